Background: an optimization exercise with open tools, aiming at small area, a short achievable clock period and few clock cycles per item. Do not read the settings as production practice.
At most, simulation tests tie the RTL to the original design; equivalence was not proved.
Runs are listed by start time; runs that overlapped did not see each other's results, and the first one shown may already differ from the original design.
Not every run is shown, and edits may drop behaviour that the tests do not exercise.
For runs 3 to 7, 10 and 24, only the layout was checked, not whether the RTL still works.

===== design/flow/config.mk =====
export PLATFORM = sky130hd
export DESIGN_NAME = ntt_core
export DESIGN_NICKNAME = ntt_core
export VERILOG_FILES = /design/flow/design.v
export SDC_FILE = /design/flow/constraint.sdc
export NUM_CORES = 4
export LEC_CHECK = 0
export CAP_MARGIN = 20
export CORE_MARGIN = 2
export CORE_UTILIZATION = 40
export SLEW_MARGIN = 20

===== design/flow/constraint.sdc =====
create_clock -name core_clock -period 7.0 [get_ports {clk}]
set_input_delay 1.4000 -clock core_clock [delete_from_list [all_inputs] [get_ports {clk}]]
set_output_delay 1.4000 -clock core_clock [all_outputs]
set_load 0.01 [all_outputs]

===== design/flow/design.v =====
package ntt_pkg;
    localparam int RING_SIZE  = 16;
    localparam int RING_DEPTH = 4;
    localparam int HALF_SIZE  = RING_SIZE / 2;
    localparam int DATA_W    = 14;
    localparam int ADDR_W    = $clog2(RING_SIZE);
    localparam int TW_ADDR_W = $clog2(HALF_SIZE);
    localparam logic [DATA_W-1:0] Q = 14'd12289;
    localparam int BARRETT_K = 2 * DATA_W;
    localparam logic [DATA_W:0] BARRETT_M = (DATA_W+1)'((64'd1 << BARRETT_K) / Q);
    localparam int MULT_DELAY = 3;
    localparam int BFLY_DELAY = 1 + MULT_DELAY;
    localparam int PIPE_DELAY = 1 + BFLY_DELAY;
    typedef logic [DATA_W-1:0]    coef_t;
    typedef logic [ADDR_W-1:0]    addr_t;
    typedef logic [TW_ADDR_W-1:0] tw_addr_t;
    typedef enum logic [2:0] {
        IDLE,
        LOAD_TW,
        LOAD_DATA,
        COMPUTE,
        OUTPUT
    } core_state_t;
endpackage
`timescale 1ns/1ps
import ntt_pkg::*;
module coef_regfile (
    input  logic           clk,
    input  ntt_pkg::addr_t rd_addr_a,
    input  ntt_pkg::addr_t rd_addr_b,
    output ntt_pkg::coef_t rd_data_a,
    output ntt_pkg::coef_t rd_data_b,
    input  logic           wr_en_a,
    input  logic           wr_en_b,
    input  ntt_pkg::addr_t wr_addr_a,
    input  ntt_pkg::addr_t wr_addr_b,
    input  ntt_pkg::coef_t wr_data_a,
    input  ntt_pkg::coef_t wr_data_b
);
    ntt_pkg::coef_t mem [0:RING_SIZE-1];
    always_ff @(posedge clk) begin
        if (wr_en_a) begin
            mem[wr_addr_a] <= wr_data_a;
        end
        if (wr_en_b) begin
            mem[wr_addr_b] <= wr_data_b;
        end
        rd_data_a <= mem[rd_addr_a];
        rd_data_b <= mem[rd_addr_b];
    end
endmodule
`timescale 1ns/1ps
import ntt_pkg::*;
module twiddle_ram (
    input  logic              clk,
    input  logic              wr_en,
    input  ntt_pkg::tw_addr_t wr_addr,
    input  ntt_pkg::coef_t    wr_data,
    input  ntt_pkg::tw_addr_t rd_addr,
    output ntt_pkg::coef_t    rd_data
);
    ntt_pkg::coef_t mem [0:HALF_SIZE-1];
    always_ff @(posedge clk) begin
        if (wr_en) begin
            mem[wr_addr] <= wr_data;
        end
        rd_data <= mem[rd_addr];
    end
endmodule
`timescale 1ns/1ps
import ntt_pkg::*;
module mod_mult (
    input  logic           clk,
    input  logic           reset,
    input  ntt_pkg::coef_t a,
    input  ntt_pkg::coef_t b,
    output ntt_pkg::coef_t p
);
    logic [2*DATA_W-1:0] prod_s1;
    logic [2*DATA_W-1:0] prod_s2;
    logic [DATA_W:0]     quot_s2;
    logic [3*DATA_W:0]   prod_m;
    logic [DATA_W:0]     quot_est;
    logic [DATA_W:0]     rem;
    always_comb begin
        prod_m   = prod_s1 * BARRETT_M;
        quot_est = (DATA_W+1)'(prod_m >> BARRETT_K);
        rem      = (DATA_W+1)'(prod_s2 - quot_s2 * Q);
    end
    always_ff @(posedge clk or posedge reset) begin
        if (reset) begin
            prod_s1 <= '0;
            prod_s2 <= '0;
            quot_s2 <= '0;
            p       <= '0;
        end else begin
            prod_s1 <= a * b;
            prod_s2 <= prod_s1;
            quot_s2 <= quot_est;
            if (rem >= {1'b0, Q}) begin
                p <= ntt_pkg::coef_t'(rem - {1'b0, Q});
            end else begin
                p <= ntt_pkg::coef_t'(rem);
            end
        end
    end
endmodule
`timescale 1ns/1ps
import ntt_pkg::*;
module butterfly_unit (
    input  logic           clk,
    input  logic           reset,
    input  ntt_pkg::coef_t a,
    input  ntt_pkg::coef_t b,
    input  ntt_pkg::coef_t w,
    output ntt_pkg::coef_t sum,
    output ntt_pkg::coef_t diff
);
    logic [DATA_W:0] add_raw;
    ntt_pkg::coef_t           add_mod;
    ntt_pkg::coef_t           sub_mod;
    ntt_pkg::coef_t           sum_s1;
    ntt_pkg::coef_t           diff_s1;
    ntt_pkg::coef_t           w_s1;
    ntt_pkg::coef_t           sum_dly [0:MULT_DELAY-1];
    always_comb begin
        add_raw = {1'b0, a} + {1'b0, b};
        add_mod = (add_raw >= {1'b0, Q}) ? ntt_pkg::coef_t'(add_raw - {1'b0, Q}) : ntt_pkg::coef_t'(add_raw);
        sub_mod = (a >= b) ? ntt_pkg::coef_t'(a - b) : ntt_pkg::coef_t'(a + Q - b);
    end
    always_ff @(posedge clk or posedge reset) begin
        if (reset) begin
            sum_s1  <= '0;
            diff_s1 <= '0;
            w_s1    <= '0;
            for (int i = 0; i < MULT_DELAY; i++) begin
                sum_dly[i] <= '0;
            end
        end else begin
            sum_s1  <= add_mod;
            diff_s1 <= sub_mod;
            w_s1    <= w;
            sum_dly[0] <= sum_s1;
            for (int i = 1; i < MULT_DELAY; i++) begin
                sum_dly[i] <= sum_dly[i-1];
            end
        end
    end
    mod_mult mult_i (
        .clk  (clk),
        .reset(reset),
        .a    (diff_s1),
        .b    (w_s1),
        .p    (diff)
    );
    assign sum = sum_dly[MULT_DELAY-1];
endmodule
`timescale 1ns/1ps
import ntt_pkg::*;
module addr_gen (
    input  logic        clk,
    input  logic        reset,
    input  logic        start,
    output ntt_pkg::addr_t    rd_addr_a,
    output ntt_pkg::addr_t    rd_addr_b,
    output ntt_pkg::tw_addr_t tw_addr,
    output ntt_pkg::addr_t    wr_addr_a,
    output ntt_pkg::addr_t    wr_addr_b,
    output logic              wr_en,
    output logic              finished
);
    logic                          active;
    logic                          issuing;
    logic                          finished_q;
    logic [$clog2(RING_DEPTH)-1:0] stage;
    logic [TW_ADDR_W-1:0]          bfly;
    logic [$clog2(PIPE_DELAY)-1:0] drain;
    ntt_pkg::addr_t                         half;
    ntt_pkg::addr_t                         mask;
    ntt_pkg::addr_t                         j_ext;
    ntt_pkg::addr_t                         a_addr;
    ntt_pkg::addr_t                         b_addr;
    ntt_pkg::tw_addr_t                      tw;
    logic [PIPE_DELAY-1:0]         wb_valid;
    ntt_pkg::addr_t                         wb_addr_a [0:PIPE_DELAY-1];
    ntt_pkg::addr_t                         wb_addr_b [0:PIPE_DELAY-1];
    always_comb begin
        half   = ntt_pkg::addr_t'(HALF_SIZE >> stage);
        mask   = half - 1'b1;
        j_ext  = ntt_pkg::addr_t'(bfly);
        a_addr = ((j_ext & ~mask) << 1) | (j_ext & mask);
        b_addr = a_addr | half;
        tw     = ntt_pkg::tw_addr_t'((j_ext & mask) << stage);
    end
    always_ff @(posedge clk or posedge reset) begin
        if (reset) begin
            active     <= 1'b0;
            issuing    <= 1'b0;
            finished_q <= 1'b0;
            stage      <= '0;
            bfly       <= '0;
            drain      <= '0;
        end else begin
            finished_q <= 1'b0;
            if (!active) begin
                if (start) begin
                    active  <= 1'b1;
                    issuing <= 1'b1;
                    stage   <= '0;
                    bfly    <= '0;
                end
            end else if (issuing) begin
                bfly <= bfly + 1'b1;
                if (bfly == ntt_pkg::tw_addr_t'(HALF_SIZE - 1)) begin
                    issuing <= 1'b0;
                    drain   <= '0;
                end
            end else begin
                drain <= drain + 1'b1;
                if (drain == ($clog2(PIPE_DELAY))'(PIPE_DELAY - 1)) begin
                    if (stage == ($clog2(RING_DEPTH))'(RING_DEPTH - 1)) begin
                        active     <= 1'b0;
                        finished_q <= 1'b1;
                    end else begin
                        stage   <= stage + 1'b1;
                        issuing <= 1'b1;
                        bfly    <= '0;
                    end
                end
            end
        end
    end
    always_ff @(posedge clk or posedge reset) begin
        if (reset) begin
            wb_valid <= '0;
        end else begin
            wb_valid <= {wb_valid[PIPE_DELAY-2:0], issuing};
        end
    end
    always_ff @(posedge clk) begin
        wb_addr_a[0] <= a_addr;
        wb_addr_b[0] <= b_addr;
        for (int i = 1; i < PIPE_DELAY; i++) begin
            wb_addr_a[i] <= wb_addr_a[i-1];
            wb_addr_b[i] <= wb_addr_b[i-1];
        end
    end
    assign rd_addr_a = issuing ? a_addr : '0;
    assign rd_addr_b = issuing ? b_addr : '0;
    assign tw_addr   = issuing ? tw : '0;
    assign wr_addr_a = wb_addr_a[PIPE_DELAY-1];
    assign wr_addr_b = wb_addr_b[PIPE_DELAY-1];
    assign wr_en     = wb_valid[PIPE_DELAY-1];
    assign finished  = finished_q;
endmodule
`timescale 1ns/1ps
import ntt_pkg::*;
module ntt_core (
    input  logic           clk,
    input  logic           reset,
    input  logic           load_w,
    input  logic           load_data,
    input  logic           start,
    input  ntt_pkg::coef_t din,
    output logic           done,
    output ntt_pkg::coef_t dout
);
    ntt_pkg::core_state_t state;
    ntt_pkg::addr_t       seq;
    logic        start_ok;
    logic        out_rd_q;
    ntt_pkg::addr_t       rf_rd_addr_a;
    ntt_pkg::coef_t       rf_rd_data_a;
    ntt_pkg::coef_t       rf_rd_data_b;
    logic        rf_wr_en_a;
    logic        rf_wr_en_b;
    ntt_pkg::addr_t       rf_wr_addr_a;
    ntt_pkg::coef_t       rf_wr_data_a;
    ntt_pkg::coef_t       tw_rd_data;
    ntt_pkg::coef_t       bf_sum;
    ntt_pkg::coef_t       bf_diff;
    ntt_pkg::addr_t    sched_rd_addr_a;
    ntt_pkg::addr_t    sched_rd_addr_b;
    ntt_pkg::tw_addr_t sched_tw_addr;
    ntt_pkg::addr_t    sched_wr_addr_a;
    ntt_pkg::addr_t    sched_wr_addr_b;
    logic              sched_wr_en;
    logic              sched_finished;
    assign start_ok = (state == IDLE) && start && !load_w && !load_data;
    always_ff @(posedge clk or posedge reset) begin
        if (reset) begin
            state <= IDLE;
            seq   <= '0;
        end else begin
            case (state)
                IDLE: begin
                    seq <= '0;
                    if (load_w) begin
                        state <= LOAD_TW;
                    end else if (load_data) begin
                        state <= LOAD_DATA;
                    end else if (start) begin
                        state <= COMPUTE;
                    end
                end
                LOAD_TW: begin
                    seq <= seq + 1'b1;
                    if (seq == ntt_pkg::addr_t'(HALF_SIZE - 1)) begin
                        state <= IDLE;
                        seq   <= '0;
                    end
                end
                LOAD_DATA: begin
                    seq <= seq + 1'b1;
                    if (seq == ntt_pkg::addr_t'(RING_SIZE - 1)) begin
                        state <= IDLE;
                        seq   <= '0;
                    end
                end
                COMPUTE: begin
                    if (sched_finished) begin
                        state <= OUTPUT;
                        seq   <= ntt_pkg::addr_t'(1);
                    end
                end
                OUTPUT: begin
                    seq <= seq + 1'b1;
                    if (seq == ntt_pkg::addr_t'(RING_SIZE - 1)) begin
                        state <= IDLE;
                        seq   <= '0;
                    end
                end
                default: begin
                    state <= IDLE;
                    seq   <= '0;
                end
            endcase
        end
    end
    assign rf_rd_addr_a = (state == OUTPUT) ? seq : sched_rd_addr_a;
    assign rf_wr_en_a   = (state == LOAD_DATA) || ((state == COMPUTE) && sched_wr_en);
    assign rf_wr_en_b   = (state == COMPUTE) && sched_wr_en;
    assign rf_wr_addr_a = (state == LOAD_DATA) ? seq : sched_wr_addr_a;
    assign rf_wr_data_a = (state == LOAD_DATA) ? din : bf_sum;
    always_ff @(posedge clk or posedge reset) begin
        if (reset) begin
            done     <= 1'b0;
            dout     <= '0;
            out_rd_q <= 1'b0;
        end else begin
            done     <= (state == COMPUTE) && sched_finished;
            out_rd_q <= ((state == COMPUTE) && sched_finished) || (state == OUTPUT);
            dout     <= out_rd_q ? rf_rd_data_a : '0;
        end
    end
    addr_gen ag_i (
        .clk  (clk),
        .reset(reset),
        .start(start_ok),
        .rd_addr_a(sched_rd_addr_a),
        .rd_addr_b(sched_rd_addr_b),
        .tw_addr  (sched_tw_addr),
        .wr_addr_a(sched_wr_addr_a),
        .wr_addr_b(sched_wr_addr_b),
        .wr_en    (sched_wr_en),
        .finished (sched_finished)
    );
    coef_regfile rf_i (
        .clk      (clk),
        .rd_addr_a(rf_rd_addr_a),
        .rd_addr_b(sched_rd_addr_b),
        .rd_data_a(rf_rd_data_a),
        .rd_data_b(rf_rd_data_b),
        .wr_en_a  (rf_wr_en_a),
        .wr_en_b  (rf_wr_en_b),
        .wr_addr_a(rf_wr_addr_a),
        .wr_addr_b(sched_wr_addr_b),
        .wr_data_a(rf_wr_data_a),
        .wr_data_b(bf_diff)
    );
    twiddle_ram tw_i (
        .clk    (clk),
        .wr_en  (state == LOAD_TW),
        .wr_addr(seq[TW_ADDR_W-1:0]),
        .wr_data(din),
        .rd_addr(sched_tw_addr),
        .rd_data(tw_rd_data)
    );
    butterfly_unit bf_i (
        .clk  (clk),
        .reset(reset),
        .a    (rf_rd_data_a),
        .b    (rf_rd_data_b),
        .w    (tw_rd_data),
        .sum  (bf_sum),
        .diff (bf_diff)
    );
endmodule

===== design/flow/run.sh =====
#!/bin/bash
# synth_recipe.tcl (not shown) runs the flow's synth.tcl, then flattens the netlist and writes it again
# the make line also repeats each setting of config.mk as NAME=value (left out here)
make -C /OpenROAD-flow-scripts/flow DESIGN_CONFIG=/design/flow/config.mk WORK_HOME=/design/flow/orfs CLKGATE_MAP_FILE= SYNTH_SCRIPT=/design/flow/synth_recipe.tcl finish

==> impl_metrics.ini, run 1 <==
[sta]
final_hold_viol_count = 0
period_share = 0.9064
slew_headroom = 0.3381
setup_slack_ns = 0.6550
tns_ns = 0
final.min_clock_period_ns = 6.345
finalSetupViolCount = 0
finalClockSkew_ns = 0.03716
worstMarginPinSlew_ns = 0.9929
slew_viol_final = 0
max_freq_mhz = 157.6
rsz0062_at_grt = no

[worst_hold_path]
min_path_type = reg2reg

[die]
placementRows = 119
num_io_pins = 34
die_x_um = 330.0
core_um2 = 105400
fp.dieH_um = 330.0
start_util = 0.4032
die-area_um2 = 108900

[synth]
ys_types = 81
yosys.area.top_type = edfxtp_1
ys_seq_elements = 613
synth_edf_count = 336
synthCells = 3983
yosys_warnings = 9
synth_top_area_share = 0.2374
netlist_area_um2 = 42510
synth.area.top_cells = edfxtp_1, fa_1, dfrtp_1
syn_area_per_cell_um2 = 10.67
yosysSeqAreaShare = 0.3908
ys.flop_type = edfxtp_1
synthArstFlopShare = 0.3181
syn_nets = 4689

[outcome]
status = complete, no violations

[global_route]
grt_use_met1 = 0.2800
top_usage_layer = met2
grt_max_degree = 119
met2_usage = 0.3501
grt_pass1_wl_um = 173400
grt_use_total = 0.2089
grt_pass1_vias = 29390
grt-ovfl-total = 0
antenna_found_initial = 2
use_met3 = 0.02919

[layout]
drive_above_1_share = 0.08337
final_cell_mix = inv_1, ha_1, edfxtp_1, nand2_1, a21oi_1
n_fill_cell = 9817
fin_nets = 4656
mostFrequentLayoutCell = inv_1
final-instance-count-excl-fill = 5399
area_delta_synth_final_pct = 10.21

[setup_path]
start_kind = flop
cp-end-kind = flop
cp.required_ns = 7.53
cp_common_cell = fa_1
path_class = reg2reg
max_stage_delay_ns = 0.59
crit_chain = and2_1 > fa_1 > inv_1 > fa_1 > inv_1 > fa_1 > fa_1 > fa_1 > inv_1 > fa_1 > inv_1 > ha_1 > and3_1 > and3_1 > a211oi_1 > o21ai_0 > a31oi_1 > buf_4 > o21ai_0 > a31o_2 > a21oi_1 > xnor2_1
cp_slowest_cell = dfrtp_1
arrival_ns = 6.88
cp_max_fo = 14

[clock_tree]
clockBufferDepth = 3
ctsHoldBuffers = 0
cts_tree = done
insertion_delay_ns = 0.64
clk_pin_slew_worst_paths_ns = 0.06
cts_sinks = 613
h-tree-depth = 3
cts.repair.resized = 0
cts_setup_buffers = 0
cts_made_buffers = 69
clockRootBuffer = clkbuf_16

[route]
drtIter0Drc = 2299
vias = 28770
wire_per_inst_um = 20.61
routed_wl_um = 111300
route.detailed.drc = 0
ant_nets = 0
via_per_inst = 5.329
firstDrtPassIters = 16

[placed_design]
post-dp-hpwl_um = 77630
routabilityCongestion = 0.8517
io_buffer_count = 33
pre_cts_ws_ns = 0.6858
dp_cells = 5270

[flow_run]
maxCapViolations = 0
## path summary, 6_finish.rpt
check | start | end | slack [ns] | cells after the start
min reg2reg | ag_i.wb_addr_b[2][2] | ag_i.wb_addr_b[3][2] | 0.32 | 0
max in group asynchronous | reset | bf_i.mult_i.quot_s2[5] | 4.65 | 3
min | ag_i.wb_addr_b[2][2] | ag_i.wb_addr_b[3][2] | 0.32 | 0
min in group asynchronous | reset | ag_i.drain[0] | 1.22 | 2
max reg2reg | bf_i.diff_s1[5] | bf_i.mult_i.prod_s1[26] | 0.65 | 22
max | bf_i.diff_s1[5] | bf_i.mult_i.prod_s1[26] | 0.65 | 22
## flip-flops by register name, indices dropped and copies added (netlist names), 15 cells and up
register,count
rf_i.mem,224
tw_i.mem,112
bf_i.sum_dly,42
bf_i.mult_i.prod_s1,28
ag_i.wb_addr_a,20
ag_i.wb_addr_b,20
bf_i.mult_i.prod_s2,15
bf_i.mult_i.quot_s2,15
## logic make-up after synthesis
family / synth area share
AND/OR/NAND/NOR: 0.1058
buffers and inverters: 0.06829
AO/OA/AOI/OAI: 0.1027
adder cells (fa/ha/maj): 0.2547
flip-flops: 0.3908
multiplexers: 0.05372
XOR/XNOR: 0.02411
## synthesized netlist by cell type (30+ instances only)
master and number:
edfxtp_1 336, a21oi_1 329, dfxtp_1 82, a211oi_1 95, nand2_1 338, a21o_1 30, xor2_1 36, nor2_1 304
mux4_2 84, o21ai_0 66, dfrtp_1 195, a31oi_1 55, xnor2_1 81, clkbuf_1 174, and2_1 182, a311oi_1 33
ha_1 390, inv_1 549, fa_1 297, buf_1 30
## stage by stage
| stage | util | hold WS (ns) | area, um2 |
|---|---|---|---|
| after global placement | 0.4219 | 0.3097 | 44470 |
| final | 0.4444 | 0.3215 | 46840 |
| after global routing | 0.4443 | 0.3184 | 46840 |
| after CTS | 0.4443 | 0.3239 | 46840 |
| after detailed placement | 0.4219 | 0.3121 | 44470 |
| after floorplan | - | 0.3096 | 42510 |
## metal layers
layer  routed length, um  vias up
met2               52970      833
met4                3641        2
li1                    -    13390
met5                  13        -
met3                5882      212
met1               48760    14340
## final cells by class
cell class | count | area (um2) | share of cell area
clock buffers | 104 | 2132 | 0.04551
well taps | 1391 | 1740 | 0.03715
multi-input cells | 2605 | 23120 | 0.4935
repair buffers | 111 | 928.4 | 0.01982
clock inverters | 23 | 235.2 | 0.005021
diodes | 2 | 5.005 | 0.0001068
flip-flops and latches | 613 | 16610 | 0.3546
inverters | 550 | 2074 | 0.04428
## worst max-delay path: cells and delay by family (launching register included)
kind / cells / cell delay (ns)
simple gates: 3 / 0.68
xor+xnor: 1 / 0.13
fa+ha+maj: 7 / 3.28
flops: 1 / 0.59
buf+inv: 5 / 0.36
compound gates: 6 / 1.23
Testbench counts, summed over its fixed seeds: cycles 16,784, transforms 192.
Power of run 1 is not shown: default switching activity piles up to over one toggle a cycle in this logic, so the estimate is an artifact.
==> run 2, diff against run 1 <==
==> design/flow/design.v (replaced) <==
package ntt_pkg;
    localparam int DATA_W = 14;
    localparam logic [DATA_W-1:0] Q = 14'd12289;
    localparam logic [DATA_W-1:0] R2_MOD_Q = 14'd6829;
endpackage
`timescale 1ns/1ps
module coef_regfile (
    input  logic        clk,
    input  logic [3:0]  wr_lane,    
    input  logic [13:0] wr_data,
    output logic [13:0] head0,
    output logic [13:0] head1,
    output logic [13:0] head2,
    output logic [13:0] head3
);
    logic [13:0] l0 [0:3];
    logic [13:0] l1 [0:3];
    logic [13:0] l2 [0:3];
    logic [13:0] l3 [0:3];
    always_ff @(posedge clk) begin
        l0[0] <= l0[1]; l0[1] <= wr_lane[0] ? wr_data : l0[2]; l0[2] <= l0[3]; l0[3] <= l0[0];
        l1[0] <= l1[1]; l1[1] <= wr_lane[1] ? wr_data : l1[2]; l1[2] <= l1[3]; l1[3] <= l1[0];
        l2[0] <= l2[1]; l2[1] <= wr_lane[2] ? wr_data : l2[2]; l2[2] <= l2[3]; l2[3] <= l2[0];
        l3[0] <= l3[1]; l3[1] <= wr_lane[3] ? wr_data : l3[2]; l3[2] <= l3[3]; l3[3] <= l3[0];
    end
    assign head0 = l0[0];
    assign head1 = l1[0];
    assign head2 = l2[0];
    assign head3 = l3[0];
endmodule
`timescale 1ns/1ps
module twiddle_ram (
    input  logic        clk,
    input  logic        wr_en,
    input  logic [2:0]  wr_idx,
    input  logic [13:0] wr_data,
    input  logic [2:0]  rd_sel,     
    output logic [13:0] rd_data
);
    logic [13:0] w1, w2, w3, w4, w6;
    always_ff @(posedge clk) begin
        if (wr_en && wr_idx == 3'd1) w1 <= wr_data;
        if (wr_en && wr_idx == 3'd2) w2 <= wr_data;
        if (wr_en && wr_idx == 3'd3) w3 <= wr_data;
        if (wr_en && wr_idx == 3'd4) w4 <= wr_data;
        if (wr_en && wr_idx == 3'd6) w6 <= wr_data;
    end
    always_comb begin
        case (rd_sel)
            3'd0:    rd_data = w1;
            3'd1:    rd_data = w2;
            3'd2:    rd_data = w3;
            3'd3:    rd_data = w4;
            3'd4:    rd_data = w6;
            default: rd_data = ntt_pkg::R2_MOD_Q;
        endcase
    end
endmodule
`timescale 1ns/1ps
module mod_mult (
    input  logic        clk,
    input  logic [13:0] a,
    input  logic [13:0] b,
    output logic [13:0] p
);
    logic [20:0] pl_r;     
    logic [20:0] ph_r;     
    logic [13:0] hi_r;     
    logic [13:0] m_r;      
    logic [14:0] t_r;      
    logic [27:0] prod;
    logic [13:0] m;
    logic [14:0] x;
    logic [1:0]  c;
    logic [14:0] t;
    logic [14:0] tq;
    always_comb begin
        prod = {7'b0, pl_r} + {ph_r, 7'b0};
        m    = {2'(prod[1:0] * 2'd3), 12'd0} - prod[13:0];
        x    = {1'b0, m_r} + {1'b0, 2'(m_r[1:0] * 2'd3), 12'd0};
        c    = 2'(x != 15'd0) + 2'(x > 15'd16384);
        t    = {1'b0, hi_r} + {3'b0, m_r[13:2]} + {2'b0, m_r[13:1]} + 15'(m_r[1] & m_r[0]) + 15'(c);
        tq   = t_r - 15'd12289;
    end
    always_ff @(posedge clk) begin
        pl_r <= a * b[6:0];
        ph_r <= a * b[13:7];
        hi_r <= prod[27:14];
        m_r  <= m;
        t_r  <= t;
        p    <= tq[14] ? t_r[13:0] : tq[13:0];
    end
endmodule
`timescale 1ns/1ps
module mod_addsub (
    input  logic [13:0] a,
    input  logic [13:0] b,
    input  logic        sub,
    output logic [13:0] y
);
    logic [14:0] bb;
    logic [14:0] s;
    logic [14:0] t;
    always_comb begin
        bb = ({1'b0, b} ^ {15{sub}}) + 15'(sub);
        s  = {1'b0, a} + bb;
        t  = {1'b0, a} + bb + (sub ? 15'd12289 : 15'd20479);
        if (sub) y = s[14] ? t[13:0] : s[13:0];
        else     y = t[14] ? s[13:0] : t[13:0];
    end
endmodule
module mod_add (
    input  logic [13:0] a,
    input  logic [13:0] b,
    output logic [13:0] y
);
    logic [14:0] s;
    logic [14:0] t;
    always_comb begin
        s = {1'b0, a} + {1'b0, b};
        t = {1'b0, a} + {1'b0, b} + 15'd20479;
        y = t[14] ? s[13:0] : t[13:0];
    end
endmodule
module mod_sub (
    input  logic [13:0] a,
    input  logic [13:0] b,
    output logic [13:0] y
);
    logic [14:0] s;
    logic [14:0] t;
    always_comb begin
        s = {1'b0, a} - {1'b0, b};
        t = {1'b0, a} - {1'b0, b} + 15'd12289;
        y = s[14] ? t[13:0] : s[13:0];
    end
endmodule
`timescale 1ns/1ps
`timescale 1ns/1ps
module ntt_core (
    input  logic        clk,
    input  logic        reset,
    input  logic        load_w,
    input  logic        load_data,
    input  logic        start,
    input  logic [13:0] din,
    output logic        done,
    output logic [13:0] dout
);
    typedef enum logic [2:0] {
        S_IDLE,
        S_LTW,
        S_LDATA,
        S_WAIT,
        S_RUN
    } state_t;
    state_t      state;
    logic [3:0]  seq;
    logic [3:0]  twk;      
    logic [1:0]  hcol;     
    logic [4:0]  k;        
    logic [4:0]  kn;       
    logic        go;
    logic        ready;
    logic [13:0] din_r;
    logic        ldv_r;
    logic [1:0]  ldl_r;
    assign ready = (hcol == 2'd1) && (twk >= 4'd13);
    assign go    = ready && (((state == S_IDLE) && start && !load_w && !load_data) || (state == S_WAIT));
    assign kn    = go ? 5'd1 : (((k != 5'd0) && (k != 5'd26)) ? k + 5'd1 : 5'd0);
    always_ff @(posedge clk or posedge reset) begin
        if (reset) begin
            state <= S_IDLE;
            seq   <= '0;
            twk   <= 4'd15;
            hcol  <= '0;
            k     <= '0;
            ldv_r <= 1'b0;
            ldl_r <= '0;
        end else begin
            hcol  <= hcol + 2'd1;
            k     <= kn;
            ldv_r <= (state == S_LDATA);
            ldl_r <= seq[3:2];
            if (twk != 4'd15) twk <= twk + 4'd1;
            case (state)
                S_IDLE: begin
                    seq <= '0;
                    if (load_w) begin
                        state <= S_LTW;
                        twk   <= '0;
                    end else if (load_data) begin
                        state <= S_LDATA;
                        hcol  <= 2'd1;
                    end else if (start) begin
                        state <= go ? S_RUN : S_WAIT;
                    end
                end
                S_LTW: begin
                    seq <= seq + 4'd1;
                    if (seq == 4'd7) state <= S_IDLE;
                end
                S_LDATA: begin
                    seq <= seq + 4'd1;
                    if (seq == 4'd15) state <= S_IDLE;
                end
                S_WAIT: begin
                    if (go) state <= S_RUN;
                end
                S_RUN: begin
                    if (k == 5'd26) state <= S_IDLE;
                end
                default: state <= S_IDLE;
            endcase
        end
    end
    logic       s1_sub;    
    logic       s2_sub;
    logic       s2_swap;   
    logic       s2_bu2;    
    logic       d_wr;
    logic [1:0] ma_sel;
    logic [2:0] tw_sel;
    logic       z_mult;
    logic       conv;      
    always_ff @(posedge clk) begin
        s1_sub  <= (kn >= 5'd8) && (kn <= 5'd15);
        s2_sub  <= ((kn >= 5'd5) && (kn <= 5'd8)) || (kn >= 5'd13);
        s2_swap <= (kn == 5'd15);
        s2_bu2  <= (kn <= 5'd8);
        d_wr    <= (kn >= 5'd5) && (kn <= 5'd8);
        conv    <= (twk <= 4'd7);
        if (kn <= 5'd4)           ma_sel <= 2'd1;   
        else if (kn[1:0] == 2'd1) ma_sel <= 2'd2;   
        else                      ma_sel <= 2'd3;   
        case (kn)
            5'd6:    tw_sel <= 3'd1;   
            5'd8:    tw_sel <= 3'd4;   
            5'd10:   tw_sel <= 3'd0;   
            5'd11:   tw_sel <= 3'd1;   
            5'd12:   tw_sel <= 3'd2;   
            5'd14:   tw_sel <= 3'd2;   
            5'd15:   tw_sel <= 3'd4;   
            5'd16:   tw_sel <= 3'd0;   
            default: tw_sel <= 3'd3;   
        endcase
        case (kn)
            5'd10, 5'd11, 5'd12, 5'd14, 5'd15, 5'd16, 5'd18, 5'd19, 5'd20: z_mult <= 1'b1;
            default: z_mult <= 1'b0;
        endcase
    end
    always_ff @(posedge clk) begin
        din_r <= din;
    end
    logic [13:0] h0, h1, h2, h3;
    logic [3:0]  wr_lane;
    assign wr_lane = ldv_r ? (4'b0001 << ldl_r) : 4'b0000;
    coef_regfile rf_i (
        .clk    (clk),
        .wr_lane(wr_lane),
        .wr_data(din_r),
        .head0  (h0),
        .head1  (h1),
        .head2  (h2),
        .head3  (h3)
    );
    logic [13:0] u1, u2, u3;
    logic [13:0] u1_n, u2_n, u3_n;
    mod_addsub s1a_i (.a(h0), .b(h2), .sub(s1_sub), .y(u1_n));
    mod_add    s1b_i (.a(h1), .b(h3), .y(u2_n));
    mod_sub    s1c_i (.a(h1), .b(h3), .y(u3_n));
    always_ff @(posedge clk) begin
        u1 <= u1_n;
        u2 <= u2_n;
        u3 <= u3_n;
    end
    logic [13:0] dr [0:3];
    logic [13:0] mp;
    always_ff @(posedge clk) begin
        dr[0] <= dr[1];
        dr[1] <= dr[2];
        dr[2] <= dr[3];
        dr[3] <= d_wr ? mp : dr[0];
    end
    logic [13:0] y, y_n;
    logic [13:0] s2_a, s2_b;
    assign s2_a = s2_swap ? dr[0] : u1;
    assign s2_b = s2_bu2 ? u2 : (s2_swap ? u1 : dr[0]);
    mod_addsub s2_i (.a(s2_a), .b(s2_b), .sub(s2_sub), .y(y_n));
    always_ff @(posedge clk) begin
        y <= y_n;
    end
    logic [13:0] ma;
    logic [13:0] mb;
    logic [13:0] t_row;
    always_comb begin
        if (conv)                 ma = din_r;
        else if (ma_sel == 2'd1)  ma = u3;
        else if (ma_sel == 2'd2)  ma = t_row;
        else                      ma = y;
    end
    twiddle_ram tw_i (
        .clk    (clk),
        .wr_en  ((twk >= 4'd5) && (twk <= 4'd12)),
        .wr_idx (3'(twk - 4'd5)),
        .wr_data(mp),
        .rd_sel (conv ? 3'd7 : tw_sel),
        .rd_data(mb)
    );
    mod_mult mult_i (
        .clk(clk),
        .a  (ma),
        .b  (mb),
        .p  (mp)
    );
    logic [13:0] yd1, yd2, yd3, yd4;
    always_ff @(posedge clk) begin
        yd1 <= y;
        yd2 <= yd1;
        yd3 <= yd2;
        yd4 <= yd3;
    end
    logic [13:0] z;
    logic [13:0] zd1, zd2, zd3;
    assign z = z_mult ? mp : yd4;
    always_ff @(posedge clk) begin
        zd1 <= z;
        zd2 <= zd1;
        zd3 <= zd2;
    end
    logic [13:0] rb_a, rb_b, rb_s, rb_d;
    logic [13:0] r0, r1, r2, r3h;
    assign rb_a = k[1] ? zd1 : zd2;
    assign rb_b = k[1] ? zd3 : z;
    mod_add rba_i (.a(rb_a), .b(rb_b), .y(rb_s));
    mod_sub rbs_i (.a(rb_a), .b(rb_b), .y(rb_d));
    always_ff @(posedge clk) begin
        if (k[1:0] == 2'd0) begin
            r1    <= rb_s;
            t_row <= rb_d;
        end
        if (k[1:0] == 2'd2) begin
            r0 <= rb_s;
            r2 <= rb_d;
        end
        if (k[1:0] == 2'd1) begin
            r3h <= mp;
        end
    end
    logic [13:0] fa, fb, fy;
    logic [1:0]  fj;
    assign fj = k[1:0] + 2'd1;
    assign fa = fj[1] ? r2 : r0;
    assign fb = (fj == 2'd2) ? mp : ((fj == 2'd3) ? r3h : r1);
    mod_addsub fin_i (.a(fa), .b(fb), .sub(fj[0]), .y(fy));
    always_ff @(posedge clk or posedge reset) begin
        if (reset) begin
            done <= 1'b0;
            dout <= '0;
        end else begin
            done <= (k == 5'd10);
            dout <= ((k >= 5'd11) && (k <= 5'd26)) ? fy : 14'd0;
        end
    end
endmodule
==> run 2 against run 1 <==
  * Still clean
  * Via count is 12% lower
  * Clock skew is 0.015 ns lower
  * Area after synthesis is 11% lower
  * Synthesized cell count is 10% lower
  * Critical path type unchanged
==> impl_metrics.ini, run 2 <==
[setup_path]
cp-end-kind = flop
cp_common_cell = fa_1
rr_endpoint = mult_i.ph_r[19]
cp_slowest_cell = a221oi_1
path_class = reg2reg
critical_path.top_delay_family = adder cells
crit_buf_inv = 5
max_stage_delay_ns = 0.64
start_kind = flop
cp_max_fo = 12
reg2reg_slack_ns = 0.64
crit_chain = nor4b_2 > buf_4 > a22oi_1 > nand3_1 > a221oi_1 > buf_4 > nor2_1 > fa_1 > fa_1 > fa_1 > inv_1 > fa_1 > inv_1 > ha_1 > a21o_1 > a21oi_1 > a21boi_1 > a211oi_1 > nor3_1 > a2111oi_0 > buf_4 > a21oi_1 > xor2_1
reg2reg_depth = 23
arrival_ns = 6.89
cp.required_ns = 7.53
timing.rr.start = conv

[synth]
synth_most_common_cell = dfxtp_1
netlist_area_um2 = 37720
yosys_warnings = 12
synth.area.top_cells = dfxtp_1, edfxtp_1, ha_1
ys_seq_elements = 735
synth_top_area_share = 0.2967
yosysSeqAreaShare = 0.4321
yosys-top-cells-count = dfxtp_1, inv_1, nor2_1
yosys.area.top_type = dfxtp_1
synth_edf_count = 140
ys_types = 103
synthArstFlopShare = 0.04898
ys.flop_type = dfxtp_1
syn_nets = 4030
syn_area_per_cell_um2 = 10.52
synthCells = 3586

[worst_hold_path]
hold_depth = 0
whs_endpoint = yd3[2]
min_path_type = reg2reg
min_from = yd2[2]

[clock_tree]
cts_setup_buffers = 0
clockRootBuffer = clkbuf_16
ctsHoldBuffers = 0
insertion_delay_ns = 0.65
cts_tree = done
cts.repair.resized = 0
clk_pin_slew_worst_paths_ns = 0.07
cts_sinks = 735
h-tree-depth = 3
clockBufferDepth = 3
cts_made_buffers = 80

[route]
wire_per_inst_um = 17.34
vias = 25270
firstDrtPassIters = 7
ant_nets = 0
route.detailed.drc = 0
routed_wl_um = 86400
drtIter0Drc = 1560
via_per_inst = 5.071

[layout]
fin_nets = 4103
drive_above_1_share = 0.1087
area_delta_synth_final_pct = 12.73
mostFrequentLayoutCell = dfxtp_1
final_cell_mix = dfxtp_1, inv_1, nor2_1, ha_1, nand2_1

[sta]
tns_ns = 0
finalSetupViolCount = 0
worstMarginPinSlew_ns = 1.061
period_share = 0.9087
slew_headroom = 0.2904
rsz0062_at_grt = no
final.min_clock_period_ns = 6.361
finalClockSkew_ns = 0.02234
max_freq_mhz = 157.2
final_hold_viol_count = 0
slew_viol_final = 0

[global_route]
grt-ovfl-total = 0
grt_pass1_wl_um = 136800
antenna_found_initial = 10
grt_pass1_vias = 24780
grt_max_degree = 37
grt_use_total = 0.1792

[outcome]
status = complete, no violations

[placed_design]
io_buffer_count = 33
routabilityCongestion = 0.8786
post-dp-hpwl_um = 64910

[die]
die_x_um = 311.1
die-area_um2 = 96780
fp.dieH_um = 311.1
start_util = 0.4042
placementRows = 112
core_um2 = 93330
num_io_pins = 34

[flow_run]
maxCapViolations = 0
==> run 2: changes by cell type after synthesis, moves of 66 or more <==
| cell | delta |
|---|---|
| dfxtp_1 | +477 |
| inv_1 | -248 |
| edfxtp_1 | -196 |
| a21oi_1 | -176 |
| dfrtp_1 | -163 |
| and2_1 | -156 |
| fa_1 | -156 |
| nand2_1 | -133 |
| mux2_2 | +117 |
| xnor2_1 | +117 |
| ha_1 | -106 |
| clkbuf_1 | -100 |
| mux4_2 | -84 |
| a211oi_1 | -66 |
==> run 2: kinds of logic after synthesis <==
family                   Yosys count  synth area share
AND/OR/NAND/NOR                  902            0.1147
buffers and inverters            409           0.04249
XOR/XNOR                         287           0.06833
adder cells (fa/ha/maj)          428            0.1698
AO/OA/AOI/OAI                    599            0.1076
multiplexers                     226           0.06498
flip-flops                       735            0.4321
==> run 2: how the worst max path moves through the flow <==
stage               depth (start not counted)  startpoint  slack (ns)              end
finish                                     23        conv        0.64  mult_i.ph_r[19]
global route                               23        conv        0.18  mult_i.ph_r[19]
CTS                                        23        conv        0.62  mult_i.ph_r[19]
detailed placement                         23        conv        0.67  mult_i.ph_r[19]
global placement                           23        conv        0.84  mult_i.ph_r[19]
floorplan                                  23        conv        0.90  mult_i.ph_r[19]
==> run 2: area by class of cell <==
cell class	instances	area, um2
fill	8801	50800
clock inverter	43	583.1
antenna	1	2.502
timing repair buffer	96	815.8
multi-input combinational	2442	19860
sequential	735	16300
clock buffer	107	2256
inverter	304	1141
tap	1254	1569
==> run 2: per-layer routing <==
layer  GRT usage  routed length [um]
met1      0.2448               41020
met2      0.2869               38760
met3     0.02999                3997
met4     0.06214                2606
met5           0                  15
==> run 2: stage by stage <==
| step | setup WS, ns | hold WS, ns | util | instances | area [um2] |
|---|---|---|---|---|---|
| after floorplan | 0.9043 | 0.3096 | - | 3586 | 37720 |
| after global placement | 0.8449 | 0.3098 | 0.4252 | 4831 | 39690 |
| after detailed placement | 0.6720 | 0.3121 | 0.4252 | 4831 | 39690 |
| after CTS | 0.6250 | 0.3180 | 0.4556 | 4981 | 42520 |
| after global routing | 0.1846 | 0.3182 | 0.4556 | 4981 | 42520 |
| final | 0.6388 | 0.3146 | 0.4557 | 4982 | 42530 |
Testbench counts for the RTL of run 2, summed over its fixed seeds: cycles 8,528, transforms 192.
Power of run 2 is left out for the same reason.
==> run 3, diff against run 2 <==
--- a/design/flow/design.v
+++ b/design/flow/design.v
@@ -64,9 +64,12 @@
     output logic [13:0] p
 );
-    logic [20:0] pl_r;     
-    logic [20:0] ph_r;     
+    logic [13:0] a_r;
+    logic [13:0] b_r;
+    logic [27:0] s_r;      
+    logic [27:0] c_r;
     logic [13:0] hi_r;     
     logic [13:0] m_r;      
-    logic [14:0] t_r;      
+    logic [27:0] s_n;
+    logic [27:0] c_n;
     logic [27:0] prod;
     logic [13:0] m;
@@ -75,21 +78,712 @@
     logic [14:0] t;
     logic [14:0] tq;
+    mul_csa csa_i (.a(a_r), .b(b_r), .s(s_n), .c(c_n));
     always_comb begin
-        prod = {7'b0, pl_r} + {ph_r, 7'b0};
+        prod = s_r + c_r;
         m    = {2'(prod[1:0] * 2'd3), 12'd0} - prod[13:0];
         x    = {1'b0, m_r} + {1'b0, 2'(m_r[1:0] * 2'd3), 12'd0};
         c    = 2'(x != 15'd0) + 2'(x > 15'd16384);
         t    = {1'b0, hi_r} + {3'b0, m_r[13:2]} + {2'b0, m_r[13:1]} + 15'(m_r[1] & m_r[0]) + 15'(c);
-        tq   = t_r - 15'd12289;
+        tq   = {1'b0, hi_r} + {3'b0, m_r[13:2]} + {2'b0, m_r[13:1]} + 15'(m_r[1] & m_r[0]) + 15'(c) + 15'd20479;
     end
     always_ff @(posedge clk) begin
-        pl_r <= a * b[6:0];
-        ph_r <= a * b[13:7];
+        a_r  <= a;
+        b_r  <= b;
+        s_r  <= s_n;
+        c_r  <= c_n;
         hi_r <= prod[27:14];
         m_r  <= m;
-        t_r  <= t;
-        p    <= tq[14] ? t_r[13:0] : tq[13:0];
+        p    <= tq[14] ? t[13:0] : tq[13:0];
     end
 endmodule
+module mul_csa (
+    input  logic [13:0] a,
+    input  logic [13:0] b,
+    output logic [27:0] s,
+    output logic [27:0] c
+);
+    logic [13:0] pp [0:13];
+    always_comb for (int i = 0; i < 14; i++) pp[i] = a & {14{b[i]}};
+    logic s1;
+    logic c2;
+    logic s3;
+    logic c4;
+    logic s5;
+    logic c6;
+    logic s7;
+    logic c8;
+    logic s9;
+    logic c10;
+    logic s11;
+    logic c12;
+    logic s13;
+    logic c14;
+    logic s15;
+    logic c16;
+    logic s17;
+    logic c18;
+    logic s19;
+    logic c20;
+    logic s21;
+    logic c22;
+    logic s23;
+    logic c24;
+    logic s25;
+    logic c26;
+    logic s27;
+    logic c28;
+    logic s29;
+    logic c30;
+    logic s31;
+    logic c32;
+    logic s33;
+    logic c34;
+    logic s35;
+    logic c36;
+    logic s37;
+    logic c38;
+    logic s39;
+    logic c40;
+    logic s41;
+    logic c42;
+    logic s43;
+    logic c44;
+    logic s45;
+    logic c46;
+    logic s47;
+    logic c48;
+    logic s49;
+    logic c50;
+    logic s51;
+    logic c52;
+    logic s53;
+    logic c54;
+    logic s55;
+    logic c56;
+    logic s57;
+    logic c58;
+    logic s59;
+    logic c60;
+    logic s61;
+    logic c62;
+    logic s63;
+    logic c64;
+    logic s65;
+    logic c66;
+    logic s67;
+    logic c68;
+    logic s69;
+    logic c70;
+    logic s71;
+    logic c72;
+    logic s73;
+    logic c74;
+    logic s75;
+    logic c76;
+    logic s77;
+    logic c78;
+    logic s79;
+    logic c80;
+    logic s81;
+    logic c82;
+    logic s83;
+    logic c84;
+    logic s85;
+    logic c86;
+    logic s87;
+    logic c88;
+    logic s89;
+    logic c90;
+    logic s91;
+    logic c92;
+    logic s93;
+    logic c94;
+    logic s95;
+    logic c96;
+    logic s97;
+    logic c98;
+    logic s99;
+    logic c100;
+    logic s101;
+    logic c102;
+    logic s103;
+    logic c104;
+    logic s105;
+    logic c106;
+    logic s107;
+    logic c108;
+    logic s109;
+    logic c110;
+    logic s111;
+    logic c112;
+    logic s113;
+    logic c114;
+    logic s115;
+    logic c116;
+    logic s117;
+    logic c118;
+    logic s119;
+    logic c120;
+    logic s121;
+    logic c122;
+    logic s123;
+    logic c124;
+    logic s125;
+    logic c126;
+    logic s127;
+    logic c128;
+    logic s129;
+    logic c130;
+    logic s131;
+    logic c132;
+    logic s133;
+    logic c134;
+    logic s135;
+    logic c136;
+    logic s137;
+    logic c138;
+    logic s139;
+    logic c140;
+    logic s141;
+    logic c142;
+    logic s143;
+    logic c144;
+    logic s145;
+    logic c146;
+    logic s147;
+    logic c148;
+    logic s149;
+    logic c150;
+    logic s151;
+    logic c152;
+    logic s153;
+    logic c154;
+    logic s155;
+    logic c156;
+    logic s157;
+    logic c158;
+    logic s159;
+    logic c160;
+    logic s161;
+    logic c162;
+    logic s163;
+    logic c164;
+    logic s165;
+    logic c166;
+    logic s167;
+    logic c168;
+    logic s169;
+    logic c170;
+    logic s171;
+    logic c172;
+    logic s173;
+    logic c174;
+    logic s175;
+    logic c176;
+    logic s177;
+    logic c178;
+    logic s179;
+    logic c180;
+    logic s181;
+    logic c182;
+    logic s183;
+    logic c184;
+    logic s185;
+    logic c186;
+    logic s187;
+    logic c188;
+    logic s189;
+    logic c190;
+    logic s191;
+    logic c192;
+    logic s193;
+    logic c194;
+    logic s195;
+    logic c196;
+    logic s197;
+    logic c198;
+    logic s199;
+    logic c200;
+    logic s201;
+    logic c202;
+    logic s203;
+    logic c204;
+    logic s205;
+    logic c206;
+    logic s207;
+    logic c208;
+    logic s209;
+    logic c210;
+    logic s211;
+    logic c212;
+    logic s213;
+    logic c214;
+    logic s215;
+    logic c216;
+    logic s217;
+    logic c218;
+    logic s219;
+    logic c220;
+    logic s221;
+    logic c222;
+    logic s223;
+    logic c224;
+    logic s225;
+    logic c226;
+    logic s227;
+    logic c228;
+    logic s229;
+    logic c230;
+    logic s231;
+    logic c232;
+    logic s233;
+    logic c234;
+    logic s235;
+    logic c236;
+    logic s237;
+    logic c238;
+    logic s239;
+    logic c240;
+    logic s241;
+    logic c242;
+    logic s243;
+    logic c244;
+    logic s245;
+    logic c246;
+    logic s247;
+    logic c248;
+    logic s249;
+    logic c250;
+    logic s251;
+    logic c252;
+    logic s253;
+    logic c254;
+    logic s255;
+    logic c256;
+    logic s257;
+    logic c258;
+    logic s259;
+    logic c260;
+    logic s261;
+    logic c262;
+    logic s263;
+    logic c264;
+    logic s265;
+    logic c266;
+    logic s267;
+    logic c268;
+    logic s269;
+    logic c270;
+    logic s271;
+    logic c272;
+    logic s273;
+    logic c274;
+    logic s275;
+    logic c276;
+    logic s277;
+    logic c278;
+    logic s279;
+    logic c280;
+    logic s281;
+    logic c282;
+    logic s283;
+    logic c284;
+    logic s285;
+    logic c286;
+    logic s287;
+    logic c288;
+    logic s289;
+    logic c290;
+    logic s291;
+    logic c292;
+    logic s293;
+    logic c294;
+    logic s295;
+    logic c296;
+    logic s297;
+    logic c298;
+    logic s299;
+    logic c300;
+    logic s301;
+    logic c302;
+    logic s303;
+    logic c304;
+    logic s305;
+    logic c306;
+    logic s307;
+    logic c308;
+    logic s309;
+    logic c310;
+    logic s311;
+    logic c312;
+    assign s1 = pp[0][13] ^ pp[1][12];
+    assign c2 = pp[0][13] & pp[1][12];
+    assign s3 = pp[1][13] ^ pp[2][12];
+    assign c4 = pp[1][13] & pp[2][12];
+    assign s5 = pp[0][9] ^ pp[1][8];
+    assign c6 = pp[0][9] & pp[1][8];
+    assign s7 = pp[0][10] ^ pp[1][9] ^ pp[2][8];
+    assign c8 = (pp[0][10] & pp[1][9]) | (pp[0][10] & pp[2][8]) | (pp[1][9] & pp[2][8]);
+    assign s9 = pp[3][7] ^ pp[4][6];
+    assign c10 = pp[3][7] & pp[4][6];
+    assign s11 = pp[0][11] ^ pp[1][10] ^ pp[2][9];
+    assign c12 = (pp[0][11] & pp[1][10]) | (pp[0][11] & pp[2][9]) | (pp[1][10] & pp[2][9]);
+    assign s13 = pp[3][8] ^ pp[4][7] ^ pp[5][6];
+    assign c14 = (pp[3][8] & pp[4][7]) | (pp[3][8] & pp[5][6]) | (pp[4][7] & pp[5][6]);
+    assign s15 = pp[6][5] ^ pp[7][4];
+    assign c16 = pp[6][5] & pp[7][4];
+    assign s17 = pp[0][12] ^ pp[1][11] ^ pp[2][10];
+    assign c18 = (pp[0][12] & pp[1][11]) | (pp[0][12] & pp[2][10]) | (pp[1][11] & pp[2][10]);
+    assign s19 = pp[3][9] ^ pp[4][8] ^ pp[5][7];
+    assign c20 = (pp[3][9] & pp[4][8]) | (pp[3][9] & pp[5][7]) | (pp[4][8] & pp[5][7]);
+    assign s21 = pp[6][6] ^ pp[7][5] ^ pp[8][4];
+    assign c22 = (pp[6][6] & pp[7][5]) | (pp[6][6] & pp[8][4]) | (pp[7][5] & pp[8][4]);
+    assign s23 = pp[9][3] ^ pp[10][2];
+    assign c24 = pp[9][3] & pp[10][2];
+    assign s25 = s1 ^ pp[2][11] ^ pp[3][10];
+    assign c26 = (s1 & pp[2][11]) | (s1 & pp[3][10]) | (pp[2][11] & pp[3][10]);
+    assign s27 = pp[4][9] ^ pp[5][8] ^ pp[6][7];
+    assign c28 = (pp[4][9] & pp[5][8]) | (pp[4][9] & pp[6][7]) | (pp[5][8] & pp[6][7]);
+    assign s29 = pp[7][6] ^ pp[8][5] ^ pp[9][4];
+    assign c30 = (pp[7][6] & pp[8][5]) | (pp[7][6] & pp[9][4]) | (pp[8][5] & pp[9][4]);
+    assign s31 = pp[10][3] ^ pp[11][2] ^ pp[12][1];
+    assign c32 = (pp[10][3] & pp[11][2]) | (pp[10][3] & pp[12][1]) | (pp[11][2] & pp[12][1]);
+    assign s33 = c2 ^ s3 ^ pp[3][11];
+    assign c34 = (c2 & s3) | (c2 & pp[3][11]) | (s3 & pp[3][11]);
+    assign s35 = pp[4][10] ^ pp[5][9] ^ pp[6][8];
+    assign c36 = (pp[4][10] & pp[5][9]) | (pp[4][10] & pp[6][8]) | (pp[5][9] & pp[6][8]);
+    assign s37 = pp[7][7] ^ pp[8][6] ^ pp[9][5];
+    assign c38 = (pp[7][7] & pp[8][6]) | (pp[7][7] & pp[9][5]) | (pp[8][6] & pp[9][5]);
+    assign s39 = pp[10][4] ^ pp[11][3] ^ pp[12][2];
+    assign c40 = (pp[10][4] & pp[11][3]) | (pp[10][4] & pp[12][2]) | (pp[11][3] & pp[12][2]);
+    assign s41 = c4 ^ pp[2][13] ^ pp[3][12];
+    assign c42 = (c4 & pp[2][13]) | (c4 & pp[3][12]) | (pp[2][13] & pp[3][12]);
+    assign s43 = pp[4][11] ^ pp[5][10] ^ pp[6][9];
+    assign c44 = (pp[4][11] & pp[5][10]) | (pp[4][11] & pp[6][9]) | (pp[5][10] & pp[6][9]);
+    assign s45 = pp[7][8] ^ pp[8][7] ^ pp[9][6];
+    assign c46 = (pp[7][8] & pp[8][7]) | (pp[7][8] & pp[9][6]) | (pp[8][7] & pp[9][6]);
+    assign s47 = pp[10][5] ^ pp[11][4] ^ pp[12][3];
+    assign c48 = (pp[10][5] & pp[11][4]) | (pp[10][5] & pp[12][3]) | (pp[11][4] & pp[12][3]);
+    assign s49 = pp[3][13] ^ pp[4][12] ^ pp[5][11];
+    assign c50 = (pp[3][13] & pp[4][12]) | (pp[3][13] & pp[5][11]) | (pp[4][12] & pp[5][11]);
+    assign s51 = pp[6][10] ^ pp[7][9] ^ pp[8][8];
+    assign c52 = (pp[6][10] & pp[7][9]) | (pp[6][10] & pp[8][8]) | (pp[7][9] & pp[8][8]);
+    assign s53 = pp[9][7] ^ pp[10][6] ^ pp[11][5];
+    assign c54 = (pp[9][7] & pp[10][6]) | (pp[9][7] & pp[11][5]) | (pp[10][6] & pp[11][5]);
+    assign s55 = pp[4][13] ^ pp[5][12] ^ pp[6][11];
+    assign c56 = (pp[4][13] & pp[5][12]) | (pp[4][13] & pp[6][11]) | (pp[5][12] & pp[6][11]);
+    assign s57 = pp[7][10] ^ pp[8][9] ^ pp[9][8];
+    assign c58 = (pp[7][10] & pp[8][9]) | (pp[7][10] & pp[9][8]) | (pp[8][9] & pp[9][8]);
+    assign s59 = pp[5][13] ^ pp[6][12] ^ pp[7][11];
+    assign c60 = (pp[5][13] & pp[6][12]) | (pp[5][13] & pp[7][11]) | (pp[6][12] & pp[7][11]);
+    assign s61 = pp[0][6] ^ pp[1][5];
+    assign c62 = pp[0][6] & pp[1][5];
+    assign s63 = pp[0][7] ^ pp[1][6] ^ pp[2][5];
+    assign c64 = (pp[0][7] & pp[1][6]) | (pp[0][7] & pp[2][5]) | (pp[1][6] & pp[2][5]);
+    assign s65 = pp[3][4] ^ pp[4][3];
+    assign c66 = pp[3][4] & pp[4][3];
+    assign s67 = pp[0][8] ^ pp[1][7] ^ pp[2][6];
+    assign c68 = (pp[0][8] & pp[1][7]) | (pp[0][8] & pp[2][6]) | (pp[1][7] & pp[2][6]);
+    assign s69 = pp[3][5] ^ pp[4][4] ^ pp[5][3];
+    assign c70 = (pp[3][5] & pp[4][4]) | (pp[3][5] & pp[5][3]) | (pp[4][4] & pp[5][3]);
+    assign s71 = pp[6][2] ^ pp[7][1];
+    assign c72 = pp[6][2] & pp[7][1];
+    assign s73 = s5 ^ pp[2][7] ^ pp[3][6];
+    assign c74 = (s5 & pp[2][7]) | (s5 & pp[3][6]) | (pp[2][7] & pp[3][6]);
+    assign s75 = pp[4][5] ^ pp[5][4] ^ pp[6][3];
+    assign c76 = (pp[4][5] & pp[5][4]) | (pp[4][5] & pp[6][3]) | (pp[5][4] & pp[6][3]);
+    assign s77 = pp[7][2] ^ pp[8][1] ^ pp[9][0];
+    assign c78 = (pp[7][2] & pp[8][1]) | (pp[7][2] & pp[9][0]) | (pp[8][1] & pp[9][0]);
+    assign s79 = c6 ^ s7 ^ s9;
+    assign c80 = (c6 & s7) | (c6 & s9) | (s7 & s9);
+    assign s81 = pp[5][5] ^ pp[6][4] ^ pp[7][3];
+    assign c82 = (pp[5][5] & pp[6][4]) | (pp[5][5] & pp[7][3]) | (pp[6][4] & pp[7][3]);
+    assign s83 = pp[8][2] ^ pp[9][1] ^ pp[10][0];
+    assign c84 = (pp[8][2] & pp[9][1]) | (pp[8][2] & pp[10][0]) | (pp[9][1] & pp[10][0]);
+    assign s85 = c8 ^ c10 ^ s11;
+    assign c86 = (c8 & c10) | (c8 & s11) | (c10 & s11);
+    assign s87 = s13 ^ s15 ^ pp[8][3];
+    assign c88 = (s13 & s15) | (s13 & pp[8][3]) | (s15 & pp[8][3]);
+    assign s89 = pp[9][2] ^ pp[10][1] ^ pp[11][0];
+    assign c90 = (pp[9][2] & pp[10][1]) | (pp[9][2] & pp[11][0]) | (pp[10][1] & pp[11][0]);
+    assign s91 = c12 ^ c14 ^ c16;
+    assign c92 = (c12 & c14) | (c12 & c16) | (c14 & c16);
+    assign s93 = s17 ^ s19 ^ s21;
+    assign c94 = (s17 & s19) | (s17 & s21) | (s19 & s21);
+    assign s95 = s23 ^ pp[11][1] ^ pp[12][0];
+    assign c96 = (s23 & pp[11][1]) | (s23 & pp[12][0]) | (pp[11][1] & pp[12][0]);
+    assign s97 = c18 ^ c20 ^ c22;
+    assign c98 = (c18 & c20) | (c18 & c22) | (c20 & c22);
+    assign s99 = c24 ^ s25 ^ s27;
+    assign c100 = (c24 & s25) | (c24 & s27) | (s25 & s27);
+    assign s101 = s29 ^ s31 ^ pp[13][0];
+    assign c102 = (s29 & s31) | (s29 & pp[13][0]) | (s31 & pp[13][0]);
+    assign s103 = c26 ^ c28 ^ c30;
+    assign c104 = (c26 & c28) | (c26 & c30) | (c28 & c30);
+    assign s105 = c32 ^ s33 ^ s35;
+    assign c106 = (c32 & s33) | (c32 & s35) | (s33 & s35);
+    assign s107 = s37 ^ s39 ^ pp[13][1];
+    assign c108 = (s37 & s39) | (s37 & pp[13][1]) | (s39 & pp[13][1]);
+    assign s109 = c34 ^ c36 ^ c38;
+    assign c110 = (c34 & c36) | (c34 & c38) | (c36 & c38);
+    assign s111 = c40 ^ s41 ^ s43;
+    assign c112 = (c40 & s41) | (c40 & s43) | (s41 & s43);
+    assign s113 = s45 ^ s47 ^ pp[13][2];
+    assign c114 = (s45 & s47) | (s45 & pp[13][2]) | (s47 & pp[13][2]);
+    assign s115 = c42 ^ c44 ^ c46;
+    assign c116 = (c42 & c44) | (c42 & c46) | (c44 & c46);
+    assign s117 = c48 ^ s49 ^ s51;
+    assign c118 = (c48 & s49) | (c48 & s51) | (s49 & s51);
+    assign s119 = s53 ^ pp[12][4] ^ pp[13][3];
+    assign c120 = (s53 & pp[12][4]) | (s53 & pp[13][3]) | (pp[12][4] & pp[13][3]);
+    assign s121 = c50 ^ c52 ^ c54;
+    assign c122 = (c50 & c52) | (c50 & c54) | (c52 & c54);
+    assign s123 = s55 ^ s57 ^ pp[10][7];
+    assign c124 = (s55 & s57) | (s55 & pp[10][7]) | (s57 & pp[10][7]);
+    assign s125 = pp[11][6] ^ pp[12][5] ^ pp[13][4];
+    assign c126 = (pp[11][6] & pp[12][5]) | (pp[11][6] & pp[13][4]) | (pp[12][5] & pp[13][4]);
+    assign s127 = c56 ^ c58 ^ s59;
+    assign c128 = (c56 & c58) | (c56 & s59) | (c58 & s59);
+    assign s129 = pp[8][10] ^ pp[9][9] ^ pp[10][8];
+    assign c130 = (pp[8][10] & pp[9][9]) | (pp[8][10] & pp[10][8]) | (pp[9][9] & pp[10][8]);
+    assign s131 = pp[11][7] ^ pp[12][6] ^ pp[13][5];
+    assign c132 = (pp[11][7] & pp[12][6]) | (pp[11][7] & pp[13][5]) | (pp[12][6] & pp[13][5]);
+    assign s133 = c60 ^ pp[6][13] ^ pp[7][12];
+    assign c134 = (c60 & pp[6][13]) | (c60 & pp[7][12]) | (pp[6][13] & pp[7][12]);
+    assign s135 = pp[8][11] ^ pp[9][10] ^ pp[10][9];
+    assign c136 = (pp[8][11] & pp[9][10]) | (pp[8][11] & pp[10][9]) | (pp[9][10] & pp[10][9]);
+    assign s137 = pp[11][8] ^ pp[12][7] ^ pp[13][6];
+    assign c138 = (pp[11][8] & pp[12][7]) | (pp[11][8] & pp[13][6]) | (pp[12][7] & pp[13][6]);
+    assign s139 = pp[7][13] ^ pp[8][12] ^ pp[9][11];
+    assign c140 = (pp[7][13] & pp[8][12]) | (pp[7][13] & pp[9][11]) | (pp[8][12] & pp[9][11]);
+    assign s141 = pp[10][10] ^ pp[11][9] ^ pp[12][8];
+    assign c142 = (pp[10][10] & pp[11][9]) | (pp[10][10] & pp[12][8]) | (pp[11][9] & pp[12][8]);
+    assign s143 = pp[8][13] ^ pp[9][12] ^ pp[10][11];
+    assign c144 = (pp[8][13] & pp[9][12]) | (pp[8][13] & pp[10][11]) | (pp[9][12] & pp[10][11]);
+    assign s145 = pp[0][4] ^ pp[1][3];
+    assign c146 = pp[0][4] & pp[1][3];
+    assign s147 = pp[0][5] ^ pp[1][4] ^ pp[2][3];
+    assign c148 = (pp[0][5] & pp[1][4]) | (pp[0][5] & pp[2][3]) | (pp[1][4] & pp[2][3]);
+    assign s149 = pp[3][2] ^ pp[4][1];
+    assign c150 = pp[3][2] & pp[4][1];
+    assign s151 = s61 ^ pp[2][4] ^ pp[3][3];
+    assign c152 = (s61 & pp[2][4]) | (s61 & pp[3][3]) | (pp[2][4] & pp[3][3]);
+    assign s153 = pp[4][2] ^ pp[5][1] ^ pp[6][0];
+    assign c154 = (pp[4][2] & pp[5][1]) | (pp[4][2] & pp[6][0]) | (pp[5][1] & pp[6][0]);
+    assign s155 = c62 ^ s63 ^ s65;
+    assign c156 = (c62 & s63) | (c62 & s65) | (s63 & s65);
+    assign s157 = pp[5][2] ^ pp[6][1] ^ pp[7][0];
+    assign c158 = (pp[5][2] & pp[6][1]) | (pp[5][2] & pp[7][0]) | (pp[6][1] & pp[7][0]);
+    assign s159 = c64 ^ c66 ^ s67;
+    assign c160 = (c64 & c66) | (c64 & s67) | (c66 & s67);
+    assign s161 = s69 ^ s71 ^ pp[8][0];
+    assign c162 = (s69 & s71) | (s69 & pp[8][0]) | (s71 & pp[8][0]);
+    assign s163 = c68 ^ c70 ^ c72;
+    assign c164 = (c68 & c70) | (c68 & c72) | (c70 & c72);
+    assign s165 = s73 ^ s75 ^ s77;
+    assign c166 = (s73 & s75) | (s73 & s77) | (s75 & s77);
+    assign s167 = c74 ^ c76 ^ c78;
+    assign c168 = (c74 & c76) | (c74 & c78) | (c76 & c78);
+    assign s169 = s79 ^ s81 ^ s83;
+    assign c170 = (s79 & s81) | (s79 & s83) | (s81 & s83);
+    assign s171 = c80 ^ c82 ^ c84;
+    assign c172 = (c80 & c82) | (c80 & c84) | (c82 & c84);
+    assign s173 = s85 ^ s87 ^ s89;
+    assign c174 = (s85 & s87) | (s85 & s89) | (s87 & s89);
+    assign s175 = c86 ^ c88 ^ c90;
+    assign c176 = (c86 & c88) | (c86 & c90) | (c88 & c90);
+    assign s177 = s91 ^ s93 ^ s95;
+    assign c178 = (s91 & s93) | (s91 & s95) | (s93 & s95);
+    assign s179 = c92 ^ c94 ^ c96;
+    assign c180 = (c92 & c94) | (c92 & c96) | (c94 & c96);
+    assign s181 = s97 ^ s99 ^ s101;
+    assign c182 = (s97 & s99) | (s97 & s101) | (s99 & s101);
+    assign s183 = c98 ^ c100 ^ c102;
+    assign c184 = (c98 & c100) | (c98 & c102) | (c100 & c102);
+    assign s185 = s103 ^ s105 ^ s107;
+    assign c186 = (s103 & s105) | (s103 & s107) | (s105 & s107);
+    assign s187 = c104 ^ c106 ^ c108;
+    assign c188 = (c104 & c106) | (c104 & c108) | (c106 & c108);
+    assign s189 = s109 ^ s111 ^ s113;
+    assign c190 = (s109 & s111) | (s109 & s113) | (s111 & s113);
+    assign s191 = c110 ^ c112 ^ c114;
+    assign c192 = (c110 & c112) | (c110 & c114) | (c112 & c114);
+    assign s193 = s115 ^ s117 ^ s119;
+    assign c194 = (s115 & s117) | (s115 & s119) | (s117 & s119);
+    assign s195 = c116 ^ c118 ^ c120;
+    assign c196 = (c116 & c118) | (c116 & c120) | (c118 & c120);
+    assign s197 = s121 ^ s123 ^ s125;
+    assign c198 = (s121 & s123) | (s121 & s125) | (s123 & s125);
+    assign s199 = c122 ^ c124 ^ c126;
+    assign c200 = (c122 & c124) | (c122 & c126) | (c124 & c126);
+    assign s201 = s127 ^ s129 ^ s131;
+    assign c202 = (s127 & s129) | (s127 & s131) | (s129 & s131);
+    assign s203 = c128 ^ c130 ^ c132;
+    assign c204 = (c128 & c130) | (c128 & c132) | (c130 & c132);
+    assign s205 = s133 ^ s135 ^ s137;
+    assign c206 = (s133 & s135) | (s133 & s137) | (s135 & s137);
+    assign s207 = c134 ^ c136 ^ c138;
+    assign c208 = (c134 & c136) | (c134 & c138) | (c136 & c138);
+    assign s209 = s139 ^ s141 ^ pp[13][7];
+    assign c210 = (s139 & s141) | (s139 & pp[13][7]) | (s141 & pp[13][7]);
+    assign s211 = c140 ^ c142 ^ s143;
+    assign c212 = (c140 & c142) | (c140 & s143) | (c142 & s143);
+    assign s213 = pp[11][10] ^ pp[12][9] ^ pp[13][8];
+    assign c214 = (pp[11][10] & pp[12][9]) | (pp[11][10] & pp[13][8]) | (pp[12][9] & pp[13][8]);
+    assign s215 = c144 ^ pp[9][13] ^ pp[10][12];
+    assign c216 = (c144 & pp[9][13]) | (c144 & pp[10][12]) | (pp[9][13] & pp[10][12]);
+    assign s217 = pp[11][11] ^ pp[12][10] ^ pp[13][9];
+    assign c218 = (pp[11][11] & pp[12][10]) | (pp[11][11] & pp[13][9]) | (pp[12][10] & pp[13][9]);
+    assign s219 = pp[10][13] ^ pp[11][12] ^ pp[12][11];
+    assign c220 = (pp[10][13] & pp[11][12]) | (pp[10][13] & pp[12][11]) | (pp[11][12] & pp[12][11]);
+    assign s221 = pp[0][3] ^ pp[1][2];
+    assign c222 = pp[0][3] & pp[1][2];
+    assign s223 = s145 ^ pp[2][2] ^ pp[3][1];
+    assign c224 = (s145 & pp[2][2]) | (s145 & pp[3][1]) | (pp[2][2] & pp[3][1]);
+    assign s225 = c146 ^ s147 ^ s149;
+    assign c226 = (c146 & s147) | (c146 & s149) | (s147 & s149);
+    assign s227 = c148 ^ c150 ^ s151;
+    assign c228 = (c148 & c150) | (c148 & s151) | (c150 & s151);
+    assign s229 = c152 ^ c154 ^ s155;
+    assign c230 = (c152 & c154) | (c152 & s155) | (c154 & s155);
+    assign s231 = c156 ^ c158 ^ s159;
+    assign c232 = (c156 & c158) | (c156 & s159) | (c158 & s159);
+    assign s233 = c160 ^ c162 ^ s163;
+    assign c234 = (c160 & c162) | (c160 & s163) | (c162 & s163);
+    assign s235 = c164 ^ c166 ^ s167;
+    assign c236 = (c164 & c166) | (c164 & s167) | (c166 & s167);
+    assign s237 = c168 ^ c170 ^ s171;
+    assign c238 = (c168 & c170) | (c168 & s171) | (c170 & s171);
+    assign s239 = c172 ^ c174 ^ s175;
+    assign c240 = (c172 & c174) | (c172 & s175) | (c174 & s175);
+    assign s241 = c176 ^ c178 ^ s179;
+    assign c242 = (c176 & c178) | (c176 & s179) | (c178 & s179);
+    assign s243 = c180 ^ c182 ^ s183;
+    assign c244 = (c180 & c182) | (c180 & s183) | (c182 & s183);
+    assign s245 = c184 ^ c186 ^ s187;
+    assign c246 = (c184 & c186) | (c184 & s187) | (c186 & s187);
+    assign s247 = c188 ^ c190 ^ s191;
+    assign c248 = (c188 & c190) | (c188 & s191) | (c190 & s191);
+    assign s249 = c192 ^ c194 ^ s195;
+    assign c250 = (c192 & c194) | (c192 & s195) | (c194 & s195);
+    assign s251 = c196 ^ c198 ^ s199;
+    assign c252 = (c196 & c198) | (c196 & s199) | (c198 & s199);
+    assign s253 = c200 ^ c202 ^ s203;
+    assign c254 = (c200 & c202) | (c200 & s203) | (c202 & s203);
+    assign s255 = c204 ^ c206 ^ s207;
+    assign c256 = (c204 & c206) | (c204 & s207) | (c206 & s207);
+    assign s257 = c208 ^ c210 ^ s211;
+    assign c258 = (c208 & c210) | (c208 & s211) | (c210 & s211);
+    assign s259 = c212 ^ c214 ^ s215;
+    assign c260 = (c212 & c214) | (c212 & s215) | (c214 & s215);
+    assign s261 = c216 ^ c218 ^ s219;
+    assign c262 = (c216 & c218) | (c216 & s219) | (c218 & s219);
+    assign s263 = c220 ^ pp[11][13] ^ pp[12][12];
+    assign c264 = (c220 & pp[11][13]) | (c220 & pp[12][12]) | (pp[11][13] & pp[12][12]);
+    assign s265 = pp[0][2] ^ pp[1][1];
+    assign c266 = pp[0][2] & pp[1][1];
+    assign s267 = s221 ^ pp[2][1] ^ pp[3][0];
+    assign c268 = (s221 & pp[2][1]) | (s221 & pp[3][0]) | (pp[2][1] & pp[3][0]);
+    assign s269 = c222 ^ s223 ^ pp[4][0];
+    assign c270 = (c222 & s223) | (c222 & pp[4][0]) | (s223 & pp[4][0]);
+    assign s271 = c224 ^ s225 ^ pp[5][0];
+    assign c272 = (c224 & s225) | (c224 & pp[5][0]) | (s225 & pp[5][0]);
+    assign s273 = c226 ^ s227 ^ s153;
+    assign c274 = (c226 & s227) | (c226 & s153) | (s227 & s153);
+    assign s275 = c228 ^ s229 ^ s157;
+    assign c276 = (c228 & s229) | (c228 & s157) | (s229 & s157);
+    assign s277 = c230 ^ s231 ^ s161;
+    assign c278 = (c230 & s231) | (c230 & s161) | (s231 & s161);
+    assign s279 = c232 ^ s233 ^ s165;
+    assign c280 = (c232 & s233) | (c232 & s165) | (s233 & s165);
+    assign s281 = c234 ^ s235 ^ s169;
+    assign c282 = (c234 & s235) | (c234 & s169) | (s235 & s169);
+    assign s283 = c236 ^ s237 ^ s173;
+    assign c284 = (c236 & s237) | (c236 & s173) | (s237 & s173);
+    assign s285 = c238 ^ s239 ^ s177;
+    assign c286 = (c238 & s239) | (c238 & s177) | (s239 & s177);
+    assign s287 = c240 ^ s241 ^ s181;
+    assign c288 = (c240 & s241) | (c240 & s181) | (s241 & s181);
+    assign s289 = c242 ^ s243 ^ s185;
+    assign c290 = (c242 & s243) | (c242 & s185) | (s243 & s185);
+    assign s291 = c244 ^ s245 ^ s189;
+    assign c292 = (c244 & s245) | (c244 & s189) | (s245 & s189);
+    assign s293 = c246 ^ s247 ^ s193;
+    assign c294 = (c246 & s247) | (c246 & s193) | (s247 & s193);
+    assign s295 = c248 ^ s249 ^ s197;
+    assign c296 = (c248 & s249) | (c248 & s197) | (s249 & s197);
+    assign s297 = c250 ^ s251 ^ s201;
+    assign c298 = (c250 & s251) | (c250 & s201) | (s251 & s201);
+    assign s299 = c252 ^ s253 ^ s205;
+    assign c300 = (c252 & s253) | (c252 & s205) | (s253 & s205);
+    assign s301 = c254 ^ s255 ^ s209;
+    assign c302 = (c254 & s255) | (c254 & s209) | (s255 & s209);
+    assign s303 = c256 ^ s257 ^ s213;
+    assign c304 = (c256 & s257) | (c256 & s213) | (s257 & s213);
+    assign s305 = c258 ^ s259 ^ s217;
+    assign c306 = (c258 & s259) | (c258 & s217) | (s259 & s217);
+    assign s307 = c260 ^ s261 ^ pp[13][10];
+    assign c308 = (c260 & s261) | (c260 & pp[13][10]) | (s261 & pp[13][10]);
+    assign s309 = c262 ^ s263 ^ pp[13][11];
+    assign c310 = (c262 & s263) | (c262 & pp[13][11]) | (s263 & pp[13][11]);
+    assign s311 = c264 ^ pp[12][13] ^ pp[13][12];
+    assign c312 = (c264 & pp[12][13]) | (c264 & pp[13][12]) | (pp[12][13] & pp[13][12]);
+    assign s[0] = pp[0][0];
+    assign c[0] = 1'b0;
+    assign s[1] = pp[0][1];
+    assign c[1] = pp[1][0];
+    assign s[2] = s265;
+    assign c[2] = pp[2][0];
+    assign s[3] = c266;
+    assign c[3] = s267;
+    assign s[4] = c268;
+    assign c[4] = s269;
+    assign s[5] = c270;
+    assign c[5] = s271;
+    assign s[6] = c272;
+    assign c[6] = s273;
+    assign s[7] = c274;
+    assign c[7] = s275;
+    assign s[8] = c276;
+    assign c[8] = s277;
+    assign s[9] = c278;
+    assign c[9] = s279;
+    assign s[10] = c280;
+    assign c[10] = s281;
+    assign s[11] = c282;
+    assign c[11] = s283;
+    assign s[12] = c284;
+    assign c[12] = s285;
+    assign s[13] = c286;
+    assign c[13] = s287;
+    assign s[14] = c288;
+    assign c[14] = s289;
+    assign s[15] = c290;
+    assign c[15] = s291;
+    assign s[16] = c292;
+    assign c[16] = s293;
+    assign s[17] = c294;
+    assign c[17] = s295;
+    assign s[18] = c296;
+    assign c[18] = s297;
+    assign s[19] = c298;
+    assign c[19] = s299;
+    assign s[20] = c300;
+    assign c[20] = s301;
+    assign s[21] = c302;
+    assign c[21] = s303;
+    assign s[22] = c304;
+    assign c[22] = s305;
+    assign s[23] = c306;
+    assign c[23] = s307;
+    assign s[24] = c308;
+    assign c[24] = s309;
+    assign s[25] = c310;
+    assign c[25] = s311;
+    assign s[26] = c312;
+    assign c[26] = pp[13][13];
+    assign s[27] = 1'b0;
+    assign c[27] = 1'b0;
+endmodule
 `timescale 1ns/1ps
 module mod_addsub (
@@ -168,5 +862,5 @@
     assign ready = (hcol == 2'd1) && (twk >= 4'd13);
     assign go    = ready && (((state == S_IDLE) && start && !load_w && !load_data) || (state == S_WAIT));
-    assign kn    = go ? 5'd1 : (((k != 5'd0) && (k != 5'd26)) ? k + 5'd1 : 5'd0);
+    assign kn    = go ? 5'd1 : (((k != 5'd0) && (k != 5'd25)) ? k + 5'd1 : 5'd0);
     always_ff @(posedge clk or posedge reset) begin
         if (reset) begin
@@ -209,5 +903,5 @@
                 end
                 S_RUN: begin
-                    if (k == 5'd26) state <= S_IDLE;
+                    if (k == 5'd25) state <= S_IDLE;
                 end
                 default: state <= S_IDLE;
@@ -220,8 +914,13 @@
     logic       s2_bu2;    
     logic       d_wr;
-    logic [1:0] ma_sel;
-    logic [2:0] tw_sel;
     logic       z_mult;
-    logic       conv;      
+    logic       rb_hi;     
+    logic       en_r1;
+    logic       en_r0;
+    logic       en_r3;
+    logic       f_hi;      
+    logic       f_r3h;
+    logic       f_sub;
+    logic       out_en;
     always_ff @(posedge clk) begin
         s1_sub  <= (kn >= 5'd8) && (kn <= 5'd15);
@@ -229,25 +928,41 @@
         s2_swap <= (kn == 5'd15);
         s2_bu2  <= (kn <= 5'd8);
-        d_wr    <= (kn >= 5'd5) && (kn <= 5'd8);
-        conv    <= (twk <= 4'd7);
-        if (kn <= 5'd4)           ma_sel <= 2'd1;   
-        else if (kn[1:0] == 2'd1) ma_sel <= 2'd2;   
-        else                      ma_sel <= 2'd3;   
+        d_wr    <= (kn >= 5'd4) && (kn <= 5'd7);
+        rb_hi   <= kn[1];
+        en_r1   <= (kn[1:0] == 2'd3);
+        en_r0   <= (kn[1:0] == 2'd1);
+        en_r3   <= (kn[1:0] == 2'd0);
+        f_hi    <= kn[1] ^ 1'b1;       
+        f_r3h   <= (kn[1:0] == 2'd1);
+        f_sub   <= kn[0];
+        out_en  <= (kn >= 5'd10) && (kn <= 5'd25);
         case (kn)
-            5'd6:    tw_sel <= 3'd1;   
-            5'd8:    tw_sel <= 3'd4;   
-            5'd10:   tw_sel <= 3'd0;   
-            5'd11:   tw_sel <= 3'd1;   
-            5'd12:   tw_sel <= 3'd2;   
-            5'd14:   tw_sel <= 3'd2;   
-            5'd15:   tw_sel <= 3'd4;   
-            5'd16:   tw_sel <= 3'd0;   
-            default: tw_sel <= 3'd3;   
-        endcase
-        case (kn)
-            5'd10, 5'd11, 5'd12, 5'd14, 5'd15, 5'd16, 5'd18, 5'd19, 5'd20: z_mult <= 1'b1;
+            5'd9, 5'd10, 5'd11, 5'd13, 5'd14, 5'd15, 5'd17, 5'd18, 5'd19: z_mult <= 1'b1;
             default: z_mult <= 1'b0;
         endcase
     end
+    logic [4:0] kq;
+    logic [1:0] ma_sel;
+    logic [2:0] tw_sel;
+    logic       conv;      
+    assign kq   = ((k != 5'd0) && (k != 5'd25)) ? k + 5'd1 : 5'd0;
+    assign conv = (twk <= 4'd7);
+    always_comb begin
+        if (kq <= 5'd4)           ma_sel = 2'd1;   
+        else if (kq[1:0] == 2'd1) ma_sel = 2'd2;   
+        else                      ma_sel = 2'd3;   
+        case (kq)
+            5'd6:    tw_sel = 3'd1;   
+            5'd8:    tw_sel = 3'd4;   
+            5'd10:   tw_sel = 3'd0;   
+            5'd11:   tw_sel = 3'd1;   
+            5'd12:   tw_sel = 3'd2;   
+            5'd14:   tw_sel = 3'd2;   
+            5'd15:   tw_sel = 3'd4;   
+            5'd16:   tw_sel = 3'd0;   
+            default: tw_sel = 3'd3;   
+        endcase
+        if (conv) tw_sel = 3'd7;
+    end
     always_ff @(posedge clk) begin
         din_r <= din;
@@ -265,5 +980,5 @@
         .head3  (h3)
     );
-    logic [13:0] u1, u2, u3;
+    logic [13:0] u1, u2;
     logic [13:0] u1_n, u2_n, u3_n;
     mod_addsub s1a_i (.a(h0), .b(h2), .sub(s1_sub), .y(u1_n));
@@ -273,13 +988,12 @@
         u1 <= u1_n;
         u2 <= u2_n;
-        u3 <= u3_n;
     end
     logic [13:0] dr [0:3];
     logic [13:0] mp;
     always_ff @(posedge clk) begin
-        dr[0] <= dr[1];
+        dr[0] <= d_wr ? mp : dr[1];
         dr[1] <= dr[2];
         dr[2] <= dr[3];
-        dr[3] <= d_wr ? mp : dr[0];
+        dr[3] <= dr[0];
     end
     logic [13:0] y, y_n;
@@ -295,15 +1009,15 @@
     logic [13:0] t_row;
     always_comb begin
-        if (conv)                 ma = din_r;
-        else if (ma_sel == 2'd1)  ma = u3;
+        if (conv)                 ma = din;
+        else if (ma_sel == 2'd1)  ma = u3_n;
         else if (ma_sel == 2'd2)  ma = t_row;
-        else                      ma = y;
+        else                      ma = y_n;
     end
     twiddle_ram tw_i (
         .clk    (clk),
-        .wr_en  ((twk >= 4'd5) && (twk <= 4'd12)),
-        .wr_idx (3'(twk - 4'd5)),
+        .wr_en  ((twk >= 4'd4) && (twk <= 4'd11)),
+        .wr_idx (3'(twk - 4'd4)),
         .wr_data(mp),
-        .rd_sel (conv ? 3'd7 : tw_sel),
+        .rd_sel (tw_sel),
         .rd_data(mb)
     );
@@ -314,14 +1028,13 @@
         .p  (mp)
     );
-    logic [13:0] yd1, yd2, yd3, yd4;
+    logic [13:0] yd1, yd2, yd3;
     always_ff @(posedge clk) begin
         yd1 <= y;
         yd2 <= yd1;
         yd3 <= yd2;
-        yd4 <= yd3;
     end
     logic [13:0] z;
     logic [13:0] zd1, zd2, zd3;
-    assign z = z_mult ? mp : yd4;
+    assign z = z_mult ? mp : yd3;
     always_ff @(posedge clk) begin
         zd1 <= z;
@@ -331,27 +1044,25 @@
     logic [13:0] rb_a, rb_b, rb_s, rb_d;
     logic [13:0] r0, r1, r2, r3h;
-    assign rb_a = k[1] ? zd1 : zd2;
-    assign rb_b = k[1] ? zd3 : z;
+    assign rb_a = rb_hi ? zd2 : zd1;
+    assign rb_b = rb_hi ? z : zd3;
     mod_add rba_i (.a(rb_a), .b(rb_b), .y(rb_s));
     mod_sub rbs_i (.a(rb_a), .b(rb_b), .y(rb_d));
     always_ff @(posedge clk) begin
-        if (k[1:0] == 2'd0) begin
+        if (en_r1) begin
             r1    <= rb_s;
             t_row <= rb_d;
         end
-        if (k[1:0] == 2'd2) begin
+        if (en_r0) begin
             r0 <= rb_s;
             r2 <= rb_d;
         end
-        if (k[1:0] == 2'd1) begin
+        if (en_r3) begin
             r3h <= mp;
         end
     end
     logic [13:0] fa, fb, fy;
-    logic [1:0]  fj;
-    assign fj = k[1:0] + 2'd1;
-    assign fa = fj[1] ? r2 : r0;
-    assign fb = (fj == 2'd2) ? mp : ((fj == 2'd3) ? r3h : r1);
-    mod_addsub fin_i (.a(fa), .b(fb), .sub(fj[0]), .y(fy));
+    assign fa = f_hi ? r2 : r0;
+    assign fb = f_hi ? (f_r3h ? r3h : mp) : r1;
+    mod_addsub fin_i (.a(fa), .b(fb), .sub(f_sub), .y(fy));
     always_ff @(posedge clk or posedge reset) begin
         if (reset) begin
@@ -359,6 +1070,6 @@
             dout <= '0;
         end else begin
-            done <= (k == 5'd10);
-            dout <= ((k >= 5'd11) && (k <= 5'd26)) ? fy : 14'd0;
+            done <= (k == 5'd9);
+            dout <= out_en ? fy : 14'd0;
         end
     end
==> run 3 against run 2 <==
  * Area after synthesis decreased by 1.5%
  * Clock skew increased by 0.031 ns
  * Sequential share of layout area increased by 0.76 points
  * Final area decreased by 2.3%
  * Synthesized cell count decreased by 1.9%
  * Critical path type unchanged
  * Non-clock buffer count decreased by 31
  * Global-route usage increased by 0.76 points
  * Still clean on timing, DRC and antenna
==> impl_metrics.ini, run 3 <==
[sta]
tns_ns = 0
slew_viol_final = 0
worstMarginPinSlew_ns = 1.128
period_share = 0.8382
finalSetupViolCount = 0
finalClockSkew_ns = 0.05306
hold_slack_ns = 0.2976
final.min_clock_period_ns = 5.867
final_hold_viol_count = 0
slew_headroom = 0.2477
rsz0062_at_grt = no
setup_slack_ns = 1.133
max_freq_mhz = 170.4

[die]
num_io_pins = 34
fp.dieH_um = 308.7
start_util = 0.4047
die_x_um = 308.7
placementRows = 111
die-area_um2 = 95320
core_um2 = 91800

[route]
drtIter0Drc = 1565
route.detailed.drc = 0
ant_nets = 0
vias = 24750
via_per_inst = 5.096
routed_wl_um = 88880
firstDrtPassIters = 7
wire_per_inst_um = 18.30

[global_route]
grt_use_total = 0.1867
antenna_found_initial = 5
grt_max_degree = 37
grt_pass1_wl_um = 138500
grt-ovfl-total = 0
grt_pass1_vias = 24460

[layout]
multiInputGateArea_um2 = 19290
mostFrequentLayoutCell = dfxtp_1
n_fill_cell = 8577
area_delta_synth_final_pct = 11.85
fin_nets = 3963
layout.area.seq_um2 = 16240
drive_above_1_share = 0.09718
final_cell_mix = dfxtp_1, inv_1, ha_1, nand2_1, nor2_1

[clock_tree]
ctsHoldBuffers = 0
insertion_delay_ns = 0.64
clockRootBuffer = clkbuf_16
h-tree-depth = 3
cts_tree = done
clockBufferDepth = 3
cts_sinks = 732
cts_setup_buffers = 0
cts.repair.resized = 0
clk_pin_slew_worst_paths_ns = 0.07
cts_made_buffers = 78

[setup_path]
max_stage_delay_ns = 0.58
start_kind = flop
cp.required_ns = 7.52
path_class = reg2reg
arrival_ns = 6.39
reg2reg_slack_ns = 1.13
rr_endpoint = mult_i.a_r[9]
crit_chain = inv_2 > o41ai_1 > nor3_1 > fa_1 > inv_1 > a21oi_1 > o21ai_0 > xnor2_1 > inv_1 > ha_1 > and2_1 > a311o_1 > a21o_1 > nand2_1 > a31oi_2 > a21oi_2 > xor2_1 > buf_4 > mux2_2 > o21ai_0 > a21oi_1
reg2reg_depth = 21
cp-end-kind = flop
timing.rr.start = s2_sub
cp_max_fo = 27
cp_slowest_cell = xor2_1

[worst_hold_path]
min_from = rf_i.l0[1][7]
whs_endpoint = rf_i.l0[0][7]
min_path_type = reg2reg
hold_depth = 0

[synth]
synth_top_area_share = 0.2996
synth.area.top_cells = dfxtp_1, edfxtp_1, fa_1
ys_types = 104
syn_nets = 3933
yosys.area.top_type = dfxtp_1
yosys-top-cells-count = dfxtp_1, inv_1, ha_1
netlist_area_um2 = 37150
ys_seq_elements = 732
syn_area_per_cell_um2 = 10.56
yosys_warnings = 14
synth_edf_count = 140
synthCells = 3519
synthArstFlopShare = 0.04918
yosysSeqAreaShare = 0.4372
ys.flop_type = dfxtp_1
synth_most_common_cell = dfxtp_1

[flow_run]
maxCapViolations = 0

[placed_design]
post-dp-hpwl_um = 65350
pre_cts_ws_ns = 1.166
io_buffer_count = 33
routabilityCongestion = 0.8761

[outcome]
status = complete, no violations
[run 3: cell types whose count changed after synthesis, moves of 16 or more]
cell      change
nand2b_1     -20
xnor2_1      -16
nand2_1      +18
mux2_1       -17
fa_1         +25
ha_1         -55
and2_1      +135
nor2_1       -87
[run 3: worst max-delay path by stage]
stage / slack (ns) / cells past startpoint / to / start
after CTS: 1.20 / 21 / mult_i.a_r[9] / s2_sub
after floorplan: 1.19 / 23 / dout[12] / f_r3h
after global placement: 1.22 / 21 / mult_i.a_r[9] / s2_sub
after global routing: 0.55 / 21 / mult_i.a_r[9] / s2_bu2
final: 1.13 / 21 / mult_i.a_r[9] / s2_sub
after detailed placement: 1.17 / 21 / mult_i.a_r[9] / s2_sub
[run 3: critical path, delay by kind of cell (launching register included)]
family | cells | cell delay (ns)
buffers and inverters | 4 | 0.79
AOI/OAI and AO/OA | 9 | 2.10
muxes | 1 | 0.36
and+or+nand+nor | 3 | 0.42
xor gates and xnor gates | 2 | 0.75
DFF | 1 | 0.52
adders and majority gates | 2 | 0.82
[run 3: area by class of cell]
cell class | instances | share of cell area
clock inverter | 36 | 0.01180
inverter | 307 | 0.02774
multi-input combinational | 2365 | 0.4643
sequential | 732 | 0.3909
clock buffer | 107 | 0.05405
tap | 1243 | 0.03743
timing repair buffer | 65 | 0.01373
antenna | 1 | 0.00006023
[run 3: logic make-up after synthesis]
group                      count (synthesis)  share of synthesized area
muxes                                    197                    0.05773
xor gates and xnor gates                 263                    0.06312
and+or+nand+nor                          906                     0.1232
AOI/OAI and AO/OA                        602                     0.1073
adders and majority gates                397                     0.1671
buffers and inverters                    422                    0.04429
DFF                                      732                     0.4372
[run 3: through the flow]
stage	cells	area, um2	utilization
finish	4856	41550	0.4526
global route	4855	41550	0.4526
CTS	4855	41550	0.4526
detailed placement	4712	38810	0.4228
global placement	4712	38810	0.4228
floorplan	3519	37150	-
[run 3: routing by layer]
layer	global-route usage	up-vias	wire length, um
met5	0	-	0
met4	0.06568	0	2837
met3	0.02727	160	4170
met2	0.2992	518	39770
met1	0.2574	12010	42110
li1	-	12060	-
Power of run 3 is left out for the same reason.
==> run 4, diff against run 3 <==
--- a/design/flow/config.mk
+++ b/design/flow/config.mk
@@ -9,3 +9,4 @@
 export CORE_MARGIN = 2
 export CORE_UTILIZATION = 40
+export SETUP_SLACK_MARGIN = 3.0
 export SLEW_MARGIN = 20
==> run 4 against run 3 <==
  * Utilization is 2.4 points higher
  * Non-clock buffer count is 114 higher
  * Final area is 5.4% higher
  * Area after synthesis stayed put
  * Cell count is 2.3% higher
  * Clock skew is 0.031 ns lower
  * Via count is 0.60% higher
  * First-iteration DRC count is 16% lower
  * Critical path depth is 4 higher
  * Highest routed layer unchanged
==> impl_metrics.ini, run 4 <==
[clock_tree]
insertion_delay_ns = 0.65
h-tree-depth = 3
clockBufferDepth = 3
clockRootBuffer = clkbuf_16
cts_tree = done
cts_made_buffers = 78
cts_sinks = 732
clk_pin_slew_worst_paths_ns = 0.07

[sta]
rsz0062_at_grt = yes
tns_ns = 0
slew_headroom = 0.2991
finalSetupViolCount = 0
max_freq_mhz = 191.8
slew_viol_final = 0
worstMarginPinSlew_ns = 1.048
final.min_clock_period_ns = 5.213
hold_slack_ns = 0.3150
period_share = 0.7447
final_hold_viol_count = 0
finalClockSkew_ns = 0.02240

[layout]
area_delta_synth_final_pct = 17.88
drive_above_1_share = 0.1707
final_cell_mix = dfxtp_1, inv_1, ha_1, nand2_1, nor2_1
fin_nets = 4079
antenna_cells = 0
mostFrequentLayoutCell = dfxtp_1
final-instance-count-excl-fill = 4969
final_util = 0.4770

[setup_path]
max_stage_delay_ns = 0.48
reg2reg_depth = 25
critPathLaunch = mult_i.m_r[0]
rr_endpoint = mult_i.p[6]
crit_path_end = mult_i.p[6]
reg2reg_slack_ns = 1.79
cp-end-kind = flop
cp.required_ns = 7.51
critical_path.top_delay_family = adder cells
arrival_ns = 5.73
cp_num_cells = 25
cp_slowest_cell = fa_1
start_kind = flop
crit_buf_inv = 6
timing.rr.start = mult_i.m_r[0]
cp_max_fo = 4
path_class = reg2reg

[die]
placementRows = 111
num_io_pins = 34
die-area_um2 = 95320
fp.dieH_um = 308.7
core_um2 = 91800
start_util = 0.4047
die_x_um = 308.7

[worst_hold_path]
min_path_type = reg2reg

[route]
via_per_inst = 5.010
vias = 24890
routed_wl_um = 88390
ant_nets = 0
firstDrtPassIters = 5
wire_per_inst_um = 17.79
drtIter0Drc = 1308
route.detailed.drc = 0

[synth]
syn_area_per_cell_um2 = 10.56
yosys.area.top_type = dfxtp_1
synthArstFlopShare = 0.04918
synth_top_area_share = 0.2996
netlist_area_um2 = 37150
ys_types = 104
yosysSeqAreaShare = 0.4372
yosys_warnings = 14
syn_nets = 3933
synth_edf_count = 140
ys.flop_type = dfxtp_1
synth.area.top_cells = dfxtp_1, edfxtp_1, fa_1
ys_seq_elements = 732
synthCells = 3519
synth_most_common_cell = dfxtp_1
yosys-top-cells-count = dfxtp_1, inv_1, ha_1

[global_route]
grt_pass1_wl_um = 138800
grt_use_total = 0.1862
grt-ovfl-total = 0
antenna_found_initial = 4
grt_max_degree = 37
grt_pass1_vias = 24730

[placed_design]
routabilityCongestion = 0.8671
dp_cells = 4696
post-dp-hpwl_um = 62610
io_buffer_count = 33

[outcome]
status = complete, no violations

[flow_run]
maxCapViolations = 0
==> run 4: cell count changes in the layout (fill, tap and decap cells not counted), sizes merged <==
| cell | delta |
|---|---|
| clkbuf | -7 |
| buf | +114 |
| clkinv | +2 |
| inv | -2 |
| xor2 | +2 |
| clkinvlp | +5 |
| diode | -1 |
==> run 4: timing repair <==
item / in CTS / in global routing
endpoints found under the setup margin: 137 / 137
cloned: 4 / 0
hold endpoints to repair: 0 / 0
resized for setup: 128 / 86
hold buffers: 0 / 0
pin swaps: 72 / 62
setup buffers: 106 / 22
==> run 4: logic make-up after synthesis <==
family                     synth area share
muxes                               0.05773
AOI/OAI and AO/OA                    0.1073
adders and majority gates            0.1671
buffers and inverters               0.04429
and+or+nand+nor                      0.1232
DFF                                  0.4372
xor gates and xnor gates            0.06312
==> run 4: how the worst min path moves through the flow <==
stage	start	endpoint	slack (ns)	cells after the start
floorplan	dr[2][0]	dr[1][0]	0.31	0
global placement	rf_i.l1[3][1]	rf_i.l1[2][1]	0.31	0
detailed placement	rf_i.l0[3][11]	rf_i.l0[2][11]	0.31	0
CTS	dr[2][2]	dr[1][2]	0.31	0
global route	y[8]	yd1[8]	0.32	0
finish	rf_i.l3[1][10]	rf_i.l3[0][10]	0.31	0
==> run 4: metal layers <==
metal  track usage  vias up  routed length, um
li1              -    12280                  -
met1        0.2483    12070              41050
met2        0.3161      401              42000
met3       0.02357      143               2932
met4       0.05502        0               2408
met5             0        -                  0
==> run 4: per-stage QoR <==
stage / worst slack, ns / instance area, um2
2_1_floorplan: 2.089 / 37590
3_3_place_gp: 1.340 / 39030
3_5_place_dp: 1.260 / 39030
4_1_cts: 1.805 / 43220
5_1_grt: 1.577 / 43790
6_report: 1.787 / 43790
==> run 4: area by class of cell <==
class                   count  area [um2]
multi-input cells        2367       20440
flip-flops and latches    732       16290
repair buffers            179        1697
fillers                  8413       48010
well taps                1243        1555
clock buffers             100        2156
inverters                 307        1157
clock inverters            41       493.0
Power of run 4 is left out for the same reason.
==> run 5, diff against run 4 <==
--- a/design/flow/design.v
+++ b/design/flow/design.v
@@ -19,8 +19,8 @@
     logic [13:0] l3 [0:3];
     always_ff @(posedge clk) begin
-        l0[0] <= l0[1]; l0[1] <= wr_lane[0] ? wr_data : l0[2]; l0[2] <= l0[3]; l0[3] <= l0[0];
-        l1[0] <= l1[1]; l1[1] <= wr_lane[1] ? wr_data : l1[2]; l1[2] <= l1[3]; l1[3] <= l1[0];
-        l2[0] <= l2[1]; l2[1] <= wr_lane[2] ? wr_data : l2[2]; l2[2] <= l2[3]; l2[3] <= l2[0];
-        l3[0] <= l3[1]; l3[1] <= wr_lane[3] ? wr_data : l3[2]; l3[2] <= l3[3]; l3[3] <= l3[0];
+        l0[0] <= wr_lane[0] ? wr_data : l0[1]; l0[1] <= l0[2]; l0[2] <= l0[3]; l0[3] <= l0[0];
+        l1[0] <= wr_lane[1] ? wr_data : l1[1]; l1[1] <= l1[2]; l1[2] <= l1[3]; l1[3] <= l1[0];
+        l2[0] <= wr_lane[2] ? wr_data : l2[1]; l2[1] <= l2[2]; l2[2] <= l2[3]; l2[3] <= l2[0];
+        l3[0] <= wr_lane[3] ? wr_data : l3[1]; l3[1] <= l3[2]; l3[2] <= l3[3]; l3[3] <= l3[0];
     end
     assign head0 = l0[0];
@@ -855,12 +855,19 @@
     logic [4:0]  k;        
     logic [4:0]  kn;       
-    logic        go;
+    logic        spec;     
     logic        ready;
-    logic [13:0] din_r;
-    logic        ldv_r;
-    logic [1:0]  ldl_r;
-    assign ready = (hcol == 2'd1) && (twk >= 4'd13);
-    assign go    = ready && (((state == S_IDLE) && start && !load_w && !load_data) || (state == S_WAIT));
-    assign kn    = go ? 5'd1 : (((k != 5'd0) && (k != 5'd25)) ? k + 5'd1 : 5'd0);
+    logic        go;
+    logic        go_spec;
+    logic        cmd_start;
+    logic        commit;
+    logic        abort;
+    assign cmd_start = start && !load_w && !load_data;
+    assign ready     = (hcol == 2'd1) && (twk >= 4'd13);
+    assign go_spec   = (state == S_LDATA) && (seq == 4'd14) && ready;
+    assign commit    = spec && (state == S_IDLE) && cmd_start;
+    assign abort     = spec && (state == S_IDLE) && !cmd_start;
+    assign go        = ready && !spec && (((state == S_IDLE) && cmd_start) || (state == S_WAIT));
+    assign kn        = (go || go_spec) ? 5'd1 :
+                       (abort ? 5'd0 : (((k != 5'd0) && (k != 5'd25)) ? k + 5'd1 : 5'd0));
     always_ff @(posedge clk or posedge reset) begin
         if (reset) begin
@@ -870,21 +877,22 @@
             hcol  <= '0;
             k     <= '0;
-            ldv_r <= 1'b0;
-            ldl_r <= '0;
+            spec  <= 1'b0;
         end else begin
             hcol  <= hcol + 2'd1;
             k     <= kn;
-            ldv_r <= (state == S_LDATA);
-            ldl_r <= seq[3:2];
             if (twk != 4'd15) twk <= twk + 4'd1;
+            if (go_spec) spec <= 1'b1;
+            if (state == S_IDLE) spec <= 1'b0;
             case (state)
                 S_IDLE: begin
                     seq <= '0;
-                    if (load_w) begin
+                    if (commit) begin
+                        state <= S_RUN;
+                    end else if (load_w) begin
                         state <= S_LTW;
                         twk   <= '0;
                     end else if (load_data) begin
                         state <= S_LDATA;
-                        hcol  <= 2'd1;
+                        hcol  <= 2'd3;
                     end else if (start) begin
                         state <= go ? S_RUN : S_WAIT;
@@ -918,5 +926,4 @@
     logic       en_r1;
     logic       en_r0;
-    logic       en_r3;
     logic       f_hi;      
     logic       f_r3h;
@@ -932,5 +939,4 @@
         en_r1   <= (kn[1:0] == 2'd3);
         en_r0   <= (kn[1:0] == 2'd1);
-        en_r3   <= (kn[1:0] == 2'd0);
         f_hi    <= kn[1] ^ 1'b1;       
         f_r3h   <= (kn[1:0] == 2'd1);
@@ -965,14 +971,11 @@
         if (conv) tw_sel = 3'd7;
     end
-    always_ff @(posedge clk) begin
-        din_r <= din;
-    end
     logic [13:0] h0, h1, h2, h3;
     logic [3:0]  wr_lane;
-    assign wr_lane = ldv_r ? (4'b0001 << ldl_r) : 4'b0000;
+    assign wr_lane = (state == S_LDATA) ? (4'b0001 << seq[3:2]) : 4'b0000;
     coef_regfile rf_i (
         .clk    (clk),
         .wr_lane(wr_lane),
-        .wr_data(din_r),
+        .wr_data(din),
         .head0  (h0),
         .head1  (h1),
@@ -1051,13 +1054,11 @@
         if (en_r1) begin
             r1    <= rb_s;
-            t_row <= rb_d;
         end
+        t_row <= rb_d;
         if (en_r0) begin
             r0 <= rb_s;
             r2 <= rb_d;
         end
-        if (en_r3) begin
-            r3h <= mp;
-        end
+        r3h <= mp;
     end
     logic [13:0] fa, fb, fy;
--- a/design/flow/config.mk
+++ b/design/flow/config.mk
@@ -9,4 +9,5 @@
 export CORE_MARGIN = 2
 export CORE_UTILIZATION = 40
+export CTS_BUF_LIST = sky130_fd_sc_hd__clkbuf_8
 export SETUP_SLACK_MARGIN = 3.0
 export SLEW_MARGIN = 20
==> run 5 against run 4 <==
  * Setup slack worse by 0.15 ns
  * Final area is 1.0% higher
  * Via count is 2.4% higher
  * Critical path type unchanged
  * Largest cell class unchanged
==> impl_metrics.ini, run 5 <==
[outcome]
status = complete, no violations

[sta]
finalSetupViolCount = 0
rsz0062_at_grt = yes
worstMarginPinSlew_ns = 1.006
slew_viol_final = 0
tns_ns = 0
setup_slack_ns = 1.639
final.min_clock_period_ns = 5.361
max_freq_mhz = 186.5
finalClockSkew_ns = 0.03158
period_share = 0.7659
slew_headroom = 0.3278
final_hold_viol_count = 0

[synth]
ys_seq_elements = 715
syn_area_per_cell_um2 = 10.51
yosysSeqAreaShare = 0.4282
yosys.area.top_type = dfxtp_1
synth_most_common_cell = dfxtp_1
synthCells = 3469
yosys_warnings = 14
ys_types = 94
synth.area.top_cells = dfxtp_1, edfxtp_1, fa_1
synth_top_area_share = 0.3125
syn_nets = 3883
synth_edf_count = 112
synthArstFlopShare = 0.04755
ys.flop_type = dfxtp_1
yosys-top-cells-count = dfxtp_1, inv_1, ha_1
netlist_area_um2 = 36450

[setup_path]
crit_buf_inv = 6
reg2reg_depth = 25
critPathLaunch = mult_i.m_r[1]
max_stage_delay_ns = 0.55
arrival_ns = 5.95
cp_max_fo = 6
path_class = reg2reg
cp_slowest_cell = or4_4
cp-end-kind = flop
reg2reg_slack_ns = 1.64
cp.required_ns = 7.59
critical_path.top_delay_family = adder cells
start_kind = flop
timing.rr.start = mult_i.m_r[1]
rr_endpoint = mult_i.p[4]
cp_common_cell = inv_2

[clock_tree]
cts_sinks = 715
h-tree-depth = 3
cts_made_buffers = 113
clockRootBuffer = clkbuf_8
ctsHoldBuffers = 0
cts_tree = done
insertion_delay_ns = 0.74
clockBufferDepth = 3
clk_pin_slew_worst_paths_ns = 0.06

[route]
wire_per_inst_um = 18.22
via_per_inst = 5.118
route.detailed.drc = 0
ant_nets = 0
firstDrtPassIters = 5
drtIter0Drc = 1458
vias = 25480
routed_wl_um = 90710

[global_route]
grt-ovfl-total = 0
grt_use_total = 0.1916
grt_max_degree = 35
antenna_found_initial = 5
grt_pass1_vias = 25870
grt_pass1_wl_um = 142300

[placed_design]
routabilityCongestion = 0.8669
pre_cts_ws_ns = 1.261
io_buffer_count = 33
post-dp-hpwl_um = 62290

[die]
start_util = 0.4044
die_x_um = 305.9
num_io_pins = 34
fp.dieH_um = 305.9
core_um2 = 90150
placementRows = 110
die-area_um2 = 93570

[layout]
drive_above_1_share = 0.2309
final_util = 0.4907
n_fill_cell = 8090
area_delta_synth_final_pct = 21.35
fin_nets = 4124
mostFrequentLayoutCell = dfxtp_1
final_cell_mix = dfxtp_1, inv_1, ha_1, nand2_1, and2_1

[flow_run]
maxCapViolations = 0

[worst_hold_path]
min_from = rf_i.l0[2][13]
whs_endpoint = rf_i.l0[1][13]
min_path_type = reg2reg
hold_depth = 0
[run 5: cell count changes in the layout (fill, tap and decap cells not counted), moves of 20 or more]
cell       before  now
nand2_1       212  188
inv_1         298  322
edfxtp_1      140  112
buf_4          99  158
clkbuf_8       10  135
o21ai_0        95   74
clkbuf_16      79    1
xnor2_1       162  142
nor2_1        206  162
[run 5: how the worst max path moves through the flow]
stage / end / depth (start not counted)
floorplan: mult_i.p[4] / 23
global placement: mult_i.p[4] / 23
detailed placement: mult_i.p[4] / 23
CTS: mult_i.p[4] / 25
global route: mult_i.p[4] / 25
finish: mult_i.p[4] / 25
[run 5: cells by family after synthesis]
family                     count (synthesis)  synth area share
buffers and inverters                    430           0.04472
and+or+nand+nor                          869            0.1222
muxes                                    215           0.06487
AOI/OAI and AO/OA                        583            0.1068
DFF                                      715            0.4282
adders and majority gates                399            0.1709
xor gates and xnor gates                 258           0.06240
[run 5: layout make-up]
cell class	count	area [um2]	share of cell area
Multi-Input combinational cell	2326	21260	0.4805
Sequential cell	715	15660	0.3540
Timing Repair Buffer	241	2201	0.04975
Clock buffer	135	1858	0.04200
Tap cell	1176	1471	0.03326
Inverter	312	1184	0.02676
Clock inverter	69	586.8	0.01326
Antenna cell	4	10.01	0.0002263
Timing Repair inverter	1	8.758	0.0001980
[run 5: timing repair]
| item | in CTS | in global routing |
|---|---|---|
| setup endpoints to repair | 144 | 129 |
| setup buffers | 110 | 66 |
| gates cloned | 4 | 2 |
| resized for setup | 210 | 203 |
| pin swaps | 100 | 136 |
[run 5: stage by stage]
step	instances	hold WS [ns]	cell area, um2
after floorplan	3469	0.3096	36880
after global placement	4589	0.3096	38320
after detailed placement	4589	0.3121	38320
after CTS	4907	0.3061	42700
after global routing	4976	0.3233	44230
final	4979	0.3114	44240
[run 5: routing by layer]
layer,wire (um),global-route usage,part of all wire
met1,40360,0.2432,0.44
met2,44020,0.3319,0.49
met3,3398,0.02751,0.037
met4,2917,0.06862,0.032
met5,16,0,0.00018
Power of run 5 is left out for the same reason.
==> run 6, diff against run 5 <==
--- a/design/flow/design.v
+++ b/design/flow/design.v
@@ -7,10 +7,16 @@
 module coef_regfile (
     input  logic        clk,
-    input  logic [3:0]  wr_lane,    
-    input  logic [13:0] wr_data,
+    input  logic [3:0]  wr,         
+    input  logic [13:0] wd0,
+    input  logic [13:0] wd1,
+    input  logic [13:0] wd2,
+    input  logic [13:0] wd3,
     output logic [13:0] head0,
     output logic [13:0] head1,
     output logic [13:0] head2,
-    output logic [13:0] head3
+    output logic [13:0] head3,
+    output logic [13:0] nxt0,
+    output logic [13:0] nxt1,
+    output logic [13:0] nxt3
 );
     logic [13:0] l0 [0:3];
@@ -19,8 +25,8 @@
     logic [13:0] l3 [0:3];
     always_ff @(posedge clk) begin
-        l0[0] <= wr_lane[0] ? wr_data : l0[1]; l0[1] <= l0[2]; l0[2] <= l0[3]; l0[3] <= l0[0];
-        l1[0] <= wr_lane[1] ? wr_data : l1[1]; l1[1] <= l1[2]; l1[2] <= l1[3]; l1[3] <= l1[0];
-        l2[0] <= wr_lane[2] ? wr_data : l2[1]; l2[1] <= l2[2]; l2[2] <= l2[3]; l2[3] <= l2[0];
-        l3[0] <= wr_lane[3] ? wr_data : l3[1]; l3[1] <= l3[2]; l3[2] <= l3[3]; l3[3] <= l3[0];
+        l0[0] <= wr[0] ? wd0 : l0[1]; l0[1] <= l0[2]; l0[2] <= l0[3]; l0[3] <= l0[0];
+        l1[0] <= wr[1] ? wd1 : l1[1]; l1[1] <= l1[2]; l1[2] <= l1[3]; l1[3] <= l1[0];
+        l2[0] <= wr[2] ? wd2 : l2[1]; l2[1] <= l2[2]; l2[2] <= l2[3]; l2[3] <= l2[0];
+        l3[0] <= wr[3] ? wd3 : l3[1]; l3[1] <= l3[2]; l3[2] <= l3[3]; l3[3] <= l3[0];
     end
     assign head0 = l0[0];
@@ -28,4 +34,7 @@
     assign head2 = l2[0];
     assign head3 = l3[0];
+    assign nxt0  = l0[1];
+    assign nxt1  = l1[1];
+    assign nxt3  = l3[1];
 endmodule
 `timescale 1ns/1ps
@@ -65,5 +74,4 @@
 );
     logic [13:0] a_r;
-    logic [13:0] b_r;
     logic [27:0] s_r;      
     logic [27:0] c_r;
@@ -78,5 +86,6 @@
     logic [14:0] t;
     logic [14:0] tq;
-    mul_csa csa_i (.a(a_r), .b(b_r), .s(s_n), .c(c_n));
+    logic [14:0] tx, ty, ux, uy;
+    mul_csa csa_i (.a(a_r), .b(b), .s(s_n), .c(c_n));
     always_comb begin
         prod = s_r + c_r;
@@ -84,10 +93,14 @@
         x    = {1'b0, m_r} + {1'b0, 2'(m_r[1:0] * 2'd3), 12'd0};
         c    = 2'(x != 15'd0) + 2'(x > 15'd16384);
-        t    = {1'b0, hi_r} + {3'b0, m_r[13:2]} + {2'b0, m_r[13:1]} + 15'(m_r[1] & m_r[0]) + 15'(c);
-        tq   = {1'b0, hi_r} + {3'b0, m_r[13:2]} + {2'b0, m_r[13:1]} + 15'(m_r[1] & m_r[0]) + 15'(c) + 15'd20479;
+        tx   = {1'b0, hi_r} ^ {3'b0, m_r[13:2]} ^ {2'b0, m_r[13:1]};
+        ty   = {(({1'b0, hi_r} & {3'b0, m_r[13:2]}) | ({1'b0, hi_r} & {2'b0, m_r[13:1]}) |
+                 ({3'b0, m_r[13:2]} & {2'b0, m_r[13:1]})), 1'b0};
+        ux   = tx ^ ty ^ 15'd20479;
+        uy   = {((tx & ty) | (tx & 15'd20479) | (ty & 15'd20479)), 1'b0};
+        t    = tx + ty + 15'(m_r[1] & m_r[0]) + 15'(c);
+        tq   = ux + uy + 15'(m_r[1] & m_r[0]) + 15'(c);
     end
     always_ff @(posedge clk) begin
         a_r  <= a;
-        b_r  <= b;
         s_r  <= s_n;
         c_r  <= c_n;
@@ -796,8 +809,14 @@
     logic [14:0] s;
     logic [14:0] t;
+    logic [14:0] k;
+    logic [14:0] cx;
+    logic [14:0] cy;
     always_comb begin
-        bb = ({1'b0, b} ^ {15{sub}}) + 15'(sub);
-        s  = {1'b0, a} + bb;
-        t  = {1'b0, a} + bb + (sub ? 15'd12289 : 15'd20479);
+        bb = {1'b0, b} ^ {15{sub}};
+        k  = sub ? 15'd12290 : 15'd20479;
+        cx = {1'b0, a} ^ bb ^ k;
+        cy = ({1'b0, a} & bb) | ({1'b0, a} & k) | (bb & k);
+        s  = {1'b0, a} + bb + 15'(sub);
+        t  = cx + {cy[13:0], 1'b0};
         if (sub) y = s[14] ? t[13:0] : s[13:0];
         else     y = t[14] ? s[13:0] : t[13:0];
@@ -811,7 +830,11 @@
     logic [14:0] s;
     logic [14:0] t;
+    logic [14:0] cx;
+    logic [14:0] cy;
     always_comb begin
+        cx = {1'b0, a} ^ {1'b0, b} ^ 15'd20479;
+        cy = ({1'b0, a} & {1'b0, b}) | ({1'b0, a} & 15'd20479) | ({1'b0, b} & 15'd20479);
         s = {1'b0, a} + {1'b0, b};
-        t = {1'b0, a} + {1'b0, b} + 15'd20479;
+        t = cx + {cy[13:0], 1'b0};
         y = t[14] ? s[13:0] : t[13:0];
     end
@@ -824,7 +847,11 @@
     logic [14:0] s;
     logic [14:0] t;
+    logic [14:0] cx;
+    logic [14:0] cy;
     always_comb begin
-        s = {1'b0, a} - {1'b0, b};
-        t = {1'b0, a} - {1'b0, b} + 15'd12289;
+        cx = {1'b0, a} ^ {1'b1, ~b} ^ 15'd12290;
+        cy = ({1'b0, a} & {1'b1, ~b}) | ({1'b0, a} & 15'd12290) | ({1'b1, ~b} & 15'd12290);
+        s = {1'b0, a} + {1'b1, ~b} + 15'd1;
+        t = cx + {cy[13:0], 1'b0};
         y = s[14] ? t[13:0] : s[13:0];
     end
@@ -862,4 +889,7 @@
     logic        commit;
     logic        abort;
+    logic [13:0] din_r;
+    logic        ldv_r;    
+    logic [3:0]  ldi_r;
     assign cmd_start = start && !load_w && !load_data;
     assign ready     = (hcol == 2'd1) && (twk >= 4'd13);
@@ -878,6 +908,10 @@
             k     <= '0;
             spec  <= 1'b0;
+            ldv_r <= 1'b0;
+            ldi_r <= '0;
         end else begin
             hcol  <= hcol + 2'd1;
+            ldv_r <= (state == S_LDATA);
+            ldi_r <= seq;
             k     <= kn;
             if (twk != 4'd15) twk <= twk + 4'd1;
@@ -917,5 +951,4 @@
         end
     end
-    logic       s1_sub;    
     logic       s2_sub;
     logic       s2_swap;   
@@ -923,7 +956,8 @@
     logic       d_wr;
     logic       z_mult;
-    logic       rb_hi;     
+    logic [1:0] ru_ph;     
     logic       en_r1;
     logic       en_r0;
+    logic       en_r2;
     logic       f_hi;      
     logic       f_r3h;
@@ -931,12 +965,12 @@
     logic       out_en;
     always_ff @(posedge clk) begin
-        s1_sub  <= (kn >= 5'd8) && (kn <= 5'd15);
         s2_sub  <= ((kn >= 5'd5) && (kn <= 5'd8)) || (kn >= 5'd13);
         s2_swap <= (kn == 5'd15);
         s2_bu2  <= (kn <= 5'd8);
         d_wr    <= (kn >= 5'd4) && (kn <= 5'd7);
-        rb_hi   <= kn[1];
+        ru_ph   <= kn[1:0];
         en_r1   <= (kn[1:0] == 2'd3);
         en_r0   <= (kn[1:0] == 2'd1);
+        en_r2   <= (kn[1:0] == 2'd2);
         f_hi    <= kn[1] ^ 1'b1;       
         f_r3h   <= (kn[1:0] == 2'd1);
@@ -951,4 +985,5 @@
     logic [1:0] ma_sel;
     logic [2:0] tw_sel;
+    logic [2:0] tw_sel_r;
     logic       conv;      
     assign kq   = ((k != 5'd0) && (k != 5'd25)) ? k + 5'd1 : 5'd0;
@@ -971,25 +1006,43 @@
         if (conv) tw_sel = 3'd7;
     end
-    logic [13:0] h0, h1, h2, h3;
-    logic [3:0]  wr_lane;
-    assign wr_lane = (state == S_LDATA) ? (4'b0001 << seq[3:2]) : 4'b0000;
-    coef_regfile rf_i (
-        .clk    (clk),
-        .wr_lane(wr_lane),
-        .wr_data(din),
-        .head0  (h0),
-        .head1  (h1),
-        .head2  (h2),
-        .head3  (h3)
-    );
-    logic [13:0] u1, u2;
-    logic [13:0] u1_n, u2_n, u3_n;
-    mod_addsub s1a_i (.a(h0), .b(h2), .sub(s1_sub), .y(u1_n));
-    mod_add    s1b_i (.a(h1), .b(h3), .y(u2_n));
-    mod_sub    s1c_i (.a(h1), .b(h3), .y(u3_n));
     always_ff @(posedge clk) begin
-        u1 <= u1_n;
-        u2 <= u2_n;
+        tw_sel_r <= tw_sel;
+    end
+    always_ff @(posedge clk) begin
+        din_r <= din;
+    end
+    logic [13:0] h0, h1, h2, h3, n0, n1, n3;
+    logic [13:0] lx;       
+    logic [13:0] la, lc;
+    logic [3:0]  l_wr;
+    logic        l_hi;     
+    assign l_hi = ldi_r[3];
+    assign lx   = ldi_r[2] ? n1 : n0;
+    mod_add ld_add_i (.a(lx), .b(din_r), .y(la));
+    mod_sub ld_sub_i (.a(lx), .b(din_r), .y(lc));
+    logic [13:0] e_nxt;
+    assign e_nxt = (ldv_r && (ldi_r[3:2] == 2'd3)) ? lc : n3;
+    always_comb begin
+        l_wr = 4'b0000;
+        if (ldv_r) begin
+            l_wr[{l_hi, ldi_r[2]}] = 1'b1;    
+            if (l_hi) l_wr[{1'b0, ldi_r[2]}] = 1'b1;    
+        end
     end
+    coef_regfile rf_i (
+        .clk  (clk),
+        .wr   (l_wr),
+        .wd0  (l_hi ? la : din_r),
+        .wd1  (l_hi ? la : din_r),
+        .wd2  (lc),
+        .wd3  (lc),
+        .head0(h0),
+        .head1(h1),
+        .head2(h2),
+        .head3(h3),
+        .nxt0 (n0),
+        .nxt1 (n1),
+        .nxt3 (n3)
+    );
     logic [13:0] dr [0:3];
     logic [13:0] mp;
@@ -1002,6 +1055,6 @@
     logic [13:0] y, y_n;
     logic [13:0] s2_a, s2_b;
-    assign s2_a = s2_swap ? dr[0] : u1;
-    assign s2_b = s2_bu2 ? u2 : (s2_swap ? u1 : dr[0]);
+    assign s2_a = s2_swap ? dr[0] : (s2_bu2 ? h0 : h2);
+    assign s2_b = s2_bu2 ? h1 : (s2_swap ? h2 : dr[0]);
     mod_addsub s2_i (.a(s2_a), .b(s2_b), .sub(s2_sub), .y(y_n));
     always_ff @(posedge clk) begin
@@ -1010,9 +1063,8 @@
     logic [13:0] ma;
     logic [13:0] mb;
-    logic [13:0] t_row;
     always_comb begin
         if (conv)                 ma = din;
-        else if (ma_sel == 2'd1)  ma = u3_n;
-        else if (ma_sel == 2'd2)  ma = t_row;
+        else if (ma_sel == 2'd1)  ma = e_nxt;
+        else if (ma_sel == 2'd2)  ma = ru_y;
         else                      ma = y_n;
     end
@@ -1022,5 +1074,5 @@
         .wr_idx (3'(twk - 4'd4)),
         .wr_data(mp),
-        .rd_sel (tw_sel),
+        .rd_sel (tw_sel_r),
         .rd_data(mb)
     );
@@ -1038,5 +1090,5 @@
     end
     logic [13:0] z;
-    logic [13:0] zd1, zd2, zd3;
+    logic [13:0] zd1, zd2, zd3, zd4;
     assign z = z_mult ? mp : yd3;
     always_ff @(posedge clk) begin
@@ -1044,20 +1096,21 @@
         zd2 <= zd1;
         zd3 <= zd2;
+        zd4 <= zd3;
     end
-    logic [13:0] rb_a, rb_b, rb_s, rb_d;
+    logic [13:0] ru_a, ru_b, ru_y;
     logic [13:0] r0, r1, r2, r3h;
-    assign rb_a = rb_hi ? zd2 : zd1;
-    assign rb_b = rb_hi ? z : zd3;
-    mod_add rba_i (.a(rb_a), .b(rb_b), .y(rb_s));
-    mod_sub rbs_i (.a(rb_a), .b(rb_b), .y(rb_d));
+    always_comb begin
+        case (ru_ph)
+            2'd3:    begin ru_a = zd2; ru_b = z;   end    
+            2'd0:    begin ru_a = zd3; ru_b = zd1; end    
+            2'd1:    begin ru_a = zd1; ru_b = zd3; end    
+            default: begin ru_a = zd2; ru_b = zd4; end    
+        endcase
+    end
+    mod_addsub ru_i (.a(ru_a), .b(ru_b), .sub(~ru_ph[0]), .y(ru_y));
     always_ff @(posedge clk) begin
-        if (en_r1) begin
-            r1    <= rb_s;
-        end
-        t_row <= rb_d;
-        if (en_r0) begin
-            r0 <= rb_s;
-            r2 <= rb_d;
-        end
+        if (en_r1) r1 <= ru_y;
+        if (en_r0) r0 <= ru_y;
+        if (en_r2) r2 <= ru_y;
         r3h <= mp;
     end
==> run 6 against run 5 <==
  * Die area grew 0.79%
  * Synthesized cell count grew 2.7%
  * Global-route usage grew 1.0 points
  * Still clean on timing, DRC and antenna
  * Critical endpoint is now mult_i.p[1]
  * Utilization grew 1.1 points
  * Count of clock-buffer cells in the layout is the same
  * Critical path depth shrank 1
  * Non-clock buffer count grew 103
  * Routed wire length grew 7.7%
  * Largest cell class unchanged
  * Cell count grew 4.1%
  * Setup slack gained 0.58 ns
  * Via count grew 3.2%
  * Final area grew 3.6%
==> impl_metrics.ini, run 6 <==
[synth]
synth_compound_area_frac = 0.1118
synth_most_common_cell = dfxtp_1
yosysSeqAreaShare = 0.4132
ys_types = 85
synth_xor_area_frac = 0.05577
synthArstFlopShare = 0.05339
ys_seq_elements = 693
yosys_warnings = 14
ys.flop_type = dfxtp_1
synth.area.top_cells = dfxtp_1, fa_1, ha_1
synth-simple-area-share = 0.1062
synthCells = 3564
yosys.area.top_type = dfxtp_1
synth_edf_count = 112
synth.area.mux_share = 0.06888
synth_comb_area_leader = adder cells
syn_area_per_cell_um2 = 10.31
synthAdderAreaFrac = 0.1956
syn_nets = 4047
yosys-top-cells-count = dfxtp_1, inv_1, nand2_1
synth_top_area_share = 0.2964
netlist_area_um2 = 36750

[setup_path]
reg2reg_slack_ns = 2.22
arrival_ns = 5.40
critPathLaunch = mult_i.m_r[0]
start_kind = flop
cp_max_fo = 7
reg2reg_depth = 24
timing.rr.start = mult_i.m_r[0]
rr_endpoint = mult_i.p[1]
cp.required_ns = 7.62
cp_common_cell = inv_2
crit_path_end = mult_i.p[1]
max_stage_delay_ns = 0.50
path_class = reg2reg
crit_chain = inv_2 > ha_4 > inv_2 > fa_1 > nor4b_4 > nand2_2 > nor4_4 > nand2_1 > ha_2 > inv_2 > fa_2 > inv_1 > ha_2 > a21o_1 > a21oi_2 > o21bai_1 > a211o_1 > a31oi_4 > nor2b_2 > o21ai_2 > a2111o_1 > o311ai_4 > buf_12 > mux2_4
cp_slowest_cell = fa_1
cp-end-kind = flop

[worst_hold_path]
min_path_type = reg2reg

[layout]
mostFrequentLayoutCell = dfxtp_1
drive_above_1_share = 0.2442
final_cell_mix = dfxtp_1, inv_1, nand2_1, ha_1, buf_4
n_fill_cell = 8082
fin_nets = 4387
final_util = 0.5014
multiInputGateArea_um2 = 21840
area_delta_synth_final_pct = 24.69
layout.area.seq_um2 = 15250

[flow_run]
maxCapViolations = 0

[global_route]
grt_pass1_vias = 26270
antenna_found_initial = 3
grt-ovfl-total = 0
grt_use_total = 0.2019
grt_max_degree = 38
grt_pass1_wl_um = 148600

[sta]
worstMarginPinSlew_ns = 1.063
max_freq_mhz = 209.1
finalSetupViolCount = 0
final.min_clock_period_ns = 4.783
slew_viol_final = 0
tns_ns = 0
period_share = 0.6832
final_hold_viol_count = 0
finalClockSkew_ns = 0.06466
rsz0062_at_grt = yes
slew_headroom = 0.2825

[route]
via_per_inst = 5.071
wire_per_inst_um = 18.85
drtIter0Drc = 1551
firstDrtPassIters = 5
routed_wl_um = 97740
route.detailed.drc = 0
ant_nets = 0
vias = 26290

[die]
die_x_um = 307.1
die-area_um2 = 94300
start_util = 0.4021
core_um2 = 91390
num_io_pins = 34
placementRows = 111
fp.dieH_um = 307.1

[clock_tree]
clockRootBuffer = clkbuf_8
h-tree-depth = 3
clockBufferDepth = 3
cts_tree = done
insertion_delay_ns = 0.75
cts_sinks = 693
clk_pin_slew_worst_paths_ns = 0.06
cts_made_buffers = 109

[placed_design]
routabilityCongestion = 0.8332
post-dp-hpwl_um = 66100
io_buffer_count = 33

[outcome]
status = complete, no violations
## run 6: changes by cell type in the layout (fill, tap and decap cells not counted), sizes merged, moves of 30 or more
cell | previous run | this run
ha | 229 | 280
o21ai | 120 | 196
nand3 | 58 | 28
buf | 207 | 306
and2 | 163 | 114
mux2i | 72 | 159
nand2 | 196 | 290
inv | 341 | 380
mux2 | 143 | 82
## run 6: timing repair
item	CTS	global route
gates resized for setup	371	265
gates cloned	11	4
pin swaps	145	113
hold buffers	0	0
endpoints found under the setup margin	192	152
setup buffers	173	90
## run 6: worst min path at each step
stage                             start            end  slack [ns]  depth (start not counted)
after floorplan                dr[2][0]       dr[1][0]        0.31                          0
after global placement    rf_i.l3[2][8]  rf_i.l3[1][8]        0.31                          0
after detailed placement      dr[2][13]      dr[1][13]        0.31                          0
after CTS                 rf_i.l1[2][0]  rf_i.l1[1][0]        0.28                          0
after global routing      rf_i.l0[2][0]  rf_i.l0[1][0]        0.29                          0
final                     rf_i.l1[2][0]  rf_i.l1[1][0]        0.28                          0
## run 6: through the flow
step / hold WS, ns / setup WS (ns) / cells / area, um2
after floorplan: 0.3096 / 2.473 / 3564 / 37090
after global placement: 0.3095 / 1.327 / 4701 / 38530
after detailed placement: 0.3121 / 1.297 / 4701 / 38540
after CTS: 0.2845 / 2.235 / 5089 / 43910
after global routing: 0.2931 / 1.931 / 5184 / 45820
final: 0.2836 / 2.217 / 5184 / 45820
## run 6: critical path: cells and delay by family, from the launching register on
family / cells / cell delay (ns)
adder cells (fa/ha/maj): 5 / 1.63
multiplexers: 1 / 0.29
flip-flops: 1 / 0.34
buffers and inverters: 5 / 0.37
AO/OA/AOI/OAI: 8 / 1.35
AND/OR/NAND/NOR: 5 / 0.68
## run 6: cell type report
| cell class | count | share of cell area |
|---|---|---|
| Inverter | 347 | 0.02867 |
| Timing Repair inverter | 1 | 0.0001639 |
| Tap cell | 1186 | 0.03239 |
| Clock inverter | 69 | 0.01379 |
| Timing Repair Buffer | 344 | 0.07494 |
| Antenna cell | 1 | 0.00005462 |
| Multi-Input combinational cell | 2408 | 0.4766 |
| Sequential cell | 693 | 0.3328 |
| Clock buffer | 135 | 0.04055 |
## run 6: kinds of logic after synthesis
logic type / Yosys count
simple gates: 823
xor+xnor: 234
fa+ha+maj: 464
buf+inv: 466
compound gates: 643
flops: 693
mux: 241
## run 6: per-layer routing
metal / GRT usage / wire length (um) / up-vias
li1: - / - / 12710
met1: 0.2671 / 43670 / 12740
met2: 0.3421 / 46800 / 656
met3: 0.02578 / 4349 / 173
met4: 0.06636 / 2922 / 0
met5: 0 / 0 / -
Power of run 6 is left out for the same reason.
==> run 7, diff against run 6 <==
--- a/design/flow/config.mk
+++ b/design/flow/config.mk
@@ -9,5 +9,4 @@
 export CORE_MARGIN = 2
 export CORE_UTILIZATION = 40
-export CTS_BUF_LIST = sky130_fd_sc_hd__clkbuf_8
 export SETUP_SLACK_MARGIN = 3.0
 export SLEW_MARGIN = 20
==> run 7 against run 6 <==
  * Still clean
  * Via count shrank 0.51%
  * Cell count shrank 1.4%
  * Clock skew shrank 0.011 ns
  * Non-clock buffer count shrank 3
  * Critical path depth grew 6
  * Critical endpoint is now mult_i.p[6]
==> impl_metrics.ini, run 7 <==
[die]
core_um2 = 91390
num_io_pins = 34
die-area_um2 = 94300
fp.dieH_um = 307.1
placementRows = 111
die_x_um = 307.1
start_util = 0.4021

[route]
ant_nets = 0
via_per_inst = 5.116
firstDrtPassIters = 7
route.detailed.drc = 0
drtIter0Drc = 1671
wire_per_inst_um = 19.08
routed_wl_um = 97550
vias = 26150

[setup_path]
path_class = reg2reg
timing.rr.start = mult_i.m_r[0]
cp_slowest_cell = fa_1
cp.required_ns = 7.51
start_kind = flop
max_stage_delay_ns = 0.49
cp-end-kind = flop
cp_max_fo = 2
critPathLaunch = mult_i.m_r[0]
cp_common_cell = buf_4
arrival_ns = 5.40

[clock_tree]
cts_tree = done
cts_sinks = 693
clk_pin_slew_worst_paths_ns = 0.06
h-tree-depth = 3
clockBufferDepth = 3
clockRootBuffer = clkbuf_16
ctsHoldBuffers = 0
cts_made_buffers = 74
insertion_delay_ns = 0.64

[sta]
tns_ns = 0
hold_slack_ns = 0.2927
period_share = 0.6980
finalClockSkew_ns = 0.05383
worstMarginPinSlew_ns = 1.075
rsz0062_at_grt = yes
final.min_clock_period_ns = 4.886
slew_viol_final = 0
slew_headroom = 0.2833
final_hold_viol_count = 0
finalSetupViolCount = 0
max_freq_mhz = 204.7

[flow_run]
maxCapViolations = 0

[synth]
synth_top_area_share = 0.2964
yosysSeqAreaShare = 0.4132
synthCells = 3564
synth_most_common_cell = dfxtp_1
synthArstFlopShare = 0.05339
syn_nets = 4047
ys_types = 85
synth.area.top_cells = dfxtp_1, fa_1, ha_1
syn_area_per_cell_um2 = 10.31
synth_edf_count = 112
ys_seq_elements = 693
yosys_warnings = 14
ys.flop_type = dfxtp_1
yosys.area.top_type = dfxtp_1
netlist_area_um2 = 36750
yosys-top-cells-count = dfxtp_1, inv_1, nand2_1

[outcome]
status = complete, no violations

[worst_hold_path]
min_path_type = reg2reg
min_from = y[4]

[global_route]
grt-ovfl-total = 0
grt_max_degree = 38
grt_use_total = 0.1989
grt_pass1_wl_um = 145600
antenna_found_initial = 5
grt_pass1_vias = 25870

[layout]
n_fill_cell = 8051
fin_nets = 4349
drive_above_1_share = 0.2387
area_delta_synth_final_pct = 25.10
final_cell_mix = dfxtp_1, inv_1, nand2_1, ha_1, buf_4
antenna_cells = 0
mostFrequentLayoutCell = dfxtp_1

[placed_design]
post-dp-hpwl_um = 66100
routabilityCongestion = 0.8332
io_buffer_count = 33
==> run 7: through the flow <==
step	utilization	setup WS [ns]	cell area [um2]	cells
4_1_cts	0.4786	2.247	43740	5005
3_3_place_gp	0.4217	1.327	38530	4701
3_5_place_dp	0.4217	1.297	38540	4701
6_report	0.5030	2.114	45970	5112
5_1_grt	0.5030	1.927	45970	5112
2_1_floorplan	-	2.473	37090	3564
==> run 7: layout make-up <==
type / instances / area [um2] / area share
well taps: 1186 / 1484 / 0.03228
inverters: 347 / 1311 / 0.02853
clock inverters: 32 / 422.9 / 0.009200
clock buffers: 104 / 2226 / 0.04842
multi-input cells: 2408 / 21790 / 0.4741
repair inverters: 1 / 7.507 / 0.0001633
flip-flops and latches: 693 / 15250 / 0.3318
repair buffers: 341 / 3472 / 0.07553
==> run 7: what timing repair did <==
item                       in CTS  in global routing
gates resized for setup       304                315
pin swaps                     110                125
setup buffers                 158                 97
gates cloned                   10                 10
setup endpoints to repair     191                156
==> run 7: final timing paths <==
path,endpoint,slack [ns],depth (start not counted)
worst max-delay path,mult_i.p[6],2.11,30
worst min-delay path,yd1[4],0.29,0
worst max register to register,mult_i.p[6],2.11,30
worst min register to register,yd1[4],0.29,0
max in group asynchronous,ldi_r[2],5.26,2
min in group asynchronous,done,1.25,2
==> run 7: per-layer routing <==
metal | GRT usage | share of wire | vias to the layer above
li1 | - | - | 12610
met1 | 0.2575 | 0.44 | 12800
met2 | 0.3305 | 0.48 | 573
met3 | 0.03508 | 0.047 | 163
met4 | 0.07771 | 0.031 | 4
met5 | 0 | 0.00028 | -
==> run 7: worst max-delay path: cells and delay by family, from the launching register on <==
kind	cells	cell delay, ns
AO/OA/AOI/OAI	4	0.65
AND/OR/NAND/NOR	4	0.55
flip-flops	1	0.33
XOR/XNOR	1	0.17
multiplexers	1	0.09
buffers and inverters	15	1.57
adder cells (fa/ha/maj)	5	1.39
==> run 7: kinds of logic after synthesis <==
family	share of synthesized area
flops	0.4132
xor+xnor	0.05577
compound gates	0.1118
mux	0.06888
fa+ha+maj	0.1956
buf+inv	0.04852
simple gates	0.1062
Power of run 7 is left out for the same reason.
==> run 8, diff against run 7 <==
--- a/design/flow/design.v
+++ b/design/flow/design.v
@@ -7,16 +7,10 @@
 module coef_regfile (
     input  logic        clk,
-    input  logic [3:0]  wr,         
-    input  logic [13:0] wd0,
-    input  logic [13:0] wd1,
-    input  logic [13:0] wd2,
-    input  logic [13:0] wd3,
+    input  logic [3:0]  wr_lane,    
+    input  logic [13:0] wr_data,
     output logic [13:0] head0,
     output logic [13:0] head1,
     output logic [13:0] head2,
-    output logic [13:0] head3,
-    output logic [13:0] nxt0,
-    output logic [13:0] nxt1,
-    output logic [13:0] nxt3
+    output logic [13:0] head3
 );
     logic [13:0] l0 [0:3];
@@ -25,8 +19,8 @@
     logic [13:0] l3 [0:3];
     always_ff @(posedge clk) begin
-        l0[0] <= wr[0] ? wd0 : l0[1]; l0[1] <= l0[2]; l0[2] <= l0[3]; l0[3] <= l0[0];
-        l1[0] <= wr[1] ? wd1 : l1[1]; l1[1] <= l1[2]; l1[2] <= l1[3]; l1[3] <= l1[0];
-        l2[0] <= wr[2] ? wd2 : l2[1]; l2[1] <= l2[2]; l2[2] <= l2[3]; l2[3] <= l2[0];
-        l3[0] <= wr[3] ? wd3 : l3[1]; l3[1] <= l3[2]; l3[2] <= l3[3]; l3[3] <= l3[0];
+        l0[0] <= wr_lane[0] ? wr_data : l0[1]; l0[1] <= l0[2]; l0[2] <= l0[3]; l0[3] <= l0[0];
+        l1[0] <= wr_lane[1] ? wr_data : l1[1]; l1[1] <= l1[2]; l1[2] <= l1[3]; l1[3] <= l1[0];
+        l2[0] <= wr_lane[2] ? wr_data : l2[1]; l2[1] <= l2[2]; l2[2] <= l2[3]; l2[3] <= l2[0];
+        l3[0] <= wr_lane[3] ? wr_data : l3[1]; l3[1] <= l3[2]; l3[2] <= l3[3]; l3[3] <= l3[0];
     end
     assign head0 = l0[0];
@@ -34,7 +28,4 @@
     assign head2 = l2[0];
     assign head3 = l3[0];
-    assign nxt0  = l0[1];
-    assign nxt1  = l1[1];
-    assign nxt3  = l3[1];
 endmodule
 `timescale 1ns/1ps
@@ -74,4 +65,5 @@
 );
     logic [13:0] a_r;
+    logic [13:0] b_r;
     logic [27:0] s_r;      
     logic [27:0] c_r;
@@ -87,5 +79,5 @@
     logic [14:0] tq;
     logic [14:0] tx, ty, ux, uy;
-    mul_csa csa_i (.a(a_r), .b(b), .s(s_n), .c(c_n));
+    mul_csa csa_i (.a(a_r), .b(b_r), .s(s_n), .c(c_n));
     always_comb begin
         prod = s_r + c_r;
@@ -103,4 +95,5 @@
     always_ff @(posedge clk) begin
         a_r  <= a;
+        b_r  <= b;
         s_r  <= s_n;
         c_r  <= c_n;
@@ -889,7 +882,4 @@
     logic        commit;
     logic        abort;
-    logic [13:0] din_r;
-    logic        ldv_r;    
-    logic [3:0]  ldi_r;
     assign cmd_start = start && !load_w && !load_data;
     assign ready     = (hcol == 2'd1) && (twk >= 4'd13);
@@ -908,10 +898,6 @@
             k     <= '0;
             spec  <= 1'b0;
-            ldv_r <= 1'b0;
-            ldi_r <= '0;
         end else begin
             hcol  <= hcol + 2'd1;
-            ldv_r <= (state == S_LDATA);
-            ldi_r <= seq;
             k     <= kn;
             if (twk != 4'd15) twk <= twk + 4'd1;
@@ -951,4 +937,5 @@
         end
     end
+    logic       s1_sub;    
     logic       s2_sub;
     logic       s2_swap;   
@@ -956,8 +943,7 @@
     logic       d_wr;
     logic       z_mult;
-    logic [1:0] ru_ph;     
+    logic       rb_hi;     
     logic       en_r1;
     logic       en_r0;
-    logic       en_r2;
     logic       f_hi;      
     logic       f_r3h;
@@ -965,12 +951,12 @@
     logic       out_en;
     always_ff @(posedge clk) begin
+        s1_sub  <= (kn >= 5'd8) && (kn <= 5'd15);
         s2_sub  <= ((kn >= 5'd5) && (kn <= 5'd8)) || (kn >= 5'd13);
         s2_swap <= (kn == 5'd15);
         s2_bu2  <= (kn <= 5'd8);
         d_wr    <= (kn >= 5'd4) && (kn <= 5'd7);
-        ru_ph   <= kn[1:0];
+        rb_hi   <= kn[1];
         en_r1   <= (kn[1:0] == 2'd3);
         en_r0   <= (kn[1:0] == 2'd1);
-        en_r2   <= (kn[1:0] == 2'd2);
         f_hi    <= kn[1] ^ 1'b1;       
         f_r3h   <= (kn[1:0] == 2'd1);
@@ -985,5 +971,4 @@
     logic [1:0] ma_sel;
     logic [2:0] tw_sel;
-    logic [2:0] tw_sel_r;
     logic       conv;      
     assign kq   = ((k != 5'd0) && (k != 5'd25)) ? k + 5'd1 : 5'd0;
@@ -1006,43 +991,25 @@
         if (conv) tw_sel = 3'd7;
     end
-    always_ff @(posedge clk) begin
-        tw_sel_r <= tw_sel;
-    end
-    always_ff @(posedge clk) begin
-        din_r <= din;
-    end
-    logic [13:0] h0, h1, h2, h3, n0, n1, n3;
-    logic [13:0] lx;       
-    logic [13:0] la, lc;
-    logic [3:0]  l_wr;
-    logic        l_hi;     
-    assign l_hi = ldi_r[3];
-    assign lx   = ldi_r[2] ? n1 : n0;
-    mod_add ld_add_i (.a(lx), .b(din_r), .y(la));
-    mod_sub ld_sub_i (.a(lx), .b(din_r), .y(lc));
-    logic [13:0] e_nxt;
-    assign e_nxt = (ldv_r && (ldi_r[3:2] == 2'd3)) ? lc : n3;
-    always_comb begin
-        l_wr = 4'b0000;
-        if (ldv_r) begin
-            l_wr[{l_hi, ldi_r[2]}] = 1'b1;    
-            if (l_hi) l_wr[{1'b0, ldi_r[2]}] = 1'b1;    
-        end
-    end
+    logic [13:0] h0, h1, h2, h3;
+    logic [3:0]  wr_lane;
+    assign wr_lane = (state == S_LDATA) ? (4'b0001 << seq[3:2]) : 4'b0000;
     coef_regfile rf_i (
-        .clk  (clk),
-        .wr   (l_wr),
-        .wd0  (l_hi ? la : din_r),
-        .wd1  (l_hi ? la : din_r),
-        .wd2  (lc),
-        .wd3  (lc),
-        .head0(h0),
-        .head1(h1),
-        .head2(h2),
-        .head3(h3),
-        .nxt0 (n0),
-        .nxt1 (n1),
-        .nxt3 (n3)
+        .clk    (clk),
+        .wr_lane(wr_lane),
+        .wr_data(din),
+        .head0  (h0),
+        .head1  (h1),
+        .head2  (h2),
+        .head3  (h3)
     );
+    logic [13:0] u1, u2;
+    logic [13:0] u1_n, u2_n, u3_n;
+    mod_addsub s1a_i (.a(h0), .b(h2), .sub(s1_sub), .y(u1_n));
+    mod_add    s1b_i (.a(h1), .b(h3), .y(u2_n));
+    mod_sub    s1c_i (.a(h1), .b(h3), .y(u3_n));
+    always_ff @(posedge clk) begin
+        u1 <= u1_n;
+        u2 <= u2_n;
+    end
     logic [13:0] dr [0:3];
     logic [13:0] mp;
@@ -1055,6 +1022,6 @@
     logic [13:0] y, y_n;
     logic [13:0] s2_a, s2_b;
-    assign s2_a = s2_swap ? dr[0] : (s2_bu2 ? h0 : h2);
-    assign s2_b = s2_bu2 ? h1 : (s2_swap ? h2 : dr[0]);
+    assign s2_a = s2_swap ? dr[0] : u1;
+    assign s2_b = s2_bu2 ? u2 : (s2_swap ? u1 : dr[0]);
     mod_addsub s2_i (.a(s2_a), .b(s2_b), .sub(s2_sub), .y(y_n));
     always_ff @(posedge clk) begin
@@ -1063,8 +1030,9 @@
     logic [13:0] ma;
     logic [13:0] mb;
+    logic [13:0] t_row;
     always_comb begin
         if (conv)                 ma = din;
-        else if (ma_sel == 2'd1)  ma = e_nxt;
-        else if (ma_sel == 2'd2)  ma = ru_y;
+        else if (ma_sel == 2'd1)  ma = u3_n;
+        else if (ma_sel == 2'd2)  ma = t_row;
         else                      ma = y_n;
     end
@@ -1074,5 +1042,5 @@
         .wr_idx (3'(twk - 4'd4)),
         .wr_data(mp),
-        .rd_sel (tw_sel_r),
+        .rd_sel (tw_sel),
         .rd_data(mb)
     );
@@ -1090,5 +1058,5 @@
     end
     logic [13:0] z;
-    logic [13:0] zd1, zd2, zd3, zd4;
+    logic [13:0] zd1, zd2, zd3;
     assign z = z_mult ? mp : yd3;
     always_ff @(posedge clk) begin
@@ -1096,21 +1064,20 @@
         zd2 <= zd1;
         zd3 <= zd2;
-        zd4 <= zd3;
     end
-    logic [13:0] ru_a, ru_b, ru_y;
+    logic [13:0] rb_a, rb_b, rb_s, rb_d;
     logic [13:0] r0, r1, r2, r3h;
-    always_comb begin
-        case (ru_ph)
-            2'd3:    begin ru_a = zd2; ru_b = z;   end    
-            2'd0:    begin ru_a = zd3; ru_b = zd1; end    
-            2'd1:    begin ru_a = zd1; ru_b = zd3; end    
-            default: begin ru_a = zd2; ru_b = zd4; end    
-        endcase
-    end
-    mod_addsub ru_i (.a(ru_a), .b(ru_b), .sub(~ru_ph[0]), .y(ru_y));
+    assign rb_a = rb_hi ? zd2 : zd1;
+    assign rb_b = rb_hi ? z : zd3;
+    mod_add rba_i (.a(rb_a), .b(rb_b), .y(rb_s));
+    mod_sub rbs_i (.a(rb_a), .b(rb_b), .y(rb_d));
     always_ff @(posedge clk) begin
-        if (en_r1) r1 <= ru_y;
-        if (en_r0) r0 <= ru_y;
-        if (en_r2) r2 <= ru_y;
+        if (en_r1) begin
+            r1    <= rb_s;
+        end
+        t_row <= rb_d;
+        if (en_r0) begin
+            r0 <= rb_s;
+            r2 <= rb_d;
+        end
         r3h <= mp;
     end
--- a/design/flow/config.mk
+++ b/design/flow/config.mk
@@ -9,4 +9,5 @@
 export CORE_MARGIN = 2
 export CORE_UTILIZATION = 40
+export CTS_BUF_LIST = sky130_fd_sc_hd__clkbuf_8
 export SETUP_SLACK_MARGIN = 3.0
 export SLEW_MARGIN = 20
==> run 8 against run 7 <==
  * Still clean on timing, DRC and antenna
  * Utilization down 4.6 points
  * Global-route usage down 0.96 points
  * First-iteration DRC count up 17%
  * Register-to-register slack better by 0.42 ns
  * Synthesized cell count up 13%
  * Count of clock-buffer cells in the layout up 31
  * Via count up 8.7%
  * Critical path depth down 8
  * Critical path type unchanged
==> impl_metrics.ini, run 8 <==
[outcome]
status = complete, no violations

[clock_tree]
insertion_delay_ns = 0.76
cts_made_buffers = 113
cts_sinks = 715
clockRootBuffer = clkbuf_8
clockBufferDepth = 3
h-tree-depth = 3
clk_pin_slew_worst_paths_ns = 0.06
cts_tree = done
ctsHoldBuffers = 0

[flow_run]
maxCapViolations = 0

[global_route]
grt_use_total = 0.1892
grt_max_degree = 43
grt_pass1_vias = 27800
grt-ovfl-total = 0
antenna_found_initial = 6
grt_pass1_wl_um = 155500

[synth]
netlist_area_um2 = 40880
yosys-top-cells-count = dfxtp_1, inv_1, ha_1
yosysSeqAreaShare = 0.3818
syn_area_per_cell_um2 = 10.14
synthCells = 4033
yosys.area.top_type = dfxtp_1
ys.flop_type = dfxtp_1
synth_top_area_share = 0.2786
synth_edf_count = 112
ys_seq_elements = 715
syn_nets = 4586
synth_most_common_cell = dfxtp_1
ys_types = 96
synthArstFlopShare = 0.04755
synth.area.top_cells = dfxtp_1, ha_1, fa_1
yosys_warnings = 14

[layout]
final_cell_mix = dfxtp_1, inv_1, ha_1, nand2_1, nor2_1
fin_area_um2 = 46400
multiInputGateArea_um2 = 23450
drive_above_1_share = 0.1271
area_delta_synth_final_pct = 13.51
final-instance-count-excl-fill = 5611
layout.area.seq_um2 = 15670
mostFrequentLayoutCell = dfxtp_1
fin_nets = 4703
n_fill_cell = 9639

[setup_path]
cp_max_fo = 6
crit_chain = inv_2 > ha_4 > inv_2 > fa_1 > nor4b_4 > nand2_1 > nor4_4 > nand2_1 > ha_4 > inv_4 > fa_2 > inv_2 > ha_4 > a211oi_2 > nor2_1 > nor2_1 > o21a_1 > o211a_1 > or3_4 > o211ai_4 > buf_12 > mux2_4
start_kind = flop
max_stage_delay_ns = 0.47
cp_slowest_cell = fa_1
timing.rr.start = mult_i.m_r[0]
cp.required_ns = 7.62
reg2reg_depth = 22
cp-end-kind = flop
reg2reg_slack_ns = 2.53
crit_path_end = mult_i.p[1]
arrival_ns = 5.09
critPathLaunch = mult_i.m_r[0]
path_class = reg2reg
rr_endpoint = mult_i.p[1]

[die]
core_um2 = 101600
fp.dieH_um = 323.7
num_io_pins = 34
start_util = 0.4024
die-area_um2 = 104800
die_x_um = 323.7
placementRows = 117

[sta]
tns_ns = 0
period_share = 0.6383
max_freq_mhz = 223.8
final_hold_viol_count = 0
final.min_clock_period_ns = 4.468
slew_headroom = 0.4177
finalClockSkew_ns = 0.05802
worstMarginPinSlew_ns = 0.8668
slew_viol_final = 0
finalSetupViolCount = 0
rsz0062_at_grt = yes

[route]
ant_nets = 0
routed_wl_um = 99890
drtIter0Drc = 1953
vias = 28430
via_per_inst = 5.067
wire_per_inst_um = 17.80
route.detailed.drc = 0
firstDrtPassIters = 6

[placed_design]
io_buffer_count = 33
post-dp-hpwl_um = 73250
dp_cells = 5334
routabilityCongestion = 0.8720
place_area_um2 = 42700

[worst_hold_path]
min_path_type = reg2reg
[run 8: changes by cell type in the layout (fill, tap and decap cells not counted), moves of 60 or more]
| cell | before | now |
|---|---|---|
| inv_1 | 297 | 502 |
| clkbuf_8 | 13 | 135 |
| buf_4 | 188 | 67 |
| clkbuf_16 | 86 | 2 |
| fa_1 | 118 | 194 |
| ha_1 | 243 | 317 |
| and2_1 | 93 | 157 |
| nand2_1 | 277 | 214 |
| fa_2 | 66 | 4 |
| buf_6 | 72 | 12 |
[run 8: per-layer routing]
layer	share of wire	vias up	routed length (um)	track usage
met2	0.45	598	44740	0.2972
met4	0.032	0	3170	0.06852
met3	0.044	171	4400	0.02554
li1	-	13970	-	-
met5	0	-	0	0
met1	0.48	13690	47570	0.2659
[run 8: worst min path at each step]
| stage | from | to | cells past startpoint |
|---|---|---|---|
| floorplan | dr[2][0] | dr[1][0] | 0 |
| global placement | dr[3][9] | dr[2][9] | 0 |
| detailed placement | dr[2][0] | dr[1][0] | 0 |
| CTS | yd2[5] | yd3[5] | 0 |
| global route | yd2[5] | yd3[5] | 0 |
| finish | yd2[5] | yd3[5] | 0 |
[run 8: worst max-delay path, delay by kind of cell, from the launching register on]
family	cells	cell delay, ns
adder cells (fa/ha/maj)	5	1.47
AND/OR/NAND/NOR	7	1.16
AO/OA/AOI/OAI	4	0.75
buffers and inverters	5	0.36
flip-flops	1	0.34
multiplexers	1	0.29
[run 8: per-stage QoR]
step             util  hold slack, ns  setup slack, ns
2_1_floorplan       -          0.3096            2.812
3_5_place_dp   0.4203          0.3121            1.979
5_1_grt        0.4567          0.3052            2.364
3_3_place_gp   0.4203          0.3095            2.076
6_report       0.4568          0.2902            2.532
4_1_cts        0.4508          0.2962            2.613
[run 8: logic make-up after synthesis]
kind of cell / count (synthesis) / share of synthesized area
AND/OR/NAND/NOR: 944 / 0.1188
flip-flops: 715 / 0.3818
XOR/XNOR: 283 / 0.06063
multiplexers: 245 / 0.06351
AO/OA/AOI/OAI: 710 / 0.1185
buffers and inverters: 600 / 0.05641
adder cells (fa/ha/maj): 536 / 0.2003
[run 8: repair_timing]
item                                    CTS  global route
pin swaps                                22            24
setup buffers                            36            30
endpoints found under the setup margin  139           124
cloned                                    1             2
gates resized for setup                  69            88
[run 8: cell type report]
class / instances / share of cell area
timing repair buffer: 130 / 0.02896
tap: 1368 / 0.03689
clock inverter: 71 / 0.01265
sequential: 715 / 0.3377
clock buffer: 135 / 0.04004
antenna: 2 / 0.0001079
multi-input combinational: 2718 / 0.5053
inverter: 472 / 0.03837
Testbench counts for the RTL of run 8, summed over its fixed seeds: cycles 7,952, transforms 192.
Power of run 8 is left out for the same reason.
==> run 9, diff against run 8 <==
--- a/design/flow/design.v
+++ b/design/flow/design.v
@@ -7,10 +7,16 @@
 module coef_regfile (
     input  logic        clk,
-    input  logic [3:0]  wr_lane,    
-    input  logic [13:0] wr_data,
+    input  logic [3:0]  wr,         
+    input  logic [13:0] wd0,
+    input  logic [13:0] wd1,
+    input  logic [13:0] wd2,
+    input  logic [13:0] wd3,
     output logic [13:0] head0,
     output logic [13:0] head1,
     output logic [13:0] head2,
-    output logic [13:0] head3
+    output logic [13:0] head3,
+    output logic [13:0] nxt0,
+    output logic [13:0] nxt1,
+    output logic [13:0] nxt3
 );
     logic [13:0] l0 [0:3];
@@ -19,8 +25,8 @@
     logic [13:0] l3 [0:3];
     always_ff @(posedge clk) begin
-        l0[0] <= wr_lane[0] ? wr_data : l0[1]; l0[1] <= l0[2]; l0[2] <= l0[3]; l0[3] <= l0[0];
-        l1[0] <= wr_lane[1] ? wr_data : l1[1]; l1[1] <= l1[2]; l1[2] <= l1[3]; l1[3] <= l1[0];
-        l2[0] <= wr_lane[2] ? wr_data : l2[1]; l2[1] <= l2[2]; l2[2] <= l2[3]; l2[3] <= l2[0];
-        l3[0] <= wr_lane[3] ? wr_data : l3[1]; l3[1] <= l3[2]; l3[2] <= l3[3]; l3[3] <= l3[0];
+        l0[0] <= wr[0] ? wd0 : l0[1]; l0[1] <= l0[2]; l0[2] <= l0[3]; l0[3] <= l0[0];
+        l1[0] <= wr[1] ? wd1 : l1[1]; l1[1] <= l1[2]; l1[2] <= l1[3]; l1[3] <= l1[0];
+        l2[0] <= wr[2] ? wd2 : l2[1]; l2[1] <= l2[2]; l2[2] <= l2[3]; l2[3] <= l2[0];
+        l3[0] <= wr[3] ? wd3 : l3[1]; l3[1] <= l3[2]; l3[2] <= l3[3]; l3[3] <= l3[0];
     end
     assign head0 = l0[0];
@@ -28,4 +34,7 @@
     assign head2 = l2[0];
     assign head3 = l3[0];
+    assign nxt0  = l0[1];
+    assign nxt1  = l1[1];
+    assign nxt3  = l3[1];
 endmodule
 `timescale 1ns/1ps
@@ -65,24 +74,30 @@
 );
     logic [13:0] a_r;
-    logic [13:0] b_r;
     logic [27:0] s_r;      
     logic [27:0] c_r;
     logic [13:0] hi_r;     
     logic [13:0] m_r;      
+    logic [1:0]  k_r;      
     logic [27:0] s_n;
     logic [27:0] c_n;
     logic [27:0] prod;
+    logic [13:0] lo;
     logic [13:0] m;
-    logic [14:0] x;
+    logic [2:0]  h;
     logic [1:0]  c;
+    logic [1:0]  kc;
+    logic [14:0] tx, ty, ux, uy;
     logic [14:0] t;
     logic [14:0] tq;
-    logic [14:0] tx, ty, ux, uy;
-    mul_csa csa_i (.a(a_r), .b(b_r), .s(s_n), .c(c_n));
+    mul_csa csa_i (.a(a_r), .b(b), .s(s_n), .c(c_n));
     always_comb begin
         prod = s_r + c_r;
-        m    = {2'(prod[1:0] * 2'd3), 12'd0} - prod[13:0];
-        x    = {1'b0, m_r} + {1'b0, 2'(m_r[1:0] * 2'd3), 12'd0};
-        c    = 2'(x != 15'd0) + 2'(x > 15'd16384);
+        lo   = prod[13:0];
+        m    = {2'(lo[1:0] * 2'd3), 12'd0} - lo;
+        h    = {1'b0, lo[13:12]} + {1'b0, lo[1:0]};
+        if (lo == 14'd0)                                           c = 2'd0;
+        else if ((h > 3'd4) || ((h == 3'd4) && (lo[11:0] != 12'd0))) c = 2'd2;
+        else                                                       c = 2'd1;
+        kc   = c + 2'(m[1] & m[0]);
         tx   = {1'b0, hi_r} ^ {3'b0, m_r[13:2]} ^ {2'b0, m_r[13:1]};
         ty   = {(({1'b0, hi_r} & {3'b0, m_r[13:2]}) | ({1'b0, hi_r} & {2'b0, m_r[13:1]}) |
@@ -90,14 +105,14 @@
         ux   = tx ^ ty ^ 15'd20479;
         uy   = {((tx & ty) | (tx & 15'd20479) | (ty & 15'd20479)), 1'b0};
-        t    = tx + ty + 15'(m_r[1] & m_r[0]) + 15'(c);
-        tq   = ux + uy + 15'(m_r[1] & m_r[0]) + 15'(c);
+        t    = tx + ty + 15'(k_r);
+        tq   = ux + uy + 15'(k_r);
     end
     always_ff @(posedge clk) begin
         a_r  <= a;
-        b_r  <= b;
         s_r  <= s_n;
         c_r  <= c_n;
         hi_r <= prod[27:14];
         m_r  <= m;
+        k_r  <= kc;
         p    <= tq[14] ? t[13:0] : tq[13:0];
     end
@@ -882,4 +897,7 @@
     logic        commit;
     logic        abort;
+    logic [13:0] din_r;
+    logic        ldv_r;    
+    logic [3:0]  ldi_r;
     assign cmd_start = start && !load_w && !load_data;
     assign ready     = (hcol == 2'd1) && (twk >= 4'd13);
@@ -898,6 +916,10 @@
             k     <= '0;
             spec  <= 1'b0;
+            ldv_r <= 1'b0;
+            ldi_r <= '0;
         end else begin
             hcol  <= hcol + 2'd1;
+            ldv_r <= (state == S_LDATA);
+            ldi_r <= seq;
             k     <= kn;
             if (twk != 4'd15) twk <= twk + 4'd1;
@@ -937,5 +959,4 @@
         end
     end
-    logic       s1_sub;    
     logic       s2_sub;
     logic       s2_swap;   
@@ -943,22 +964,25 @@
     logic       d_wr;
     logic       z_mult;
-    logic       rb_hi;     
+    logic       ru_p0;     
+    logic       ru_sub;
+    logic       f_r3n;     
     logic       en_r1;
     logic       en_r0;
+    logic       en_r2;
     logic       f_hi;      
-    logic       f_r3h;
     logic       f_sub;
     logic       out_en;
     always_ff @(posedge clk) begin
-        s1_sub  <= (kn >= 5'd8) && (kn <= 5'd15);
         s2_sub  <= ((kn >= 5'd5) && (kn <= 5'd8)) || (kn >= 5'd13);
         s2_swap <= (kn == 5'd15);
         s2_bu2  <= (kn <= 5'd8);
         d_wr    <= (kn >= 5'd4) && (kn <= 5'd7);
-        rb_hi   <= kn[1];
+        ru_p0   <= (kn[1:0] == 2'd0);
+        ru_sub  <= ~kn[0];
+        f_r3n   <= (kn[1:0] != 2'd1);
         en_r1   <= (kn[1:0] == 2'd3);
         en_r0   <= (kn[1:0] == 2'd1);
+        en_r2   <= (kn[1:0] == 2'd2);
         f_hi    <= kn[1] ^ 1'b1;       
-        f_r3h   <= (kn[1:0] == 2'd1);
         f_sub   <= kn[0];
         out_en  <= (kn >= 5'd10) && (kn <= 5'd25);
@@ -971,4 +995,5 @@
     logic [1:0] ma_sel;
     logic [2:0] tw_sel;
+    logic [2:0] tw_sel_r;
     logic       conv;      
     assign kq   = ((k != 5'd0) && (k != 5'd25)) ? k + 5'd1 : 5'd0;
@@ -991,25 +1016,43 @@
         if (conv) tw_sel = 3'd7;
     end
-    logic [13:0] h0, h1, h2, h3;
-    logic [3:0]  wr_lane;
-    assign wr_lane = (state == S_LDATA) ? (4'b0001 << seq[3:2]) : 4'b0000;
-    coef_regfile rf_i (
-        .clk    (clk),
-        .wr_lane(wr_lane),
-        .wr_data(din),
-        .head0  (h0),
-        .head1  (h1),
-        .head2  (h2),
-        .head3  (h3)
-    );
-    logic [13:0] u1, u2;
-    logic [13:0] u1_n, u2_n, u3_n;
-    mod_addsub s1a_i (.a(h0), .b(h2), .sub(s1_sub), .y(u1_n));
-    mod_add    s1b_i (.a(h1), .b(h3), .y(u2_n));
-    mod_sub    s1c_i (.a(h1), .b(h3), .y(u3_n));
     always_ff @(posedge clk) begin
-        u1 <= u1_n;
-        u2 <= u2_n;
+        tw_sel_r <= tw_sel;
+    end
+    always_ff @(posedge clk) begin
+        din_r <= din;
     end
+    logic [13:0] h0, h1, h2, h3, n0, n1, n3;
+    logic [13:0] lx;       
+    logic [13:0] la, lc;
+    logic [3:0]  l_wr;
+    logic        l_hi;     
+    assign l_hi = ldi_r[3];
+    assign lx   = ldi_r[2] ? n1 : n0;
+    mod_add ld_add_i (.a(lx), .b(din_r), .y(la));
+    mod_sub ld_sub_i (.a(lx), .b(din_r), .y(lc));
+    logic [13:0] e_nxt;
+    assign e_nxt = (ldv_r && (ldi_r[3:2] == 2'd3)) ? lc : n3;
+    always_comb begin
+        l_wr = 4'b0000;
+        if (ldv_r) begin
+            l_wr[{l_hi, ldi_r[2]}] = 1'b1;    
+            if (l_hi) l_wr[{1'b0, ldi_r[2]}] = 1'b1;    
+        end
+    end
+    coef_regfile rf_i (
+        .clk  (clk),
+        .wr   (l_wr),
+        .wd0  (l_hi ? la : din_r),
+        .wd1  (l_hi ? la : din_r),
+        .wd2  (lc),
+        .wd3  (lc),
+        .head0(h0),
+        .head1(h1),
+        .head2(h2),
+        .head3(h3),
+        .nxt0 (n0),
+        .nxt1 (n1),
+        .nxt3 (n3)
+    );
     logic [13:0] dr [0:3];
     logic [13:0] mp;
@@ -1022,6 +1065,6 @@
     logic [13:0] y, y_n;
     logic [13:0] s2_a, s2_b;
-    assign s2_a = s2_swap ? dr[0] : u1;
-    assign s2_b = s2_bu2 ? u2 : (s2_swap ? u1 : dr[0]);
+    assign s2_a = s2_swap ? dr[0] : (s2_bu2 ? h0 : h2);
+    assign s2_b = s2_bu2 ? h1 : (s2_swap ? h2 : dr[0]);
     mod_addsub s2_i (.a(s2_a), .b(s2_b), .sub(s2_sub), .y(y_n));
     always_ff @(posedge clk) begin
@@ -1030,9 +1073,8 @@
     logic [13:0] ma;
     logic [13:0] mb;
-    logic [13:0] t_row;
     always_comb begin
         if (conv)                 ma = din;
-        else if (ma_sel == 2'd1)  ma = u3_n;
-        else if (ma_sel == 2'd2)  ma = t_row;
+        else if (ma_sel == 2'd1)  ma = e_nxt;
+        else if (ma_sel == 2'd2)  ma = ru_y;
         else                      ma = y_n;
     end
@@ -1042,5 +1084,5 @@
         .wr_idx (3'(twk - 4'd4)),
         .wr_data(mp),
-        .rd_sel (tw_sel),
+        .rd_sel (tw_sel_r),
         .rd_data(mb)
     );
@@ -1058,5 +1100,5 @@
     end
     logic [13:0] z;
-    logic [13:0] zd1, zd2, zd3;
+    logic [13:0] zd1, zd2, zd3, zd4;
     assign z = z_mult ? mp : yd3;
     always_ff @(posedge clk) begin
@@ -1064,25 +1106,22 @@
         zd2 <= zd1;
         zd3 <= zd2;
+        zd4 <= zd3;
     end
-    logic [13:0] rb_a, rb_b, rb_s, rb_d;
+    logic [13:0] ru_a, ru_b, ru_y;
     logic [13:0] r0, r1, r2, r3h;
-    assign rb_a = rb_hi ? zd2 : zd1;
-    assign rb_b = rb_hi ? z : zd3;
-    mod_add rba_i (.a(rb_a), .b(rb_b), .y(rb_s));
-    mod_sub rbs_i (.a(rb_a), .b(rb_b), .y(rb_d));
+    always_comb begin
+        ru_a = ({14{en_r1 | en_r2}} & zd2) | ({14{ru_p0}} & zd3) | ({14{en_r0}} & zd1);
+        ru_b = ({14{en_r1}} & z) | ({14{ru_p0}} & zd1) | ({14{en_r0}} & zd3) | ({14{en_r2}} & zd4);
+    end
+    mod_addsub ru_i (.a(ru_a), .b(ru_b), .sub(ru_sub), .y(ru_y));
     always_ff @(posedge clk) begin
-        if (en_r1) begin
-            r1    <= rb_s;
-        end
-        t_row <= rb_d;
-        if (en_r0) begin
-            r0 <= rb_s;
-            r2 <= rb_d;
-        end
+        if (en_r1) r1 <= ru_y;
+        if (en_r0) r0 <= ru_y;
+        if (en_r2) r2 <= ru_y;
         r3h <= mp;
     end
     logic [13:0] fa, fb, fy;
     assign fa = f_hi ? r2 : r0;
-    assign fb = f_hi ? (f_r3h ? r3h : mp) : r1;
+    assign fb = f_hi ? (f_r3n ? mp : r3h) : r1;
     mod_addsub fin_i (.a(fa), .b(fb), .sub(f_sub), .y(fy));
     always_ff @(posedge clk or posedge reset) begin
--- a/design/flow/config.mk
+++ b/design/flow/config.mk
@@ -10,4 +10,4 @@
 export CORE_UTILIZATION = 40
 export CTS_BUF_LIST = sky130_fd_sc_hd__clkbuf_8
-export SETUP_SLACK_MARGIN = 3.0
+export SETUP_SLACK_MARGIN = 4.0
 export SLEW_MARGIN = 20
==> run 9 against run 8 <==
  * Still clean
  * Utilization grew 7.1 points
  * Setup slack better by 0.091 ns
  * Count of clock-buffer cells in the layout shrank 3
  * Highest routed layer unchanged
==> impl_metrics.ini, run 9 <==
[synth]
synth_most_common_cell = dfxtp_1
yosysSeqAreaShare = 0.4172
netlist_area_um2 = 36540
syn_area_per_cell_um2 = 10.35
synthCells = 3529
synth.area.top_cells = dfxtp_1, fa_1, ha_1
ys_types = 85
synth_top_area_share = 0.2997
ys_seq_elements = 696
yosys-top-cells-count = dfxtp_1, inv_1, ha_1
yosys_warnings = 14
yosys.area.top_type = dfxtp_1
ys.flop_type = dfxtp_1
syn_nets = 4011
synthArstFlopShare = 0.05316
synth_edf_count = 112

[route]
firstDrtPassIters = 6
top_layer = met4
via_per_inst = 5.123
met3RoutedLength_um = 3969
drtIter0Drc = 1576
wire_per_inst_um = 19.12
routed_wl_um = 99170
route.detailed.drc = 0
ant_nets = 0
wl_met1_um = 45180
met2WireLength_um = 47320
vias = 26570

[placed_design]
post-dp-hpwl_um = 64000
io_buffer_count = 33
routabilityCongestion = 0.8421

[setup_path]
cp_common_cell = buf_4
critical_path.top_delay_family = compound AO/OA/AOI/OAI gates
cp_max_fo = 7
reg2reg_slack_ns = 2.62
arrival_ns = 5.02
timing.rr.start = en_r2
reg2reg_depth = 18
cp.required_ns = 7.64
max_stage_delay_ns = 0.47
path_class = reg2reg
start_kind = flop
cp_slowest_cell = fa_1
crit_buf_inv = 5
rr_endpoint = mult_i.a_r[13]
crit_chain = buf_4 > buf_4 > a222oi_1 > buf_4 > o211ai_1 > o21ai_0 > inv_1 > fa_1 > a21oi_1 > o21bai_1 > o311ai_2 > o311ai_0 > o21ai_2 > buf_12 > nor3b_2 > mux2_4 > a211o_4 > a221o_1
cp-end-kind = flop

[sta]
worstMarginPinSlew_ns = 1.233
finalClockSkew_ns = 0.06692
max_freq_mhz = 228.4
tns_ns = 0
final_hold_viol_count = 0
rsz0062_at_grt = yes
slew_viol_final = 0
final.min_clock_period_ns = 4.378
slew_headroom = 0.1715
finalSetupViolCount = 0
period_share = 0.6254

[clock_tree]
h-tree-depth = 3
clockBufferDepth = 3
cts_sinks = 696
cts_tree = done
clockRootBuffer = clkbuf_8
cts_made_buffers = 110
insertion_delay_ns = 0.78
ctsHoldBuffers = 0
clk_pin_slew_worst_paths_ns = 0.07

[global_route]
grt_use_total = 0.2067
grt-ovfl-total = 0
grt_max_degree = 38
grt_pass1_wl_um = 151400
grt_pass1_vias = 26720
antenna_found_initial = 6

[worst_hold_path]
whs_endpoint = rf_i.l1[1][3]
min_path_type = reg2reg
hold_depth = 0
min_from = rf_i.l1[2][3]

[layout]
area_delta_synth_final_pct = 30.48
fin_nets = 4395
mostFrequentLayoutCell = dfxtp_1
n_fill_cell = 7818
final_cell_mix = dfxtp_1, inv_1, ha_1, nand2_1, buf_4
drive_above_1_share = 0.3151

[outcome]
status = complete, no violations

[flow_run]
maxCapViolations = 0

[die]
fp.dieH_um = 306.2
die-area_um2 = 93780
start_util = 0.4047
core_um2 = 90290
placementRows = 110
num_io_pins = 34
die_x_um = 306.2
run 9: logic make-up after synthesis:
logic type | synth area share
adders and majority gates | 0.1959
DFF | 0.4172
and+or+nand+nor | 0.1049
buffers and inverters | 0.04945
muxes | 0.05290
AOI/OAI and AO/OA | 0.1197
xor gates and xnor gates | 0.05992
run 9: final cells by class:
cell class                 count  area, um2  area share
clock buffer                 132       1817     0.03811
tap                         1176       1471     0.03086
clock inverter                72      580.6     0.01218
antenna                        5      12.51   0.0002624
timing repair buffer         392       4189     0.08786
sequential                   696      15320      0.3213
multi-input combinational   2371      22990      0.4822
inverter                     342       1299     0.02724
run 9: worst max path at each step:
stage | from | end | depth (start not counted)
global placement | s2_swap | mult_i.a_r[6] | 17
finish | en_r2 | mult_i.a_r[13] | 18
detailed placement | s2_swap | mult_i.a_r[6] | 17
floorplan | en_r2 | mult_i.a_r[13] | 18
CTS | en_r2 | mult_i.a_r[13] | 17
global route | en_r0 | mult_i.a_r[13] | 18
run 9: timing repair:
item                       in CTS  in global routing
hold endpoints to repair        0                  0
gates resized for setup       539                217
pin swaps                     188                132
setup buffers                 241                 78
setup endpoints to repair     226                207
gates cloned                   18                  1
run 9: layer usage:
layer / vias to the layer above / track usage
met5: - / 0
met4: 0 / 0.06395
met3: 165 / 0.02952
met2: 552 / 0.3421
met1: 13060 / 0.2797
li1: 12790 / -
run 9: per-stage QoR:
stage | area [um2] | setup WS [ns] | cells | hold slack (ns) | utilization
after floorplan | 37880 | 2.822 | 3529 | 0.3096 | -
after global placement | 38970 | 1.915 | 4639 | 0.3097 | 0.4316
after detailed placement | 38970 | 1.811 | 4639 | 0.3121 | 0.4316
after CTS | 46100 | 2.746 | 5102 | 0.3082 | 0.5106
after global routing | 47670 | 2.459 | 5184 | 0.3154 | 0.5280
final | 47680 | 2.622 | 5186 | 0.3041 | 0.5280
Testbench counts for the RTL of run 9, summed over its fixed seeds: cycles 7,952, transforms 192.
Power of run 9 is left out for the same reason.
==> run 10, diff against run 9 <==
--- a/design/flow/design.v
+++ b/design/flow/design.v
@@ -74,4 +74,5 @@
 );
     logic [13:0] a_r;
+    logic [13:0] b_r;
     logic [27:0] s_r;      
     logic [27:0] c_r;
@@ -90,5 +91,5 @@
     logic [14:0] t;
     logic [14:0] tq;
-    mul_csa csa_i (.a(a_r), .b(b), .s(s_n), .c(c_n));
+    mul_csa csa_i (.a(a_r), .b(b_r), .s(s_n), .c(c_n));
     always_comb begin
         prod = s_r + c_r;
@@ -110,4 +111,5 @@
     always_ff @(posedge clk) begin
         a_r  <= a;
+        b_r  <= b;
         s_r  <= s_n;
         c_r  <= c_n;
@@ -995,5 +997,4 @@
     logic [1:0] ma_sel;
     logic [2:0] tw_sel;
-    logic [2:0] tw_sel_r;
     logic       conv;      
     assign kq   = ((k != 5'd0) && (k != 5'd25)) ? k + 5'd1 : 5'd0;
@@ -1017,7 +1018,4 @@
     end
     always_ff @(posedge clk) begin
-        tw_sel_r <= tw_sel;
-    end
-    always_ff @(posedge clk) begin
         din_r <= din;
     end
@@ -1084,5 +1082,5 @@
         .wr_idx (3'(twk - 4'd4)),
         .wr_data(mp),
-        .rd_sel (tw_sel_r),
+        .rd_sel (tw_sel),
         .rd_data(mb)
     );
--- a/design/flow/config.mk
+++ b/design/flow/config.mk
@@ -10,4 +10,4 @@
 export CORE_UTILIZATION = 40
 export CTS_BUF_LIST = sky130_fd_sc_hd__clkbuf_8
-export SETUP_SLACK_MARGIN = 4.0
+export SETUP_SLACK_MARGIN = 3.0
 export SLEW_MARGIN = 20
==> run 10 against run 9 <==
  * Synthesized cell count is 1.8% higher
  * Count of clock-buffer cells in the layout is 4 higher
  * Final area is 5.4% lower
  * Sequential cell count is 11 higher
  * Critical path depth is 1 higher
  * Setup slack worse by 0.030 ns
  * Area after synthesis is 1.7% higher
  * Critical endpoint is now mult_i.a_r[11]
  * Highest routed layer unchanged
  * Cell count is 0.29% lower
  * Non-clock buffer count is 142 lower
==> impl_metrics.ini, run 10 <==
[sta]
slew_viol_final = 0
finalClockSkew_ns = 0.05203
finalSetupViolCount = 0
worstMarginPinSlew_ns = 1.091
max_freq_mhz = 226.9
final_hold_viol_count = 0
period_share = 0.6297
rsz0062_at_grt = yes
slew_headroom = 0.2721
final.min_clock_period_ns = 4.408
tns_ns = 0

[route]
vias = 26020
via_per_inst = 5.032
ant_nets = 0
wire_per_inst_um = 18.44
firstDrtPassIters = 7
routed_wl_um = 95340
route.detailed.drc = 0
drtIter0Drc = 1730

[synth]
ys_types = 94
synth_most_common_cell = dfxtp_1
yosysSeqAreaShare = 0.4160
yosys_warnings = 14
ys_seq_elements = 707
ys.flop_type = dfxtp_1
synth_edf_count = 112
syn_nets = 4074
netlist_area_um2 = 37170
yosys-top-cells-count = dfxtp_1, inv_1, ha_1
synth_top_area_share = 0.3005
synthArstFlopShare = 0.05233
yosys.area.top_type = dfxtp_1
synth.area.top_cells = dfxtp_1, fa_1, ha_1
syn_area_per_cell_um2 = 10.35
synthCells = 3592

[placed_design]
routabilityCongestion = 0.8617
post-dp-hpwl_um = 66820
io_buffer_count = 33
dp_cells = 4765

[layout]
final-instance-count-excl-fill = 5171
n_fill_cell = 8434
final_util = 0.4905
area_delta_synth_final_pct = 21.33
fin_nets = 4312
final_cell_mix = dfxtp_1, inv_1, ha_1, nand2_1, nor2_1
mostFrequentLayoutCell = dfxtp_1
drive_above_1_share = 0.1846

[die]
die_x_um = 308.8
num_io_pins = 34
core_um2 = 91940
start_util = 0.4043
placementRows = 111
die-area_um2 = 95380
fp.dieH_um = 308.8

[worst_hold_path]
min_path_type = reg2reg

[clock_tree]
cts_sinks = 707
clockBufferDepth = 3
cts_made_buffers = 112
ctsHoldBuffers = 0
h-tree-depth = 3
insertion_delay_ns = 0.74
cts_tree = done
clockRootBuffer = clkbuf_8
clk_pin_slew_worst_paths_ns = 0.06

[setup_path]
path_class = reg2reg
start_kind = flop
arrival_ns = 5.07
cp_max_fo = 8
cp.required_ns = 7.67
cp-end-kind = flop
reg2reg_slack_ns = 2.59

[global_route]
grt_pass1_vias = 26340
grt_pass1_wl_um = 147400
grt_max_degree = 38
antenna_found_initial = 4
grt_use_total = 0.1988
grt-ovfl-total = 0

[outcome]
status = complete, no violations

[flow_run]
maxCapViolations = 0
==> run 10: critical path, stage by stage (launching register included) <==
cell      delay, ns
dfxtp_4        0.41
a222oi_1       0.37
a21boi_4       0.28
xnor2_2        0.16
ha_4           0.24
xnor2_1        0.12
ha_1           0.32
a21o_1         0.17
a21o_1         0.18
or3_4          0.33
o211ai_1       0.28
mux2i_1        0.29
nor2b_4        0.22
buf_6          0.12
buf_8          0.11
buf_6          0.13
nand4_1        0.16
o31ai_4        0.16
mux2i_1        0.13
o21ai_1        0.17
==> run 10: metal layers <==
metal,vias to the layer above,routed length [um],global-route usage,share of wire
met5,-,0,0,0
met1,12680,43130,0.2620,0.45
li1,12650,-,-,-
met2,566,45800,0.3418,0.48
met3,122,3983,0.02371,0.042
met4,0,2432,0.05916,0.026
==> run 10: kinds of logic (layout without fill, tap and decap cells) <==
group	count (synthesis)	in the layout	share of synthesized area
XOR/XNOR	245	245	0.05773
AND/OR/NAND/NOR	821	821	0.1085
multiplexers	202	202	0.05652
AO/OA/AOI/OAI	652	653	0.1168
buffers and inverters	501	835	0.05147
adder cells (fa/ha/maj)	464	464	0.1929
other	0	1	0
flip-flops	707	707	0.4160
==> run 10: final cells by class <==
type / instances / area [um2] / share of cell area
multi-input cells: 2385 / 21510 / 0.4770
flip-flops and latches: 707 / 15530 / 0.3443
repair buffers: 250 / 2527 / 0.05604
clock buffers: 136 / 1872 / 0.04150
well taps: 1243 / 1555 / 0.03448
inverters: 374 / 1414 / 0.03135
clock inverters: 75 / 688.2 / 0.01526
diodes: 1 / 2.502 / 0.00005549
==> run 10: what timing repair did <==
action | CTS | global route
cloned | 8 | 1
gates resized for setup | 257 | 139
pin swaps | 63 | 55
endpoints found under the setup margin | 155 | 115
setup buffers | 127 | 58
==> run 10: stage by stage <==
step / hold slack (ns) / setup slack, ns / area [um2]
floorplan: 0.3096 / 2.721 / 37450
global placement: 0.3098 / 1.503 / 38890
detailed placement: 0.3121 / 1.481 / 38890
CTS: 0.3039 / 2.637 / 43900
global route: 0.3007 / 2.400 / 45100
finish: 0.2973 / 2.592 / 45100
==> run 10: worst paths after layout <==
path,from,end,depth (start not counted)
hold reg to reg,yd2[1],yd3[1],0
setup / recovery,en_r0,mult_i.a_r[11],19
min in group asynchronous,reset,dout[8],2
max in group asynchronous,reset,ldi_r[2],2
setup reg to reg,en_r0,mult_i.a_r[11],19
hold / removal,yd2[1],yd3[1],0
Power of run 10 is left out for the same reason.
==> run 11, diff against run 10 <==
--- a/design/flow/design.v
+++ b/design/flow/design.v
@@ -74,5 +74,4 @@
 );
     logic [13:0] a_r;
-    logic [13:0] b_r;
     logic [27:0] s_r;      
     logic [27:0] c_r;
@@ -91,5 +90,5 @@
     logic [14:0] t;
     logic [14:0] tq;
-    mul_csa csa_i (.a(a_r), .b(b_r), .s(s_n), .c(c_n));
+    mul_csa csa_i (.a(a_r), .b(b), .s(s_n), .c(c_n));
     always_comb begin
         prod = s_r + c_r;
@@ -111,5 +110,4 @@
     always_ff @(posedge clk) begin
         a_r  <= a;
-        b_r  <= b;
         s_r  <= s_n;
         c_r  <= c_n;
@@ -997,4 +995,5 @@
     logic [1:0] ma_sel;
     logic [2:0] tw_sel;
+    logic [2:0] tw_sel_r;
     logic       conv;      
     assign kq   = ((k != 5'd0) && (k != 5'd25)) ? k + 5'd1 : 5'd0;
@@ -1018,4 +1017,7 @@
     end
     always_ff @(posedge clk) begin
+        tw_sel_r <= tw_sel;
+    end
+    always_ff @(posedge clk) begin
         din_r <= din;
     end
@@ -1082,5 +1084,5 @@
         .wr_idx (3'(twk - 4'd4)),
         .wr_data(mp),
-        .rd_sel (tw_sel),
+        .rd_sel (tw_sel_r),
         .rd_data(mb)
     );
--- a/design/flow/config.mk
+++ b/design/flow/config.mk
@@ -8,5 +8,5 @@
 export CAP_MARGIN = 20
 export CORE_MARGIN = 2
-export CORE_UTILIZATION = 40
+export CORE_UTILIZATION = 55
 export CTS_BUF_LIST = sky130_fd_sc_hd__clkbuf_8
 export SETUP_SLACK_MARGIN = 3.0
==> run 11 against run 10 <==
  * First-iteration DRC count rose by 2.5%
  * Sequential cell count fell by 11
  * Via count rose by 2.5%
  * Routed wire length rose by 6.7%
  * Cell count fell by 7.3%
  * Utilization rose by 19 points
  * Count of clock-buffer cells in the layout rose by 6
  * Largest cell class unchanged
  * Clock skew fell by 0.012 ns
  * Register-to-register slack barely moved
  * Setup slack improved by 0.0038 ns
==> impl_metrics.ini, run 11 <==
[outcome]
status = complete, no violations

[global_route]
grt-ovfl-total = 0
grt_max_degree = 38
antenna_found_initial = 6
grt_pass1_vias = 26240
grt_use_total = 0.2903
grt_pass1_wl_um = 151600

[synth]
synthArstFlopShare = 0.05316
ys_types = 85
yosysSeqAreaShare = 0.4172
yosys.area.top_type = dfxtp_1
synth.area.top_cells = dfxtp_1, fa_1, ha_1
synth_most_common_cell = dfxtp_1
synth_edf_count = 112
ys_seq_elements = 696
syn_nets = 4011
syn_area_per_cell_um2 = 10.35
synth_top_area_share = 0.2997
yosys_warnings = 14
synthCells = 3529
yosys-top-cells-count = dfxtp_1, inv_1, ha_1
ys.flop_type = dfxtp_1
netlist_area_um2 = 36540

[sta]
slew_viol_final = 0
finalSetupViolCount = 0
worstMarginPinSlew_ns = 1.218
finalClockSkew_ns = 0.04025
slew_headroom = 0.1848
final_hold_viol_count = 0
final.min_clock_period_ns = 4.404
rsz0062_at_grt = yes
setup_slack_ns = 2.596
max_freq_mhz = 227.1
tns_ns = 0
period_share = 0.6291

[layout]
area_delta_synth_final_pct = 22.17
drive_above_1_share = 0.2441
final_cell_mix = dfxtp_1, inv_1, ha_1, nand2_1, buf_4
final-instance-count-excl-fill = 4792
mostFrequentLayoutCell = dfxtp_1
fin_nets = 4312

[setup_path]
arrival_ns = 5.04
path_class = reg2reg
cp.required_ns = 7.64
reg2reg_slack_ns = 2.60
reg2reg_depth = 18
critical_path.top_delay_family = simple AND/OR/NAND/NOR gates
rr_endpoint = mult_i.a_r[11]
cp_slowest_cell = or4b_4
start_kind = flop
cp-end-kind = flop
crit_chain = buf_12 > mux2i_1 > nor2_1 > a21oi_2 > xnor2_1 > ha_2 > xnor2_2 > ha_1 > a211oi_2 > o21ai_2 > a211oi_2 > nor3_2 > a21oi_2 > buf_4 > or4b_4 > mux2i_4 > and2_1 > a211o_1
crit_buf_inv = 2
cp_max_fo = 4
timing.rr.start = s2_swap
max_stage_delay_ns = 0.56

[worst_hold_path]
hold_depth = 0
min_from = rf_i.l0[3][6]
min_path_type = reg2reg
whs_endpoint = rf_i.l0[2][6]

[clock_tree]
clockRootBuffer = clkbuf_8
cts_sinks = 696
clk_pin_slew_worst_paths_ns = 0.07
cts_tree = done
insertion_delay_ns = 0.75
h-tree-depth = 3
cts_made_buffers = 112
clockBufferDepth = 3
ctsHoldBuffers = 0

[die]
num_io_pins = 34
fp.dieH_um = 261.8
die-area_um2 = 68510
die_x_um = 261.8
start_util = 0.5558
core_um2 = 65750
placementRows = 94

[route]
drtIter0Drc = 1773
routed_wl_um = 101700
top_layer = met5
met2WireLength_um = 46130
met3RoutedLength_um = 5462
firstDrtPassIters = 6
vias = 26680
ant_nets = 0
route.detailed.drc = 0
via_per_inst = 5.567
wl_met1_um = 47130
wire_per_inst_um = 21.23

[placed_design]
dp_cells = 4335
post-dp-hpwl_um = 68060
pre_cts_ws_ns = 1.345
io_buffer_count = 33
routabilityCongestion = 0.8825

[flow_run]
maxCapViolations = 0
[run 11: cells by family after synthesis]
kind of cell,Yosys count,share of synthesized area
simple gates,798,0.1049
flops,696,0.4172
compound gates,669,0.1197
buf+inv,470,0.04945
fa+ha+maj,463,0.1959
xor+xnor,250,0.05992
mux,183,0.05290
[run 11: stage by stage]
step                      instance area [um2]  hold WS, ns    util
after global placement                  38000       0.3098  0.5779
final                                   44640       0.3187  0.6790
after CTS                               42790       0.3224  0.6509
after detailed placement                38000       0.3121  0.5780
after global routing                    44640       0.3248  0.6789
after floorplan                         36980       0.3096       -
[run 11: per-layer routing]
layer | vias up | track usage
met3 | 164 | 0.04668
met5 | - | 0
met4 | 2 | 0.09943
li1 | 12580 | -
met1 | 13200 | 0.4093
met2 | 737 | 0.4558
[run 11: layout make-up]
type,instances,area [um2]
clock buffer,142,1954
antenna,3,7.507
sequential,696,15310
tap,864,1081
fill,5068,21110
timing repair buffer,307,3039
clock inverter,67,514.2
multi-input combinational,2371,21450
inverter,342,1284
[run 11: worst max path at each step]
stage / from / end / cells after the start
4_1_cts: s2_swap / mult_i.a_r[6] / 18
3_3_place_gp: ru_p0 / mult_i.a_r[8] / 15
6_report: s2_swap / mult_i.a_r[11] / 18
5_1_grt: s2_swap / mult_i.a_r[1] / 19
2_1_floorplan: en_r2 / mult_i.a_r[13] / 18
3_5_place_dp: ru_p0 / mult_i.a_r[8] / 17
[run 11: what timing repair did]
item	CTS	global route
endpoints found under the setup margin	192	153
resized for setup	301	279
endpoints found under the hold margin	0	0
setup buffers	137	97
pin swaps	138	112
cloned	7	4
[run 11: worst register-to-register path: cells and delay by family, from the launching register on]
family                     cells  cell delay (ns)
DFF                            1             0.41
and+or+nand+nor                4             1.12
AOI/OAI and AO/OA              6             1.10
adders and majority gates      2             0.63
muxes                          2             0.44
xor gates and xnor gates       2             0.31
buffers and inverters          2             0.29
Testbench counts for the RTL of run 11, summed over its fixed seeds: cycles 7,952, transforms 192.
Power of run 11 is left out for the same reason.
==> run 12, diff against run 11 <==
--- a/design/flow/config.mk
+++ b/design/flow/config.mk
@@ -8,6 +8,6 @@
 export CAP_MARGIN = 20
 export CORE_MARGIN = 2
-export CORE_UTILIZATION = 55
+export CORE_UTILIZATION = 40
 export CTS_BUF_LIST = sky130_fd_sc_hd__clkbuf_8
-export SETUP_SLACK_MARGIN = 3.0
+export SETUP_SLACK_MARGIN = 2.0
 export SLEW_MARGIN = 20
==> run 12 against run 11 <==
  * Critical path depth unchanged
  * Area after synthesis unchanged
  * Count of clock-buffer cells in the layout is 2 lower
  * Worst hold slack worse by 0.019 ns
  * Sequential share of layout area is 2.8 points higher
  * Non-clock buffer count is 229 lower
  * First-iteration DRC count fell by 20%
  * Via count shrank 8.6%
  * Clock skew is 0.00089 ns higher
  * Final area decreased by 7.9%
  * Critical path type unchanged
==> impl_metrics.ini, run 12 <==
[clock_tree]
clockBufferDepth = 3
insertion_delay_ns = 0.74
cts_sinks = 696
clk_pin_slew_worst_paths_ns = 0.07
h-tree-depth = 3
clockRootBuffer = clkbuf_8
ctsHoldBuffers = 0
cts_tree = done
cts_made_buffers = 110

[sta]
final.min_clock_period_ns = 4.797
period_share = 0.6853
finalClockSkew_ns = 0.04113
max_freq_mhz = 208.5
setup_slack_ns = 2.203
final_hold_viol_count = 0
slew_viol_final = 0
slew_headroom = 0.2595
worstMarginPinSlew_ns = 1.111
finalSetupViolCount = 0
tns_ns = 0
rsz0062_at_grt = yes

[synth]
yosysSeqAreaShare = 0.4172
ys_seq_elements = 696
yosys_warnings = 14
ys_types = 85
yosys-top-cells-count = dfxtp_1, inv_1, ha_1
synthCells = 3529
ys.flop_type = dfxtp_1
synth_most_common_cell = dfxtp_1
synthArstFlopShare = 0.05316
synth.area.top_cells = dfxtp_1, fa_1, ha_1
synth_edf_count = 112
syn_nets = 4011
syn_area_per_cell_um2 = 10.35
yosys.area.top_type = dfxtp_1
synth_top_area_share = 0.2997
netlist_area_um2 = 36540

[global_route]
grt_pass1_vias = 24450
antenna_found_initial = 5
grt-ovfl-total = 0
grt_use_total = 0.1844
grt_max_degree = 47
grt_pass1_wl_um = 136300

[placed_design]
post-dp-hpwl_um = 64830
pre_cts_ws_ns = 1.642
io_buffer_count = 33
routabilityCongestion = 0.8391

[setup_path]
cp_slowest_cell = dfxtp_1
arrival_ns = 5.42
cp-end-kind = flop
reg2reg_slack_ns = 2.20
cp.required_ns = 7.63
max_stage_delay_ns = 0.71
timing.rr.start = mult_i.p[1]
rr_endpoint = mult_i.a_r[13]
reg2reg_depth = 18
start_kind = flop
critPathLaunch = mult_i.p[1]
crit_chain = mux2_2 > a21boi_2 > xnor2_1 > inv_1 > ha_1 > inv_1 > ha_1 > fa_1 > a21o_1 > a21oi_1 > o21bai_1 > a21oi_2 > o21ai_0 > a21o_1 > a21oi_1 > xnor2_1 > a211o_2 > a221o_1
path_class = reg2reg
cp_max_fo = 9

[die]
start_util = 0.4047
die_x_um = 306.2
core_um2 = 90290
placementRows = 110
die-area_um2 = 93780
fp.dieH_um = 306.2
num_io_pins = 34

[layout]
final_cell_mix = dfxtp_1, inv_1, ha_1, nand2_1, nor2_1
fin_nets = 4073
n_fill_cell = 8504
drive_above_1_share = 0.1014
mostFrequentLayoutCell = dfxtp_1
area_delta_synth_final_pct = 12.51

[worst_hold_path]
min_path_type = reg2reg
whs_endpoint = rf_i.l2[1][8]
hold_depth = 0
min_from = rf_i.l2[2][8]

[route]
via_per_inst = 5.012
vias = 24380
drtIter0Drc = 1410
route.detailed.drc = 0
firstDrtPassIters = 8
routed_wl_um = 86690
wire_per_inst_um = 17.82
ant_nets = 0

[flow_run]
maxCapViolations = 0

[outcome]
status = complete, no violations
==> run 12: cell counts after synthesis <==
Identical to the previous run, type by type.
==> run 12: area by class of cell <==
class | instances | area, um2 | area share
inverter | 342 | 1284 | 0.03123
clock buffer | 140 | 1927 | 0.04687
tap | 1176 | 1471 | 0.03579
multi-input combinational | 2363 | 19680 | 0.4786
sequential | 696 | 15270 | 0.3713
clock inverter | 68 | 779.5 | 0.01896
antenna | 1 | 2.502 | 0.00006087
timing repair buffer | 78 | 703.2 | 0.01710
==> run 12: critical path: cells and delay by family, from the launching register on <==
kind,cells,cell delay [ns]
AOI/OAI and AO/OA,10,2.14
adders and majority gates,3,1.01
DFF,1,0.71
muxes,1,0.35
xor gates and xnor gates,2,0.29
buffers and inverters,2,0.16
==> run 12: worst max-delay path by stage <==
stage	slack, ns	to
detailed placement	1.64	mult_i.a_r[6]
global route	1.98	mult_i.c_r[15]
finish	2.20	mult_i.a_r[13]
floorplan	2.17	dout[12]
global placement	1.67	mult_i.a_r[6]
CTS	2.02	mult_i.a_r[13]
==> run 12: cell families (layout without fill, tap and decap cells) <==
logic type	Yosys count	after routing	share of synthesized area
AO/OA/AOI/OAI	669	669	0.1197
XOR/XNOR	250	250	0.05992
flip-flops	696	696	0.4172
AND/OR/NAND/NOR	798	798	0.1049
other	0	1	0
adder cells (fa/ha/maj)	463	463	0.1959
buffers and inverters	470	628	0.04945
multiplexers	183	183	0.05290
==> run 12: layer usage <==
metal  routed length (um)  up-vias  track usage
met2                40310      467       0.3053
met1                40940    11700       0.2521
met3                 3401      115      0.02233
li1                     -    12100            -
met4                 2036        0      0.05666
met5                    0        -            0
==> run 12: metrics by stage <==
| stage | hold slack (ns) | instances | utilization | area (um2) |
|---|---|---|---|---|
| floorplan | 0.3096 | 3529 | - | 36540 |
| global placement | 0.3098 | 4651 | 0.4229 | 38180 |
| detailed placement | 0.3121 | 4651 | 0.4229 | 38190 |
| CTS | 0.3062 | 4859 | 0.4536 | 40950 |
| global route | 0.3224 | 4864 | 0.4553 | 41110 |
| finish | 0.2994 | 4864 | 0.4553 | 41110 |
==> run 12: timing repair <==
action	4_1_cts	5_1_grt
setup buffers	0	4
pin swaps	0	2
setup endpoints to repair	59	62
gates resized for setup	19	31
Power of run 12 is left out for the same reason.
==> run 13, diff against run 12 <==
--- a/design/flow/config.mk
+++ b/design/flow/config.mk
@@ -10,4 +10,4 @@
 export CORE_UTILIZATION = 40
 export CTS_BUF_LIST = sky130_fd_sc_hd__clkbuf_8
-export SETUP_SLACK_MARGIN = 2.0
+export SETUP_SLACK_MARGIN = 3.0
 export SLEW_MARGIN = 20
==> run 13 against run 12 <==
  * Still clean on timing, DRC and antenna
  * Synthesized cell count did not move
  * Setup slack improved by 0.34 ns
  * Area after synthesis did not move
  * Utilization rose by 3.3 points
  * Final area rose by 7.3%
  * Sequential share of layout area fell by 2.4 points
  * Critical endpoint unchanged
  * Highest routed layer unchanged
==> impl_metrics.ini, run 13 <==
[outcome]
status = complete, no violations

[global_route]
antenna_found_initial = 5
use_met3 = 0.03180
top_usage_layer = met2
grt_use_total = 0.1943
grt_max_degree = 38
grt_pass1_vias = 25480
grt_pass1_wl_um = 142800
grt_use_met1 = 0.2625
grt-ovfl-total = 0
met2_usage = 0.3207

[placed_design]
routabilityCongestion = 0.8327
post-dp-hpwl_um = 64140
io_buffer_count = 33

[setup_path]
cp_max_fo = 7
start_kind = flop
arrival_ns = 5.08
cp_common_cell = buf_4
cp_slowest_cell = a222oi_1
cp-end-kind = flop
cp.required_ns = 7.62
crit_chain = or2_4 > buf_4 > a222oi_1 > inv_1 > ha_4 > xnor2_1 > ha_1 > o211ai_1 > buf_4 > a211o_1 > a31oi_2 > xor2_1 > o21ai_4 > buf_4 > buf_16 > buf_4 > a211o_1 > a221o_1
path_class = reg2reg
critPathLaunch = en_r1
max_stage_delay_ns = 0.41
timing.rr.start = en_r1

[synth]
synth_most_common_cell = dfxtp_1
synth_xor_area_frac = 0.05992
synthCells = 3529
ys_seq_elements = 696
synth_comb_area_leader = adder cells
yosys_warnings = 14
yosys.area.top_type = dfxtp_1
synthArstFlopShare = 0.05316
ys_types = 85
ys.flop_type = dfxtp_1
synth_top_area_share = 0.2997
synth_compound_area_frac = 0.1197
synth.area.top_cells = dfxtp_1, fa_1, ha_1
yosysSeqAreaShare = 0.4172
yosys-top-cells-count = dfxtp_1, inv_1, ha_1
synthAdderAreaFrac = 0.1959
netlist_area_um2 = 36540
synth.area.mux_share = 0.05290
synth_edf_count = 112
synth-simple-area-share = 0.1049
syn_area_per_cell_um2 = 10.35
syn_nets = 4011

[layout]
fin_nets = 4260
area_delta_synth_final_pct = 20.78
drive_above_1_share = 0.2223
mostFrequentLayoutCell = dfxtp_1
final_cell_mix = dfxtp_1, inv_1, ha_1, nand2_1, nor2_1

[route]
route.detailed.drc = 0
wire_per_inst_um = 18.65
via_per_inst = 5.136
ant_nets = 0
routed_wl_um = 94110
firstDrtPassIters = 6
vias = 25920
drtIter0Drc = 1593

[die]
core_um2 = 90290
num_io_pins = 34
start_util = 0.4047
fp.dieH_um = 306.2
die_x_um = 306.2
placementRows = 110
die-area_um2 = 93780

[sta]
slew_viol_final = 0
max_freq_mhz = 224.1
worstMarginPinSlew_ns = 1.018
tns_ns = 0
period_share = 0.6374
final.min_clock_period_ns = 4.462
final_hold_viol_count = 0
slew_headroom = 0.3160
rsz0062_at_grt = yes
finalSetupViolCount = 0
finalClockSkew_ns = 0.05383

[flow_run]
maxCapViolations = 0

[clock_tree]
clockBufferDepth = 3
cts_tree = done
ctsHoldBuffers = 0
cts_sinks = 696
insertion_delay_ns = 0.76
clockRootBuffer = clkbuf_8
h-tree-depth = 3
clk_pin_slew_worst_paths_ns = 0.07
cts_made_buffers = 109

[worst_hold_path]
min_path_type = reg2reg
min_from = rf_i.l1[3][1]
## run 13: cell count changes in the layout (fill, tap and decap cells not counted), moves of 34 or more
cell     before  now
buf_4        41  159
o21ai_1       2   36
fa_2          0   69
fa_1        182  113
inv_1       367  327
buf_6         2   37
inv_2         1   42
o21ai_0     172  128
## run 13: logic make-up (layout without fill, tap and decap cells)
kind of cell,after synthesis,after routing
compound gates,669,672
xor+xnor,250,251
fa+ha+maj,463,463
buf+inv,470,800
flops,696,696
mux,183,183
other cells,0,2
simple gates,798,804
## run 13: final timing paths
path	end	slack [ns]	cells after the start
worst max-delay path	mult_i.a_r[13]	2.54	18
worst min register to register	rf_i.l1[2][1]	0.31	0
min in group asynchronous	dout[0]	1.09	3
max in group asynchronous	twk[3]	5.52	3
worst min-delay path	rf_i.l1[2][1]	0.31	0
worst max register to register	mult_i.a_r[13]	2.54	18
## run 13: stage by stage
stage | hold WS [ns] | worst slack (ns) | utilization | cells | cell area [um2]
2_1_floorplan | 0.3096 | 2.810 | - | 3529 | 36980
3_3_place_gp | 0.3096 | 1.850 | 0.4242 | 4638 | 38300
3_5_place_dp | 0.3121 | 1.812 | 0.4243 | 4638 | 38310
4_1_cts | 0.3191 | 2.625 | 0.4757 | 4974 | 42950
5_1_grt | 0.3188 | 2.405 | 0.4888 | 5047 | 44130
6_report | 0.3150 | 2.538 | 0.4888 | 5047 | 44130
## run 13: timing repair
item | 4_1_cts | 5_1_grt
pin swaps | 103 | 101
gates cloned | 10 | 1
endpoints found under the setup margin | 173 | 155
setup buffers | 124 | 70
resized for setup | 317 | 172
## run 13: worst max-delay path: cells and delay by family, from the launching register on
kind | cells | cell delay [ns]
AOI/OAI and AO/OA | 7 | 1.71
buffers and inverters | 6 | 0.93
adders and majority gates | 2 | 0.65
DFF | 1 | 0.37
and+or+nand+nor | 1 | 0.33
xor gates and xnor gates | 2 | 0.32
## run 13: final cells by class
cell class	count	area [um2]
fillers	8214	46150
multi-input cells	2373	21250
flip-flops and latches	696	15310
repair buffers	256	2456
clock buffers	124	1707
well taps	1176	1471
inverters	342	1284
clock inverters	78	653.1
diodes	2	5.005
## run 13: routing by layer
layer  up-vias  part of all wire
met3       156             0.047
met1     12680              0.46
li1      12490                 -
met5         -                 0
met4         0             0.025
met2       603              0.47
Power of run 13 is left out for the same reason.
==> run 14, diff against run 13 <==
--- a/design/flow/config.mk
+++ b/design/flow/config.mk
@@ -10,4 +10,6 @@
 export CORE_UTILIZATION = 40
 export CTS_BUF_LIST = sky130_fd_sc_hd__clkbuf_8
+export CTS_CLUSTER_DIAMETER = 50
+export CTS_CLUSTER_SIZE = 20
 export SETUP_SLACK_MARGIN = 3.0
 export SLEW_MARGIN = 20
==> run 14 against run 13 <==
  * Fmax fell by 1.1%
  * Critical endpoint unchanged
  * Non-clock buffer count rose by 22
  * Sequential share of layout area rose by 0.15 points
  * Area after synthesis did not move
  * Still clean
==> impl_metrics.ini, run 14 <==
[sta]
slew_headroom = 0.3852
tns_ns = 0
finalSetupViolCount = 0
slew_viol_final = 0
setup_slack_ns = 2.490
max_freq_mhz = 221.7
worstMarginPinSlew_ns = 0.9152
final_hold_viol_count = 0
period_share = 0.6443
finalClockSkew_ns = 0.06785
rsz0062_at_grt = yes
final.min_clock_period_ns = 4.510

[setup_path]
critical_path.top_delay_family = compound AO/OA/AOI/OAI gates
path_class = reg2reg
cp_common_cell = a211o_1
cp-end-kind = flop
cp.required_ns = 7.59
max_stage_delay_ns = 0.45
reg2reg_slack_ns = 2.49
cp_slowest_cell = a222oi_1
crit_chain = or2_4 > a222oi_1 > inv_1 > ha_4 > xnor2_1 > ha_1 > and3_4 > nand3_2 > a211o_1 > a31oi_2 > xor2_1 > o21ai_4 > buf_8 > nor3b_2 > mux2_4 > a211o_1 > a221o_1
cp_max_fo = 6
arrival_ns = 5.10
crit_buf_inv = 2
start_kind = flop

[die]
placementRows = 110
fp.dieH_um = 306.2
start_util = 0.4047
core_um2 = 90290
num_io_pins = 34
die_x_um = 306.2
die-area_um2 = 93780

[global_route]
grt-ovfl-total = 0
grt_pass1_vias = 25340
grt_pass1_wl_um = 143200
grt_use_total = 0.1956
antenna_found_initial = 4
grt_max_degree = 38

[route]
firstDrtPassIters = 5
via_per_inst = 5.153
ant_nets = 0
vias = 25740
routed_wl_um = 94300
wire_per_inst_um = 18.88
route.detailed.drc = 0
drtIter0Drc = 1794

[synth]
netlist_area_um2 = 36540
ys_seq_elements = 696
synthArstFlopShare = 0.05316
synth_edf_count = 112
ys.flop_type = dfxtp_1
synth.area.top_cells = dfxtp_1, fa_1, ha_1
syn_nets = 4011
yosysSeqAreaShare = 0.4172
ys_types = 85
syn_area_per_cell_um2 = 10.35
yosys.area.top_type = dfxtp_1
synthCells = 3529
synth_top_area_share = 0.2997
yosys-top-cells-count = dfxtp_1, inv_1, ha_1
yosys_warnings = 14
synth_most_common_cell = dfxtp_1

[layout]
final_cell_mix = dfxtp_1, inv_1, ha_1, nand2_1, nor2_1
drive_above_1_share = 0.2206
mostFrequentLayoutCell = dfxtp_1
multiInputGateArea_um2 = 21270
area_delta_synth_final_pct = 20.32
final_util = 0.4869
n_fill_cell = 8207
fin_nets = 4242
layout.area.seq_um2 = 15320

[clock_tree]
clockRootBuffer = clkbuf_8
clk_pin_slew_worst_paths_ns = 0.11
cts_tree = done
clockBufferDepth = 3
cts_sinks = 696
insertion_delay_ns = 0.72
h-tree-depth = 3
cts_made_buffers = 71
ctsHoldBuffers = 0

[outcome]
status = complete, no violations

[placed_design]
pre_cts_ws_ns = 1.812
io_buffer_count = 33
post-dp-hpwl_um = 64140
routabilityCongestion = 0.8327

[worst_hold_path]
min_path_type = reg2reg

[flow_run]
maxCapViolations = 0
-- run 14: worst paths after layout --
kind / start / endpoint / cells past startpoint
worst max-delay path: en_r1 / mult_i.a_r[13] / 17
max in group asynchronous: reset / twk[1] / 3
worst min register to register: dr[2][3] / dr[1][3] / 0
min in group asynchronous: reset / dout[1] / 3
worst min-delay path: dr[2][3] / dr[1][3] / 0
worst max register to register: en_r1 / mult_i.a_r[13] / 17
-- run 14: logic make-up after synthesis --
group	synth area share
flip-flops	0.4172
multiplexers	0.05290
buffers and inverters	0.04945
AO/OA/AOI/OAI	0.1197
adder cells (fa/ha/maj)	0.1959
XOR/XNOR	0.05992
AND/OR/NAND/NOR	0.1049
-- run 14: worst reg2reg max path, stage by stage, from the launching register on --
cell and delay (ns):
dfxtp_4 0.40, or2_4 0.34, a222oi_1 0.45, inv_1 0.17, ha_4 0.30, xnor2_1 0.13
ha_1 0.37, and3_4 0.23, nand3_2 0.07, a211o_1 0.31, a31oi_2 0.20, xor2_1 0.12
o21ai_4 0.24, buf_8 0.15, nor3b_2 0.05, mux2_4 0.27, a211o_1 0.25, a221o_1 0.33
-- run 14: cell type report --
type,count,share of cell area
Multi-Input combinational cell,2371,0.4838
Sequential cell,696,0.3484
Antenna cell,2,0.0001138
Clock buffer,75,0.02348
Clock inverter,55,0.01579
Tap cell,1176,0.03347
Inverter,342,0.02920
Timing Repair Buffer,278,0.06571
-- run 14: per-layer routing --
layer | wire, um | track usage | vias up
met5 | 0 | 0 | -
met4 | 2497 | 0.05210 | 0
met3 | 4516 | 0.02910 | 159
met2 | 43940 | 0.3228 | 592
met1 | 43350 | 0.2679 | 12570
li1 | - | - | 12420
-- run 14: repair_timing --
item / 4_1_cts / 5_1_grt
setup endpoints to repair: 175 / 147
endpoints found under the hold margin: 0 / 0
gates resized for setup: 350 / 173
setup buffers: 157 / 55
cloned: 11 / 2
pin swaps: 155 / 109
-- run 14: through the flow --
step                      instance area (um2)  hold WS (ns)  std cells
after global routing                    43960        0.3058       4995
after CTS                               42850        0.3154       4936
after detailed placement                38310        0.3121       4638
final                                   43960        0.3182       4995
after global placement                  38300        0.3096       4638
after floorplan                         36980        0.3096       3529
Power of run 14 is left out for the same reason.
==> run 15, diff against run 14 <==
--- a/design/flow/design.v
+++ b/design/flow/design.v
@@ -74,4 +74,5 @@
 );
     logic [13:0] a_r;
+    logic [13:0] b_r;
     logic [27:0] s_r;      
     logic [27:0] c_r;
@@ -90,5 +91,5 @@
     logic [14:0] t;
     logic [14:0] tq;
-    mul_csa csa_i (.a(a_r), .b(b), .s(s_n), .c(c_n));
+    mul_csa csa_i (.a(a_r), .b(b_r), .s(s_n), .c(c_n));
     always_comb begin
         prod = s_r + c_r;
@@ -110,4 +111,5 @@
     always_ff @(posedge clk) begin
         a_r  <= a;
+        b_r  <= b;
         s_r  <= s_n;
         c_r  <= c_n;
@@ -964,5 +966,5 @@
     logic       d_wr;
     logic       z_mult;
-    logic       ru_p0;     
+    logic       ru_p3;     
     logic       ru_sub;
     logic       f_r3n;     
@@ -978,8 +980,8 @@
         s2_bu2  <= (kn <= 5'd8);
         d_wr    <= (kn >= 5'd4) && (kn <= 5'd7);
-        ru_p0   <= (kn[1:0] == 2'd0);
-        ru_sub  <= ~kn[0];
+        ru_p3   <= (kn[1:0] == 2'd3);
+        ru_sub  <= kn[1];
         f_r3n   <= (kn[1:0] != 2'd1);
-        en_r1   <= (kn[1:0] == 2'd3);
+        en_r1   <= (kn[1:0] == 2'd0);
         en_r0   <= (kn[1:0] == 2'd1);
         en_r2   <= (kn[1:0] == 2'd2);
@@ -995,5 +997,4 @@
     logic [1:0] ma_sel;
     logic [2:0] tw_sel;
-    logic [2:0] tw_sel_r;
     logic       conv;      
     assign kq   = ((k != 5'd0) && (k != 5'd25)) ? k + 5'd1 : 5'd0;
@@ -1017,7 +1018,4 @@
     end
     always_ff @(posedge clk) begin
-        tw_sel_r <= tw_sel;
-    end
-    always_ff @(posedge clk) begin
         din_r <= din;
     end
@@ -1076,5 +1074,5 @@
         if (conv)                 ma = din;
         else if (ma_sel == 2'd1)  ma = e_nxt;
-        else if (ma_sel == 2'd2)  ma = ru_y;
+        else if (ma_sel == 2'd2)  ma = t_r;
         else                      ma = y_n;
     end
@@ -1084,5 +1082,5 @@
         .wr_idx (3'(twk - 4'd4)),
         .wr_data(mp),
-        .rd_sel (tw_sel_r),
+        .rd_sel (tw_sel),
         .rd_data(mb)
     );
@@ -1109,11 +1107,13 @@
     end
     logic [13:0] ru_a, ru_b, ru_y;
+    logic [13:0] t_r;      
     logic [13:0] r0, r1, r2, r3h;
     always_comb begin
-        ru_a = ({14{en_r1 | en_r2}} & zd2) | ({14{ru_p0}} & zd3) | ({14{en_r0}} & zd1);
-        ru_b = ({14{en_r1}} & z) | ({14{ru_p0}} & zd1) | ({14{en_r0}} & zd3) | ({14{en_r2}} & zd4);
+        ru_a = ({14{ru_p3 | en_r2}} & zd2) | ({14{en_r1}} & zd3) | ({14{en_r0}} & zd1);
+        ru_b = ({14{ru_p3}} & z) | ({14{en_r1}} & zd1) | ({14{en_r0}} & zd3) | ({14{en_r2}} & zd4);
     end
     mod_addsub ru_i (.a(ru_a), .b(ru_b), .sub(ru_sub), .y(ru_y));
     always_ff @(posedge clk) begin
+        t_r <= ru_y;
         if (en_r1) r1 <= ru_y;
         if (en_r0) r0 <= ru_y;
--- a/design/flow/config.mk
+++ b/design/flow/config.mk
@@ -6,10 +6,9 @@
 export NUM_CORES = 4
 export LEC_CHECK = 0
+export ABC_AREA = 1
 export CAP_MARGIN = 20
 export CORE_MARGIN = 2
 export CORE_UTILIZATION = 40
 export CTS_BUF_LIST = sky130_fd_sc_hd__clkbuf_8
-export CTS_CLUSTER_DIAMETER = 50
-export CTS_CLUSTER_SIZE = 20
 export SETUP_SLACK_MARGIN = 3.0
 export SLEW_MARGIN = 20
==> run 15 against run 14 <==
  * First-iteration DRC count up 1.2%
  * Final area down 0.36%
  * Global-route usage up 1.0 points
  * Worst hold slack worse by 0.021 ns
  * Die area up 6.3%
  * Critical path depth down 8
  * Routed wire length up 8.7%
  * Sequential share of layout area up 1.2 points
  * Still clean on timing, DRC and antenna
  * Fmax up 18%
==> impl_metrics.ini, run 15 <==
[outcome]
status = complete, no violations

[setup_path]
cp_num_cells = 9
start_kind = flop
cp-end-kind = flop
max_stage_delay_ns = 0.90
crit_chain = nand2_1 > fa_1 > inv_1 > fa_1 > inv_1 > fa_1 > fa_1 > inv_1 > fa_1
critPathLaunch = mult_i.a_r[9]
path_class = reg2reg
crit_path_end = mult_i.c_r[15]
cp.required_ns = 7.58
rr_endpoint = mult_i.c_r[15]
reg2reg_slack_ns = 3.16
cp_slowest_cell = dfxtp_1
reg2reg_depth = 9
crit_buf_inv = 3
timing.rr.start = mult_i.a_r[9]
cp_max_fo = 14
critical_path.top_delay_family = adder cells
arrival_ns = 4.42
cp_common_cell = fa_1

[layout]
n_fill_cell = 9470
area_delta_synth_final_pct = 12.72
multiInputGateArea_um2 = 20410
final_cell_mix = nand2_1, inv_1, dfxtp_1, ha_1, nand3_1
fin_nets = 5141
mostFrequentLayoutCell = nand2_1
drive_above_1_share = 0.09502
layout.area.seq_um2 = 15780

[synth]
synthCells = 4584
synthAdderAreaFrac = 0.1842
synthArstFlopShare = 0.05132
ys.flop_type = dfxtp_1
synth_edf_count = 112
ys_seq_elements = 721
synth_comb_area_leader = simple AND/OR/NAND/NOR gates
synth_compound_area_frac = 0.08145
yosys.area.top_type = dfxtp_1
syn_nets = 5066
netlist_area_um2 = 38860
synth_most_common_cell = nand2_1
ys_types = 67
synth.area.top_cells = dfxtp_1, nand2_1, fa_1
yosys_warnings = 14
synth-simple-area-share = 0.1893
synth_top_area_share = 0.2946
syn_area_per_cell_um2 = 8.478
yosys-top-cells-count = nand2_1, inv_1, dfxtp_1
synth.area.mux_share = 0.006600
yosysSeqAreaShare = 0.4051
synth_xor_area_frac = 0.05067

[die]
placementRows = 114
start_util = 0.4031
die-area_um2 = 99670
fp.dieH_um = 315.7
num_io_pins = 34
die_x_um = 315.7
core_um2 = 96420

[placed_design]
routabilityCongestion = 0.9091
post-dp-hpwl_um = 77600
io_buffer_count = 33

[worst_hold_path]
min_path_type = reg2reg

[route]
routed_wl_um = 102500
vias = 29260
wire_per_inst_um = 16.98
drtIter0Drc = 1816
firstDrtPassIters = 6
via_per_inst = 4.849
route.detailed.drc = 0
ant_nets = 0

[sta]
period_share = 0.5483
finalClockSkew_ns = 0.06055
slew_headroom = 0.3665
worstMarginPinSlew_ns = 0.9492
rsz0062_at_grt = yes
finalSetupViolCount = 0
final.min_clock_period_ns = 3.838
slew_viol_final = 0
max_freq_mhz = 260.6
tns_ns = 0
final_hold_viol_count = 0

[clock_tree]
cts_sinks = 721
h-tree-depth = 3
clockBufferDepth = 3
cts_tree = done
cts_made_buffers = 113
insertion_delay_ns = 0.78
clk_pin_slew_worst_paths_ns = 0.06
ctsHoldBuffers = 0
clockRootBuffer = clkbuf_8

[global_route]
grt_max_degree = 40
antenna_found_initial = 2
grt-ovfl-total = 0
grt_pass1_vias = 28730
grt_use_total = 0.2059
grt_pass1_wl_um = 159900

[flow_run]
maxCapViolations = 0
run 15: kinds of logic (layout without fill, tap and decap cells):
family / count (synthesis) / after routing
buffers and inverters: 838 / 1008
and+or+nand+nor: 1743 / 1746
other: 0 / 1
AOI/OAI and AO/OA: 571 / 571
adders and majority gates: 463 / 463
DFF: 721 / 721
muxes: 24 / 24
xor gates and xnor gates: 224 / 224
run 15: through the flow:
stage               setup WS, ns  utilization  hold WS, ns  cell area, um2  cells
floorplan                  3.002            -       0.3096           38860   4584
global placement           2.080       0.4197       0.3097           40460   5792
detailed placement         2.170       0.4197       0.3121           40460   5792
CTS                        3.005       0.4477       0.2793           43170   6013
global route               2.960       0.4543       0.2689           43810   6034
finish                     3.162       0.4543       0.2972           43810   6034
run 15: per-layer routing:
metal,up-vias,share of wire,track usage
li1,14650,-,-
met1,13820,0.46,0.2762
met2,636,0.47,0.3430
met3,157,0.041,0.02761
met4,0,0.029,0.06807
met5,-,0,0
run 15: how the worst min path moves through the flow:
stage	slack, ns	start	cells past startpoint	endpoint
floorplan	0.31	dr[2][0]	0	dr[1][0]
global placement	0.31	rf_i.l0[3][4]	0	rf_i.l0[2][4]
detailed placement	0.31	dr[2][3]	0	dr[1][3]
CTS	0.28	rf_i.l3[2][6]	0	rf_i.l3[1][6]
global route	0.27	rf_i.l3[3][10]	0	rf_i.l3[2][10]
finish	0.30	rf_i.l3[2][11]	0	rf_i.l3[1][11]
run 15: worst register-to-register path, stage by stage (launching register included):
cell and delay, ns:
dfxtp_1 0.90, nand2_1 0.19, fa_1 0.54, inv_1 0.05, fa_1 0.48, inv_1 0.06
fa_1 0.41, fa_1 0.51, inv_1 0.05, fa_1 0.49
run 15: what timing repair did:
| action | CTS | global route |
|---|---|---|
| gates resized for setup | 57 | 157 |
| setup buffers | 6 | 18 |
| gates cloned | 2 | 2 |
| endpoints found under the setup margin | 132 | 121 |
| pin swaps | 2 | 29 |
run 15: layout make-up:
| type | instances | area share |
|---|---|---|
| antenna | 1 | 0.00005712 |
| clock buffer | 144 | 0.04524 |
| clock inverter | 69 | 0.01208 |
| inverter | 714 | 0.06212 |
| multi-input combinational | 3028 | 0.4660 |
| sequential | 721 | 0.3603 |
| tap | 1276 | 0.03644 |
| timing repair buffer | 80 | 0.01762 |
| timing repair inverter | 1 | 0.0001714 |
Testbench counts for the RTL of run 15, summed over its fixed seeds: cycles 7,952, transforms 192.
Power of run 15 is left out for the same reason.
==> run 16, diff against run 15 <==
--- a/design/flow/config.mk
+++ b/design/flow/config.mk
@@ -11,4 +11,4 @@
 export CORE_UTILIZATION = 40
 export CTS_BUF_LIST = sky130_fd_sc_hd__clkbuf_8
-export SETUP_SLACK_MARGIN = 3.0
+export SETUP_SLACK_MARGIN = 4.0
 export SLEW_MARGIN = 20
==> run 16 against run 15 <==
  * Routed wire length grew 12%
  * Final area is 16% higher
  * Fmax is 6.3% higher
  * Via count up 7.7%
  * Utilization up 7.4 points
  * Count of clock-buffer cells in the layout shrank 8
  * Largest cell class unchanged
  * Highest routed layer unchanged
==> impl_metrics.ini, run 16 <==
[layout]
final_cell_mix = nand2_1, inv_1, dfxtp_1, buf_4, nand3_1
final_util = 0.5288
area_delta_synth_final_pct = 31.19
drive_above_1_share = 0.2950
fin_nets = 5444
mostFrequentLayoutCell = nand2_1

[clock_tree]
cts_sinks = 721
clk_pin_slew_worst_paths_ns = 0.06
clockRootBuffer = clkbuf_8
cts_tree = done
cts_made_buffers = 114
clockBufferDepth = 3
h-tree-depth = 3
ctsHoldBuffers = 0
insertion_delay_ns = 0.77

[synth]
ys_types = 67
synth_top_area_share = 0.2946
ys_seq_elements = 721
synthCells = 4584
yosys_warnings = 14
yosysSeqAreaShare = 0.4051
synth_edf_count = 112
yosys-top-cells-count = nand2_1, inv_1, dfxtp_1
synth.area.top_cells = dfxtp_1, nand2_1, fa_1
ys.flop_type = dfxtp_1
synth_most_common_cell = nand2_1
syn_nets = 5066
yosys.area.top_type = dfxtp_1
synthArstFlopShare = 0.05132
syn_area_per_cell_um2 = 8.478
netlist_area_um2 = 38860

[die]
fp.dieH_um = 315.7
die_x_um = 315.7
core_um2 = 96420
placementRows = 114
start_util = 0.4031
num_io_pins = 34
die-area_um2 = 99670

[setup_path]
path_class = reg2reg
start_kind = flop
arrival_ns = 4.06
rr_endpoint = r0[0]
timing.rr.start = z_mult
cp-end-kind = flop
cp.required_ns = 7.45
reg2reg_slack_ns = 3.39
reg2reg_depth = 19
cp_max_fo = 6

[worst_hold_path]
whs_endpoint = yd3[9]
hold_depth = 0
min_path_type = reg2reg
min_from = yd2[9]

[sta]
rsz0062_at_grt = yes
final.min_clock_period_ns = 3.610
worstMarginPinSlew_ns = 0.9330
slew_headroom = 0.3773
max_freq_mhz = 277.0
tns_ns = 0
period_share = 0.5157
final_hold_viol_count = 0
slew_viol_final = 0
finalClockSkew_ns = 0.06178
finalSetupViolCount = 0

[route]
via_per_inst = 4.974
wire_per_inst_um = 18.09
firstDrtPassIters = 7
vias = 31500
drtIter0Drc = 2091
ant_nets = 0
route.detailed.drc = 0
routed_wl_um = 114600

[placed_design]
io_buffer_count = 33
post-dp-hpwl_um = 77210
routabilityCongestion = 0.9009

[global_route]
grt-ovfl-total = 0
grt_pass1_wl_um = 174700
grt_pass1_vias = 31410
grt_max_degree = 40
grt_use_total = 0.2239
antenna_found_initial = 3

[flow_run]
maxCapViolations = 0

[outcome]
status = complete, no violations
==> run 16: cell families (layout without fill, tap and decap cells) <==
family | count (synthesis) | in the layout | synth area share
buffers and inverters | 838 | 1297 | 0.08267
other | 0 | 2 | 0
AOI/OAI and AO/OA | 571 | 573 | 0.08145
DFF | 721 | 721 | 0.4051
and+or+nand+nor | 1743 | 1753 | 0.1893
muxes | 24 | 24 | 0.006600
xor gates and xnor gates | 224 | 224 | 0.05067
adders and majority gates | 463 | 463 | 0.1842
==> run 16: metal layers <==
| metal | vias up | wire [um] | global-route usage |
|---|---|---|---|
| li1 | 15270 | - | - |
| met1 | 15060 | 49360 | 0.2919 |
| met2 | 936 | 55060 | 0.3817 |
| met3 | 231 | 6161 | 0.03155 |
| met4 | 0 | 3983 | 0.07464 |
| met5 | - | 0 | 0 |
==> run 16: layout make-up <==
cell class / instances / area (um2)
Fill cell: 8628 / 45440
Timing Repair inverter: 6 / 61.31
Clock inverter: 73 / 605.6
Clock buffer: 136 / 1872
Sequential cell: 721 / 15920
Timing Repair Buffer: 368 / 3408
Antenna cell: 2 / 5.005
Multi-Input combinational cell: 3037 / 24720
Inverter: 714 / 2799
Tap cell: 1276 / 1597
==> run 16: repair_timing <==
action,in CTS,in global routing
gates cloned,15,8
resized for setup,732,440
hold endpoints to repair,0,0
pin swaps,268,262
setup buffers,216,97
setup endpoints to repair,228,213
==> run 16: critical path, cell delays in order (launching register included) <==
cell,delay [ns]
dfxtp_4,0.39
buf_8,0.14
nand2_1,0.07
nand2_2,0.07
a22oi_2,0.17
nand3_2,0.13
xor2_1,0.19
inv_1,0.09
ha_4,0.24
xnor2_1,0.13
ha_1,0.38
a21oi_2,0.26
o21ai_1,0.11
a21oi_2,0.17
nand2_1,0.09
nand3_2,0.10
nand2_4,0.08
buf_4,0.15
o21ai_4,0.21
xor2_4,0.12
==> run 16: how the worst max path moves through the flow <==
stage	from	endpoint	slack, ns	cells after the start
floorplan	mult_i.a_r[12]	mult_i.c_r[15]	3.71	13
global placement	s2_bu2	mult_i.a_r[13]	2.57	20
detailed placement	s2_bu2	mult_i.a_r[13]	2.61	20
CTS	mult_i.hi_r[1]	mult_i.p[13]	3.51	17
global route	z_mult	r1[6]	3.22	23
finish	z_mult	r0[0]	3.39	19
==> run 16: stage by stage <==
stage / area [um2] / hold slack (ns) / cells / worst slack, ns
after floorplan: 40210 / 0.3096 / 4584 / 3.711
after global placement: 41340 / 0.3099 / 5786 / 2.573
after detailed placement: 41340 / 0.3121 / 5786 / 2.609
after CTS: 48310 / 0.2825 / 6226 / 3.509
after global routing: 50990 / 0.3137 / 6333 / 3.224
final: 50990 / 0.2906 / 6333 / 3.390
Power of run 16 is left out for the same reason.
==> run 17, diff against run 16 <==
--- a/design/flow/config.mk
+++ b/design/flow/config.mk
@@ -11,4 +11,4 @@
 export CORE_UTILIZATION = 40
 export CTS_BUF_LIST = sky130_fd_sc_hd__clkbuf_8
-export SETUP_SLACK_MARGIN = 4.0
+export SETUP_SLACK_MARGIN = 2.0
 export SLEW_MARGIN = 20
==> run 17 against run 16 <==
  * Die area is the same
  * Global-route usage is 1.9 points lower
  * Synthesized cell count is the same
  * Largest cell class unchanged
==> impl_metrics.ini, run 17 <==
[die]
num_io_pins = 34
die-area_um2 = 99670
fp.dieH_um = 315.7
placementRows = 114
start_util = 0.4031
die_x_um = 315.7
core_um2 = 96420

[clock_tree]
cts_sinks = 721
cts_setup_buffers = 0
clk_pin_slew_worst_paths_ns = 0.07
ctsHoldBuffers = 0
clockRootBuffer = clkbuf_8
insertion_delay_ns = 0.78
h-tree-depth = 3
clockBufferDepth = 3
cts_made_buffers = 113
cts_tree = done
cts.repair.resized = 0

[synth]
syn_area_per_cell_um2 = 8.478
synthArstFlopShare = 0.05132
ys_seq_elements = 721
synth-simple-area-share = 0.1893
synth_comb_area_leader = simple AND/OR/NAND/NOR gates
synth_most_common_cell = nand2_1
yosys.area.top_type = dfxtp_1
synthCells = 4584
synth.area.top_cells = dfxtp_1, nand2_1, fa_1
netlist_area_um2 = 38860
yosys-top-cells-count = nand2_1, inv_1, dfxtp_1
synth_top_area_share = 0.2946
synth_edf_count = 112
yosysSeqAreaShare = 0.4051
synth.area.mux_share = 0.006600
synthAdderAreaFrac = 0.1842
synth_compound_area_frac = 0.08145
synth_xor_area_frac = 0.05067
yosys_warnings = 14
syn_nets = 5066
ys.flop_type = dfxtp_1
ys_types = 67

[placed_design]
post-dp-hpwl_um = 77600
io_buffer_count = 33
routabilityCongestion = 0.9091

[route]
routed_wl_um = 101500
met2WireLength_um = 47430
top_layer = met4
via_per_inst = 4.825
route.detailed.drc = 0
firstDrtPassIters = 9
met3RoutedLength_um = 4343
drtIter0Drc = 1810
wire_per_inst_um = 16.90
wl_met1_um = 46920
ant_nets = 0
vias = 28980

[sta]
tns_ns = 0
period_share = 0.6634
worstMarginPinSlew_ns = 1.007
slew_headroom = 0.3110
finalSetupViolCount = 0
max_freq_mhz = 215.4
rsz0062_at_grt = no
final.min_clock_period_ns = 4.644
slew_viol_final = 0
finalClockSkew_ns = 0.06180
final_hold_viol_count = 0

[outcome]
status = complete, no violations

[setup_path]
crit_buf_inv = 2
reg2reg_slack_ns = 2.36
path_class = reg2reg
cp_common_cell = nand2_1
critical_path.top_delay_family = buffers and inverters
crit_chain = buf_4 > clkinv_1 > xor2_1 > ha_1 > xor2_1 > ha_1 > a21oi_1 > nand2_1 > a21oi_1 > nand3_1 > nand2_1 > nand2_1 > nand2_1 > nand2_1 > nand2_1 > o21ai_0 > a21oi_1
arrival_ns = 5.24
max_stage_delay_ns = 0.64
cp-end-kind = flop
cp.required_ns = 7.59
cp_max_fo = 27
start_kind = flop
cp_slowest_cell = clkinv_1

[layout]
final_util = 0.4459
mostFrequentLayoutCell = nand2_1
final_cell_mix = nand2_1, inv_1, dfxtp_1, ha_1, nand3_1
drive_above_1_share = 0.06428
area_delta_synth_final_pct = 10.61
fin_nets = 5113

[global_route]
grt_use_total = 0.2051
grt_max_degree = 40
grt_pass1_vias = 28650
grt_pass1_wl_um = 159300
grt-ovfl-total = 0
antenna_found_initial = 2

[worst_hold_path]
min_path_type = reg2reg

[flow_run]
maxCapViolations = 0
==> run 17: cell types whose count changed in the layout (fill, tap and decap cells not counted), sizes merged, moves of 2 or more <==
cell | before | now
clkinv | 33 | 22
buf | 333 | 23
dlygate4sd2 | 15 | 0
nand2 | 1118 | 1109
inv | 748 | 752
clkdlybuf4s50 | 18 | 33
clkbuf | 137 | 144
a21o | 21 | 19
clkinvlp | 6 | 2
==> run 17: per-layer routing <==
layer  GRT usage  vias up
li1            -    14570
met1      0.2753    13640
met2      0.3418      622
met3     0.02755      147
met4     0.06689        0
met5           0        -
==> run 17: stage by stage <==
step	hold WS [ns]	cell area (um2)	instances	worst slack, ns
after detailed placement	0.3121	40460	5792	2.170
after floorplan	0.3096	38860	4584	3.002
after CTS	0.2793	42980	6005	2.096
after global routing	0.2688	42990	6006	2.001
after global placement	0.3097	40460	5792	2.080
final	0.2943	42990	6006	2.356
==> run 17: cell type report <==
type | count | area (um2)
Timing Repair Buffer | 56 | 503.0
Fill cell | 9556 | 53430
Clock buffer | 144 | 1982
Sequential cell | 721 | 15750
Clock inverter | 69 | 529.3
Multi-Input combinational cell | 3025 | 19950
Antenna cell | 1 | 2.502
Inverter | 714 | 2684
Tap cell | 1276 | 1597
==> run 17: worst paths after layout <==
path / start / endpoint / cells past startpoint
max in group asynchronous: reset / ldi_r[2] / 3
worst max-delay path: s2_sub / mult_i.a_r[10] / 17
min in group asynchronous: reset / ldv_r / 3
worst min-delay path: rf_i.l3[2][9] / rf_i.l3[1][9] / 0
worst max register to register: s2_sub / mult_i.a_r[10] / 17
worst min register to register: rf_i.l3[2][9] / rf_i.l3[1][9] / 0
==> run 17: cell families (layout without fill, tap and decap cells) <==
group           count (synthesis)  in the layout
mux                            24             24
simple gates                 1743           1743
buf+inv                       838            983
flops                         721            721
compound gates                571            571
fa+ha+maj                     463            463
other cells                     0              1
xor+xnor                      224            224
Power of run 17 is left out for the same reason.
==> run 18, diff against run 17 <==
--- a/design/flow/config.mk
+++ b/design/flow/config.mk
@@ -11,4 +11,4 @@
 export CORE_UTILIZATION = 40
 export CTS_BUF_LIST = sky130_fd_sc_hd__clkbuf_8
-export SETUP_SLACK_MARGIN = 2.0
+export SETUP_SLACK_MARGIN = 2.5
 export SLEW_MARGIN = 20
==> run 18 against run 17 <==
  * Fmax rose by 10%
  * Largest cell class unchanged
  * Setup slack better by 0.44 ns
  * Non-clock buffer count is 6 higher
  * Critical endpoint is now mult_i.a_r[9]
==> impl_metrics.ini, run 18 <==
[outcome]
status = complete, no violations

[die]
start_util = 0.4031
die_x_um = 315.7
placementRows = 114
fp.dieH_um = 315.7
num_io_pins = 34
core_um2 = 96420
die-area_um2 = 99670

[synth]
synth.area.top_cells = dfxtp_1, nand2_1, fa_1
synthArstFlopShare = 0.05132
synthCells = 4584
yosysSeqAreaShare = 0.4051
yosys.area.top_type = dfxtp_1
ys.flop_type = dfxtp_1
synth_xor_area_frac = 0.05067
netlist_area_um2 = 38860
synth_compound_area_frac = 0.08145
synth_top_area_share = 0.2946
synth-simple-area-share = 0.1893
synth_edf_count = 112
synthAdderAreaFrac = 0.1842
synth.area.mux_share = 0.006600
ys_seq_elements = 721
synth_most_common_cell = nand2_1
synth_comb_area_leader = simple AND/OR/NAND/NOR gates
yosys_warnings = 14
yosys-top-cells-count = nand2_1, inv_1, dfxtp_1
syn_nets = 5066
syn_area_per_cell_um2 = 8.478
ys_types = 67

[sta]
worstMarginPinSlew_ns = 0.9575
final.min_clock_period_ns = 4.207
max_freq_mhz = 237.7
hold_slack_ns = 0.2931
finalSetupViolCount = 0
tns_ns = 0
period_share = 0.6010
finalClockSkew_ns = 0.06361
rsz0062_at_grt = no
slew_viol_final = 0
slew_headroom = 0.3610
final_hold_viol_count = 0

[setup_path]
arrival_ns = 4.84
start_kind = flop
cp-end-kind = flop
crit_chain = buf_4 > inv_1 > or2_2 > o21ai_0 > inv_1 > ha_1 > inv_1 > fa_1 > nand3b_1 > nand2_1 > o21bai_1 > a21o_1 > nand3_1 > nand3_1 > nand3_1 > nand2_1 > a21oi_1 > nor2_1
crit_buf_inv = 4
cp_slowest_cell = a21o_1
path_class = reg2reg
max_stage_delay_ns = 0.51
critical_path.top_delay_family = simple AND/OR/NAND/NOR gates
cp_max_fo = 19
cp.required_ns = 7.64

[global_route]
grt_pass1_wl_um = 159300
grt_pass1_vias = 28650
antenna_found_initial = 2
grt_max_degree = 40
grt_use_total = 0.2051
grt-ovfl-total = 0

[placed_design]
routabilityCongestion = 0.9091
io_buffer_count = 33
post-dp-hpwl_um = 77600

[clock_tree]
cts_sinks = 721
clockBufferDepth = 3
ctsHoldBuffers = 0
cts_made_buffers = 113
clk_pin_slew_worst_paths_ns = 0.06
cts_tree = done
clockRootBuffer = clkbuf_8
h-tree-depth = 3
insertion_delay_ns = 0.78

[layout]
area_delta_synth_final_pct = 10.94
mostFrequentLayoutCell = nand2_1
final_cell_mix = nand2_1, inv_1, dfxtp_1, ha_1, nand3_1
fin_nets = 5121
drive_above_1_share = 0.07009

[route]
via_per_inst = 4.824
drtIter0Drc = 1839
vias = 29010
ant_nets = 0
route.detailed.drc = 0
routed_wl_um = 101700
firstDrtPassIters = 6
wire_per_inst_um = 16.91

[flow_run]
maxCapViolations = 0

[worst_hold_path]
min_path_type = reg2reg
run 18: kinds of logic after synthesis:
group / after synthesis
adders and majority gates: 463
xor gates and xnor gates: 224
AOI/OAI and AO/OA: 571
muxes: 24
buffers and inverters: 838
and+or+nand+nor: 1743
DFF: 721
run 18: what timing repair did:
| action | 4_1_cts | 5_1_grt |
|---|---|---|
| setup buffers | 0 | 6 |
| gates cloned | 0 | 2 |
| pin swaps | 0 | 1 |
| endpoints found under the setup margin | 58 | 108 |
| hold endpoints to repair | 0 | 0 |
| resized for setup | 5 | 39 |
run 18: path summary, 6_finish.rpt:
path	end	from	cells after the start	slack, ns
max in group asynchronous	ldi_r[2]	reset	3	5.51
min in group asynchronous	seq[1]	reset	3	1.08
worst max register to register	mult_i.a_r[9]	ldi_r[2]	18	2.79
worst max-delay path	mult_i.a_r[9]	ldi_r[2]	18	2.79
worst min-delay path	rf_i.l3[1][9]	rf_i.l3[2][9]	0	0.29
worst min register to register	rf_i.l3[1][9]	rf_i.l3[2][9]	0	0.29
run 18: layout make-up:
type	count	area [um2]
sequential	721	15760
clock buffer	144	1982
clock inverter	69	529.3
inverter	714	2700
multi-input combinational	3026	19990
timing repair inverter	1	5.005
antenna	1	2.502
tap	1276	1597
timing repair buffer	62	551.8
fill	9551	53300
run 18: metal layers:
metal  wire (um)  GRT usage  vias to the layer above
li1            -          -                    14590
met2       47510     0.3419                      612
met4        2830    0.06689                        0
met5           0          0                        -
met1       47080     0.2753                    13660
met3        4312    0.02755                      153
run 18: through the flow:
step	instances	utilization	setup slack, ns	instance area, um2
finish	6014	0.4472	2.793	43120
floorplan	4584	-	3.002	38860
global placement	5792	0.4197	2.080	40460
CTS	6005	0.4458	2.427	42980
detailed placement	5792	0.4197	2.170	40460
global route	6014	0.4472	2.470	43120
Power of run 18 is left out for the same reason.
==> run 19, diff against run 18 <==
--- a/design/flow/config.mk
+++ b/design/flow/config.mk
@@ -11,4 +11,4 @@
 export CORE_UTILIZATION = 40
 export CTS_BUF_LIST = sky130_fd_sc_hd__clkbuf_8
-export SETUP_SLACK_MARGIN = 2.5
+export SETUP_SLACK_MARGIN = 3.5
 export SLEW_MARGIN = 20
==> run 19 against run 18 <==
  * Still clean on timing, DRC and antenna
  * Fmax increased by 21%
  * Worst hold slack got worse by 0.018 ns
  * Setup slack improved by 0.74 ns
  * Area after synthesis unchanged
  * Synthesized cell count unchanged
  * Clock skew increased by 0.0058 ns
  * Sequential share of layout area decreased by 3.2 points
  * Sequential cell count unchanged
  * Register-to-register slack improved by 0.74 ns
  * First-iteration DRC count increased by 6.3%
  * Global-route usage increased by 0.73 points
  * Via count increased by 5.2%
  * Critical path type unchanged
  * Largest cell class unchanged
==> impl_metrics.ini, run 19 <==
[die]
core_um2 = 96420
die_x_um = 315.7
fp.dieH_um = 315.7
placementRows = 114
start_util = 0.4031
num_io_pins = 34
die-area_um2 = 99670

[layout]
multiInputGateArea_um2 = 22710
mostFrequentLayoutCell = nand2_1
layout.area.seq_um2 = 15860
area_delta_synth_final_pct = 22.52
fin_area_um2 = 47620
final-instance-count-excl-fill = 6210
drive_above_1_share = 0.2024
n_fill_cell = 9045
final_cell_mix = nand2_1, inv_1, dfxtp_1, nand3_1, ha_1
fin_nets = 5318

[setup_path]
path_class = reg2reg
reg2reg_slack_ns = 3.53
rr_endpoint = mult_i.c_r[15]
reg2reg_depth = 12
cp-end-kind = flop
cp.required_ns = 7.63
timing.rr.start = mult_i.b_r[1]
start_kind = flop
arrival_ns = 4.10
cp_max_fo = 3

[sta]
slew_viol_final = 0
slew_headroom = 0.2442
final.min_clock_period_ns = 3.467
period_share = 0.4952
worstMarginPinSlew_ns = 1.134
max_freq_mhz = 288.5
finalClockSkew_ns = 0.06942
rsz0062_at_grt = yes
finalSetupViolCount = 0
tns_ns = 0
final_hold_viol_count = 0

[global_route]
grt-ovfl-total = 0
grt_pass1_wl_um = 165200
grt_max_degree = 40
grt_pass1_vias = 29780
antenna_found_initial = 2
grt_use_total = 0.2124

[route]
drtIter0Drc = 1955
top_layer = met5
route.detailed.drc = 0
ant_nets = 0
routed_wl_um = 108800
vias = 30510
via_per_inst = 4.913
firstDrtPassIters = 5
met2WireLength_um = 51160
wire_per_inst_um = 17.51
met3RoutedLength_um = 4930
wl_met1_um = 49520

[synth]
synthArstFlopShare = 0.05132
synth_top_area_share = 0.2946
synth_edf_count = 112
netlist_area_um2 = 38860
yosysSeqAreaShare = 0.4051
ys.flop_type = dfxtp_1
synth_most_common_cell = nand2_1
synth-simple-area-share = 0.1893
syn_nets = 5066
synth.area.top_cells = dfxtp_1, nand2_1, fa_1
synth.area.mux_share = 0.006600
yosys.area.top_type = dfxtp_1
syn_area_per_cell_um2 = 8.478
ys_types = 67
synth_compound_area_frac = 0.08145
yosys_warnings = 14
synth_comb_area_leader = simple AND/OR/NAND/NOR gates
synthAdderAreaFrac = 0.1842
ys_seq_elements = 721
synthCells = 4584
synth_xor_area_frac = 0.05067
yosys-top-cells-count = nand2_1, inv_1, dfxtp_1

[placed_design]
place_area_um2 = 40550
dp_cells = 5796
io_buffer_count = 33
post-dp-hpwl_um = 76760
routabilityCongestion = 0.9108

[clock_tree]
cts_made_buffers = 114
cts_tree = done
clockRootBuffer = clkbuf_8
insertion_delay_ns = 0.75
clk_pin_slew_worst_paths_ns = 0.06
h-tree-depth = 3
clockBufferDepth = 3
cts_sinks = 721
ctsHoldBuffers = 0

[outcome]
status = complete, no violations

[worst_hold_path]
hold_depth = 0
whs_endpoint = dr[1][9]
min_path_type = reg2reg
min_from = dr[2][9]

[flow_run]
maxCapViolations = 0
==> run 19: cells by family after synthesis <==
kind of cell | after synthesis
AO/OA/AOI/OAI | 571
AND/OR/NAND/NOR | 1743
XOR/XNOR | 224
multiplexers | 24
flip-flops | 721
adder cells (fa/ha/maj) | 463
buffers and inverters | 838
==> run 19: repair_timing <==
item / 4_1_cts / 5_1_grt
resized for setup: 345 / 452
hold endpoints to repair: 0 / 0
setup buffers: 87 / 98
cloned: 8 / 7
pin swaps: 77 / 172
setup endpoints to repair: 185 / 151
==> run 19: metrics by stage <==
stage            util  hold slack [ns]  setup WS, ns
6_report       0.4938           0.2750         3.533
4_1_cts        0.4645           0.2633         3.438
3_5_place_dp   0.4205           0.3121         2.187
2_1_floorplan       -           0.3096         3.505
3_3_place_gp   0.4205           0.3097         2.273
5_1_grt        0.4938           0.2876         3.319
==> run 19: worst max-delay path by stage <==
stage	startpoint	to	slack, ns	depth (start not counted)
2_1_floorplan	en_r1	r0[3]	3.50	21
3_3_place_gp	ldi_r[2]	rf_i.l1[0][1]	2.27	21
3_5_place_dp	ldi_r[2]	rf_i.l0[0][1]	2.19	21
4_1_cts	ldi_r[2]	rf_i.l0[0][1]	3.44	20
5_1_grt	s2_swap	mult_i.a_r[12]	3.32	26
6_report	mult_i.b_r[1]	mult_i.c_r[15]	3.53	12
==> run 19: final cells by class <==
type	count	share of cell area
antenna	3	0.0001577
clock buffer	144	0.04162
clock inverter	67	0.008408
inverter	714	0.05794
multi-input combinational	3035	0.4770
sequential	721	0.3331
tap	1276	0.03353
timing repair buffer	249	0.04808
timing repair inverter	1	0.0001051
==> run 19: metal layers <==
layer	global-route usage	up-vias
li1	-	15000
met1	0.2869	14620
met2	0.3526	710
met3	0.02840	175
met4	0.06829	2
met5	0	-
==> run 19: worst max-delay path, stage by stage (launching register included) <==
cell and delay [ns]:
dfxtp_4 0.38, nand2_1 0.07, inv_1 0.04, ha_1 0.27, inv_1 0.05, fa_2 0.52, inv_2 0.04, fa_2 0.52
inv_1 0.05, fa_2 0.33, fa_1 0.48, inv_1 0.05, fa_2 0.55
Power of run 19 is left out for the same reason.
==> run 20, diff against run 19 <==
--- a/design/flow/config.mk
+++ b/design/flow/config.mk
@@ -9,6 +9,6 @@
 export CAP_MARGIN = 20
 export CORE_MARGIN = 2
-export CORE_UTILIZATION = 40
+export CORE_UTILIZATION = 60
 export CTS_BUF_LIST = sky130_fd_sc_hd__clkbuf_8
-export SETUP_SLACK_MARGIN = 3.5
+export SETUP_SLACK_MARGIN = 3.25
 export SLEW_MARGIN = 20
==> run 20 against run 19 <==
  * Area after synthesis did not move
  * Critical path type unchanged
  * Worst hold slack improved by 0.0083 ns
  * Sequential share of layout area rose by 2.2 points
  * Clock skew rose by 0.016 ns
  * Non-clock buffer count fell by 95
  * Utilization rose by 20 points
  * Final area fell by 6.5%
  * Count of clock-buffer cells in the layout fell by 7
  * Synthesized cell count did not move
  * Register-to-register slack got worse by 0.23 ns
  * Cell count fell by 8.3%
==> impl_metrics.ini, run 20 <==
[outcome]
status = complete, no violations

[synth]
synth.area.top_cells = dfxtp_1, nand2_1, fa_1
netlist_area_um2 = 38860
ys_types = 67
ys_seq_elements = 721
synth_top_area_share = 0.2946
syn_nets = 5066
synth_most_common_cell = nand2_1
synth_edf_count = 112
yosys.area.top_type = dfxtp_1
yosysSeqAreaShare = 0.4051
syn_area_per_cell_um2 = 8.478
yosys_warnings = 14
ys.flop_type = dfxtp_1
synthCells = 4584
yosys-top-cells-count = nand2_1, inv_1, dfxtp_1
synthArstFlopShare = 0.05132

[global_route]
grt_pass1_wl_um = 159100
grt_pass1_vias = 28900
grt_max_degree = 40
antenna_found_initial = 4
grt-ovfl-total = 0
grt_use_total = 0.3071

[route]
drtIter0Drc = 2252
route.detailed.drc = 0
routed_wl_um = 104800
firstDrtPassIters = 6
wire_per_inst_um = 18.40
vias = 30140
ant_nets = 0
via_per_inst = 5.293

[placed_design]
post-dp-hpwl_um = 76460
io_buffer_count = 33
routabilityCongestion = 0.9479
pre_cts_ws_ns = 2.065
place_area_um2 = 39990

[die]
placementRows = 93
die_x_um = 258.5
fp.dieH_um = 258.5
core_um2 = 64230
start_util = 0.6051
num_io_pins = 34
die-area_um2 = 66830

[setup_path]
cp.required_ns = 7.51
reg2reg_slack_ns = 3.30
critPathLaunch = z_mult
start_kind = flop
rr_endpoint = r1[11]
cp_max_fo = 5
cp-end-kind = flop
path_class = reg2reg
arrival_ns = 4.21
timing.rr.start = z_mult
reg2reg_depth = 22

[sta]
hold_slack_ns = 0.2832
setup_slack_ns = 3.300
max_freq_mhz = 270.3
slew_headroom = 0.3948
finalClockSkew_ns = 0.08591
final_hold_viol_count = 0
final.min_clock_period_ns = 3.700
rsz0062_at_grt = yes
slew_viol_final = 0
finalSetupViolCount = 0
period_share = 0.5285
worstMarginPinSlew_ns = 0.9078
tns_ns = 0

[clock_tree]
cts_tree = done
h-tree-depth = 3
ctsHoldBuffers = 0
clockBufferDepth = 3
cts_sinks = 721
clockRootBuffer = clkbuf_8
cts_made_buffers = 114
insertion_delay_ns = 0.79
clk_pin_slew_worst_paths_ns = 0.07

[worst_hold_path]
min_path_type = reg2reg
hold_depth = 0
min_from = rf_i.l3[3][5]
whs_endpoint = rf_i.l3[2][5]

[layout]
n_fill_cell = 5313
final_cell_mix = nand2_1, inv_1, dfxtp_1, nand3_1, ha_1
area_delta_synth_final_pct = 14.58
mostFrequentLayoutCell = nand2_1
fin_area_um2 = 44530
drive_above_1_share = 0.1286
fin_nets = 5219

[flow_run]
maxCapViolations = 0
-- run 20: cell count changes in the layout (fill, tap and decap cells not counted), sizes merged, moves of 4 or more --
cell / change
clkinv: -8
clkbuf: -4
bufinv: +5
inv: +15
buf: -95
nand2: -4
-- run 20: repair_timing --
action | CTS | global route
setup buffers | 27 | 63
gates resized for setup | 135 | 238
setup endpoints to repair | 171 | 143
cloned | 3 | 4
pin swaps | 16 | 78
-- run 20: worst max path at each step --
stage / slack [ns] / cells after the start / endpoint
after global placement: 2.05 / 23 / mult_i.a_r[9]
after CTS: 3.23 / 22 / r2[3]
after floorplan: 3.27 / 22 / r0[3]
after global routing: 3.15 / 22 / r1[11]
after detailed placement: 2.06 / 20 / dout[9]
final: 3.30 / 22 / r1[11]
-- run 20: final cells by class --
cell class	instances	area, um2	area share
clock buffer	137	1886	0.04234
multi-input combinational	3030	21060	0.4728
sequential	721	15820	0.3553
timing repair buffer	154	1326	0.02978
antenna	3	7.507	0.0001686
tap	855	1070	0.02402
clock inverter	79	603.1	0.01354
inverter	714	2746	0.06167
timing repair inverter	2	16.27	0.0003653
-- run 20: through the flow --
stage,util,std cells
floorplan,-,4584
global placement,0.6225,5379
detailed placement,0.6226,5379
CTS,0.6703,5625
global route,0.6933,5694
finish,0.6933,5695
-- run 20: cells by family (layout without fill, tap and decap cells) --
| family | count (synthesis) | count (layout) | synth area share |
|---|---|---|---|
| adders and majority gates | 463 | 463 | 0.1842 |
| buffers and inverters | 838 | 1086 | 0.08267 |
| muxes | 24 | 24 | 0.006600 |
| other | 0 | 3 | 0 |
| DFF | 721 | 721 | 0.4051 |
| xor gates and xnor gates | 224 | 224 | 0.05067 |
| AOI/OAI and AO/OA | 571 | 571 | 0.08145 |
| and+or+nand+nor | 1743 | 1748 | 0.1893 |
-- run 20: layer usage --
| metal | wire [um] | up-vias | GRT usage |
|---|---|---|---|
| met3 | 6805 | 189 | 0.04822 |
| met1 | 46300 | 14270 | 0.4245 |
| met5 | 0 | - | 0 |
| met2 | 48400 | 869 | 0.4927 |
| met4 | 3254 | 0 | 0.1068 |
| li1 | - | 14820 | - |
-- run 20: worst max-delay path: stages, from the launching register on --
cell        delay [ns]
dfxtp_4           0.37
clkinvlp_4        0.13
buf_6             0.16
nand2_2           0.06
nand2_2           0.07
a22oi_2           0.15
o211ai_1          0.13
xor2_1            0.27
ha_1              0.30
inv_1             0.08
ha_2              0.19
inv_2             0.05
fa_2              0.37
inv_2             0.07
nand2_2           0.05
nand2_2           0.09
a21oi_4           0.07
o21bai_1          0.18
a31oi_1           0.13
xor2_1            0.21
nand3_1           0.12
nand3_1           0.11
nand2_2           0.11
Power of run 20 is left out for the same reason.
==> run 21, diff against run 20 <==
--- a/design/flow/config.mk
+++ b/design/flow/config.mk
@@ -9,6 +9,7 @@
 export CAP_MARGIN = 20
 export CORE_MARGIN = 2
-export CORE_UTILIZATION = 60
+export CORE_UTILIZATION = 40
 export CTS_BUF_LIST = sky130_fd_sc_hd__clkbuf_8
+export PLACE_DENSITY = 0.8
 export SETUP_SLACK_MARGIN = 3.25
 export SLEW_MARGIN = 20
==> run 21 against run 20 <==
  * Still clean
  * Register-to-register slack lost 0.02 ns
  * Fmax decreased by 0.49%
  * Sequential share of layout area is 0.18 points lower
  * Clock skew shrank 0.045 ns
  * Cell count grew 6.8%
  * Non-clock buffer count down 17
  * Global-route usage shrank 11 points
  * Routed wire length fell by 0.75%
  * Sequential cell count unchanged
  * Final area rose by 0.58%
  * First-iteration DRC count up 19%
  * Critical endpoint is now r1[3]
==> impl_metrics.ini, run 21 <==
[synth]
netlist_area_um2 = 38860
syn_area_per_cell_um2 = 8.478
synth_comb_area_leader = simple AND/OR/NAND/NOR gates
synth.area.top_cells = dfxtp_1, nand2_1, fa_1
ys_seq_elements = 721
ys_types = 67
synth_edf_count = 112
synth-simple-area-share = 0.1893
ys.flop_type = dfxtp_1
yosys.area.top_type = dfxtp_1
synth_compound_area_frac = 0.08145
synthCells = 4584
synth.area.mux_share = 0.006600
yosys-top-cells-count = nand2_1, inv_1, dfxtp_1
synth_top_area_share = 0.2946
synth_xor_area_frac = 0.05067
yosys_warnings = 14
synth_most_common_cell = nand2_1
synthArstFlopShare = 0.05132
yosysSeqAreaShare = 0.4051
synthAdderAreaFrac = 0.1842
syn_nets = 5066

[route]
route.detailed.drc = 0
via_per_inst = 5.128
firstDrtPassIters = 8
drtIter0Drc = 2680
routed_wl_um = 104000
vias = 31190
ant_nets = 0
wire_per_inst_um = 17.10

[sta]
period_share = 0.5312
max_freq_mhz = 269.0
final.min_clock_period_ns = 3.718
slew_viol_final = 0
slew_headroom = 0.3453
final_hold_viol_count = 0
rsz0062_at_grt = yes
finalSetupViolCount = 0
tns_ns = 0
worstMarginPinSlew_ns = 0.9809
finalClockSkew_ns = 0.04129

[clock_tree]
cts_sinks = 721
h-tree-depth = 3
clockBufferDepth = 3
cts_tree = done
insertion_delay_ns = 0.73
ctsHoldBuffers = 0
clockRootBuffer = clkbuf_8
clk_pin_slew_worst_paths_ns = 0.07
cts_made_buffers = 106

[die]
die_x_um = 315.7
num_io_pins = 34
fp.dieH_um = 315.7
placementRows = 114
die-area_um2 = 99670
core_um2 = 96420
start_util = 0.4031

[layout]
mostFrequentLayoutCell = nand2_1
area_delta_synth_final_pct = 15.25
drive_above_1_share = 0.1280
n_fill_cell = 8814
fin_nets = 5196
final_cell_mix = nand2_1, inv_1, dfxtp_1, ha_1, nand3_1

[global_route]
grt_pass1_vias = 30080
grt_use_total = 0.1997
grt_max_degree = 43
grt-ovfl-total = 0
grt_pass1_wl_um = 157800
antenna_found_initial = 2

[setup_path]
start_kind = flop
arrival_ns = 4.18
crit_chain = clkinvlp_4 > buf_4 > buf_4 > nand2_1 > nand2_1 > a22oi_2 > nand3_2 > xor2_1 > inv_1 > ha_4 > xnor2_1 > ha_2 > nand2_2 > nor3_4 > nand3b_1 > nand2_1 > nand3_2 > nand2_4 > nand2_8 > nand2_8 > nand2_1 > o21ai_2 > inv_1
cp_common_cell = nand2_1
max_stage_delay_ns = 0.38
cp_max_fo = 6
path_class = reg2reg
cp-end-kind = flop
cp_slowest_cell = ha_2
cp.required_ns = 7.46

[worst_hold_path]
min_path_type = reg2reg

[flow_run]
maxCapViolations = 0

[placed_design]
io_buffer_count = 33
routabilityCongestion = 0.9916
post-dp-hpwl_um = 74930

[outcome]
status = complete, no violations
run 21: worst paths after layout:
kind	depth (start not counted)	to	start	slack, ns
worst min register to register	0	yd2[10]	yd1[10]	0.29
worst max register to register	23	r1[3]	z_mult	3.28
worst min-delay path	0	yd2[10]	yd1[10]	0.29
max in group asynchronous	3	twk[2]	reset	5.49
min in group asynchronous	3	dout[3]	reset	1.11
worst max-delay path	23	r1[3]	z_mult	3.28
run 21: final cells by class:
type                    count  area (um2)  share of cell area
multi-input cells        3033       21020              0.4693
flip-flops and latches    721       15830              0.3535
inverters                 714        2744             0.06126
clock buffers             128        1762             0.03933
well taps                1276        1597             0.03564
repair buffers            137        1244             0.02777
clock inverters            70       576.8             0.01288
repair inverters            1       11.26           0.0002514
diodes                      2       5.005           0.0001117
run 21: worst max-delay path, delay by kind of cell, from the launching register on:
family	cells	cell delay, ns
compound gates	2	0.22
xor+xnor	2	0.27
fa+ha+maj	2	0.65
buf+inv	5	0.57
flops	1	0.37
simple gates	12	1.39
run 21: per-stage QoR:
stage	instance area, um2	setup slack, ns	hold WS [ns]	instances	utilization
2_1_floorplan	38870	3.273	0.3096	4584	-
5_1_grt	44790	3.117	0.2886	6081	0.4645
4_1_cts	43230	3.174	0.2820	6006	0.4484
3_5_place_dp	40410	2.026	0.3121	5786	0.4191
6_report	44790	3.282	0.2932	6082	0.4645
3_3_place_gp	40410	2.075	0.3097	5786	0.4191
run 21: kinds of logic (layout without fill, tap and decap cells):
family	Yosys count	after routing
other	0	2
buffers and inverters	838	1050
and+or+nand+nor	1743	1751
AOI/OAI and AO/OA	571	571
DFF	721	721
adders and majority gates	463	463
xor gates and xnor gates	224	224
muxes	24	24
run 21: per-layer routing:
layer | GRT usage | share of wire | vias to the layer above | wire length [um]
met3 | 0.03299 | 0.071 | 319 | 7408
met4 | 0.07777 | 0.042 | 0 | 4386
li1 | - | - | 14750 | -
met2 | 0.3376 | 0.47 | 1259 | 49390
met5 | 0 | 0 | - | 0
met1 | 0.2552 | 0.41 | 14860 | 42800
run 21: what timing repair did:
action | in CTS | in global routing
gates resized for setup | 124 | 259
pin swaps | 14 | 61
setup buffers | 21 | 64
gates cloned | 1 | 10
endpoints found under the setup margin | 164 | 138
Power of run 21 is left out for the same reason.
==> run 22, diff against run 21 <==
--- a/design/flow/config.mk
+++ b/design/flow/config.mk
@@ -11,5 +11,4 @@
 export CORE_UTILIZATION = 40
 export CTS_BUF_LIST = sky130_fd_sc_hd__clkbuf_8
-export PLACE_DENSITY = 0.8
 export SETUP_SLACK_MARGIN = 3.25
 export SLEW_MARGIN = 20
==> run 22 against run 21 <==
  * Global-route usage is 1.2 points higher
  * Worst hold slack worse by 0.015 ns
  * Sequential cell count stayed put
  * Fmax is 2.2% higher
  * Setup slack better by 0.080 ns
  * Die area stayed put
  * Area after synthesis stayed put
  * First-iteration DRC count is 29% lower
  * Register-to-register slack better by 0.08 ns
  * Final area is 0.58% higher
  * Largest cell class unchanged
  * Highest routed layer is now met5
==> impl_metrics.ini, run 22 <==
[synth]
yosysSeqAreaShare = 0.4051
ys.flop_type = dfxtp_1
synth.area.top_cells = dfxtp_1, nand2_1, fa_1
ys_types = 67
synthArstFlopShare = 0.05132
ys_seq_elements = 721
syn_area_per_cell_um2 = 8.478
synthCells = 4584
synth_edf_count = 112
yosys-top-cells-count = nand2_1, inv_1, dfxtp_1
yosys.area.top_type = dfxtp_1
synth_top_area_share = 0.2946
synth_most_common_cell = nand2_1
netlist_area_um2 = 38860
syn_nets = 5066
yosys_warnings = 14

[worst_hold_path]
min_path_type = reg2reg
hold_depth = 0

[global_route]
top_usage_layer = met2
grt_use_met1 = 0.2796
use_met3 = 0.03627
grt_use_total = 0.2119
grt_max_degree = 40
grt_pass1_wl_um = 163700
antenna_found_initial = 2
grt-ovfl-total = 0
met2_usage = 0.3430
grt_pass1_vias = 29270

[layout]
mostFrequentLayoutCell = nand2_1
layout.area.seq_um2 = 15820
drive_above_1_share = 0.1287
multiInputGateArea_um2 = 21130
area_delta_synth_final_pct = 15.92
fin_nets = 5195
n_fill_cell = 9386
final_cell_mix = nand2_1, inv_1, dfxtp_1, nand3_1, ha_1

[placed_design]
routabilityCongestion = 0.9044
io_buffer_count = 33
post-dp-hpwl_um = 78790

[setup_path]
reg2reg_depth = 20
path_class = reg2reg
crit_chain = buf_6 > nor2_4 > clkinvlp_4 > a22oi_1 > nand2_1 > ha_2 > xnor2_1 > ha_1 > nand2_1 > nand3_4 > a21oi_4 > nand3b_1 > nand2_1 > nand3_2 > nand2_4 > nand2_8 > nand2_8 > nand2_1 > o21ai_1 > inv_1
arrival_ns = 4.16
cp_max_fo = 15
cp-end-kind = flop
max_stage_delay_ns = 0.39
cp.required_ns = 7.53
cp_common_cell = nand2_1
cp_slowest_cell = ha_2
start_kind = flop

[route]
ant_nets = 0
wire_per_inst_um = 17.38
vias = 29740
firstDrtPassIters = 6
routed_wl_um = 105800
drtIter0Drc = 1895
via_per_inst = 4.883
route.detailed.drc = 0

[die]
die_x_um = 315.7
num_io_pins = 34
start_util = 0.4031
core_um2 = 96420
fp.dieH_um = 315.7
die-area_um2 = 99670
placementRows = 114

[flow_run]
maxCapViolations = 0

[clock_tree]
insertion_delay_ns = 0.79
clockBufferDepth = 3
cts_made_buffers = 117
clockRootBuffer = clkbuf_8
cts_sinks = 721
cts_tree = done
clk_pin_slew_worst_paths_ns = 0.06
h-tree-depth = 3

[sta]
period_share = 0.5197
finalSetupViolCount = 0
rsz0062_at_grt = yes
tns_ns = 0
worstMarginPinSlew_ns = 1.044
max_freq_mhz = 274.9
slew_headroom = 0.2857
final.min_clock_period_ns = 3.638
final_hold_viol_count = 0
finalClockSkew_ns = 0.06481
slew_viol_final = 0

[outcome]
status = complete, no violations
run 22: cell counts after synthesis:
Identical to the previous run, type by type.
run 22: cell type report:
type / count / area share
Antenna cell: 5 / 0.0002777
Timing Repair Buffer: 128 / 0.02627
Tap cell: 1276 / 0.03544
Multi-Input combinational cell: 3029 / 0.4690
Clock inverter: 70 / 0.01214
Sequential cell: 721 / 0.3512
Timing Repair inverter: 2 / 0.0003333
Clock buffer: 145 / 0.04430
Inverter: 714 / 0.06096
run 22: per-stage QoR:
step	instance area (um2)	setup WS [ns]	hold WS, ns	util	cells
CTS	43640	3.162	0.2541	0.4526	6036
finish	45050	3.362	0.2780	0.4672	6090
detailed placement	40480	2.112	0.3121	0.4198	5794
global route	45050	3.130	0.2729	0.4672	6089
global placement	40480	2.123	0.3100	0.4198	5794
floorplan	38870	3.273	0.3096	-	4584
run 22: final timing paths:
kind	from	to	slack (ns)
hold reg to reg	rf_i.l2[2][9]	rf_i.l2[1][9]	0.28
max in group asynchronous	reset	ldi_r[2]	5.56
hold / removal	rf_i.l2[2][9]	rf_i.l2[1][9]	0.28
min in group asynchronous	reset	ldv_r	1.04
setup / recovery	ru_p3	r2[3]	3.36
setup reg to reg	ru_p3	r2[3]	3.36
run 22: repair_timing:
item | CTS | global route
setup buffers | 23 | 46
cloned | 4 | 3
endpoints found under the setup margin | 149 | 145
pin swaps | 17 | 58
resized for setup | 158 | 237
hold buffers | 0 | 0
run 22: metal layers:
metal	part of all wire	wire (um)
met5	0.000094	10
met4	0.040	4209
met1	0.45	47490
met3	0.050	5321
met2	0.46	48800
run 22: kinds of logic after synthesis:
group	Yosys count	share of synthesized area
AND/OR/NAND/NOR	1743	0.1893
buffers and inverters	838	0.08267
flip-flops	721	0.4051
AO/OA/AOI/OAI	571	0.08145
adder cells (fa/ha/maj)	463	0.1842
XOR/XNOR	224	0.05067
multiplexers	24	0.006600
run 22: critical path, delay by kind of cell, from the launching register on:
kind,cells,cell delay (ns)
adder cells (fa/ha/maj),2,0.77
buffers and inverters,3,0.49
flip-flops,1,0.31
AND/OR/NAND/NOR,11,1.37
AO/OA/AOI/OAI,3,0.34
XOR/XNOR,1,0.08
Power of run 22 is left out for the same reason.
==> run 23, diff against run 22 <==
--- a/design/flow/config.mk
+++ b/design/flow/config.mk
@@ -10,5 +10,5 @@
 export CORE_MARGIN = 2
 export CORE_UTILIZATION = 40
-export CTS_BUF_LIST = sky130_fd_sc_hd__clkbuf_8
+export CTS_BUF_LIST = sky130_fd_sc_hd__clkbuf_4 sky130_fd_sc_hd__clkbuf_8
 export SETUP_SLACK_MARGIN = 3.25
 export SLEW_MARGIN = 20
==> run 23 against run 22 <==
  * Still clean
  * Setup slack got worse by 0.038 ns
  * Clock skew grew 0.0029 ns
  * Via count up 0.47%
  * Final area up 0.73%
  * Register-to-register slack got worse by 0.04 ns
  * Largest cell class unchanged
==> impl_metrics.ini, run 23 <==
[layout]
area_delta_synth_final_pct = 16.76
drive_above_1_share = 0.1424
mostFrequentLayoutCell = nand2_1
n_fill_cell = 9335
final_cell_mix = nand2_1, inv_1, dfxtp_1, nand3_1, ha_1
fin_nets = 5210

[global_route]
grt_pass1_wl_um = 163900
antenna_found_initial = 2
grt-ovfl-total = 0
grt_use_total = 0.2121
grt_pass1_vias = 29240
grt_max_degree = 40

[sta]
slew_viol_final = 0
period_share = 0.5252
max_freq_mhz = 272.0
final.min_clock_period_ns = 3.676
worstMarginPinSlew_ns = 1.058
final_hold_viol_count = 0
rsz0062_at_grt = yes
finalClockSkew_ns = 0.06769
tns_ns = 0
finalSetupViolCount = 0
slew_headroom = 0.2764

[clock_tree]
h-tree-depth = 3
clockBufferDepth = 3
cts_tree = done
clockRootBuffer = clkbuf_8
insertion_delay_ns = 0.79
ctsHoldBuffers = 0
cts_made_buffers = 117
clk_pin_slew_worst_paths_ns = 0.06
cts_sinks = 721

[setup_path]
crit_buf_inv = 6
max_stage_delay_ns = 0.37
cp-end-kind = flop
timing.rr.start = ru_p3
cp.required_ns = 7.51
rr_endpoint = r0[11]
reg2reg_slack_ns = 3.32
crit_chain = buf_6 > nor2_4 > clkinvlp_4 > a21oi_4 > inv_1 > ha_1 > inv_1 > ha_2 > inv_2 > fa_2 > inv_2 > nand2_2 > nand2_2 > a21oi_4 > o21bai_1 > a31oi_1 > xor2_1 > nand3_1 > nand3_2 > nand2_4
cp_slowest_cell = fa_2
arrival_ns = 4.19
cp_num_cells = 20
critical_path.top_delay_family = adder cells
cp_max_fo = 15
path_class = reg2reg
reg2reg_depth = 20
start_kind = flop
critPathLaunch = ru_p3

[die]
start_util = 0.4031
die-area_um2 = 99670
placementRows = 114
fp.dieH_um = 315.7
num_io_pins = 34
die_x_um = 315.7
core_um2 = 96420

[worst_hold_path]
whs_endpoint = rf_i.l2[1][9]
min_from = rf_i.l2[2][9]
min_path_type = reg2reg
hold_depth = 0

[synth]
synth_edf_count = 112
synth_most_common_cell = nand2_1
yosys-top-cells-count = nand2_1, inv_1, dfxtp_1
netlist_area_um2 = 38860
syn_nets = 5066
yosys_warnings = 14
synthArstFlopShare = 0.05132
synthCells = 4584
ys_types = 67
ys.flop_type = dfxtp_1
yosys.area.top_type = dfxtp_1
synth_top_area_share = 0.2946
yosysSeqAreaShare = 0.4051
ys_seq_elements = 721
synth.area.top_cells = dfxtp_1, nand2_1, fa_1
syn_area_per_cell_um2 = 8.478

[route]
drtIter0Drc = 1977
ant_nets = 0
route.detailed.drc = 0
firstDrtPassIters = 6
vias = 29880
via_per_inst = 4.895
wire_per_inst_um = 17.38
routed_wl_um = 106100

[flow_run]
maxCapViolations = 0

[placed_design]
io_buffer_count = 33
routabilityCongestion = 0.9044
post-dp-hpwl_um = 78790

[outcome]
status = complete, no violations
-- run 23: cell counts after synthesis --
Identical to the previous run, type by type.
-- run 23: worst max-delay path by stage --
stage	endpoint	slack, ns
3_3_place_gp	mult_i.a_r[10]	2.12
5_1_grt	r1[3]	3.13
4_1_cts	mult_i.a_r[10]	3.16
2_1_floorplan	r0[3]	3.27
3_5_place_dp	mult_i.a_r[10]	2.11
6_report	r0[11]	3.32
-- run 23: metal layers --
| layer | part of all wire | vias up | track usage |
|---|---|---|---|
| met2 | 0.46 | 739 | 0.3435 |
| met5 | 0.000094 | - | 0 |
| li1 | - | 14790 | - |
| met3 | 0.052 | 218 | 0.03647 |
| met4 | 0.041 | 2 | 0.09069 |
| met1 | 0.45 | 14130 | 0.2797 |
-- run 23: repair_timing --
item / 4_1_cts / 5_1_grt
endpoints found under the setup margin: 149 / 145
setup buffers: 23 / 61
gates resized for setup: 160 / 259
cloned: 4 / 3
endpoints found under the hold margin: 0 / 0
pin swaps: 21 / 56
-- run 23: final cells by class --
class | count | area [um2] | area share
timing repair buffer | 143 | 1323 | 0.02914
sequential | 721 | 15830 | 0.3488
clock inverter | 36 | 419.2 | 0.009237
timing repair inverter | 2 | 15.01 | 0.0003309
clock buffer | 179 | 2251 | 0.04960
antenna | 4 | 10.01 | 0.0002206
multi-input combinational | 3029 | 21190 | 0.4670
inverter | 714 | 2746 | 0.06052
tap | 1276 | 1597 | 0.03518
-- run 23: logic make-up after synthesis --
group | count (synthesis) | synth area share
simple gates | 1743 | 0.1893
buf+inv | 838 | 0.08267
flops | 721 | 0.4051
compound gates | 571 | 0.08145
fa+ha+maj | 463 | 0.1842
xor+xnor | 224 | 0.05067
mux | 24 | 0.006600
-- run 23: worst register-to-register path, stage by stage, from the launching register on --
cell	delay [ns]
dfxtp_1	0.31
buf_6	0.17
nor2_4	0.22
clkinvlp_4	0.26
a21oi_4	0.23
inv_1	0.07
ha_1	0.29
inv_1	0.07
ha_2	0.19
inv_2	0.04
fa_2	0.37
inv_2	0.07
nand2_2	0.04
nand2_2	0.09
a21oi_4	0.08
o21bai_1	0.20
a31oi_1	0.13
xor2_1	0.24
nand3_1	0.14
nand3_2	0.11
nand2_4	0.09
-- run 23: stage by stage --
stage | setup slack, ns | hold WS (ns) | instances | cell area [um2] | utilization
2_1_floorplan | 3.273 | 0.3096 | 4584 | 38870 | -
3_3_place_gp | 2.123 | 0.3100 | 5794 | 40480 | 0.4198
3_5_place_dp | 2.112 | 0.3121 | 5794 | 40480 | 0.4198
4_1_cts | 3.163 | 0.2541 | 6036 | 43790 | 0.4542
5_1_grt | 3.131 | 0.2729 | 6104 | 45380 | 0.4706
6_report | 3.324 | 0.2788 | 6104 | 45380 | 0.4706
Power of run 23 is left out for the same reason.
==> run 24, diff against run 23 <==
--- a/design/flow/design.v
+++ b/design/flow/design.v
@@ -74,5 +74,4 @@
 );
     logic [13:0] a_r;
-    logic [13:0] b_r;
     logic [27:0] s_r;      
     logic [27:0] c_r;
@@ -91,5 +90,5 @@
     logic [14:0] t;
     logic [14:0] tq;
-    mul_csa csa_i (.a(a_r), .b(b_r), .s(s_n), .c(c_n));
+    mul_csa csa_i (.a(a_r), .b(b), .s(s_n), .c(c_n));
     always_comb begin
         prod = s_r + c_r;
@@ -111,5 +110,4 @@
     always_ff @(posedge clk) begin
         a_r  <= a;
-        b_r  <= b;
         s_r  <= s_n;
         c_r  <= c_n;
@@ -997,4 +995,5 @@
     logic [1:0] ma_sel;
     logic [2:0] tw_sel;
+    logic [2:0] tw_sel_r;
     logic       conv;      
     assign kq   = ((k != 5'd0) && (k != 5'd25)) ? k + 5'd1 : 5'd0;
@@ -1018,4 +1017,7 @@
     end
     always_ff @(posedge clk) begin
+        tw_sel_r <= tw_sel;
+    end
+    always_ff @(posedge clk) begin
         din_r <= din;
     end
@@ -1082,5 +1084,5 @@
         .wr_idx (3'(twk - 4'd4)),
         .wr_data(mp),
-        .rd_sel (tw_sel),
+        .rd_sel (tw_sel_r),
         .rd_data(mb)
     );
--- a/design/flow/config.mk
+++ b/design/flow/config.mk
@@ -10,5 +10,5 @@
 export CORE_MARGIN = 2
 export CORE_UTILIZATION = 40
-export CTS_BUF_LIST = sky130_fd_sc_hd__clkbuf_4 sky130_fd_sc_hd__clkbuf_8
+export CTS_BUF_LIST = sky130_fd_sc_hd__clkbuf_8
 export SETUP_SLACK_MARGIN = 3.25
 export SLEW_MARGIN = 20
==> run 24 against run 23 <==
  * Worst hold slack better by 0.026 ns
  * Count of clock-buffer cells in the layout shrank 45
  * Still clean
  * Utilization is 1.5 points higher
  * Final area increased by 3.3%
  * Critical endpoint is now mult_i.c_r[15]
  * Sequential cell count is 11 lower
==> impl_metrics.ini, run 24 <==
[layout]
final-instance-count-excl-fill = 6271
final_cell_mix = nand2_1, inv_1, dfxtp_1, nor2_1, ha_1
fin_nets = 5384
area_delta_synth_final_pct = 20.66
drive_above_1_share = 0.1845
final_util = 0.4860
mostFrequentLayoutCell = nand2_1

[worst_hold_path]
whs_endpoint = rf_i.l3[2][12]
min_path_type = reg2reg
hold_depth = 0
min_from = rf_i.l3[3][12]

[sta]
period_share = 0.5976
finalClockSkew_ns = 0.03998
slew_headroom = 0.3323
tns_ns = 0
worstMarginPinSlew_ns = 1.000
final_hold_viol_count = 0
finalSetupViolCount = 0
final.min_clock_period_ns = 4.183
rsz0062_at_grt = yes
hold_slack_ns = 0.3050
slew_viol_final = 0
max_freq_mhz = 239.1

[synth]
synth_edf_count = 112
netlist_area_um2 = 38840
syn_nets = 5104
synth_top_area_share = 0.2892
yosys-top-cells-count = nand2_1, inv_1, dfxtp_1
synthCells = 4622
yosys.area.top_type = dfxtp_1
ys_seq_elements = 710
ys.flop_type = dfxtp_1
synthArstFlopShare = 0.05211
yosys_warnings = 14
yosysSeqAreaShare = 0.3997
synth.area.top_cells = dfxtp_1, nand2_1, fa_1
synth_most_common_cell = nand2_1
ys_types = 69
syn_area_per_cell_um2 = 8.403

[clock_tree]
clk_pin_slew_worst_paths_ns = 0.06
ctsHoldBuffers = 0
h-tree-depth = 3
clockBufferDepth = 3
cts_made_buffers = 110
clockRootBuffer = clkbuf_8
insertion_delay_ns = 0.73
cts_tree = done
cts_sinks = 710

[die]
num_io_pins = 34
die-area_um2 = 99600
fp.dieH_um = 315.6
start_util = 0.4028
core_um2 = 96420
die_x_um = 315.6
placementRows = 114

[global_route]
grt_max_degree = 39
antenna_found_initial = 2
grt_pass1_wl_um = 168800
grt_use_total = 0.2167
grt_pass1_vias = 30130
grt-ovfl-total = 0

[route]
route.detailed.drc = 0
routed_wl_um = 110000
vias = 30860
via_per_inst = 4.921
ant_nets = 0
wire_per_inst_um = 17.55
drtIter0Drc = 2121
firstDrtPassIters = 6

[placed_design]
io_buffer_count = 33
post-dp-hpwl_um = 80120
dp_cells = 5857
routabilityCongestion = 0.9227

[setup_path]
cp_slowest_cell = fa_2
critical_path.top_delay_family = adder cells
crit_chain = nor2_4 > buf_4 > buf_4 > a32o_2 > nor2_4 > nor2_2 > ha_2 > inv_2 > fa_1 > inv_2 > fa_2 > inv_2 > fa_2 > fa_1 > inv_2 > fa_2
reg2reg_slack_ns = 2.82
crit_buf_inv = 6
cp-end-kind = flop
path_class = reg2reg
cp_common_cell = inv_2
max_stage_delay_ns = 0.53
cp.required_ns = 7.66
reg2reg_depth = 16
critPathLaunch = tw_sel_r[1]
cp_max_fo = 5
start_kind = flop
rr_endpoint = mult_i.c_r[15]
timing.rr.start = tw_sel_r[1]
arrival_ns = 4.84

[outcome]
status = complete, no violations

[flow_run]
maxCapViolations = 0
-- run 24: cell types whose count changed after synthesis, sizes merged, moves of 9 or more --
cell	previous run	this run
buf	43	52
mux2	13	0
clkbuf	81	45
nand3	264	244
nand3b	14	5
inv	710	664
a21oi	228	244
nor2	230	400
nand2	1109	1089
dfxtp	572	561
-- run 24: kinds of logic (layout without fill, tap and decap cells) --
group | after synthesis | after routing | share of synthesized area
AO/OA/AOI/OAI | 595 | 595 | 0.08666
XOR/XNOR | 219 | 219 | 0.05045
adder cells (fa/ha/maj) | 463 | 463 | 0.1843
buffers and inverters | 771 | 1134 | 0.07674
flip-flops | 710 | 710 | 0.3997
multiplexers | 10 | 10 | 0.002577
other | 0 | 2 | 0
AND/OR/NAND/NOR | 1854 | 1862 | 0.1995
-- run 24: final cells by class --
| class | count | area (um2) |
|---|---|---|
| inverter | 674 | 2670 |
| fill | 9131 | 49560 |
| timing repair buffer | 256 | 2424 |
| clock inverter | 69 | 514.2 |
| timing repair inverter | 1 | 7.507 |
| clock buffer | 134 | 1844 |
| multi-input combinational | 3149 | 22200 |
| sequential | 710 | 15600 |
| tap | 1276 | 1597 |
| antenna | 2 | 5.005 |
-- run 24: per-stage QoR --
step	setup WS, ns	instance area, um2
2_1_floorplan	3.018	39000
3_5_place_dp	2.093	40610
3_3_place_gp	2.188	40610
5_1_grt	2.711	46860
6_report	2.817	46860
4_1_cts	2.937	44920
-- run 24: how the worst max path moves through the flow --
stage | endpoint | slack [ns] | cells past startpoint
6_report | mult_i.c_r[15] | 2.82 | 16
2_1_floorplan | mult_i.c_r[15] | 3.02 | 17
3_5_place_dp | r1[12] | 2.09 | 20
5_1_grt | mult_i.c_r[16] | 2.71 | 19
3_3_place_gp | r1[12] | 2.19 | 18
4_1_cts | mult_i.c_r[15] | 2.94 | 17
-- run 24: routing by layer --
layer / wire length (um) / global-route usage
met1: 49820 / 0.2899
met2: 51990 / 0.3659
met3: 4956 / 0.02709
met4: 3271 / 0.06635
met5: 0 / 0
-- run 24: timing repair --
item | in CTS | in global routing
setup endpoints to repair | 191 | 161
resized for setup | 331 | 281
gates cloned | 6 | 7
pin swaps | 87 | 111
setup buffers | 108 | 88
Power of run 24 is left out for the same reason.

re-timing with driven ports:
In the flow no input, the clock included, has a driving cell. The finished layouts below were timed again as built, in two steps.
Step 1, drivers: a clkbuf_16 drives clk and a buf_2 each remaining input, both assumed.
Step 2 times the ports against the registers' clock, not the clock port: input delays grow and output delays shrink by t, the midpoint of the rising clock arrivals with the driver on.
Slacks: no drivers / after step 1 / after step 2; pairs: no drivers / after step 1.
| run | t, ns | setup slack, ns | hold slack, ns | worst slew at a driven data input, ns |
|---|---|---|---|---|
| run 1 | 0.681 | 0.655 / 0.655 / 0.655 | 0.321 / 0.321 / 0.321 | 0.19 |
| run 2 | 0.707 | 0.639 / 0.639 / 0.639 | 0.315 / 0.315 / 0.315 | 0.06 |
| run 3 | 0.679 | 1.133 / 1.133 / 1.133 | 0.298 / 0.298 / 0.298 | 0.06 |
| run 4 | 0.698 | 1.787 / 1.787 / 1.787 | 0.315 / 0.315 / 0.315 | 0.04 |
| run 5 | 0.783 | 1.639 / 1.639 / 1.639 | 0.311 / 0.311 / 0.311 | 0.09 |
| run 6 | 0.778 | 2.217 / 2.217 / 2.217 | 0.284 / 0.284 / 0.284 | 0.08 |
| run 7 | 0.676 | 2.114 / 2.114 / 2.114 | 0.293 / 0.293 / 0.293 | 0.08 |
| run 8 | 0.785 | 2.532 / 2.532 / 2.532 | 0.290 / 0.290 / 0.290 | 0.05 |
| run 9 | 0.798 | 2.622 / 2.622 / 2.622 | 0.304 / 0.304 / 0.304 | 0.10 |
| run 10 | 0.780 | 2.592 / 2.592 / 2.592 | 0.297 / 0.297 / 0.297 | 0.10 |
| run 11 | 0.800 | 2.596 / 2.596 / 2.596 | 0.319 / 0.319 / 0.319 | 0.12 |
| run 12 | 0.784 | 2.203 / 2.203 / 2.203 | 0.299 / 0.299 / 0.299 | 0.08 |
| run 13 | 0.788 | 2.538 / 2.538 / 2.538 | 0.315 / 0.315 / 0.315 | 0.11 |
| run 14 | 0.746 | 2.490 / 2.490 / 2.490 | 0.318 / 0.318 / 0.318 | 0.10 |
| run 15 | 0.803 | 3.162 / 3.162 / 2.971 | 0.297 / 0.297 / 0.297 | 0.04 |
| run 16 | 0.802 | 3.390 / 3.390 / 3.353 | 0.291 / 0.291 / 0.291 | 0.04 |
| run 17 | 0.804 | 2.356 / 2.356 / 2.356 | 0.294 / 0.294 / 0.294 | 0.04 |
| run 18 | 0.806 | 2.793 / 2.793 / 2.793 | 0.293 / 0.293 / 0.293 | 0.04 |
| run 19 | 0.777 | 3.533 / 3.533 / 2.940 | 0.275 / 0.275 / 0.275 | 0.05 |
| run 20 | 0.811 | 3.300 / 3.300 / 2.738 | 0.283 / 0.283 / 0.283 | 0.10 |
| run 21 | 0.771 | 3.282 / 3.282 / 3.163 | 0.293 / 0.293 / 0.293 | 0.05 |
| run 22 | 0.823 | 3.362 / 3.362 / 2.816 | 0.278 / 0.278 / 0.278 | 0.04 |
| run 23 | 0.822 | 3.324 / 3.324 / 2.802 | 0.279 / 0.279 / 0.279 | 0.04 |
| run 24 | 0.772 | 2.817 / 2.817 / 2.817 | 0.305 / 0.305 / 0.305 | 0.04 |
After both steps every run listed still meets setup and hold. The setup slack of run 19, which loses most, moves by 0.000 ns with the drivers and by -0.593 ns with both steps.
